What follows belongs to an exercise in optimizing a design on an open flow for small area; a production flow would make more cautious choices. RTL that was checked went through simulation tests only; none was proved equivalent to the original. Order is by start time. A run may have started before the one above it ended, and the first run may already hold edits. The series may have gaps, and a smaller design here may also do less where the tests do not look. No functional check of the RTL was part of runs 17 and 18. The flow treats the clock pin as an ideal source, which a real chip does not have. Power figures rest on the tool's default switching activity, not on a simulated workload.

<file path="config.mk">
export PLATFORM = sky130hd
export DESIGN_NAME = axi_xdma_st_data_chk_slave_stream
export DESIGN_NICKNAME = axi_xdma_st_data_chk_slave_stream
export VERILOG_FILES = /design/flow/design.v
export SDC_FILE = /design/flow/constraint.sdc
export NUM_CORES = 4
export LEC_CHECK = 0
export CAP_MARGIN = 20
export CORE_MARGIN = 2
export CORE_UTILIZATION = 30
export SLEW_MARGIN = 20
</file>
<file path="constraint.sdc">
create_clock -name core_clock -period 6.0 [get_ports {S_AXIS_ACLK}]
set_input_delay 1.2000 -clock core_clock [delete_from_list [all_inputs] [get_ports {S_AXIS_ACLK}]]
set_output_delay 1.2000 -clock core_clock [all_outputs]
set_load 0.01 [all_outputs]
</file>
<file path="design.v">
package axi_xdma_st_data_pkg;
    localparam logic [1:0] COUNTER_NORMAL = 2'b00;
    localparam logic [1:0] COUNTER_DOWN   = 2'b01;
    localparam logic [1:0] COUNTER_STOP   = 2'b10;
    localparam logic [1:0] RANDOM_DATA    = 2'b11;
    typedef enum logic [1:0] {CLEAR = 2'd0, SEED = 2'd1, CHECK = 2'd2} chk_state_e;
    localparam int CFG_MODE      = 0;
    localparam int CFG_AUTO_SEED = 2;
    localparam int CFG_CLEAR     = 3;
    localparam int CFG_BP_EN     = 4;
    localparam int CFG_PRESET    = 5;
endpackage
module axis_bp_lfsr #(
    parameter logic [15:0] SEED = 16'hACE1
) (
    input  logic        i_clk,
    input  logic        i_rst_n,
    input  logic        i_en,
    output logic [15:0] o_lfsr
);
    logic [15:0] r_lfsr;
    assign o_lfsr = r_lfsr;
    always_ff @(posedge i_clk) begin
        if (!i_rst_n)
            r_lfsr <= SEED;
        else if (i_en)
            r_lfsr <= {1'b0, r_lfsr[15:1]} ^ (r_lfsr[0] ? 16'hB400 : 16'h0000);
    end
endmodule
module axi_xdma_st_data_chk_slave_stream #(
    parameter int          C_S_AXIS_TDATA_WIDTH  = 128,
    parameter int          NUMBER_OF_INPUT_WORDS = 64,
    parameter logic [15:0] BP_LFSR_SEED          = 16'hACE1
) (
    input  logic                              S_AXIS_ACLK,
    input  logic                              S_AXIS_ARESETN,
    input  logic                              S_AXIS_TVALID,
    input  logic [C_S_AXIS_TDATA_WIDTH-1:0]   S_AXIS_TDATA,
    input  logic [C_S_AXIS_TDATA_WIDTH/8-1:0] S_AXIS_TSTRB,
    input  logic                              S_AXIS_TLAST,
    output logic                              S_AXIS_TREADY,
    input  logic [31:0]                       config_reg0,
    input  logic [31:0]                       config_reg1,
    input  logic [31:0]                       config_reg2,
    output logic [63:0]                       beat_count,
    output logic [31:0]                       pkt_count,
    output logic [31:0]                       data_err_count,
    output logic [31:0]                       tlast_err_count,
    output logic                              first_err_valid,
    output logic [C_S_AXIS_TDATA_WIDTH-1:0]   first_err_data,
    output logic [C_S_AXIS_TDATA_WIDTH-1:0]   first_err_expected,
    output logic [31:0]                       first_err_beat
);
    localparam int          W        = C_S_AXIS_TDATA_WIDTH;
    localparam logic        CHK_LAST = NUMBER_OF_INPUT_WORDS > 0;
    localparam logic [31:0] LAST_IDX = 32'(NUMBER_OF_INPUT_WORDS) - 32'd1;
    axi_xdma_st_data_pkg::chk_state_e r_state;
    logic         r_tready;
    logic [63:0]  r_beat_count;
    logic [31:0]  r_pkt_count, r_data_err_count, r_tlast_err_count, r_first_err_beat, r_beat_idx;
    logic         r_first_err_valid;
    logic [W-1:0] r_expected, r_first_err_data, r_first_err_expected;
    logic [15:0]  w_lfsr;
    logic [1:0]   w_mode;
    logic         w_preset;
    logic         w_accept, w_data_err, w_at_last, w_tlast_err, w_unused;
    logic [W-1:0] w_step, w_base, w_next_exp;
    logic [31:0]  w_idx_next;
    axis_bp_lfsr #(.SEED(BP_LFSR_SEED)) u_bp_lfsr (
        .i_clk   (S_AXIS_ACLK),
        .i_rst_n (S_AXIS_ARESETN),
        .i_en    (1'b1),
        .o_lfsr  (w_lfsr)
    );
    assign w_unused = ^{config_reg0[31:6], w_lfsr[15:1]};
    assign w_mode   = config_reg0[axi_xdma_st_data_pkg::CFG_MODE +: 2];
    assign w_preset = config_reg0[axi_xdma_st_data_pkg::CFG_PRESET];
    assign w_accept = S_AXIS_TVALID & r_tready;
    assign w_step   = W'({config_reg2, config_reg1});
    assign w_base     = (r_state == axi_xdma_st_data_pkg::SEED) ? S_AXIS_TDATA : r_expected;
    assign w_next_exp = (w_mode == axi_xdma_st_data_pkg::COUNTER_NORMAL) ? w_base + w_step :
                        (w_mode == axi_xdma_st_data_pkg::COUNTER_DOWN)   ? w_base - w_step :
                        (w_mode == axi_xdma_st_data_pkg::COUNTER_STOP)   ? w_base : r_expected;
    assign w_data_err = (r_state == axi_xdma_st_data_pkg::CHECK && w_mode != axi_xdma_st_data_pkg::RANDOM_DATA && S_AXIS_TDATA != r_expected)
                        || !(&S_AXIS_TSTRB);
    assign w_at_last   = CHK_LAST && (r_beat_idx == LAST_IDX);
    assign w_tlast_err = CHK_LAST && (S_AXIS_TLAST != w_at_last);
    assign w_idx_next  = (!CHK_LAST || S_AXIS_TLAST || w_at_last) ? 32'd0 : r_beat_idx + 32'd1;
    assign S_AXIS_TREADY      = r_tready;
    assign beat_count         = r_beat_count;
    assign pkt_count          = r_pkt_count;
    assign data_err_count     = r_data_err_count;
    assign tlast_err_count    = r_tlast_err_count;
    assign first_err_valid    = r_first_err_valid;
    assign first_err_data     = r_first_err_data;
    assign first_err_expected = r_first_err_expected;
    assign first_err_beat     = r_first_err_beat;
    always_ff @(posedge S_AXIS_ACLK) begin
        if (!S_AXIS_ARESETN) begin
            r_state              <= axi_xdma_st_data_pkg::CLEAR;
            r_tready             <= 1'b0;
            r_beat_count         <= '0;
            r_pkt_count          <= '0;
            r_data_err_count     <= '0;
            r_tlast_err_count    <= '0;
            r_first_err_valid    <= 1'b0;
            r_first_err_data     <= '0;
            r_first_err_expected <= '0;
            r_first_err_beat     <= '0;
            r_expected           <= W'(1);
            r_beat_idx           <= '0;
        end else begin
            r_tready <= config_reg0[axi_xdma_st_data_pkg::CFG_CLEAR] ? 1'b0 : config_reg0[axi_xdma_st_data_pkg::CFG_BP_EN] ? w_lfsr[0] : 1'b1;
            if (r_state == axi_xdma_st_data_pkg::CLEAR) begin
                r_beat_count         <= w_preset ? {config_reg2, config_reg1} : '0;
                r_pkt_count          <= w_preset ? config_reg2 : '0;
                r_data_err_count     <= w_preset ? config_reg1 : '0;
                r_tlast_err_count    <= w_preset ? config_reg2 : '0;
                r_first_err_valid    <= 1'b0;
                r_first_err_data     <= '0;
                r_first_err_expected <= '0;
                r_first_err_beat     <= '0;
                r_expected           <= W'(1);
                r_beat_idx           <= '0;
                r_state <= config_reg0[axi_xdma_st_data_pkg::CFG_CLEAR] ? axi_xdma_st_data_pkg::CLEAR : config_reg0[axi_xdma_st_data_pkg::CFG_AUTO_SEED] ? axi_xdma_st_data_pkg::SEED : axi_xdma_st_data_pkg::CHECK;
            end else begin
                if (w_accept) begin
                    r_beat_count <= r_beat_count + 64'd1;
                    r_pkt_count  <= r_pkt_count + {31'd0, S_AXIS_TLAST};
                    r_expected   <= w_next_exp;
                    r_beat_idx   <= w_idx_next;
                    if (w_data_err) begin
                        r_data_err_count <= r_data_err_count + {31'd0, r_data_err_count != '1};
                        if (!r_first_err_valid) begin
                            r_first_err_valid    <= 1'b1;
                            r_first_err_data     <= S_AXIS_TDATA;
                            r_first_err_expected <= r_expected;
                            r_first_err_beat     <= r_beat_count[31:0];
                        end
                    end
                    if (w_tlast_err)
                        r_tlast_err_count <= r_tlast_err_count + {31'd0, r_tlast_err_count != '1};
                    if (r_state == axi_xdma_st_data_pkg::SEED)
                        r_state <= axi_xdma_st_data_pkg::CHECK;
                end
                if (config_reg0[axi_xdma_st_data_pkg::CFG_CLEAR])
                    r_state <= axi_xdma_st_data_pkg::CLEAR;
            end
        end
    end
endmodule
</file>
<file path="run.sh">
#!/bin/bash
# synth_recipe.tcl (not shown) runs the flow's synth.tcl, then flattens the netlist and writes it again
# the make line also repeats each setting of config.mk as NAME=value (left out here)
make -C /OpenROAD-flow-scripts/flow DESIGN_CONFIG=/design/flow/config.mk WORK_HOME=/design/flow/orfs CLKGATE_MAP_FILE= SYNTH_SCRIPT=/design/flow/synth_recipe.tcl finish
</file>
==> metrics.csv, run 1 <==
stage;metric;value;unit
outcome;outcome;timing/DRC/antenna clean;
critical_path;crit_fanout;5;
sta;finalSetupViolCount;0;
finish;syn2layout_area_growth;36.9;%
clocking;cts_root_buffer;clkbuf_16;
pwr;leakagePower;21.5;nW
critical_path;cp-end-kind;flop;
synth;postSynthCellCount;5746;
critical_path;setup.worst_path.class;primary input to flop;
critical_path;max_stage_delay;0.48;ns
drt;avgRoutedWirePerCell;27.9;µm
sta;rsz0062_at_grt;no;
synth;syn_area_per_cell;7.41;µm²
global_route;grt_max_degree;193;
flow_run;maxCapViolCount;0;
clocking;cts_hold_buf;0;
critical_path;cp_slowest_cell;clkdlybuf4s50_1;
global_route;grt_pass1_wl;345000;µm
drt;drt_iter0_drc;5966;
clocking;cts_buffer_depth;3;
hold_path;hold_path_class;flop to flop;
die;die_y;381;µm
critical_path;crit_start;S_AXIS_TDATA[0];
sta;clock.fmax;0.178;GHz
clocking;cts_max_level;3;
drt;viasPerCell;5.77;
hold_path;min_path_cells;1;
drt;vias;50400;
synth;syn_nets;6129;
die;ios;694;
synth;synth_top_flop_cell;dfxtp_1;
finish;final_cell_mix;nand2_1 (702), nor2_1 (690), clkdlybuf4s50_1 (664);
synth;syn-cell-area;0.0426;mm²
sta;fin_worst_skew;0.0496;ns
drt;postRouteWirelength;244000;µm
finish;layout.cells.non_filler;8743;
die;core;0.141;mm²
critical_path;crit_path_cell_trace;clkdlybuf4s50_1 -> mux2i_1 -> inv_1 -> ha_1 -> inv_1 -> fa_1 -> o21ba_1 -> or4_4 -> a2111oi_4 -> nor2_1 -> o21a_1 -> o31ai_4 -> buf_4 -> a21o_1 -> nand4_1 -> buf_4 -> o32ai_1 -> buf_4 -> mux2_1 -> a21oi_1;
finish;drive_gt1_share;13.4;%
critical_path;cp.arrival;6.24;ns
global_route;grt_pass1_vias;47000;
critical_path;regToRegStartpoint;r_state[0];
die;fp.dieArea;0.145;mm²
sta;whs;0.397;ns
synth;yosys_warnings;2;
sta;fin_crit;5.63;ns
pwr;p_per_area;211;mW/mm²
global_route;grt.overflow.total;0;
synth;netlist-cell-type-count;103;
critical_path;start_kind;primary input;
finish;fin_util;41.3;%
drt;dr.pass1.iters;6;
drt;route.detailed.drc;0;
synth;synthArstFlopShare;0;%
clocking;worstSkewPairLatency;0.72;ns
finish;final_common_cell;nand2_1;
critical_path;path_depth;20;
hold_path;holdCritStartpoint;u_bp_lfsr.r_lfsr[8];
clocking;cts_num_sinks;628;
clocking;post_cts_buffers;0;
sta;slew_headroom;13.5;%
sta;worst_pin_slew;1.30;ns
critical_path;cp.required;6.61;ns
global_route;antenna_found_initial;15;
die;num_rows;138;
clocking;clk_pin_slew_worst_paths;0.07;ns
synth;synth_seq_area_share;29.5;%
sta;slew_violations;0;
drt;ant_nets;0;
placement;numPortBuffers;667;
die;dieWidth;381;µm
global_route;groute.usage.overall;32.2;%
placement;place.gp.congestion;1.06;
clocking;post_cts_resized;0;
die;initial_core_util;30.2;%
finish;fin_nets;7168;
placement;dp.cells;8594;
sta;setup_tns;0;ns
clocking;cts_tree;built;
sta;fin_crit_sh;93.9;%
critical_path;crit_buf_inv;6;
clocking;numCtsBuffers;79;
placement;dp_hpwl;196000;µm
synth;synth-edff-count;0;
pwr;vdd_drop_max;0.169;mV
critical_path;cp_top_family;compound AO/OA/AOI/OAI gates;
synth;synth_seq_cells;628;
sta;finalHoldViolCount;0;
critical_path;path_common_cell;buf_4;
critical_path;reg2reg_depth;20;
pwr;p_total;0.0123;W
## synth_stat cells, types with 36 or more instances
library cell,instances,area [µm²]
a211oi_1,54,405
a21o_1,36,270
a21oi_1,493,2470
a31oi_1,103,644
and2_1,44,275
and3_1,74,463
buf_1,56,210
clkbuf_1,294,1100
dfxtp_1,628,12600
ha_1,137,1710
inv_1,165,619
mux2i_1,352,3520
nand2_1,706,2650
nand3_1,194,971
nand4_1,136,851
nor2_1,694,2610
nor3_1,135,676
nor4_1,66,413
o211ai_1,40,300
o21ai_0,310,1550
o21ai_1,36,180
o21bai_1,37,278
o31ai_1,58,435
or3_1,46,288
xnor2_1,241,2110
## kinds of logic (layout without fill, tap and decap cells)
kind of cell | after synthesis | count (layout) | synth area share, %
flops | 628 | 628 | 29.5
compound gates | 1494 | 1494 | 22.1
other cells | 0 | 9 | 0
fa+ha+maj | 139 | 139 | 4.12
xor+xnor | 274 | 274 | 5.64
mux | 375 | 375 | 8.88
simple gates | 2268 | 2268 | 24.6
buf+inv | 568 | 1666 | 5.17
## routing by layer
layer  wire, µm  global-route usage (%)  vias up
li1           -                       -    22700
met4      11700                    14.2        8
met1     106000                    44.8    24400
met2     100000                    46.7     2896
met3      25800                    7.66      438
met5         52                       0        -
## metrics by stage
step	area (µm²)	setup WS [ns]
6_report	58300	0.367
5_1_grt	58300	0.210
4_1_cts	58300	0.473
3_5_place_dp	55600	-0.188
3_3_place_gp	55600	-0.239
2_1_floorplan	42600	0.153
## state kept, by name (all words and copies together), names as in the netlist
signal and flops:
r_expected 128, r_first_err_data 128, r_first_err_expected 128, r_beat_count 64, r_beat_idx 32, r_data_err_count 32
r_first_err_beat 32, r_pkt_count 32, r_tlast_err_count 32, u_bp_lfsr.r_lfsr 16, r_state 2, r_first_err_valid 1
r_tready 1
## final cells by class
class,count,area [µm²]
fillers,14600,82900
repair buffers,1345,12100
diodes,9,22.5
clock inverters,27,327
inverters,181,679
well taps,1890,2360
multi-input cells,4550,27900
flip-flops and latches,628,12600
clock buffers,113,2370
## report_power, final
part	internal, W	switching, W	total (W)
clock network	0.00296	0.00208	0.00504
logic	0.00108	0.00176	0.00285
registers	0.00426	0.000147	0.00441
total	0.00831	0.00399	0.0123
## worst paths after layout
path / slack (ns) / endpoint
max: 0.37 / r_expected[98]
min: 0.40 / u_bp_lfsr.r_lfsr[7]
max reg2reg: 0.45 / r_expected[98]
min reg2reg: 0.40 / u_bp_lfsr.r_lfsr[7]
==> run 2: changes to the inputs <==
==> design.v (replaced) <==
package axi_xdma_st_data_pkg;
    localparam logic [1:0] COUNTER_NORMAL = 2'b00;
    localparam logic [1:0] COUNTER_DOWN   = 2'b01;
    localparam logic [1:0] COUNTER_STOP   = 2'b10;
    localparam logic [1:0] RANDOM_DATA    = 2'b11;
    typedef enum logic [1:0] {CLEAR = 2'd0, SEED = 2'd1, CHECK = 2'd2} chk_state_e;
    localparam int CFG_MODE      = 0;
    localparam int CFG_AUTO_SEED = 2;
    localparam int CFG_CLEAR     = 3;
    localparam int CFG_BP_EN     = 4;
    localparam int CFG_PRESET    = 5;
endpackage
module axis_bp_lfsr #(
    parameter logic [15:0] SEED = 16'hACE1
) (
    input  logic        i_clk,
    input  logic        i_rst_n,
    input  logic        i_en,
    output logic [15:0] o_lfsr
);
    logic [15:0] r_lfsr;
    assign o_lfsr = r_lfsr;
    always_ff @(posedge i_clk) begin
        if (!i_rst_n)
            r_lfsr <= SEED;
        else if (i_en)
            r_lfsr <= {1'b0, r_lfsr[15:1]} ^ (r_lfsr[0] ? 16'hB400 : 16'h0000);
    end
endmodule
module axi_xdma_st_data_chk_slave_stream #(
    parameter int          C_S_AXIS_TDATA_WIDTH  = 128,
    parameter int          NUMBER_OF_INPUT_WORDS = 64,
    parameter logic [15:0] BP_LFSR_SEED          = 16'hACE1
) (
    input  logic                              S_AXIS_ACLK,
    input  logic                              S_AXIS_ARESETN,
    input  logic                              S_AXIS_TVALID,
    input  logic [C_S_AXIS_TDATA_WIDTH-1:0]   S_AXIS_TDATA,
    input  logic [C_S_AXIS_TDATA_WIDTH/8-1:0] S_AXIS_TSTRB,
    input  logic                              S_AXIS_TLAST,
    output logic                              S_AXIS_TREADY,
    input  logic [31:0]                       config_reg0,
    input  logic [31:0]                       config_reg1,
    input  logic [31:0]                       config_reg2,
    output logic [63:0]                       beat_count,
    output logic [31:0]                       pkt_count,
    output logic [31:0]                       data_err_count,
    output logic [31:0]                       tlast_err_count,
    output logic                              first_err_valid,
    output logic [C_S_AXIS_TDATA_WIDTH-1:0]   first_err_data,
    output logic [C_S_AXIS_TDATA_WIDTH-1:0]   first_err_expected,
    output logic [31:0]                       first_err_beat
);
    function automatic logic [63:0] pre_and64(input logic [63:0] x);
        logic [7:0] blk, ball;
        logic [63:0] c;
        logic r;
        for (int b = 0; b < 8; b++) begin
            r = 1'b1;
            for (int i = 0; i < 8; i++) begin
                c[8*b+i] = r;
                r = r & x[8*b+i];
            end
            blk[b] = r;
        end
        ball[0] = 1'b1;
        for (int b = 1; b < 8; b++) ball[b] = ball[b-1] & blk[b-1];
        for (int b = 1; b < 8; b++)
            for (int i = 0; i < 8; i++) c[8*b+i] = c[8*b+i] & ball[b];
        pre_and64 = c;
    endfunction
    localparam int W = C_S_AXIS_TDATA_WIDTH;
    logic         r_clear, r_seed;           
    logic         r_tready;
    logic [63:0]  r_beat_count;
    logic [31:0]  r_pkt_count, r_data_err_count, r_tlast_err_count, r_first_err_beat;
    logic         r_first_err_valid;
    logic [W-1:0] r_expected, r_first_err_data, r_first_err_expected;
    logic [5:0]   r_beat_idx;
    logic [15:0]  w_lfsr;
    axis_bp_lfsr #(.SEED(BP_LFSR_SEED)) u_bp_lfsr (
        .i_clk   (S_AXIS_ACLK),
        .i_rst_n (S_AXIS_ARESETN),
        .i_en    (1'b1),
        .o_lfsr  (w_lfsr)
    );
    logic rst, ld, clr, acc, act, chk, m0, m1, m3, en, a, b, sel_t, sel_e, cin;
    logic [31:0] p1, p2;
    assign rst = ~S_AXIS_ARESETN;
    assign ld  = rst | r_clear;
    assign clr = config_reg0[3];
    assign acc = S_AXIS_TVALID & r_tready;
    assign act = acc & ~ld;
    assign chk = ~r_clear & ~r_seed;
    assign m0  = config_reg0[1:0] == 2'd0;
    assign m1  = config_reg0[1:0] == 2'd1;
    assign m3  = config_reg0[1:0] == 2'd3;
    assign p1  = config_reg1 & {32{~rst & config_reg0[5]}};
    assign p2  = config_reg2 & {32{~rst & config_reg0[5]}};
    assign en    = act & ~m3;
    assign a     = en & m0;
    assign b     = en & m1;
    assign sel_t = en & r_seed;
    assign sel_e = ~ld & ~sel_t;
    assign cin   = b | ld;                   
    logic [W-1:0] base, nexp;
    logic [63:0]  y, gp, pp, hq, hpre;
    logic         c64;
    logic [63:0] G, P;
    always_comb begin
        base = ({W{sel_t}} & S_AXIS_TDATA) | ({W{sel_e}} & r_expected);
        for (int i = 0; i < 64; i++) y[i] = i < 32 ? (config_reg1[i] ? a : b) : (config_reg2[i-32] ? a : b);
        pp = base[63:0] ^ y;
        gp = base[63:0] & y;
        G = gp;
        P = pp;
        G[0] = gp[0] | (pp[0] & cin);
        for (int l = 0; l < 6; l++)
            for (int i = 2**(l+1) - 1; i < 64; i += 2**(l+1)) begin
                G[i] = G[i] | (P[i] & G[i - 2**l]);
                P[i] = P[i] & P[i - 2**l];
            end
        for (int l = 4; l >= 0; l--)
            for (int i = 3 * 2**l - 1; i < 64; i += 2**(l+1))
                G[i] = G[i] | (P[i] & G[i - 2**l]);
        nexp[0] = pp[0] ^ cin;
        for (int i = 1; i < 64; i++) nexp[i] = pp[i] ^ G[i-1];
        c64 = G[63];
        hq   = base[127:64] ^ {64{b}};
        hpre = pre_and64(hq) & {64{c64 ^ b}};
        nexp[127:64] = base[127:64] ^ hpre;
    end
    logic neq, derr, at_last, terr, cap, hold;
    assign neq     = |(S_AXIS_TDATA ^ r_expected);
    assign derr    = (chk & ~m3 & neq) | ~(&S_AXIS_TSTRB);
    assign at_last = &r_beat_idx;
    assign terr    = S_AXIS_TLAST ^ at_last;
    assign cap     = act & derr & ~r_first_err_valid;
    assign hold    = ~ld & ~cap;
    logic [63:0] beat_t, beat_pre;
    logic [31:0] pkt_t, derr_t, terr_t;
    logic [63:0] pkt_pre, derr_pre, terr_pre;
    logic        derr_full, terr_full;
    assign beat_pre  = pre_and64(r_beat_count);
    assign beat_t    = beat_pre & {64{act}};
    assign pkt_pre   = pre_and64({32'd0, r_pkt_count});
    assign pkt_t     = pkt_pre[31:0] & {32{act & S_AXIS_TLAST}};
    assign derr_pre  = pre_and64({32'd0, r_data_err_count});
    assign derr_full = derr_pre[31] & r_data_err_count[31];
    assign derr_t    = derr_pre[31:0] & {32{act & derr & ~derr_full}};
    assign terr_pre  = pre_and64({32'd0, r_tlast_err_count});
    assign terr_full = terr_pre[31] & r_tlast_err_count[31];
    assign terr_t    = terr_pre[31:0] & {32{act & terr & ~terr_full}};
    assign S_AXIS_TREADY      = r_tready;
    assign beat_count         = r_beat_count;
    assign pkt_count          = r_pkt_count;
    assign data_err_count     = r_data_err_count;
    assign tlast_err_count    = r_tlast_err_count;
    assign first_err_valid    = r_first_err_valid;
    assign first_err_data     = r_first_err_data;
    assign first_err_expected = r_first_err_expected;
    assign first_err_beat     = r_first_err_beat;
    always_ff @(posedge S_AXIS_ACLK) begin
        r_clear  <= rst | clr;
        r_seed   <= ~rst & ~clr & (r_clear ? config_reg0[2] : (r_seed & ~acc));
        r_tready <= ~rst & ~clr & (~config_reg0[4] | w_lfsr[0]);
        r_expected <= nexp;
        r_beat_count      <= ld ? {p2, p1} : (r_beat_count ^ beat_t);
        r_pkt_count       <= ld ? p2 : (r_pkt_count ^ pkt_t);
        r_data_err_count  <= ld ? p1 : (r_data_err_count ^ derr_t);
        r_tlast_err_count <= ld ? p2 : (r_tlast_err_count ^ terr_t);
        r_first_err_valid    <= ~ld & (r_first_err_valid | (act & derr));
        r_first_err_data     <= ({W{cap}} & S_AXIS_TDATA) | ({W{hold}} & r_first_err_data);
        r_first_err_expected <= ({W{cap}} & r_expected) | ({W{hold}} & r_first_err_expected);
        r_first_err_beat     <= ({32{cap}} & r_beat_count[31:0]) | ({32{hold}} & r_first_err_beat);
        r_beat_idx <= (ld | (act & S_AXIS_TLAST)) ? 6'd0 : (act ? r_beat_idx + 6'd1 : r_beat_idx);
    end
endmodule
==> metrics.csv, run 2 <==
stage;metric;value;unit
critical_path;cp-end-kind;flop;
synth;syn_nets;4146;
sta;whs;0.411;ns
clocking;cts_root_buffer;clkbuf_16;
die;die_y;319;µm
pwr;swShare;25.2;%
sta;finalHoldViolCount;0;
die;fp.dieArea;0.102;mm²
pwr;combPwrFrac;7.7;%
sta;setup_tns;0;ns
die;initial_core_util;30.3;%
pwr;p_total;0.00947;W
sta;finalSetupViolCount;0;
die;core;0.0984;mm²
synth;netlist-cell-type-count;77;
critical_path;cp.arrival;6.29;ns
sta;worst_pin_slew;1.05;ns
finish;syn2layout_area_growth;39.3;%
synth;yosysTopAreaCellShare;40.4;%
pwr;seqPwrFrac;43.8;%
drt;ant_nets;0;
placement;place.gp.congestion;0.904;
global_route;grt_max_degree;169;
outcome;outcome;timing/DRC/antenna clean;
drt;dr.pass1.iters;6;
clocking;clk_pin_slew_worst_paths;0.06;ns
finish;top_regs;r_expected: 128 flops, r_first_err_data: 128 flops, r_first_err_expected: 128 flops;
synth;synth_seq_area_share;40.4;%
synth;yosys.area.top_type;dfxtp_1;
drt;drt_iter0_drc;2146;
finish;layout.cells.non_filler;5871;
global_route;antenna_found_initial;18;
clocking;cts_tree;built;
die;num_rows;115;
synth;yosys_warnings;2;
drt;wl_met1;56400;µm
global_route;groute.usage.overall;24.6;%
pwr;p_per_area;228;mW/mm²
sta;rsz0062_at_grt;no;
clocking;post_cts_buffers;0;
hold_path;hold_path_class;flop to flop;
sta;clock.fmax;0.175;GHz
clocking;numCtsBuffers;75;
die;dieWidth;319;µm
global_route;grt_pass1_wl;188000;µm
critical_path;cp.required;6.57;ns
critical_path;start_kind;primary input;
synth;syn_area_per_cell;7.84;µm²
pwr;leakagePower;15.3;nW
die;ios;694;
synth;postSynthCellCount;3802;
flow_run;maxCapViolCount;0;
synth;synth_common_cells;nand2_1 (1011), dfxtp_1 (602), o21ai_0 (511), xnor2_1 (254);
sta;fin_crit;5.72;ns
clocking;cts_hold_buf;0;
finish;nFillCells;9887;
drt;top_layer;met5;
placement;numPortBuffers;667;
finish;final_common_cell;nand2_1;
drt;met3WireLength;9560;µm
synth;synth-edff-count;0;
finish;final_cell_mix;nand2_1 (1009), clkdlybuf4s50_1 (666), dfxtp_1 (602);
critical_path;setup.worst_path.class;primary input to flop;
finish;fin_nets;4862;
clocking;cts_num_sinks;602;
pwr;p_switching;0.00238;W
synth;synthArstFlopShare;0;%
synth;yosys-top-cells-area;dfxtp_1 (40%), nand2_1 (13%), o21ai_0 (8.6%), xnor2_1 (7.5%), xor2_1 (4.0%);
critical_path;crit_fanout;22;
global_route;grt.overflow.total;0;
placement;dp.cells;5728;
drt;avgRoutedWirePerCell;22.1;µm
drt;postRouteWirelength;130000;µm
drt;route.detailed.drc;0;
finish;drive_gt1_share;7.76;%
sta;slew_violations;0;
drt;wl_met2;59800;µm
drt;vias;29400;
finish;fin_util;42.2;%
pwr;vdd_drop_max;0.187;mV
synth;synth_seq_cells;602;
drt;viasPerCell;5.01;
sta;fin_worst_skew;0.0272;ns
clocking;cts_max_level;3;
synth;synth_most_common_cell;nand2_1;
synth;syn-cell-area;0.0298;mm²
sta;slew_headroom;29.6;%
pwr;p_int;0.00709;W
placement;dp_hpwl;101000;µm
clocking;cts_buffer_depth;3;
clocking;worstSkewPairLatency;0.65;ns
global_route;grt_pass1_vias;27800;
synth;synth_top_flop_cell;dfxtp_1;
sta;fin_crit_sh;95.3;%
pwr;p_clk_share;48.6;%
==> run 2: cell types whose count changed after synthesis, sizes merged, moves of 94 or more <==
cell	before	now
nor2	694	83
a21oi	495	61
mux2i	352	10
nand2	706	1011
o21ai	346	546
inv	177	74
xor2	33	136
clkbuf	294	200
==> run 2: cells by family (layout without fill, tap and decap cells) <==
| kind of cell | after synthesis | after routing | share of synthesized area, % |
|---|---|---|---|
| compound gates | 759 | 759 | 14.2 |
| xor+xnor | 390 | 390 | 11.5 |
| fa+ha+maj | 100 | 100 | 5.03 |
| buf+inv | 300 | 1073 | 3.82 |
| flops | 602 | 602 | 40.4 |
| mux | 13 | 13 | 0.449 |
| other cells | 0 | 9 | 0 |
| simple gates | 1638 | 1638 | 24.6 |
==> run 2: path summary, 6_finish.rpt <==
| path | slack, ns | endpoint | cells past startpoint | from |
|---|---|---|---|---|
| hold / removal | 0.41 | u_bp_lfsr.r_lfsr[7] | 1 | u_bp_lfsr.r_lfsr[8] |
| setup reg to reg | 0.66 | r_expected[75] | 18 | r_tready |
| setup / recovery | 0.28 | r_expected[75] | 19 | S_AXIS_ARESETN |
| hold reg to reg | 0.41 | u_bp_lfsr.r_lfsr[7] | 1 | u_bp_lfsr.r_lfsr[8] |
==> run 2: what timing repair did <==
action	in CTS	in global routing
endpoints found under the hold margin	0	0
resized for setup	0	3
endpoints found under the setup margin	0	50
==> run 2: layout make-up <==
cell class	instances	area, µm²	area share (%)
timing repair buffer	865	8350	20.1
clock inverter	24	262	0.630
antenna	9	22.5	0.0542
clock buffer	110	2180	5.25
tap	1287	1610	3.88
inverter	74	278	0.669
multi-input combinational	2900	16800	40.4
sequential	602	12100	29.0
==> run 2: through the flow <==
step	area [µm²]	setup slack, ns
2_1_floorplan	30000	-0.00804
4_1_cts	41500	0.0261
6_report	41500	0.280
5_1_grt	41500	0.0823
3_5_place_dp	39000	-0.636
3_3_place_gp	39000	-0.541
==> run 2: metal layers <==
metal | GRT usage, % | vias up
met5 | 0 | -
met4 | 7.54 | 18
met3 | 6.71 | 203
met2 | 40.3 | 1000
met1 | 31.4 | 13800
li1 | - | 14400
==> run 2: critical path, cell delays in order <==
cell and delay, ns:
clkdlybuf4s50_1 0.52, nor2b_4 0.16, nand2_1 0.16, inv_2 0.16
nand2_4 0.19, nand3_1 0.13, o21ai_0 0.13, ha_1 0.33
nand4_1 0.19, or4_1 0.59, or4_1 0.57, a21oi_2 0.30
o31ai_4 0.13, a211o_1 0.40, and3_4 0.21, or2_1 0.24
buf_12 0.16, nor4_1 0.33, xor2_1 0.17
==> run 2: power groups by stage <==
stage          combinational [W]  sequential (W)  clock [W]
6_report                0.000725         0.00414    0.00460
2_1_floorplan           0.000202         0.00423          0
3_5_place_dp            0.000724         0.00423          0
4_1_cts                 0.000729         0.00414    0.00470
5_1_grt                 0.000764         0.00415    0.00486
3_3_place_gp            0.000724         0.00423          0
==> run 3: changes to the inputs <==
==> flow/run.sh (new file) <==
#!/bin/bash
set -euo pipefail
if [[ -f flow/extra.mk ]]; then cat flow/extra.mk >> config.mk; fi
bash standard.sh > standard.log 2>&1
==> flow/extra.mk (new file) <==
export BUFFER_PORTS_ARGS = -buffer_cell sky130_fd_sc_hd__buf_1
==> standard.sh (new file) <==
#!/bin/bash
# synth_recipe.tcl (not shown) runs the flow's synth.tcl, then flattens the netlist and writes it again
# the make line also repeats each setting of config.mk as NAME=value (left out here)
make -C /OpenROAD-flow-scripts/flow DESIGN_CONFIG=/design/flow/config.mk WORK_HOME=/design/flow/orfs CLKGATE_MAP_FILE= SYNTH_SCRIPT=/design/flow/synth_recipe.tcl "${@:-finish}"
--- a/config.mk
+++ b/config.mk
@@ -11 +11,2 @@
 export SLEW_MARGIN = 20
+export BUFFER_PORTS_ARGS = -buffer_cell sky130_fd_sc_hd__buf_1
removed: run.sh
==> metrics.csv, run 3 <==
stage;metric;value;unit
global_route;groute.usage.overall;24.1;%
die;num_rows;115;
sta;fin_crit_sh;90.7;%
clocking;worstSkewPairLatency;0.65;ns
clocking;post_cts_buffers;0;
pwr;p_per_area;257;mW/mm²
synth;yosys.area.top_type;dfxtp_1;
clocking;cts_tree;built;
synth;netlist-cell-type-count;77;
finish;layout.cells.non_filler;5812;
drt;postRouteWirelength;128000;µm
critical_path;setup.worst_path.class;primary input to flop;
synth;synth_common_cells;nand2_1 (1011), dfxtp_1 (602), o21ai_0 (511), xnor2_1 (254);
drt;ant_nets;0;
drt;viasPerCell;5.01;
global_route;antenna_found_initial;25;
drt;met3WireLength;9440;µm
finish;final_cell_mix;nand2_1 (1009), buf_1 (667), dfxtp_1 (602);
critical_path;regToRegStartpoint;r_tready;
sta;worst_pin_slew;1.16;ns
finish;top_regs;r_expected: 128 flops, r_first_err_data: 128 flops, r_first_err_expected: 128 flops;
finish;syn2layout_area_growth;23.7;%
pwr;p_clk_share;50.5;%
synth;synth_seq_cells;602;
die;dieWidth;319;µm
pwr;p_int;0.00708;W
finish;fin_nets;4795;
placement;numPortBuffers;667;
global_route;grt_max_degree;242;
clocking;clk_pin_slew_worst_paths;0.06;ns
die;fp.dieArea;0.102;mm²
clocking;post_cts_resized;0;
sta;finalSetupViolCount;0;
drt;drt_iter0_drc;2316;
placement;dp.cells;5660;
finish;final_common_cell;nand2_1;
drt;vias;29100;
critical_path;crit_start;S_AXIS_TVALID;
pwr;swShare;25.4;%
synth;synth_top_flop_cell;dfxtp_1;
clocking;cts_num_sinks;602;
critical_path;cp.arrival;6.01;ns
global_route;grt_pass1_vias;27500;
sta;finalHoldViolCount;0;
finish;nFillCells;10300;
clocking;cts_buffer_depth;3;
die;initial_core_util;30.3;%
pwr;p_switching;0.00241;W
pwr;vdd_drop_max;0.162;mV
die;ios;694;
sta;fin_crit;5.44;ns
pwr;leakagePower;13.4;nW
hold_path;min_path_cells;1;
clocking;cts_hold_buf;0;
synth;syn-cell-area;0.0298;mm²
critical_path;start_kind;primary input;
global_route;grt.overflow.total;0;
placement;place.gp.congestion;0.916;
sta;clock.fmax;0.184;GHz
clocking;cts_max_level;3;
sta;fin_worst_skew;0.0319;ns
critical_path;reg2reg_depth;19;
finish;drive_gt1_share;6.69;%
critical_path;crit_fanout;18;
drt;top_layer;met5;
critical_path;r2r_end;r_expected[78];
die;die_y;319;µm
sta;setup_tns;0;ns
synth;syn_area_per_cell;7.84;µm²
hold_path;holdCritStartpoint;u_bp_lfsr.r_lfsr[1];
drt;avgRoutedWirePerCell;22.0;µm
pwr;seqPwrFrac;43.7;%
synth;synthArstFlopShare;0;%
clocking;numCtsBuffers;76;
synth;syn_nets;4146;
sta;slew_headroom;22.5;%
die;core;0.0984;mm²
drt;wl_met2;58300;µm
sta;rsz0062_at_grt;no;
clocking;cts_root_buffer;clkbuf_16;
hold_path;hold-path-endpoint;u_bp_lfsr.r_lfsr[0];
outcome;outcome;timing/DRC/antenna clean;
drt;wl_met1;56100;µm
synth;yosys_warnings;2;
synth;synth_seq_area_share;40.4;%
hold_path;hold_path_class;flop to flop;
synth;synth_most_common_cell;nand2_1;
placement;dp_hpwl;99200;µm
pwr;combPwrFrac;5.9;%
synth;postSynthCellCount;3802;
critical_path;cp-end-kind;flop;
critical_path;cp.required;6.57;ns
sta;slew_violations;0;
synth;yosys-top-cells-area;dfxtp_1 (40%), nand2_1 (13%), o21ai_0 (8.6%), xnor2_1 (7.5%), xor2_1 (4.0%);
sta;whs;0.401;ns
synth;synth-edff-count;0;
global_route;grt_pass1_wl;184000;µm
drt;route.detailed.drc;0;
synth;yosysTopAreaCellShare;40.4;%
flow_run;maxCapViolCount;0;
critical_path;ff2ff_setup_slack;0.63;ns
drt;dr.pass1.iters;6;
[run 3: cell count changes in the layout (fill, tap and decap cells not counted), sizes merged, moves of 2 or more]
cell | before | now
buf | 198 | 797
clkbuf | 110 | 104
bufinv | 4 | 6
inv | 79 | 81
clkdlybuf4s50 | 666 | 0
diode | 9 | 14
clkinvlp | 3 | 8
[run 3: how the worst max path moves through the flow]
stage	endpoint	slack (ns)	depth (start not counted)
after floorplan	r_expected[102]	-0.008	24
after global placement	r_expected[78]	-0.13	20
after detailed placement	r_expected[78]	-0.20	20
after CTS	r_expected[78]	0.48	19
after global routing	r_expected[77]	0.28	20
final	r_expected[78]	0.56	20
[run 3: cells by family (layout without fill, tap and decap cells)]
group	count (synthesis)	in the layout	synth area share (%)
mux	13	13	0.449
fa+ha+maj	100	100	5.03
simple gates	1638	1638	24.6
compound gates	759	759	14.2
buf+inv	300	1009	3.82
other cells	0	14	0
xor+xnor	390	390	11.5
flops	602	602	40.4
[run 3: per-stage QoR]
stage          utilization (%)  area (µm²)  power (W)  worst slack [ns]
3_3_place_gp              34.8       34300    0.00478            -0.133
3_5_place_dp              34.8       34300    0.00479            -0.205
2_1_floorplan                -       30000    0.00443          -0.00804
6_report                  37.5       36900    0.00949             0.559
5_1_grt                   37.5       36900    0.00981             0.281
4_1_cts                   37.4       36800    0.00960             0.483
[run 3: area by class of cell]
class | count | area (µm²) | area share, %
multi-input cells | 2900 | 16700 | 45.4
flip-flops and latches | 602 | 12100 | 32.7
repair buffers | 797 | 3570 | 9.67
clock buffers | 104 | 2220 | 6.02
well taps | 1287 | 1610 | 4.37
clock inverters | 34 | 370 | 1.00
inverters | 74 | 278 | 0.753
diodes | 14 | 35.0 | 0.0950
[run 3: per-layer routing]
metal  vias to the layer above  GRT usage [%]
met1                     13700           31.1
li1                      14200              -
met4                        16           8.40
met5                         -              0
met2                       972           39.0
met3                       182           6.15
[run 3: worst max-delay path, stage by stage]
cell and delay [ns]:
buf_1 0.14, and2_1 0.17, nand2_1 0.12, nor3_2 0.34
buf_12 0.21, nand2_1 0.06, o21ai_0 0.15, ha_1 0.21
nand4_1 0.18, or4_1 0.59, or4_1 0.56, a21oi_2 0.26
o31ai_2 0.12, buf_4 0.16, a211o_1 0.37, and3_4 0.21
or2_1 0.26, buf_4 0.19, nor4_2 0.29, xor2_1 0.19
[run 3: power groups by stage]
stage               clock network [W]  registers [W]  logic (W)
global route                  0.00507        0.00415   0.000593
finish                        0.00479        0.00414   0.000556
floorplan                           0        0.00423   0.000202
CTS                           0.00490        0.00414   0.000560
global placement                    0        0.00423   0.000556
detailed placement                  0        0.00423   0.000558
==> run 4: changes to the inputs <==
--- a/config.mk
+++ b/config.mk
@@ -10,2 +10,3 @@
 export CORE_UTILIZATION = 30
+export CTS_BUF_LIST = sky130_fd_sc_hd__clkbuf_4
 export SLEW_MARGIN = 20
==> metrics.csv, run 4 <==
stage;metric;value;unit
outcome;outcome;timing/DRC/antenna clean;
clocking;cts_num_sinks;602;
critical_path;cp_top_family;simple AND/OR/NAND/NOR gates;
drt;postRouteWirelength;128000;µm
hold_path;holdCritStartpoint;config_reg0[4];
finish;drive_gt1_share;9.40;%
clocking;post_cts_resized;0;
synth;synth_common_cells;nand2_1 (1011), dfxtp_1 (602), o21ai_0 (511), xnor2_1 (254);
pwr;vdd_drop_max;0.147;mV
drt;vias;29800;
global_route;grt_pass1_vias;28300;
placement;place_area;0.0343;mm²
critical_path;cp.required;6.94;ns
critical_path;cp-end-kind;flop;
critical_path;crit_start;r_tready;
die;ios;694;
critical_path;cp.arrival;6.39;ns
synth;synth_top_flop_cell;dfxtp_1;
drt;route.detailed.drc;0;
synth;syn_nets;4146;
global_route;grt_pass1_wl;186000;µm
sta;worst_pin_slew;1.10;ns
finish;fin_nets;4897;
finish;syn2layout_area_growth;22.4;%
critical_path;max_stage_delay;0.58;ns
die;core;0.0984;mm²
synth;synth_seq_area_share;40.4;%
hold_path;hold_path_class;primary input to flop;
critical_path;crit_fanout;22;
global_route;antenna_found_initial;24;
global_route;grt.overflow.total;0;
finish;multi_input_area;0.0167;mm²
critical_path;crit_path_cell_trace;and2_1 -> nand2_1 -> inv_2 -> nand2_4 -> nand3_1 -> o21ai_0 -> ha_1 -> nand4_1 -> or4_1 -> or4_1 -> a21oi_2 -> o31ai_2 -> buf_4 -> a211o_1 -> and3_4 -> or2_1 -> buf_4 -> nor4_2 -> xor2_1;
flow_run;maxCapViolCount;0;
sta;fin_crit_sh;90.7;%
die;die_y;319;µm
sta;fin_worst_skew;0.104;ns
synth;syn_area_per_cell;7.84;µm²
synth;synthArstFlopShare;0;%
pwr;p_per_area;236;mW/mm²
sta;slew_headroom;26.4;%
synth;synth_seq_cells;602;
clocking;cts_root_buffer;clkbuf_4;
die;dieWidth;319;µm
sta;finalSetupViolCount;0;
sta;finalHoldViolCount;0;
sta;clock.fmax;0.184;GHz
placement;numPortBuffers;667;
drt;ant_nets;0;
placement;place.gp.congestion;0.916;
placement;dp_hpwl;99200;µm
drt;avgRoutedWirePerCell;21.5;µm
clocking;clk_pin_slew_worst_paths;0.07;ns
global_route;grt_max_degree;242;
sta;slew_violations;0;
synth;synth_most_common_cell;nand2_1;
synth;postSynthCellCount;3802;
finish;top_regs;r_expected: 128 flops, r_first_err_data: 128 flops, r_first_err_expected: 128 flops;
sta;rsz0062_at_grt;no;
finish;final_cell_mix;nand2_1 (1009), buf_1 (667), dfxtp_1 (602);
synth;yosys_warnings;2;
critical_path;start_kind;flop;
synth;syn-cell-area;0.0298;mm²
finish;final_common_cell;nand2_1;
clocking;cts_hold_buf;0;
synth;yosysTopAreaCellShare;40.4;%
die;initial_core_util;30.3;%
clocking;cts_max_level;4;
finish;regArea;0.0121;mm²
finish;final_area;0.0365;mm²
clocking;post_cts_buffers;0;
clocking;numCtsBuffers;178;
synth;yosys.area.top_type;dfxtp_1;
global_route;groute.usage.overall;24.4;%
synth;netlist-cell-type-count;77;
finish;nFillCells;10500;
critical_path;cp_slowest_cell;dfxtp_1;
drt;dr.pass1.iters;6;
critical_path;crit_buf_inv;3;
die;num_rows;115;
clocking;worstSkewPairLatency;1.09;ns
clocking;cts_tree;built;
pwr;leakagePower;13.4;nW
drt;drt_iter0_drc;2297;
critical_path;setup.worst_path.class;flop to flop;
clocking;cts_buffer_depth;3;
sta;fin_crit;5.44;ns
die;fp.dieArea;0.102;mm²
drt;viasPerCell;4.98;
synth;yosys-top-cells-area;dfxtp_1 (40%), nand2_1 (13%), o21ai_0 (8.6%), xnor2_1 (7.5%), xor2_1 (4.0%);
critical_path;regToRegStartpoint;r_tready;
synth;synth-edff-count;0;
finish;fin_util;37.1;%
[run 4: cell types whose count changed in the layout (fill, tap and decap cells not counted), sizes merged]
cell,change
clkbuf,+148
inv,+1
diode,+4
bufinv,-5
clkinv,+31
clkinvlp,-5
[run 4: power by group]
group          switching [W]  internal [W]
Clock                0.00194       0.00198
Combinational       0.000395      0.000161
Sequential         0.0000791       0.00406
Total                0.00241       0.00620
[run 4: worst paths after layout]
| check | cells after the start | slack (ns) | endpoint |
|---|---|---|---|
| setup / recovery | 19 | 0.56 | r_expected[78] |
| hold reg to reg | 1 | 0.39 | u_bp_lfsr.r_lfsr[5] |
| hold / removal | 2 | 0.30 | r_tready |
| setup reg to reg | 19 | 0.56 | r_expected[78] |
[run 4: logic make-up (layout without fill, tap and decap cells)]
logic type | after synthesis | in the layout | share of synthesized area, %
AOI/OAI and AO/OA | 759 | 759 | 14.2
xor gates and xnor gates | 390 | 390 | 11.5
DFF | 602 | 602 | 40.4
buffers and inverters | 300 | 1179 | 3.82
muxes | 13 | 13 | 0.449
adders and majority gates | 100 | 100 | 5.03
and+or+nand+nor | 1638 | 1638 | 24.6
other | 0 | 18 | 0
[run 4: through the flow]
stage	hold WS (ns)	cells	setup TNS, ns	worst slack [ns]	power, W
6_report	0.304	5986	0	0.556	0.00861
5_1_grt	0.207	5984	0	0.288	0.00903
4_1_cts	0.172	5968	0	0.453	0.00877
3_5_place_dp	0.397	5660	-4.07	-0.205	0.00479
3_3_place_gp	0.388	5660	-1.94	-0.133	0.00478
2_1_floorplan	0.386	3802	-0.0306	-0.00804	0.00443
[run 4: worst register-to-register path, stage by stage, from the launching register on]
cell	delay [ns]
dfxtp_1	0.58
and2_1	0.21
nand2_1	0.13
inv_2	0.16
nand2_4	0.22
nand3_1	0.17
o21ai_0	0.13
ha_1	0.32
nand4_1	0.18
or4_1	0.58
or4_1	0.56
a21oi_2	0.26
o31ai_2	0.12
buf_4	0.17
a211o_1	0.38
and3_4	0.22
or2_1	0.26
buf_4	0.19
nor4_2	0.29
xor2_1	0.19
[run 4: per-layer routing]
layer  vias up  track usage, %  wire length, µm
met5         -               0              133
met4        20            9.31             3950
met3       234            6.69            10100
met2      1144            39.2            58900
met1     13900            31.0            55300
li1      14500               -                -
[run 4: cell type report]
cell class | count | area share (%)
diodes | 18 | 0.123
clock buffers | 252 | 5.19
clock inverters | 56 | 0.782
inverters | 74 | 0.761
multi-input cells | 2900 | 45.9
flip-flops and latches | 602 | 33.0
well taps | 1287 | 4.41
repair buffers | 797 | 9.78
==> run 5: changes to the inputs <==
==> flow/run.sh (replaced) <==
#!/bin/bash
set -euo pipefail
if [[ -f flow/extra.mk ]]; then cat flow/extra.mk >> config.mk; fi
rm -rf scripts && cp -r "$FLOW_HOME/scripts" scripts
cp flow/abc_area.script scripts/abc_area.script
SCRIPTS_DIR="$PWD/scripts" bash standard.sh > standard.log 2>&1
==> flow/abc_area.script (new file) <==
&get -n
&st
&dch
&nf -a
&put
topo
stime -c
buffer -c
upsize -c
dnsize -c
--- a/config.mk
+++ b/config.mk
@@ -7,2 +7,3 @@
 export LEC_CHECK = 0
+export ABC_AREA = 1
 export CAP_MARGIN = 20
@@ -10,3 +11,2 @@
 export CORE_UTILIZATION = 30
-export CTS_BUF_LIST = sky130_fd_sc_hd__clkbuf_4
 export SLEW_MARGIN = 20
==> metrics.csv, run 5 <==
stage;metric;value;unit
synth;yosys_warnings;2;
die;die_y;304;µm
synth;synthArstFlopShare;0;%
synth;syn_nets;3116;
pwr;combPwrFrac;6.7;%
pwr;swShare;24.9;%
clocking;post_cts_resized;0;
drt;drt_iter0_drc;1819;
drt;ant_nets;0;
clocking;worstSkewPairLatency;0.64;ns
critical_path;max_stage_delay;0.52;ns
sta;rsz0062_at_grt;no;
pwr;p_switching;0.00234;W
hold_path;holdCritStartpoint;u_bp_lfsr.r_lfsr[8];
critical_path;regToRegStartpoint;r_clear;
die;num_rows;110;
global_route;antenna_found_initial;7;
synth;yosys-top-cells-area;dfxtp_1 (45%), a22o_1 (13%), xnor2_1 (8.1%), ha_1 (3.1%), nand2_1 (2.6%);
pwr;p_clk_share;48.3;%
sta;fin_worst_skew;0.0323;ns
hold_path;min_path_cells;1;
synth;synth_most_common_cell;dfxtp_1;
placement;place.gp.congestion;0.896;
finish;fin_nets;3753;
clocking;cts_max_level;3;
drt;postRouteWirelength;99000;µm
synth;yosys.area.top_type;dfxtp_1;
sta;slew_headroom;35.9;%
sta;slew_violations;0;
pwr;p_per_area;281;mW/mm²
sta;fin_crit;5.16;ns
finish;top_regs;r_expected: 128 flops, r_first_err_data: 128 flops, r_first_err_expected: 128 flops;
critical_path;crit_path_cell_trace;buf_1 -> nand4b_4 -> or3_2 -> buf_12 -> a21oi_1 -> ha_1 -> a21oi_1 -> nor2_1 -> a211oi_1 -> nor2_1 -> a2111oi_0 -> o41a_1 -> buf_12 -> o21ba_2 -> o21ai_0 -> a21boi_0 -> o21ai_0 -> fa_1 -> xor2_1;
placement;dp_hpwl;75300;µm
clocking;cts_tree;built;
finish;final_common_cell;buf_1;
synth;postSynthCellCount;2772;
synth;netlist-cell-type-count;80;
synth;yosysTopAreaCellShare;44.6;%
finish;final_cell_mix;buf_1 (667), dfxtp_1 (602), a22o_1 (400);
hold_path;hold_path_class;flop to flop;
critical_path;crit_start;S_AXIS_TVALID;
synth;synth_top_flop_cell;dfxtp_1;
clocking;post_cts_buffers;0;
synth;synth_seq_cells;602;
synth;synth-edff-count;0;
critical_path;crit_fanout;32;
critical_path;cp.arrival;5.68;ns
drt;wl_met2;45500;µm
drt;avgRoutedWirePerCell;21.3;µm
synth;syn-cell-area;0.0270;mm²
finish;drive_gt1_share;5.92;%
clocking;cts_num_sinks;602;
placement;numPortBuffers;667;
drt;vias;23900;
pwr;seqPwrFrac;45.0;%
pwr;p_int;0.00704;W
drt;viasPerCell;5.14;
critical_path;start_kind;primary input;
drt;wl_met1;44400;µm
sta;finalHoldViolCount;0;
critical_path;ff2ff_setup_slack;1.07;ns
critical_path;setup.worst_path.end;r_expected[63];
sta;worst_pin_slew;0.962;ns
critical_path;cp.required;6.52;ns
outcome;outcome;timing/DRC/antenna clean;
pwr;p_total;0.00938;W
die;fp.dieArea;0.0926;mm²
critical_path;r2r_end;r_expected[63];
clocking;numCtsBuffers;72;
pwr;vdd_drop_max;0.164;mV
drt;dr.pass1.iters;6;
die;core;0.0897;mm²
global_route;groute.usage.overall;20.6;%
drt;met3WireLength;5680;µm
critical_path;cp_slowest_cell;or3_2;
global_route;grt_pass1_wl;146000;µm
clocking;cts_root_buffer;clkbuf_16;
die;ios;694;
critical_path;cp-end-kind;flop;
drt;top_layer;met5;
flow_run;maxCapViolCount;0;
drt;route.detailed.drc;0;
synth;syn_area_per_cell;9.76;µm²
pwr;leakagePower;12.4;nW
die;dieWidth;304;µm
global_route;grt.overflow.total;0;
finish;syn2layout_area_growth;23.3;%
critical_path;setup.worst_path.class;primary input to flop;
synth;synth_common_cells;dfxtp_1 (602), a22o_1 (400), xnor2_1 (250), nand2_1 (187), nor2_1 (165);
synth;synth_seq_area_share;44.6;%
sta;fin_crit_sh;86.0;%
global_route;grt_max_degree;102;
critical_path;reg2reg_depth;18;
global_route;grt_pass1_vias;22500;
clocking;cts_buffer_depth;3;
clocking;cts_hold_buf;0;
sta;clock.fmax;0.194;GHz
sta;finalSetupViolCount;0;
sta;whs;0.408;ns
die;initial_core_util;30.1;%
clocking;clk_pin_slew_worst_paths;0.05;ns
[run 5: changes by cell type in the layout (fill, tap and decap cells not counted), sizes merged, moves of 75 or more]
cell	change
nand2	-823
o21ai	-406
a22o	+395
clkbuf	-150
nand3	-143
nor2	+83
buf	-75
[run 5: worst min path at each step]
stage                           to
2_1_floorplan  u_bp_lfsr.r_lfsr[0]
3_3_place_gp   u_bp_lfsr.r_lfsr[5]
3_5_place_dp   u_bp_lfsr.r_lfsr[7]
4_1_cts        u_bp_lfsr.r_lfsr[7]
5_1_grt        u_bp_lfsr.r_lfsr[0]
6_report       u_bp_lfsr.r_lfsr[7]
[run 5: power groups by stage]
stage / Combinational [W] / Clock (W) / Sequential [W]
3_5_place_dp: 0.000637 / 0 / 0.00430
2_1_floorplan: 0.000314 / 0 / 0.00430
6_report: 0.000633 / 0.00453 / 0.00422
3_3_place_gp: 0.000632 / 0 / 0.00430
5_1_grt: 0.000693 / 0.00479 / 0.00423
4_1_cts: 0.000641 / 0.00463 / 0.00422
[run 5: kinds of logic (layout without fill, tap and decap cells)]
kind of cell / count (synthesis) / count (layout) / share of synthesized area, %
and+or+nand+nor: 719 / 719 / 13.7
buffers and inverters: 211 / 901 / 3.42
xor gates and xnor gates: 312 / 312 / 10.1
AOI/OAI and AO/OA: 821 / 821 / 22.4
DFF: 602 / 602 / 44.6
adders and majority gates: 100 / 100 / 5.54
other: 0 / 5 / 0
muxes: 7 / 7 / 0.273
[run 5: final cells by class]
class | instances | area, µm²
Fill cell | 9173 | 56400
Inverter | 52 | 195
Tap cell | 1176 | 1470
Sequential cell | 602 | 12100
Timing Repair Buffer | 722 | 3070
Clock buffer | 102 | 2060
Antenna cell | 5 | 12.5
Clock inverter | 25 | 365
Multi-Input combinational cell | 1959 | 14100
[run 5: worst max-delay path: cells and delay by family]
kind | cells | cell delay, ns
buffers and inverters | 3 | 0.48
XOR/XNOR | 1 | 0.15
AO/OA/AOI/OAI | 9 | 2.19
adder cells (fa/ha/maj) | 2 | 0.75
AND/OR/NAND/NOR | 4 | 0.86
[run 5: per-stage QoR]
step / util [%] / cell area, µm² / std cells / setup WS [ns] / TNS, ns
CTS: 37.2 / 33300 / 4638 / 0.880 / 0
detailed placement: 34.5 / 30900 / 4511 / 0.237 / 0
global placement: 34.5 / 30900 / 4511 / 0.244 / 0
global route: 37.2 / 33300 / 4638 / 0.435 / 0
floorplan: - / 27100 / 2772 / -0.00816 / -0.00816
finish: 37.2 / 33400 / 4643 / 0.842 / 0
[run 5: metal layers]
metal | vias to the layer above | GRT usage, %
met5 | - | 0
met4 | 10 | 7.81
met3 | 160 | 4.09
met2 | 745 | 33.1
met1 | 11500 | 27.2
li1 | 11500 | -
==> run 6: changes to the inputs <==
--- a/design.v
+++ b/design.v
@@ -102,5 +102,5 @@
     assign b     = en & m1;
-    assign sel_t = en & r_seed;
-    assign sel_e = ~ld & ~sel_t;
-    assign cin   = b | ld;                   
+    assign sel_t = r_seed & ~m3;
+    assign sel_e = ~ld & ~r_seed;
+    assign cin   = b | ld | (r_seed & m3);   
     logic [W-1:0] base, nexp;
@@ -128,4 +128,4 @@
         c64 = G[63];
-        hq   = base[127:64] ^ {64{b}};
-        hpre = pre_and64(hq) & {64{c64 ^ b}};
+        hq   = base[127:64] ^ {64{m1}};
+        hpre = pre_and64(hq) & {64{en & (c64 ^ m1)}};
         nexp[127:64] = base[127:64] ^ hpre;
@@ -139,2 +139,5 @@
     assign hold    = ~ld & ~cap;
+    logic  cap_e, cap_1;
+    assign cap_e   = cap & ~r_seed;
+    assign cap_1   = cap & r_seed;
     logic [63:0] beat_t, beat_pre;
@@ -172,5 +175,5 @@
         r_first_err_valid    <= ~ld & (r_first_err_valid | (act & derr));
-        r_first_err_data     <= ({W{cap}} & S_AXIS_TDATA) | ({W{hold}} & r_first_err_data);
-        r_first_err_expected <= ({W{cap}} & r_expected) | ({W{hold}} & r_first_err_expected);
-        r_first_err_beat     <= ({32{cap}} & r_beat_count[31:0]) | ({32{hold}} & r_first_err_beat);
+        r_first_err_data     <= {W{~ld}} & (r_first_err_data | ({W{cap}} & S_AXIS_TDATA));
+        r_first_err_expected <= {W{~ld}} & (r_first_err_expected | ({W{cap_e}} & r_expected) | {{(W-1){1'b0}}, cap_1});
+        r_first_err_beat     <= {32{~ld}} & (r_first_err_beat | ({32{cap}} & r_beat_count[31:0]));
         r_beat_idx <= (ld | (act & S_AXIS_TLAST)) ? 6'd0 : (act ? r_beat_idx + 6'd1 : r_beat_idx);
==> flow/abc_area.script (replaced) <==
&get -n
&st
&dch
&nf -a
&put
topo
stime -c
dnsize -c
==> flow/extra.mk (replaced) <==
export BUFFER_PORTS_ARGS = -buffer_cell sky130_fd_sc_hd__buf_1
export CTS_ARGS = -sink_clustering_enable -repair_clock_nets -dont_use_dummy_load -buf_list {sky130_fd_sc_hd__clkbuf_4 sky130_fd_sc_hd__clkbuf_8 sky130_fd_sc_hd__clkbuf_16} -sink_clustering_size 25 -sink_clustering_max_diameter 80
--- a/config.mk
+++ b/config.mk
@@ -10,4 +10,5 @@
 export CORE_MARGIN = 2
-export CORE_UTILIZATION = 30
+export CORE_UTILIZATION = 70
 export SLEW_MARGIN = 20
 export BUFFER_PORTS_ARGS = -buffer_cell sky130_fd_sc_hd__buf_1
+export CTS_ARGS = -sink_clustering_enable -repair_clock_nets -dont_use_dummy_load -buf_list {sky130_fd_sc_hd__clkbuf_4 sky130_fd_sc_hd__clkbuf_8 sky130_fd_sc_hd__clkbuf_16} -sink_clustering_size 25 -sink_clustering_max_diameter 80
==> metrics.csv, run 6 <==
stage;metric;value;unit
die;core;0.0366;mm²
clocking;cts_root_buffer;clkbuf_16;
placement;place_area;0.0297;mm²
clocking;clk_pin_slew_worst_paths;0.09;ns
finish;top_regs;r_expected: 128 flops, r_first_err_data: 128 flops, r_first_err_expected: 128 flops;
sta;slew_violations;0;
sta;clock.fmax;0.190;GHz
sta;fin_crit;5.26;ns
pwr;p_int;0.00516;W
synth;syn_area_per_cell;9.00;µm²
synth;synth-edff-count;0;
critical_path;setup.worst_path.class;primary input to flop;
pwr;p_per_area;227;mW/mm²
drt;ant_nets;0;
sta;worst_pin_slew;1.08;ns
die;dieWidth;197;µm
synth;netlist-cell-type-count;47;
finish;fin_nets;3965;
placement;place.gp.congestion;1.01;
sta;fin_crit_sh;87.7;%
synth;synth_seq_area_share;46.4;%
clocking;numCtsBuffers;29;
synth;syn_nets;3234;
drt;dr.pass1.iters;7;
synth;yosys.area.top_type;dfxtp_1;
die;ios;694;
synth;synth_most_common_cell;dfxtp_1;
pwr;seqPwrFrac;60.5;%
die;fp.dieArea;0.0387;mm²
drt;viasPerCell;6.41;
pwr;p_clk_share;30.6;%
critical_path;start_kind;primary input;
hold_path;hold_path_class;flop to flop;
critical_path;cp-end-kind;flop;
pwr;p_switching;0.00176;W
critical_path;crit_buf_inv;3;
sta;fin_worst_skew;0.0332;ns
global_route;grt_pass1_wl;139000;µm
synth;postSynthCellCount;2890;
clocking;cts_max_level;1;
placement;dp_hpwl;68700;µm
synth;yosys_warnings;2;
sta;finalSetupViolCount;0;
critical_path;crit_fanout;30;
global_route;grt_pass1_vias;24700;
finish;drive_gt1_share;3.09;%
synth;synthArstFlopShare;0;%
sta;rsz0062_at_grt;no;
critical_path;cp_top_family;compound AO/OA/AOI/OAI gates;
finish;final_cell_mix;buf_1 (667), dfxtp_1 (602), nor2_1 (396);
pwr;p_total;0.00692;W
drt;postRouteWirelength;92800;µm
finish;syn2layout_area_growth;17.1;%
clocking;post_cts_resized;0;
clocking;cts_tree;built;
critical_path;cp_slowest_cell;nor3_4;
clocking;cts_hold_buf;0;
sta;slew_headroom;28.1;%
pwr;vdd_drop_max;0.254;mV
pwr;leakagePower;10.5;nW
finish;fin_util;83.1;%
drt;avgRoutedWirePerCell;22.6;µm
drt;vias;26300;
global_route;groute.usage.overall;46.0;%
die;num_rows;70;
synth;yosys-top-cells-area;dfxtp_1 (46%), xnor2_1 (8.6%), a21oi_1 (7.2%), nor2_1 (5.7%), o21ai_0 (3.9%);
clocking;post_cts_buffers;0;
global_route;grt_max_degree;140;
finish;final_common_cell;buf_1;
sta;finalHoldViolCount;0;
critical_path;cp.required;6.48;ns
synth;yosysTopAreaCellShare;46.4;%
clocking;cts_num_sinks;602;
flow_run;maxCapViolCount;0;
placement;numPortBuffers;667;
sta;fin_ws;0.737;ns
clocking;cts_buffer_depth;3;
pwr;combPwrFrac;8.9;%
drt;route.detailed.drc;0;
critical_path;cp.arrival;5.74;ns
die;initial_core_util;71.0;%
die;die_y;197;µm
synth;synth_common_cells;dfxtp_1 (602), nor2_1 (397), a21oi_1 (373), xnor2_1 (256), nand2_1 (230);
synth;synth_top_flop_cell;dfxtp_1;
global_route;grt.overflow.total;0;
placement;place_ws;0.306;ns
critical_path;max_stage_delay;0.49;ns
finish;final_area;0.0304;mm²
global_route;antenna_found_initial;14;
critical_path;crit_path_cell_trace;buf_1 -> nand4b_1 -> nor3_4 -> buf_4 -> nand2_1 -> o21ai_0 -> ha_1 -> a21oi_1 -> o21ai_0 -> a21oi_1 -> o31ai_1 -> a31oi_4 -> clkinv_2 -> a21o_1 -> a21boi_2 -> o21ai_2 -> a31o_1 -> fa_2 -> xor2_1;
synth;synth_seq_cells;602;
clocking;worstSkewPairLatency;0.61;ns
pwr;swShare;25.5;%
outcome;outcome;timing/DRC/antenna clean;
synth;syn-cell-area;0.0260;mm²
drt;drt_iter0_drc;2885;
## run 6: cell types whose count changed in the layout (fill, tap and decap cells not counted), moves of 51 or more
cell,change
inv_1,-51
clkinv_1,+52
o21ai_0,+59
a22o_1,-333
a22oi_1,+57
a21oi_1,+243
nor2_1,+232
## run 6: through the flow
step / cells / hold slack, ns / setup TNS [ns]
2_1_floorplan: 2890 / 0.386 / -163.28
3_3_place_gp: 4058 / 0.392 / 0
3_5_place_dp: 4058 / 0.406 / 0
4_1_cts: 4087 / 0.429 / 0
5_1_grt: 4097 / 0.446 / 0
6_report: 4101 / 0.425 / 0
## run 6: area by class of cell
class	instances	area (µm²)
clock buffers	29	726
diodes	14	35.0
repair buffers	700	2830
inverters	54	205
flip-flops and latches	602	12100
multi-input cells	2234	14000
fillers	2292	6180
well taps	468	586
## run 6: logic make-up (layout without fill, tap and decap cells)
kind of cell | after synthesis | in the layout | share of synthesized area, %
simple gates | 982 | 982 | 17.4
flops | 602 | 602 | 46.4
fa+ha+maj | 100 | 100 | 5.77
other cells | 0 | 14 | 0
mux | 2 | 2 | 0.0818
buf+inv | 54 | 783 | 0.780
xor+xnor | 331 | 331 | 11.2
compound gates | 819 | 819 | 18.4
## run 6: worst reg2reg max path, stage by stage (launching register included)
cell and delay, ns:
dfxtp_1 0.58, nand4b_1 0.33, clkinv_1 0.16, nand2_2 0.29, nand3_1 0.18, fa_1 0.48
fa_1 0.47, nand3_1 0.12, a21oi_1 0.10, o21ai_1 0.17, nand2_2 0.16, a31oi_4 0.26
clkinv_2 0.12, a21o_1 0.27, a21boi_2 0.28, o21ai_2 0.12, a31o_1 0.25, fa_2 0.35
xor2_1 0.16
## run 6: metal layers
layer | GRT usage [%] | share of wire [%]
met5 | 0 | 0.026
met4 | 33.8 | 8.7
met3 | 12.7 | 11
met2 | 73.8 | 45
met1 | 53.1 | 35
## run 6: path summary, 6_finish.rpt
path                       startpoint                  end  slack (ns)  cells past startpoint
hold / removal    u_bp_lfsr.r_lfsr[7]  u_bp_lfsr.r_lfsr[6]        0.42                      1
setup reg to reg              r_clear       r_expected[63]        1.03                     18
hold reg to reg   u_bp_lfsr.r_lfsr[7]  u_bp_lfsr.r_lfsr[6]        0.42                      1
setup / recovery       S_AXIS_ARESETN       r_expected[63]        0.74                     19
## run 6: power groups by stage
stage / combinational, W / sequential [W] / clock (W)
global route: 0.000651 / 0.00419 / 0.00223
finish: 0.000614 / 0.00419 / 0.00212
detailed placement: 0.000584 / 0.00427 / 0
CTS: 0.000593 / 0.00418 / 0.00210
floorplan: 0.000292 / 0.00427 / 0
global placement: 0.000565 / 0.00426 / 0
==> run 7: changes to the inputs <==
==> flow/abc_area.script (replaced) <==
&get -n
&st
&dch
&nf -a
&put
topo
stime -c
buffer -c
upsize -c
dnsize -c
==> metrics.csv, run 7 <==
stage;metric;value;unit
synth;syn_area_per_cell;8.77;µm²
critical_path;regToRegStartpoint;r_clear;
drt;ant_nets;0;
synth;netlist-cell-type-count;61;
die;core;0.0377;mm²
pwr;vdd_drop_max;0.233;mV
die;initial_core_util;71.0;%
synth;yosys.area.top_type;dfxtp_1;
synth;yosys-top-cells-area;dfxtp_1 (45%), xnor2_1 (8.4%), a21oi_1 (7.0%), nor2_1 (5.6%), o21ai_0 (3.8%);
sta;slew_headroom;32.3;%
synth;synth_seq_area_share;45.1;%
finish;syn2layout_area_growth;14.0;%
die;dieWidth;199;µm
critical_path;cp_slowest_cell;fa_1;
clocking;post_cts_buffers;0;
sta;rsz0062_at_grt;no;
global_route;grt.overflow.total;0;
critical_path;cp-end-kind;flop;
synth;postSynthCellCount;3048;
clocking;worstSkewPairLatency;0.62;ns
global_route;antenna_found_initial;15;
critical_path;start_kind;primary input;
placement;numPortBuffers;667;
clocking;cts_num_sinks;602;
drt;vias;26100;
drt;drt_iter0_drc;2435;
critical_path;reg2reg_depth;18;
die;die_y;199;µm
placement;dp_hpwl;69100;µm
sta;finalSetupViolCount;0;
sta;clock.fmax;0.196;GHz
synth;yosys_warnings;2;
synth;synth_most_common_cell;dfxtp_1;
global_route;grt_pass1_wl;136000;µm
clocking;cts_tree;built;
drt;viasPerCell;6.30;
finish;fin_nets;3970;
sta;fin_crit_sh;85.2;%
synth;syn-cell-area;0.0267;mm²
clocking;post_cts_resized;0;
sta;fin_worst_skew;0.0580;ns
outcome;outcome;timing/DRC/antenna clean;
sta;fin_crit;5.11;ns
sta;setup_tns;0;ns
critical_path;cp_top_family;compound AO/OA/AOI/OAI gates;
synth;synth_top_flop_cell;dfxtp_1;
clocking;cts_max_level;1;
pwr;p_switching;0.00178;W
finish;fin_util;80.9;%
critical_path;crit_start;S_AXIS_ARESETN;
synth;synthArstFlopShare;0;%
synth;syn_nets;3392;
synth;synth_seq_cells;602;
finish;top_regs;r_expected: 128 flops, r_first_err_data: 128 flops, r_first_err_expected: 128 flops;
drt;route.detailed.drc;0;
critical_path;crit_buf_inv;4;
finish;regArea;0.0121;mm²
clocking;cts_hold_buf;0;
synth;synth_common_cells;dfxtp_1 (602), nor2_1 (397), a21oi_1 (373), xnor2_1 (256), nand2_1 (230);
pwr;swShare;25.4;%
critical_path;setup.worst_path.end;r_expected[63];
clocking;cts_buffer_depth;3;
critical_path;cp.arrival;5.63;ns
critical_path;r2r_end;r_expected[63];
die;ios;694;
synth;yosysTopAreaCellShare;45.1;%
drt;avgRoutedWirePerCell;22.3;µm
die;fp.dieArea;0.0398;mm²
finish;multi_input_area;0.0139;mm²
clocking;cts_root_buffer;clkbuf_16;
clocking;clk_pin_slew_worst_paths;0.10;ns
sta;finalHoldViolCount;0;
global_route;grt_max_degree;181;
die;num_rows;71;
pwr;combPwrFrac;8.8;%
sta;slew_violations;0;
placement;place.gp.congestion;0.985;
critical_path;crit_path_cell_trace;buf_1 -> nand4b_1 -> inv_1 -> nand2_2 -> buf_4 -> o21ai_0 -> ha_1 -> a21oi_1 -> o21ai_0 -> a21oi_1 -> nand2_1 -> a31oi_2 -> inv_1 -> a21o_1 -> a21boi_1 -> o21ai_1 -> a31o_2 -> fa_1 -> xor2_1;
critical_path;setup.worst_path.class;primary input to flop;
finish;nFillCells;2623;
finish;final_common_cell;buf_1;
critical_path;ff2ff_setup_slack;1.22;ns
pwr;seqPwrFrac;59.9;%
pwr;p_int;0.00521;W
hold_path;hold_path_class;flop to flop;
finish;final_cell_mix;buf_1 (667), dfxtp_1 (602), nor2_1 (396);
pwr;p_per_area;229;mW/mm²
pwr;p_clk_share;31.3;%
flow_run;maxCapViolCount;0;
drt;postRouteWirelength;92300;µm
drt;dr.pass1.iters;6;
critical_path;path_depth;19;
pwr;leakagePower;10.7;nW
sta;worst_pin_slew;1.01;ns
synth;synth-edff-count;0;
critical_path;cp.required;6.52;ns
critical_path;crit_fanout;30;
finish;drive_gt1_share;2.84;%
clocking;numCtsBuffers;31;
global_route;grt_pass1_vias;24300;
critical_path;max_stage_delay;0.42;ns
global_route;groute.usage.overall;44.4;%
-- run 7: cell types whose count changed after synthesis, sizes merged --
cell    previous run  this run
inv                0        54
clkbuf             0       125
clkinv            54         0
buf                0        33
-- run 7: per-layer routing --
| layer | up-vias | GRT usage [%] | wire (µm) |
|---|---|---|---|
| met3 | 425 | 11.8 | 10200 |
| met2 | 1600 | 70.4 | 41200 |
| met5 | - | 0 | 80 |
| met4 | 14 | 34.3 | 8600 |
| li1 | 11800 | - | - |
| met1 | 12300 | 51.4 | 32100 |
-- run 7: per-stage QoR --
step	hold slack (ns)	worst slack [ns]	total power [W]	std cells	cell area, µm²
6_report	0.411	0.888	0.00699	4145	30500
5_1_grt	0.435	0.639	0.00716	4140	30500
4_1_cts	0.411	0.966	0.00695	4134	30400
3_5_place_dp	0.401	0.369	0.00486	4103	29700
3_3_place_gp	0.391	0.462	0.00484	4103	29700
2_1_floorplan	0.386	0.0340	0.00457	3048	26800
-- run 7: worst register-to-register path, delay by kind of cell (launching register included) --
family | cells | cell delay [ns]
compound gates | 7 | 1.58
fa+ha+maj | 3 | 1.35
simple gates | 5 | 0.83
flops | 1 | 0.56
buf+inv | 2 | 0.22
xor+xnor | 1 | 0.15
-- run 7: kinds of logic after synthesis --
kind of cell,Yosys count,synth area share [%]
AND/OR/NAND/NOR,982,17.3
multiplexers,2,0.0795
AO/OA/AOI/OAI,819,18.0
flip-flops,602,45.1
adder cells (fa/ha/maj),100,5.61
XOR/XNOR,331,10.8
buffers and inverters,212,3.09
-- run 7: how the worst min path moves through the flow --
stage | startpoint | end | slack, ns | cells after the start
6_report | u_bp_lfsr.r_lfsr[8] | u_bp_lfsr.r_lfsr[7] | 0.41 | 1
3_5_place_dp | u_bp_lfsr.r_lfsr[7] | u_bp_lfsr.r_lfsr[6] | 0.40 | 1
3_3_place_gp | u_bp_lfsr.r_lfsr[6] | u_bp_lfsr.r_lfsr[5] | 0.39 | 1
5_1_grt | u_bp_lfsr.r_lfsr[8] | u_bp_lfsr.r_lfsr[7] | 0.43 | 1
2_1_floorplan | u_bp_lfsr.r_lfsr[1] | u_bp_lfsr.r_lfsr[0] | 0.39 | 1
4_1_cts | u_bp_lfsr.r_lfsr[8] | u_bp_lfsr.r_lfsr[7] | 0.41 | 1
-- run 7: final cells by class --
cell class                 count  share of cell area, %
timing repair buffer         703                   9.38
clock buffer                  31                   2.54
tap                          511                   2.10
multi-input combinational   2234                   45.7
antenna                       10                 0.0821
inverter                      54                  0.665
sequential                   602                   39.5
-- run 7: power by group through the flow --
stage / sequential [W] / combinational (W) / clock, W
final: 0.00418 / 0.000616 / 0.00219
after floorplan: 0.00427 / 0.000307 / 0
after detailed placement: 0.00427 / 0.000591 / 0
after global routing: 0.00419 / 0.000652 / 0.00231
after CTS: 0.00418 / 0.000597 / 0.00218
after global placement: 0.00426 / 0.000573 / 0
==> run 8: changes to the inputs <==
==> flow/abc_area.script (replaced) <==
&get -n
&st
&dc2
&dch
&nf -a -R 1000
&put
topo
stime -c
dnsize -c
==> metrics.csv, run 8 <==
stage;metric;value;unit
synth;synth-edff-count;0;
synth;synth_seq_cells;602;
synth;yosys-top-cells-area;dfxtp_1 (48%), a21oi_1 (8.6%), xnor2_1 (6.3%), nor2_1 (5.6%), nand2_1 (3.6%);
synth;netlist-cell-type-count;44;
synth;yosys_warnings;2;
synth;synth_seq_area_share;48.0;%
outcome;failed_stage;I/O pin placement (3_2_place_iop);
synth;syn-cell-area;0.0251;mm²
synth;postSynthCellCount;2764;
synth;yosys.area.top_type;dfxtp_1;
outcome;outcome;did not finish;
synth;synthArstFlopShare;0;%
die;dieWidth;193;µm
die;initial_core_util;70.7;%
synth;syn_area_per_cell;9.08;µm²
die;num_rows;69;
synth;synth_most_common_cell;dfxtp_1;
synth;synth_common_cells;dfxtp_1 (602), a21oi_1 (429), nor2_1 (374), nand2_1 (243), xnor2_1 (180);
synth;yosysTopAreaCellShare;48.0;%
synth;syn_nets;3108;
outcome;firstError;[ERROR PPL-0024] Number of IO pins (694) exceeds maximum number of available positions (692). Increase the die perimeter from 773.44um to 943.84um.;
synth;synth_top_flop_cell;dfxtp_1;
die;die_y;193;µm
## run 8: cell count changes after synthesis, moves of 21 or more
cell,delta
a21oi_1,+56
and2_0,+57
and2_1,-29
buf_1,-21
clkbuf_1,-125
clkinv_1,+60
inv_1,-54
nand3_1,-33
nand4_1,-30
nor2_1,-23
nor3_1,-24
o21ai_0,-54
o31ai_1,+41
xnor2_1,-76
## run 8: kinds of logic after synthesis
kind of cell             synth area share, %
buffers and inverters                  0.897
AND/OR/NAND/NOR                         15.7
multiplexers                           0.479
adder cells (fa/ha/maj)                 5.97
XOR/XNOR                                8.51
flip-flops                              48.0
AO/OA/AOI/OAI                           20.4
==> run 9: changes to the inputs <==
==> flow/abc_area.script (replaced) <==
&get -n
&st
&dch
&nf -a
&put
topo
stime -c
buffer -c
upsize -c
dnsize -c
--- a/flow/extra.mk
+++ b/flow/extra.mk
@@ -2 +2,2 @@
 export CTS_ARGS = -sink_clustering_enable -repair_clock_nets -dont_use_dummy_load -buf_list {sky130_fd_sc_hd__clkbuf_4 sky130_fd_sc_hd__clkbuf_8 sky130_fd_sc_hd__clkbuf_16} -sink_clustering_size 25 -sink_clustering_max_diameter 80
+export ADDER_MAP_FILE =
--- a/config.mk
+++ b/config.mk
@@ -9,4 +9,4 @@
 export CAP_MARGIN = 20
-export CORE_MARGIN = 2
-export CORE_UTILIZATION = 70
+export CORE_AREA = 2 2 198 198
+export DIE_AREA = 0 0 200 200
 export SLEW_MARGIN = 20
@@ -14 +14,2 @@
 export CTS_ARGS = -sink_clustering_enable -repair_clock_nets -dont_use_dummy_load -buf_list {sky130_fd_sc_hd__clkbuf_4 sky130_fd_sc_hd__clkbuf_8 sky130_fd_sc_hd__clkbuf_16} -sink_clustering_size 25 -sink_clustering_max_diameter 80
+export ADDER_MAP_FILE =
==> metrics.csv, run 9 <==
stage;metric;value;unit
finish;final_common_cell;buf_1;
die;initial_core_util;70.4;%
finish;syn2layout_area_growth;14.0;%
synth;synthArstFlopShare;0;%
critical_path;reg2reg_depth;17;
sta;slew_headroom;23.4;%
clocking;cts_num_sinks;602;
finish;top_regs;r_expected: 128 flops, r_first_err_data: 128 flops, r_first_err_expected: 128 flops;
synth;netlist-cell-type-count;77;
synth;synth-edff-count;0;
critical_path;setup.worst_path.class;primary input to flop;
clocking;cts_root_buffer;clkbuf_16;
critical_path;cp.arrival;6.08;ns
synth;syn_nets;3326;
clocking;post_cts_buffers;0;
pwr;p_per_area;235;mW/mm²
sta;fin_worst_skew;0.0349;ns
synth;postSynthCellCount;3082;
synth;synth_common_cells;dfxtp_1 (602), a21oi_1 (409), nor2_1 (407), xnor2_1 (296), nand2_1 (171);
global_route;grt_pass1_vias;24300;
die;num_rows;71;
synth;synth_most_common_cell;dfxtp_1;
synth;syn-cell-area;0.0266;mm²
sta;clock.fmax;0.178;GHz
drt;avgRoutedWirePerCell;21.1;µm
die;core;0.0378;mm²
clocking;cts_max_level;1;
finish;drive_gt1_share;3.54;%
critical_path;crit_fanout;10;
finish;final_cell_mix;buf_1 (667), dfxtp_1 (602), a21oi_1 (409);
drt;route.detailed.drc;0;
clocking;cts_tree;built;
synth;yosys.area.top_type;dfxtp_1;
die;fp.dieArea;0.0400;mm²
clocking;cts_buffer_depth;3;
drt;wl_met2;41200;µm
sta;rsz0062_at_grt;no;
hold_path;min_path_cells;1;
drt;top_layer;met5;
synth;syn_area_per_cell;8.62;µm²
drt;dr.pass1.iters;6;
placement;place.gp.congestion;0.994;
synth;synth_top_flop_cell;dfxtp_1;
drt;ant_nets;0;
finish;nFillCells;2712;
outcome;outcome;timing/DRC/antenna clean;
synth;yosysTopAreaCellShare;45.4;%
clocking;post_cts_resized;0;
drt;vias;26100;
die;dieWidth;200;µm
global_route;groute.usage.overall;42.2;%
hold_path;hold_path_class;flop to flop;
sta;whs;0.411;ns
drt;drt_iter0_drc;2342;
sta;worst_pin_slew;1.15;ns
critical_path;cp.required;6.46;ns
sta;fin_crit_sh;93.8;%
placement;dp_hpwl;67200;µm
drt;wl_met1;31900;µm
pwr;leakagePower;9.83;nW
pwr;vdd_drop_max;0.216;mV
finish;fin_nets;3914;
placement;numPortBuffers;667;
clocking;numCtsBuffers;31;
sta;fin_crit;5.63;ns
sta;setup_tns;0;ns
synth;yosys_warnings;2;
drt;postRouteWirelength;88400;µm
synth;synth_seq_area_share;45.4;%
drt;met3WireLength;8830;µm
synth;synth_seq_cells;602;
die;ios;694;
global_route;grt_max_degree;116;
clocking;clk_pin_slew_worst_paths;0.09;ns
die;die_y;200;µm
clocking;cts_hold_buf;0;
sta;finalSetupViolCount;0;
clocking;worstSkewPairLatency;0.62;ns
drt;viasPerCell;6.23;
global_route;antenna_found_initial;9;
critical_path;start_kind;primary input;
sta;slew_violations;0;
synth;yosys-top-cells-area;dfxtp_1 (45%), xnor2_1 (9.8%), a21oi_1 (7.7%), nor2_1 (5.8%), a22oi_1 (3.6%);
sta;finalHoldViolCount;0;
global_route;grt.overflow.total;0;
flow_run;maxCapViolCount;0;
global_route;grt_pass1_wl;133000;µm
critical_path;cp-end-kind;flop;
run 9: cell types whose count changed after synthesis, moves of 29 or more:
cell / change
a22o_1: -65
a22oi_1: +64
and2_0: -56
and2_1: +41
clkbuf_1: +114
clkinv_1: -60
fa_1: -33
ha_1: -67
inv_1: +35
nand2_1: -72
nand3_1: +29
nor2_1: +33
xnor2_1: +116
xor2_1: +40
run 9: path summary, 6_finish.rpt:
check	start	end	slack [ns]
setup reg to reg	r_clear	r_beat_count[63]	0.74
hold / removal	u_bp_lfsr.r_lfsr[7]	u_bp_lfsr.r_lfsr[6]	0.41
hold reg to reg	u_bp_lfsr.r_lfsr[7]	u_bp_lfsr.r_lfsr[6]	0.41
setup / recovery	S_AXIS_ARESETN	r_beat_count[63]	0.37
run 9: layout make-up:
class	count	area, µm²	area share [%]
repair buffers	721	2950	9.74
multi-input cells	2279	13700	45.3
diodes	9	22.5	0.0744
clock buffers	31	776	2.56
well taps	511	639	2.11
flip-flops and latches	602	12100	39.8
inverters	35	131	0.434
run 9: worst max-delay path, stage by stage:
cell and delay, ns:
buf_1 0.31, nand4b_4 0.21, buf_4 0.22, nor4_2 0.50, nand4_1 0.27, nor4_1 0.41, buf_4 0.21, and4_1 0.26
nor3b_2 0.38, and4_1 0.30, and3_1 0.23, and3_1 0.21, and3_1 0.21, and3_1 0.24, and3_1 0.42, and4_1 0.29
xnor2_1 0.12, o21ai_0 0.08
run 9: where the power goes:
group / internal [W] / total [W] / switching [W]
Clock: 0.000916 / 0.00217 / 0.00126
Combinational: 0.000265 / 0.000733 / 0.000468
Sequential: 0.00410 / 0.00422 / 0.000121
Total: 0.00528 / 0.00713 / 0.00185
run 9: cell families after synthesis:
group / after synthesis / synth area share [%]
compound gates: 862 / 19.3
flops: 602 / 45.4
xor+xnor: 400 / 13.2
fa+ha+maj: 17 / 0.645
mux: 1 / 0.0377
simple gates: 999 / 18.2
buf+inv: 201 / 3.26
run 9: metal layers:
layer | up-vias | global-route usage, %
li1 | 11900 | -
met1 | 12300 | 49.7
met2 | 1495 | 70.2
met3 | 366 | 9.02
met4 | 4 | 27.0
met5 | - | 0
run 9: through the flow:
stage	util [%]	setup WS (ns)	instances	total power (W)	cell area [µm²]
floorplan	-	0.914	3082	0.00471	26600
CTS	80.1	0.496	4179	0.00710	30300
detailed placement	78.1	-0.0826	4148	0.00502	29500
global placement	78.1	0.132	4148	0.00499	29500
finish	80.2	0.374	4188	0.00713	30300
global route	80.2	0.106	4185	0.00733	30300
==> run 10: changes to the inputs <==
==> flow/abc_area.script (replaced) <==
&get -n
&st
&dch
&nf -a
&put
topo
stime -c
dnsize -c
==> metrics.csv, run 10 <==
stage;metric;value;unit
placement;numPortBuffers;667;
die;initial_core_util;68.0;%
drt;postRouteWirelength;86800;µm
clocking;worstSkewPairLatency;0.61;ns
pwr;p_clk_share;30.4;%
pwr;p_per_area;235;mW/mm²
hold_path;hold_path_class;flop to flop;
global_route;antenna_found_initial;10;
global_route;grt_pass1_vias;23800;
drt;vias;25700;
synth;synth_seq_area_share;46.9;%
synth;synthArstFlopShare;0;%
pwr;leakagePower;9.66;nW
global_route;grt.overflow.total;0;
finish;final_common_cell;buf_1;
synth;netlist-cell-type-count;51;
placement;place_ws;0.0112;ns
synth;synth_common_cells;dfxtp_1 (602), a21oi_1 (409), nor2_1 (408), xnor2_1 (296), nand2_1 (171);
critical_path;cp.arrival;6.01;ns
clocking;cts_max_level;1;
sta;clock.fmax;0.181;GHz
placement;dp_hpwl;65900;µm
clocking;numCtsBuffers;31;
finish;syn2layout_area_growth;18.0;%
synth;yosysTopAreaCellShare;46.9;%
synth;syn-cell-area;0.0257;mm²
global_route;grt_max_degree;121;
clocking;post_cts_buffers;0;
flow_run;maxCapViolCount;0;
clocking;cts_tree;built;
pwr;p_switching;0.00183;W
synth;syn_area_per_cell;8.81;µm²
synth;yosys.area.top_type;dfxtp_1;
drt;drt_iter0_drc;2177;
sta;finalSetupViolCount;0;
sta;slew_headroom;25.9;%
clocking;post_cts_resized;0;
sta;slew_violations;0;
critical_path;start_kind;primary input;
placement;place.gp.congestion;0.970;
sta;fin_worst_skew;0.0430;ns
global_route;groute.usage.overall;41.5;%
synth;yosys-top-cells-area;dfxtp_1 (47%), xnor2_1 (10%), a21oi_1 (8.0%), nor2_1 (6.0%), a22oi_1 (3.7%);
placement;dp.cells;4148;
finish;drive_gt1_share;3.24;%
pwr;combPwrFrac;10.2;%
pwr;swShare;25.7;%
sta;fin_crit_sh;91.9;%
finish;final_cell_mix;buf_1 (667), dfxtp_1 (602), a21oi_1 (408);
die;die_y;200;µm
clocking;cts_hold_buf;0;
synth;synth-edff-count;0;
synth;postSynthCellCount;2916;
finish;top_regs;r_expected: 128 flops, r_first_err_data: 128 flops, r_first_err_expected: 128 flops;
pwr;p_int;0.00529;W
critical_path;cp.required;6.50;ns
synth;syn_nets;3160;
finish;multi_input_area;0.0137;mm²
pwr;p_total;0.00711;W
critical_path;cp-end-kind;flop;
synth;synth_most_common_cell;dfxtp_1;
sta;worst_pin_slew;1.11;ns
drt;route.detailed.drc;0;
die;num_rows;71;
pwr;seqPwrFrac;59.3;%
drt;viasPerCell;6.14;
pwr;vdd_drop_max;0.246;mV
global_route;grt_pass1_wl;130000;µm
drt;avgRoutedWirePerCell;20.7;µm
finish;fin_nets;3914;
outcome;outcome;timing/DRC/antenna clean;
die;dieWidth;200;µm
sta;rsz0062_at_grt;no;
synth;synth_top_flop_cell;dfxtp_1;
sta;fin_crit;5.51;ns
clocking;cts_root_buffer;clkbuf_16;
finish;nFillCells;2730;
synth;yosys_warnings;2;
finish;final_area;0.0303;mm²
die;fp.dieArea;0.0400;mm²
synth;synth_seq_cells;602;
placement;place_area;0.0295;mm²
die;core;0.0378;mm²
finish;layout.cells.non_filler;4190;
drt;ant_nets;0;
die;ios;694;
sta;finalHoldViolCount;0;
drt;dr.pass1.iters;6;
finish;regArea;0.0121;mm²
clocking;clk_pin_slew_worst_paths;0.09;ns
critical_path;crit_fanout;23;
sta;whs;0.417;ns
clocking;cts_num_sinks;602;
clocking;cts_buffer_depth;3;
sta;fin_ws;0.486;ns
critical_path;setup.worst_path.class;primary input to flop;
[run 10: cell count changes after synthesis, moves of 14 or more]
cell / delta
or2_2: -17
clkinv_1: +35
or2_0: +19
and2_0: +41
buf_1: -14
clkbuf_1: -114
inv_1: -35
and2_1: -41
buf_2: -22
[run 10: metrics by stage]
stage          util [%]  setup TNS [ns]
6_report           80.3               0
5_1_grt            80.2               0
4_1_cts            80.2               0
3_5_place_dp       78.1               0
3_3_place_gp       78.1               0
2_1_floorplan         -         -325.34
[run 10: power by group through the flow]
stage,combinational (W),sequential [W],clock [W]
after detailed placement,0.000707,0.00431,0
final,0.000728,0.00422,0.00216
after CTS,0.000714,0.00421,0.00217
after floorplan,0.000390,0.00430,0
after global routing,0.000783,0.00423,0.00230
after global placement,0.000686,0.00430,0
[run 10: cell type report]
cell class                 count  area share (%)
sequential                   602            39.8
antenna                       11          0.0908
clock buffer                  31            2.56
timing repair buffer         721            9.78
tap                          511            2.11
inverter                      35           0.434
multi-input combinational   2279            45.3
[run 10: critical path, stage by stage]
cell and delay [ns]:
buf_1 0.23, nor3b_4 0.33, buf_4 0.22, buf_4 0.28, a22oi_1 0.19, xnor2_1 0.21, nor4bb_1 0.32, buf_4 0.17
and3_1 0.37, and4_1 0.36, and3_1 0.38, and3_1 0.26, nand2_1 0.07, nor4_1 0.41, nand2_1 0.16, nor3_2 0.49
nand4_1 0.19, xor2_1 0.17
[run 10: routing by layer]
layer / vias up / track usage, % / routed length, µm
met1: 12100 / 49.6 / 32100
met3: 288 / 10.8 / 9190
met4: 0 / 25.3 / 5760
met2: 1403 / 67.2 / 39800
met5: - / 0 / 0
li1: 11900 / - / -
[run 10: worst paths after layout]
check	startpoint	to	slack [ns]	cells past startpoint
worst max-delay path	S_AXIS_ARESETN	r_expected[123]	0.49	18
worst min-delay path	u_bp_lfsr.r_lfsr[8]	u_bp_lfsr.r_lfsr[7]	0.42	1
worst max register to register	r_seed	r_expected[123]	0.86	15
worst min register to register	u_bp_lfsr.r_lfsr[8]	u_bp_lfsr.r_lfsr[7]	0.42	1
[run 10: cell families after synthesis]
kind of cell / share of synthesized area, %
XOR/XNOR: 13.6
AO/OA/AOI/OAI: 19.7
buffers and inverters: 0.511
AND/OR/NAND/NOR: 18.5
flip-flops: 46.9
multiplexers: 0.0390
adder cells (fa/ha/maj): 0.662
==> run 11: changes to the inputs <==
==> flow/extra.mk (replaced) <==
export BUFFER_PORTS_ARGS = -buffer_cell sky130_fd_sc_hd__buf_1
export CTS_ARGS = -sink_clustering_enable -repair_clock_nets -dont_use_dummy_load -buf_list {sky130_fd_sc_hd__clkbuf_8} -sink_clustering_size 16 -sink_clustering_max_diameter 50
export ADDER_MAP_FILE =
--- a/config.mk
+++ b/config.mk
@@ -13,3 +13,3 @@
 export BUFFER_PORTS_ARGS = -buffer_cell sky130_fd_sc_hd__buf_1
-export CTS_ARGS = -sink_clustering_enable -repair_clock_nets -dont_use_dummy_load -buf_list {sky130_fd_sc_hd__clkbuf_4 sky130_fd_sc_hd__clkbuf_8 sky130_fd_sc_hd__clkbuf_16} -sink_clustering_size 25 -sink_clustering_max_diameter 80
+export CTS_ARGS = -sink_clustering_enable -repair_clock_nets -dont_use_dummy_load -buf_list {sky130_fd_sc_hd__clkbuf_8} -sink_clustering_size 16 -sink_clustering_max_diameter 50
 export ADDER_MAP_FILE =
==> metrics.csv, run 11 <==
stage;metric;value;unit
clocking;post_cts_resized;0;
synth;yosys_warnings;2;
drt;vias;25800;
hold_path;hold_path_class;flop to flop;
critical_path;crit_path_cell_trace;buf_1 -> nor3b_4 -> buf_4 -> buf_4 -> a22oi_1 -> xnor2_1 -> nor4bb_1 -> buf_4 -> and3_1 -> and4_1 -> and3_1 -> and3_1 -> nand2_1 -> nor4_1 -> nand2_1 -> nor3_2 -> nand3_1 -> xor2_1;
drt;postRouteWirelength;87300;µm
die;initial_core_util;68.0;%
drt;avgRoutedWirePerCell;20.7;µm
finish;fin_nets;3932;
pwr;p_per_area;231;mW/mm²
die;fp.dieArea;0.0400;mm²
die;die_y;200;µm
sta;clock.fmax;0.180;GHz
synth;synth_seq_cells;602;
die;ios;694;
sta;rsz0062_at_grt;no;
global_route;groute.usage.overall;41.6;%
synth;yosysTopAreaCellShare;46.9;%
drt;dr.pass1.iters;7;
global_route;antenna_found_initial;10;
critical_path;cp-end-kind;flop;
global_route;grt_max_degree;121;
critical_path;cp.arrival;6.10;ns
critical_path;cp_slowest_cell;nor3_2;
outcome;outcome;timing/DRC/antenna clean;
critical_path;max_stage_delay;0.49;ns
finish;final_area;0.0302;mm²
clocking;cts_max_level;2;
placement;numPortBuffers;667;
clocking;cts_num_sinks;602;
synth;synth_seq_area_share;46.9;%
synth;yosys-top-cells-area;dfxtp_1 (47%), xnor2_1 (10%), a21oi_1 (8.0%), nor2_1 (6.0%), a22oi_1 (3.7%);
finish;drive_gt1_share;3.72;%
sta;finalHoldViolCount;0;
placement;dp.cells;4148;
synth;synth-edff-count;0;
finish;final_cell_mix;buf_1 (667), dfxtp_1 (602), a21oi_1 (408);
sta;finalSetupViolCount;0;
drt;ant_nets;0;
critical_path;start_kind;primary input;
critical_path;cp.required;6.54;ns
sta;slew_violations;0;
synth;syn_nets;3160;
sta;worst_pin_slew;1.11;ns
placement;place.gp.congestion;0.970;
die;core;0.0378;mm²
pwr;vdd_drop_max;0.228;mV
drt;route.detailed.drc;0;
synth;postSynthCellCount;2916;
pwr;p_total;0.00696;W
sta;fin_crit;5.56;ns
clocking;post_cts_buffers;0;
pwr;leakagePower;9.63;nW
clocking;numCtsBuffers;49;
finish;top_regs;r_expected: 128 flops, r_first_err_data: 128 flops, r_first_err_expected: 128 flops;
critical_path;crit_buf_inv;4;
clocking;worstSkewPairLatency;0.68;ns
synth;synth_top_flop_cell;dfxtp_1;
global_route;grt.overflow.total;0;
synth;yosys.area.top_type;dfxtp_1;
clocking;cts_tree;built;
synth;syn-cell-area;0.0257;mm²
clocking;cts_root_buffer;clkbuf_8;
critical_path;crit_fanout;23;
synth;synthArstFlopShare;0;%
die;dieWidth;200;µm
placement;dp_hpwl;65900;µm
drt;viasPerCell;6.12;
critical_path;cp_top_family;simple AND/OR/NAND/NOR gates;
global_route;grt_pass1_wl;129000;µm
flow_run;maxCapViolCount;0;
synth;synth_most_common_cell;dfxtp_1;
synth;synth_common_cells;dfxtp_1 (602), a21oi_1 (409), nor2_1 (408), xnor2_1 (296), nand2_1 (171);
placement;place_area;0.0295;mm²
finish;final_common_cell;buf_1;
clocking;clk_pin_slew_worst_paths;0.10;ns
finish;syn2layout_area_growth;17.6;%
global_route;grt_pass1_vias;23800;
sta;fin_worst_skew;0.0484;ns
clocking;cts_buffer_depth;3;
sta;setup_tns;0;ns
drt;drt_iter0_drc;2103;
synth;syn_area_per_cell;8.81;µm²
finish;layout.cells.non_filler;4208;
critical_path;setup.worst_path.class;primary input to flop;
sta;fin_crit_sh;92.7;%
finish;fin_util;80.0;%
clocking;cts_hold_buf;0;
synth;netlist-cell-type-count;51;
sta;slew_headroom;25.7;%
die;num_rows;71;
[run 11: cell counts after synthesis]
No cell type changed its count.
[run 11: worst paths after layout]
check,startpoint,endpoint,slack (ns),cells after the start
worst max-delay path,S_AXIS_ARESETN,r_expected[121],0.44,18
worst min-delay path,u_bp_lfsr.r_lfsr[7],u_bp_lfsr.r_lfsr[6],0.42,1
worst max register to register,r_seed,r_expected[121],0.74,17
worst min register to register,u_bp_lfsr.r_lfsr[7],u_bp_lfsr.r_lfsr[6],0.42,1
[run 11: power breakdown]
group          switching (W)  internal (W)
Combinational       0.000462      0.000266
Sequential          0.000115       0.00410
Clock                0.00128      0.000730
Total                0.00186       0.00510
[run 11: area by class of cell]
type / instances / area (µm²)
multi-input combinational: 2279 / 13700
antenna: 11 / 27.5
timing repair buffer: 721 / 2960
inverter: 35 / 131
sequential: 602 / 12100
fill: 2768 / 7560
clock buffer: 49 / 674
tap: 511 / 639
[run 11: cell families (layout without fill, tap and decap cells)]
logic type / count (synthesis) / count (layout) / share of synthesized area (%)
AND/OR/NAND/NOR: 999 / 999 / 18.5
AO/OA/AOI/OAI: 862 / 862 / 19.7
flip-flops: 602 / 602 / 46.9
XOR/XNOR: 400 / 400 / 13.6
buffers and inverters: 35 / 805 / 0.511
adder cells (fa/ha/maj): 17 / 17 / 0.662
multiplexers: 1 / 1 / 0.0390
other: 0 / 11 / 0
[run 11: per-stage QoR]
step                      hold slack (ns)  setup WS [ns]
after detailed placement            0.396         0.0112
after CTS                           0.416          0.648
after global placement              0.393          0.132
after global routing                0.435          0.104
after floorplan                     0.386          -1.97
final                               0.416          0.436
[run 11: worst register-to-register path: cells and delay by family, from the launching register on]
family                 cells  cell delay [ns]
AND/OR/NAND/NOR           11             3.37
XOR/XNOR                   2             0.39
AO/OA/AOI/OAI              1             0.20
buffers and inverters      3             0.70
flip-flops                 1             0.46
[run 11: layer usage]
metal	vias to the layer above	part of all wire (%)	GRT usage [%]	routed length, µm
li1	12000	-	-	-
met1	12100	37	49.3	32400
met2	1401	45	66.4	39500
met3	329	11	11.8	9170
met4	0	7.1	27.2	6210
met5	-	0	0	0
==> run 12: changes to the inputs <==
==> flow/abc_area.script (replaced) <==
&get -n
&st
&dch
&nf -a -R 1000
&put
topo
stime -c
dnsize -c
--- a/config.mk
+++ b/config.mk
@@ -9,4 +9,4 @@
 export CAP_MARGIN = 20
-export CORE_AREA = 2 2 198 198
-export DIE_AREA = 0 0 200 200
+export CORE_AREA = 2 2 194 194
+export DIE_AREA = 0 0 196 196
 export SLEW_MARGIN = 20
==> metrics.csv, run 12 <==
stage;metric;value;unit
drt;viasPerCell;6.13;
hold_path;holdCritStartpoint;u_bp_lfsr.r_lfsr[1];
synth;yosys_warnings;2;
clocking;post_cts_buffers;0;
clocking;numCtsBuffers;47;
clocking;post_cts_resized;0;
placement;place_ws;-0.220;ns
critical_path;cp_slowest_cell;nor4_1;
drt;drt_iter0_drc;2413;
synth;synth_most_common_cell;dfxtp_1;
finish;final_cell_mix;buf_1 (667), dfxtp_1 (602), nor2_1 (456);
clocking;cts_root_buffer;clkbuf_8;
pwr;p_per_area;233;mW/mm²
pwr;p_clk_share;28.3;%
clocking;clk_pin_slew_worst_paths;0.10;ns
finish;final_area;0.0300;mm²
finish;nFillCells;2408;
pwr;vdd_drop_max;0.251;mV
sta;clock.fmax;0.176;GHz
global_route;antenna_found_initial;4;
placement;place.gp.congestion;0.967;
critical_path;path_depth;27;
critical_path;reg2reg_depth;26;
finish;fin_util;82.3;%
finish;final_common_cell;buf_1;
global_route;grt.overflow.total;0;
die;die_y;196;µm
clocking;worstSkewPairLatency;0.68;ns
critical_path;r2r_end;r_expected[116];
sta;finalHoldViolCount;0;
critical_path;crit_fanout;35;
clocking;cts_buffer_depth;3;
synth;netlist-cell-type-count;41;
critical_path;crit_buf_inv;6;
clocking;cts_max_level;2;
sta;worst_pin_slew;1.03;ns
hold_path;hold_path_class;flop to flop;
die;dieWidth;196;µm
critical_path;cp.arrival;6.24;ns
sta;fin_ws;0.315;ns
placement;dp_hpwl;64600;µm
placement;numPortBuffers;667;
synth;yosys.area.top_type;dfxtp_1;
critical_path;regToRegStartpoint;r_clear;
sta;fin_crit;5.69;ns
synth;synth_seq_area_share;47.5;%
sta;slew_violations;0;
die;fp.dieArea;0.0384;mm²
finish;drive_gt1_share;5.05;%
pwr;seqPwrFrac;60.7;%
synth;synth_seq_cells;602;
pwr;combPwrFrac;11.0;%
synth;yosys-top-cells-area;dfxtp_1 (47%), xnor2_1 (10%), a21oi_1 (7.9%), nor2_1 (6.8%), a22oi_1 (3.8%);
drt;avgRoutedWirePerCell;20.7;µm
critical_path;setup.worst_path.end;r_expected[116];
global_route;grt_pass1_wl;130000;µm
synth;synth_top_flop_cell;dfxtp_1;
die;core;0.0364;mm²
sta;finalSetupViolCount;0;
pwr;p_switching;0.00189;W
drt;route.detailed.drc;0;
finish;syn2layout_area_growth;18.1;%
sta;slew_headroom;31.1;%
synth;synth_common_cells;dfxtp_1 (602), nor2_1 (462), a21oi_1 (400), xnor2_1 (299), nand2_1 (232);
critical_path;cp-end-kind;flop;
synth;syn_area_per_cell;8.65;µm²
critical_path;start_kind;primary input;
global_route;grt_pass1_vias;23900;
synth;syn-cell-area;0.0254;mm²
sta;rsz0062_at_grt;no;
die;ios;694;
pwr;p_int;0.00511;W
sta;fin_crit_sh;94.8;%
synth;syn_nets;3179;
placement;place_area;0.0293;mm²
flow_run;maxCapViolCount;0;
pwr;swShare;27.0;%
sta;fin_worst_skew;0.0751;ns
global_route;grt_max_degree;266;
die;num_rows;70;
global_route;groute.usage.overall;43.0;%
critical_path;cp_top_family;simple AND/OR/NAND/NOR gates;
synth;synthArstFlopShare;0;%
finish;fin_nets;3948;
pwr;leakagePower;9.77;nW
critical_path;cp.required;6.56;ns
critical_path;crit_start;S_AXIS_ARESETN;
clocking;cts_hold_buf;0;
critical_path;max_stage_delay;0.57;ns
clocking;cts_tree;built;
synth;postSynthCellCount;2935;
drt;vias;25600;
clocking;cts_num_sinks;602;
synth;yosysTopAreaCellShare;47.5;%
critical_path;ff2ff_setup_slack;0.69;ns
synth;synth-edff-count;0;
drt;postRouteWirelength;86300;µm
drt;dr.pass1.iters;8;
outcome;outcome;timing/DRC/antenna clean;
die;initial_core_util;69.7;%
finish;top_regs;r_expected: 128 flops, r_first_err_data: 128 flops, r_first_err_expected: 128 flops;
drt;ant_nets;0;
critical_path;setup.worst_path.class;primary input to flop;
-- run 12: cell families (layout without fill, tap and decap cells) --
| group | after synthesis | after routing | share of synthesized area [%] |
|---|---|---|---|
| AOI/OAI and AO/OA | 821 | 821 | 18.6 |
| and+or+nand+nor | 1027 | 1027 | 18.3 |
| adders and majority gates | 28 | 28 | 1.10 |
| muxes | 5 | 5 | 0.217 |
| DFF | 602 | 602 | 47.5 |
| buffers and inverters | 62 | 829 | 0.917 |
| xor gates and xnor gates | 390 | 390 | 13.5 |
| other | 0 | 4 | 0 |
-- run 12: worst min-delay path by stage --
stage,endpoint,cells after the start
finish,u_bp_lfsr.r_lfsr[0],1
floorplan,u_bp_lfsr.r_lfsr[0],1
global placement,u_bp_lfsr.r_lfsr[5],1
CTS,u_bp_lfsr.r_lfsr[0],1
detailed placement,u_bp_lfsr.r_lfsr[0],1
global route,u_bp_lfsr.r_lfsr[4],1
-- run 12: per-layer routing --
layer  track usage (%)  routed length [µm]
met3              9.40                7930
met5                 0                   0
met4              29.1                6510
met2              70.8               39800
met1              50.5               32100
-- run 12: layout make-up --
| cell class | count | area, µm² | area share [%] |
|---|---|---|---|
| antenna | 4 | 10.0 | 0.0334 |
| clock buffer | 47 | 647 | 2.16 |
| inverter | 62 | 233 | 0.776 |
| multi-input combinational | 2271 | 13500 | 45.0 |
| sequential | 602 | 12100 | 40.2 |
| tap | 468 | 586 | 1.95 |
| timing repair buffer | 720 | 2980 | 9.92 |
-- run 12: power groups by stage --
| stage | registers [W] | clock network [W] | logic [W] |
|---|---|---|---|
| 4_1_cts | 0.00424 | 0.00197 | 0.000749 |
| 3_3_place_gp | 0.00432 | 0 | 0.000714 |
| 3_5_place_dp | 0.00433 | 0 | 0.000742 |
| 2_1_floorplan | 0.00433 | 0 | 0.000434 |
| 6_report | 0.00425 | 0.00198 | 0.000766 |
| 5_1_grt | 0.00426 | 0.00210 | 0.000822 |
-- run 12: through the flow --
stage               std cells  total power, W  hold WS [ns]  TNS [ns]
finish                   4174         0.00699         0.422         0
global route             4174         0.00719         0.445         0
CTS                      4169         0.00696         0.427         0
detailed placement       4122         0.00507         0.397     -6.10
global placement         4122         0.00504         0.394    -0.427
floorplan                2935         0.00476         0.386  -1260.18
==> run 13: changes to the inputs <==
--- a/flow/extra.mk
+++ b/flow/extra.mk
@@ -3 +3,2 @@
 export ADDER_MAP_FILE =
+export RECOVER_POWER = 100
--- a/config.mk
+++ b/config.mk
@@ -15 +15,2 @@
 export ADDER_MAP_FILE =
+export RECOVER_POWER = 100
==> metrics.csv, run 13 <==
stage;metric;value;unit
outcome;outcome;failed layout checks;
outcome;failed_checks;max-capacitance violations, max-slew violations;
die;die_y;196;µm
sta;fin_worst_skew;0.0769;ns
clocking;clk_pin_slew_worst_paths;0.09;ns
synth;syn_nets;3179;
global_route;groute.usage.overall;43.0;%
sta;setup_tns;0;ns
critical_path;cp_slowest_cell;or3_4;
critical_path;cp-end-kind;flop;
clocking;cts_num_sinks;602;
synth;synth_most_common_cell;dfxtp_1;
critical_path;setup.worst_path.class;primary input to flop;
finish;fin_nets;3948;
hold_path;hold-path-endpoint;u_bp_lfsr.r_lfsr[0];
clocking;cts_buffer_depth;3;
drt;viasPerCell;6.13;
sta;whs;0.423;ns
synth;yosys.area.top_type;dfxtp_1;
pwr;p_total;0.00699;W
sta;fin_ws;0.322;ns
synth;synth_common_cells;dfxtp_1 (602), nor2_1 (462), a21oi_1 (400), xnor2_1 (299), nand2_1 (232);
finish;regArea;0.0121;mm²
die;num_rows;70;
finish;final_common_cell;buf_1;
sta;slew_headroom;-131;%
sta;fin_crit_sh;94.6;%
drt;avgRoutedWirePerCell;20.6;µm
drt;top_layer;met4;
pwr;leakagePower;9.70;nW
placement;numPortBuffers;667;
critical_path;cp.required;6.56;ns
critical_path;start_kind;primary input;
critical_path;path_depth;23;
hold_path;hold_path_class;flop to flop;
die;core;0.0364;mm²
drt;ant_nets;0;
synth;yosysTopAreaCellShare;47.5;%
synth;synth_seq_cells;602;
sta;worst_pin_slew;3.46;ns
sta;slew_violations;104;
critical_path;crit_start;config_reg0[1];
drt;postRouteWirelength;86000;µm
critical_path;reg2reg_depth;24;
synth;postSynthCellCount;2935;
synth;yosys-top-cells-area;dfxtp_1 (47%), xnor2_1 (10%), a21oi_1 (7.9%), nor2_1 (6.8%), a22oi_1 (3.8%);
drt;wl_met2;39500;µm
flow_run;maxCapViolCount;2;
drt;drt_iter0_drc;2389;
placement;dp_hpwl;64600;µm
critical_path;crit_path_cell_trace;clkbuf_1 -> nand2_1 -> and2_4 -> buf_4 -> a22oi_1 -> clkinv_1 -> xnor2_1 -> nor3_1 -> a311oi_1 -> nor3_1 -> or3_4 -> a31oi_4 -> nor3_1 -> nor2_2 -> clkinv_1 -> a31o_1 -> or2_1 -> a21oi_4 -> buf_12 -> nor2b_1 -> nor2b_4 -> nand2_1 -> xor2_1;
synth;synth_top_flop_cell;dfxtp_1;
critical_path;r2r_end;r_beat_count[63];
die;initial_core_util;69.7;%
global_route;antenna_found_initial;4;
global_route;grt_pass1_vias;23900;
pwr;vdd_drop_max;0.252;mV
hold_path;min_path_cells;1;
finish;drive_gt1_share;4.02;%
finish;final_cell_mix;buf_1 (637), dfxtp_1 (602), nor2_1 (457);
pwr;p_per_area;234;mW/mm²
finish;syn2layout_area_growth;17.4;%
drt;vias;25600;
hold_path;holdCritStartpoint;u_bp_lfsr.r_lfsr[1];
sta;clock.fmax;0.176;GHz
die;fp.dieArea;0.0384;mm²
drt;met3WireLength;8480;µm
finish;multi_input_area;0.0133;mm²
global_route;grt.overflow.total;0;
synth;syn-cell-area;0.0254;mm²
finish;fin_util;81.8;%
sta;rsz0062_at_grt;no;
critical_path;crit_buf_inv;5;
drt;route.detailed.drc;0;
critical_path;crit_fanout;69;
placement;place.gp.congestion;0.967;
synth;syn_area_per_cell;8.65;µm²
die;dieWidth;196;µm
global_route;grt_pass1_wl;130000;µm
sta;finalHoldViolCount;0;
critical_path;max_stage_delay;0.44;ns
clocking;cts_root_buffer;clkbuf_8;
placement;place_ws;-0.220;ns
critical_path;ff2ff_setup_slack;0.55;ns
die;ios;694;
critical_path;path_common_cell;nor3_1;
critical_path;cp.arrival;6.24;ns
synth;synth_seq_area_share;47.5;%
clocking;numCtsBuffers;47;
critical_path;cp_top_family;simple AND/OR/NAND/NOR gates;
finish;top_regs;r_expected: 128 flops, r_first_err_data: 128 flops, r_first_err_expected: 128 flops;
drt;dr.pass1.iters;8;
synth;yosys_warnings;2;
clocking;worstSkewPairLatency;0.68;ns
clocking;cts_max_level;2;
synth;synthArstFlopShare;0;%
synth;synth-edff-count;0;
sta;fin_crit;5.68;ns
clocking;cts_tree;built;
finish;nFillCells;2443;
drt;wl_met1;31400;µm
sta;finalSetupViolCount;0;
global_route;grt_max_degree;266;
critical_path;regToRegStartpoint;r_clear;
synth;netlist-cell-type-count;41;
## run 13: cell counts after synthesis
No cell type changed its count.
## run 13: final cells by class
| cell class | count | share of cell area, % |
|---|---|---|
| Sequential cell | 602 | 40.4 |
| Clock buffer | 47 | 2.17 |
| Antenna cell | 7 | 0.0588 |
| Inverter | 62 | 0.781 |
| Tap cell | 468 | 1.96 |
| Timing Repair Buffer | 720 | 9.83 |
| Multi-Input combinational cell | 2271 | 44.8 |
## run 13: worst register-to-register path: stages, from the launching register on
cell and delay (ns):
dfxtp_1 0.37, nand2b_2 0.20, nor2_1 0.14, and3_1 0.22
and2_4 0.17, and3_4 0.21, and3_4 0.19, and2_4 0.19
nor3b_1 0.40, and3_1 0.39, and3_1 0.28, and3_1 0.21
nand2_2 0.09, nor3_2 0.20, and2_0 0.20, and4_4 0.26
and3_4 0.21, and3_4 0.20, and2_4 0.15, and3_4 0.18
and2_4 0.14, and3_4 0.23, and4_1 0.25, xnor2_1 0.12
o21ai_0 0.08
## run 13: metal layers
metal / global-route usage (%) / vias to the layer above
met4: 29.1 / 0
met1: 50.5 / 12000
met3: 9.40 / 334
li1: - / 11800
met5: 0 / -
met2: 70.8 / 1458
## run 13: power breakdown
group          internal (W)  switching [W]  total, W
sequential          0.00412       0.000129   0.00425
clock              0.000702        0.00128   0.00198
combinational      0.000288       0.000473  0.000761
total               0.00511        0.00188   0.00699
## run 13: kinds of logic after synthesis
kind of cell	after synthesis	synth area share [%]
mux	5	0.217
xor+xnor	390	13.5
buf+inv	62	0.917
compound gates	821	18.6
flops	602	47.5
fa+ha+maj	28	1.10
simple gates	1027	18.3
## run 13: how the worst max path moves through the flow
stage | slack (ns) | endpoint
floorplan | -5.78 | r_expected[70]
global placement | -0.04 | r_expected[73]
detailed placement | -0.22 | r_expected[116]
CTS | 0.42 | r_expected[116]
global route | 0.01 | r_expected[70]
finish | 0.32 | r_expected[70]
## run 13: what timing repair did
item,CTS,global route
hold buffers,0,0
gates resized for setup,0,1
endpoints found under the hold margin,0,0
setup endpoints to repair,0,2
setup buffers,0,0
## run 13: stage by stage
stage / instances / instance area (µm²)
3_5_place_dp: 4122 / 29300
5_1_grt: 4174 / 29800
3_3_place_gp: 4122 / 29300
2_1_floorplan: 2935 / 25700
6_report: 4177 / 29800
4_1_cts: 4169 / 29900
==> run 14: changes to the inputs <==
--- a/flow/run.sh
+++ b/flow/run.sh
@@ -5,2 +5,3 @@
 cp flow/abc_area.script scripts/abc_area.script
+if [[ -f flow/global_route.tcl ]]; then cp flow/global_route.tcl scripts/global_route.tcl; fi
 SCRIPTS_DIR="$PWD/scripts" bash standard.sh > standard.log 2>&1
==> flow/global_route.tcl (new file) <==
utl::set_metrics_stage "globalroute__{}"
source $::env(SCRIPTS_DIR)/load.tcl
erase_non_stage_variables grt
load_design 4_cts.odb 4_cts.sdc

# This proc is here to allow us to use 'return' to return early from this
# file which is sourced
proc global_route_helper { } {
  source_step_tcl PRE GLOBAL_ROUTE

  set res_aware ""
  append_env_var res_aware ENABLE_RESISTANCE_AWARE -resistance_aware 0

  proc do_global_route { res_aware } {
    set all_args [concat [list \
      -congestion_report_file $::global_route_congestion_report] \
      $::env(GLOBAL_ROUTE_ARGS) {*}$res_aware]

    log_cmd global_route {*}$all_args
  }
  set additional_args ""
  append_env_var additional_args dbProcessNode -db_process_node 1
  append_env_var additional_args VIA_IN_PIN_MIN_LAYER -via_in_pin_bottom_layer 1
  append_env_var additional_args VIA_IN_PIN_MAX_LAYER -via_in_pin_top_layer 1

  log_cmd pin_access {*}$additional_args

  set result [catch { do_global_route $res_aware } errMsg]

  if { $result != 0 } {
    if { !$::env(GENERATE_ARTIFACTS_ON_FAILURE) } {
      orfs_write_db $::env(RESULTS_DIR)/5_1_grt-failed.odb
      error $errMsg
    }
    orfs_write_sdc $::env(RESULTS_DIR)/5_1_grt.sdc
    orfs_write_db $::env(RESULTS_DIR)/5_1_grt.odb
    return
  }

  set_placement_padding -global \
    -left $::env(CELL_PAD_IN_SITES_DETAIL_PLACEMENT) \
    -right $::env(CELL_PAD_IN_SITES_DETAIL_PLACEMENT)

  set_propagated_clock [all_clocks]
  log_cmd estimate_parasitics -global_routing

  if { [env_var_exists_and_non_empty DONT_USE_CELLS] } {
    set_dont_use $::env(DONT_USE_CELLS)
  }

  if { !$::env(SKIP_INCREMENTAL_REPAIR) } {
    if { $::env(DETAILED_METRICS) } {
      report_metrics 5 "global route pre repair design"
    }

    # Repair design using global route parasitics
    repair_design_helper
    if { $::env(DETAILED_METRICS) } {
      report_metrics 5 "global route post repair design"
    }

    # Running DPL to fix overlapped instances
    # Run to get modified net by DPL
    log_cmd global_route -start_incremental
    log_cmd detailed_placement
    # Route only the modified net by DPL
    log_cmd global_route -end_incremental {*}$res_aware \
      -congestion_report_file $::env(REPORTS_DIR)/congestion_post_repair_design.rpt

    # Repair timing using global route parasitics
    puts "Repair setup and hold violations..."
    log_cmd estimate_parasitics -global_routing

    repair_timing_helper

    if { $::env(DETAILED_METRICS) } {
      report_metrics 5 "global route post repair timing"
    }

    # Running DPL to fix overlapped instances
    # Run to get modified net by DPL
    log_cmd global_route -start_incremental
    log_cmd detailed_placement
    # Route only the modified net by DPL
    log_cmd global_route -end_incremental {*}$res_aware \
      -congestion_report_file $::env(REPORTS_DIR)/congestion_post_repair_timing.rpt
  }


  log_cmd global_route -start_incremental
  recover_power_helper
  # the power recovery's downsizing can leave slew violations; repair them
  if { $::env(RECOVER_POWER) != 0 } {
    repair_design_helper
  }
  # Route the modified nets by rsz journal restore
  log_cmd global_route -end_incremental {*}$res_aware \
    -congestion_report_file $::env(REPORTS_DIR)/congestion_post_recover_power.rpt

  if {
    !$::env(SKIP_ANTENNA_REPAIR) &&
    [env_var_exists_and_non_empty MAX_REPAIR_ANTENNAS_ITER_GRT]
  } {
    puts "Repair antennas..."
    repair_antennas -iterations $::env(MAX_REPAIR_ANTENNAS_ITER_GRT)
    check_placement -verbose
    check_antennas -report_file $::env(REPORTS_DIR)/grt_antennas.log
  }

  puts "Estimate parasitics..."
  log_cmd estimate_parasitics -global_routing

  report_metrics 5 "global route"

  # Write SDC to results with updated clock periods that are just failing.
  # Use make target update_sdc_clock to install the updated sdc.
  source [file join $::env(SCRIPTS_DIR) "write_ref_sdc.tcl"]

  write_guides $::env(RESULTS_DIR)/route.guide
  source_step_tcl POST GLOBAL_ROUTE
  orfs_write_db $::env(RESULTS_DIR)/5_1_grt.odb
  orfs_write_sdc $::env(RESULTS_DIR)/5_1_grt.sdc
}

global_route_helper
==> metrics.csv, run 14 <==
stage;metric;value;unit
outcome;outcome;timing/DRC/antenna clean;
die;dieWidth;196;µm
critical_path;start_kind;primary input;
synth;syn_area_per_cell;8.65;µm²
sta;clock.fmax;0.176;GHz
global_route;groute.usage.overall;43.0;%
sta;setup_tns;0;ns
finish;top_regs;r_expected: 128 flops, r_first_err_data: 128 flops, r_first_err_expected: 128 flops;
sta;fin_worst_skew;0.0807;ns
global_route;grt_pass1_vias;23900;
clocking;cts_max_level;2;
drt;wl_met1;31500;µm
pwr;p_total;0.00700;W
sta;whs;0.423;ns
finish;nFillCells;2424;
sta;fin_crit;5.68;ns
clocking;cts_hold_buf;0;
die;core;0.0364;mm²
clocking;cts_num_sinks;602;
critical_path;setup.worst_path.class;primary input to flop;
drt;viasPerCell;6.14;
sta;rsz0062_at_grt;no;
flow_run;maxCapViolCount;0;
synth;synth_most_common_cell;dfxtp_1;
pwr;p_switching;0.00189;W
placement;dp_hpwl;64600;µm
global_route;grt_pass1_wl;130000;µm
die;num_rows;70;
critical_path;reg2reg_depth;24;
finish;final_cell_mix;buf_1 (637), dfxtp_1 (602), nor2_1 (457);
synth;synth_top_flop_cell;dfxtp_1;
clocking;cts_root_buffer;clkbuf_8;
finish;drive_gt1_share;4.13;%
sta;finalHoldViolCount;0;
synth;netlist-cell-type-count;41;
critical_path;cp.required;6.57;ns
pwr;leakagePower;9.72;nW
hold_path;hold-path-endpoint;u_bp_lfsr.r_lfsr[0];
die;ios;694;
synth;synth_seq_cells;602;
synth;yosysTopAreaCellShare;47.5;%
placement;place.gp.congestion;0.967;
synth;postSynthCellCount;2935;
die;initial_core_util;69.7;%
synth;yosys-top-cells-area;dfxtp_1 (47%), xnor2_1 (10%), a21oi_1 (7.9%), nor2_1 (6.8%), a22oi_1 (3.8%);
hold_path;hold_path_class;flop to flop;
drt;drt_iter0_drc;2319;
pwr;swShare;27.0;%
critical_path;crit_fanout;35;
critical_path;cp-end-kind;flop;
placement;numPortBuffers;667;
drt;dr.pass1.iters;8;
sta;fin_ws;0.319;ns
finish;syn2layout_area_growth;17.6;%
clocking;cts_buffer_depth;3;
drt;avgRoutedWirePerCell;20.7;µm
drt;postRouteWirelength;86500;µm
clocking;post_cts_buffers;0;
sta;slew_headroom;32.0;%
synth;synth_seq_area_share;47.5;%
finish;regArea;0.0121;mm²
finish;multi_input_area;0.0134;mm²
finish;layout.cells.non_filler;4177;
clocking;clk_pin_slew_worst_paths;0.10;ns
synth;synth-edff-count;0;
die;die_y;196;µm
sta;finalSetupViolCount;0;
clocking;cts_tree;built;
pwr;combPwrFrac;10.9;%
placement;dp.cells;4122;
pwr;seqPwrFrac;60.7;%
synth;yosys.area.top_type;dfxtp_1;
synth;synth_common_cells;dfxtp_1 (602), nor2_1 (462), a21oi_1 (400), xnor2_1 (299), nand2_1 (232);
synth;syn_nets;3179;
synth;synthArstFlopShare;0;%
drt;vias;25700;
pwr;p_int;0.00511;W
synth;syn-cell-area;0.0254;mm²
die;fp.dieArea;0.0384;mm²
pwr;p_clk_share;28.4;%
drt;wl_met2;39700;µm
sta;worst_pin_slew;1.02;ns
finish;fin_nets;3950;
drt;met3WireLength;8390;µm
hold_path;holdCritStartpoint;u_bp_lfsr.r_lfsr[1];
sta;slew_violations;0;
finish;final_common_cell;buf_1;
placement;place_ws;-0.220;ns
drt;route.detailed.drc;0;
critical_path;cp.arrival;6.25;ns
critical_path;ff2ff_setup_slack;0.54;ns
pwr;vdd_drop_max;0.252;mV
hold_path;min_path_cells;1;
global_route;grt.overflow.total;0;
clocking;numCtsBuffers;47;
drt;ant_nets;0;
sta;fin_crit_sh;94.7;%
global_route;antenna_found_initial;4;
critical_path;regToRegStartpoint;r_clear;
drt;top_layer;met4;
pwr;p_per_area;234;mW/mm²
synth;yosys_warnings;2;
global_route;grt_max_degree;266;
clocking;worstSkewPairLatency;0.69;ns
critical_path;r2r_end;r_beat_count[63];
## run 14: how the worst max path moves through the flow
stage	startpoint	end	slack [ns]	cells past startpoint
global route	S_AXIS_ARESETN	r_expected[70]	0.008	27
global placement	S_AXIS_ARESETN	r_expected[73]	-0.04	22
CTS	S_AXIS_ARESETN	r_expected[116]	0.42	26
finish	S_AXIS_ARESETN	r_expected[70]	0.32	27
detailed placement	S_AXIS_ARESETN	r_expected[116]	-0.22	26
floorplan	S_AXIS_ARESETN	r_expected[70]	-5.78	21
## run 14: routing by layer
metal | track usage [%] | vias to the layer above
met5 | 0 | -
met4 | 29.1 | 0
met3 | 9.40 | 351
met2 | 70.8 | 1396
met1 | 50.5 | 12100
li1 | - | 11800
## run 14: through the flow
stage                     instance area [µm²]  utilization (%)
after global placement                  29300             80.4
after CTS                               29900             82.2
after global routing                    29900             81.9
after floorplan                         25700                -
after detailed placement                29300             80.4
final                                   29900             81.9
## run 14: logic make-up (layout without fill, tap and decap cells)
| logic type | Yosys count | in the layout | share of synthesized area (%) |
|---|---|---|---|
| flip-flops | 602 | 602 | 47.5 |
| other | 0 | 5 | 0 |
| multiplexers | 5 | 5 | 0.217 |
| AND/OR/NAND/NOR | 1027 | 1027 | 18.3 |
| buffers and inverters | 62 | 831 | 0.917 |
| AO/OA/AOI/OAI | 821 | 821 | 18.6 |
| XOR/XNOR | 390 | 390 | 13.5 |
| adder cells (fa/ha/maj) | 28 | 28 | 1.10 |
## run 14: power groups by stage
stage	sequential, W	clock (W)	combinational, W
after floorplan	0.00433	0	0.000434
after global placement	0.00432	0	0.000714
after detailed placement	0.00433	0	0.000742
after CTS	0.00424	0.00197	0.000749
after global routing	0.00426	0.00210	0.000818
final	0.00425	0.00199	0.000763
## run 14: area by class of cell
type,instances,area share (%)
sequential,602,40.4
timing repair buffer,722,9.96
multi-input combinational,2271,44.7
inverter,62,0.779
antenna,5,0.0419
clock buffer,47,2.17
tap,468,1.96
## run 14: worst max-delay path: stages
cell	delay [ns]
buf_1	0.14
nor2b_1	0.19
nand3_1	0.11
clkbuf_1	0.15
nor2_4	0.19
buf_4	0.39
buf_4	0.38
nor2_1	0.07
a21oi_1	0.23
xnor2_1	0.17
nor2_1	0.20
nand2_1	0.08
nor4_1	0.57
nand2b_1	0.11
nand3_1	0.15
a31oi_4	0.07
nor3_1	0.32
nor2_2	0.11
clkinv_1	0.08
a31o_1	0.16
nand2_1	0.11
a21oi_4	0.19
buf_12	0.18
nor2b_1	0.24
nor2b_4	0.20
nand2_1	0.07
xor2_1	0.14
## run 14: timing repair
action / 4_1_cts / 5_1_grt
setup endpoints to repair: 0 / 2
resized for setup: 0 / 1
hold endpoints to repair: 0 / 0
==> run 15: changes to the inputs <==
==> flow/abc_area.script (replaced) <==
&get -n
&st
&dch
&nf -a
&put
topo
stime -c
dnsize -c
==> metrics.csv, run 15 <==
stage;metric;value;unit
outcome;outcome;timing/DRC/antenna clean;
sta;fin_crit_sh;93.5;%
clocking;numCtsBuffers;49;
finish;top_regs;r_expected: 128 flops, r_first_err_data: 128 flops, r_first_err_expected: 128 flops;
clocking;clk_pin_slew_worst_paths;0.11;ns
drt;dr.pass1.iters;6;
flow_run;maxCapViolCount;0;
die;initial_core_util;70.5;%
synth;syn_nets;3160;
clocking;cts_root_buffer;clkbuf_8;
global_route;grt_max_degree;204;
sta;finalHoldViolCount;0;
sta;clock.fmax;0.178;GHz
pwr;vdd_drop_max;0.195;mV
global_route;groute.layer.met2.usage;69.3;%
synth;synth_seq_area_share;46.9;%
pwr;p_per_area;232;mW/mm²
synth;synth_most_common_cell;dfxtp_1;
global_route;groute.usage.overall;43.7;%
sta;finalSetupViolCount;0;
critical_path;cp-end-kind;flop;
synth;synth-edff-count;0;
clocking;cts_num_sinks;602;
die;fp.dieArea;0.0384;mm²
synth;syn_area_per_cell;8.81;µm²
drt;vias;25900;
synth;yosys_warnings;2;
critical_path;crit_fanout;43;
global_route;busiest_layer;met2;
sta;rsz0062_at_grt;no;
global_route;grt_util_met3;11.2;%
critical_path;cp.required;6.52;ns
drt;avgRoutedWirePerCell;21.0;µm
sta;fin_crit;5.61;ns
synth;yosys-top-cells-area;dfxtp_1 (47%), xnor2_1 (10%), a21oi_1 (8.0%), nor2_1 (6.0%), a22oi_1 (3.7%);
die;core;0.0364;mm²
placement;place_area;0.0294;mm²
synth;synthArstFlopShare;0;%
global_route;grt_use_met1;51.3;%
placement;numPortBuffers;667;
clocking;post_cts_resized;0;
critical_path;start_kind;primary input;
sta;worst_pin_slew;1.06;ns
synth;postSynthCellCount;2916;
placement;dp_hpwl;66300;µm
global_route;grt.overflow.total;0;
synth;yosys.area.top_type;dfxtp_1;
placement;place_ws;0.0503;ns
clocking;post_cts_buffers;0;
sta;fin_ws;0.389;ns
drt;postRouteWirelength;87700;µm
finish;nFillCells;2453;
clocking;cts_buffer_depth;3;
drt;route.detailed.drc;0;
clocking;cts_tree;built;
sta;slew_headroom;29.3;%
drt;ant_nets;0;
finish;multi_input_area;0.0136;mm²
clocking;worstSkewPairLatency;0.69;ns
die;ios;694;
global_route;grt_pass1_vias;24300;
finish;fin_util;82.6;%
finish;fin_nets;3935;
finish;final_common_cell;buf_1;
die;dieWidth;196;µm
pwr;p_total;0.00698;W
synth;synth_seq_cells;602;
drt;viasPerCell;6.21;
synth;synth_top_flop_cell;dfxtp_1;
die;num_rows;70;
sta;slew_violations;0;
critical_path;setup.worst_path.class;primary input to flop;
clocking;cts_hold_buf;0;
finish;drive_gt1_share;3.09;%
sta;setup_tns;0;ns
synth;synth_common_cells;dfxtp_1 (602), a21oi_1 (409), nor2_1 (408), xnor2_1 (296), nand2_1 (171);
clocking;cts_max_level;2;
global_route;grt_pass1_wl;132000;µm
sta;fin_worst_skew;0.0625;ns
synth;netlist-cell-type-count;51;
finish;final_area;0.0301;mm²
drt;drt_iter0_drc;2237;
pwr;leakagePower;9.62;nW
finish;final_cell_mix;buf_1 (643), dfxtp_1 (602), a21oi_1 (409);
finish;regArea;0.0121;mm²
synth;syn-cell-area;0.0257;mm²
placement;place.gp.congestion;0.951;
finish;syn2layout_area_growth;17.2;%
critical_path;cp.arrival;6.13;ns
synth;yosysTopAreaCellShare;46.9;%
global_route;antenna_found_initial;12;
die;die_y;196;µm
hold_path;hold_path_class;flop to flop;
-- run 15: power by group --
part	switching (W)	internal [W]
clock	0.00129	0.000730
combinational	0.000466	0.000266
sequential	0.000115	0.00410
total	0.00188	0.00510
-- run 15: layout make-up --
class                           instances  area share, %
Antenna cell                           12         0.0997
Clock buffer                           49           2.24
Inverter                               35          0.436
Multi-Input combinational cell       2279           45.3
Sequential cell                       602           40.0
Tap cell                              468           1.94
Timing Repair Buffer                  724           9.98
-- run 15: worst paths after layout --
check / from / endpoint / slack, ns / cells past startpoint
min: u_bp_lfsr.r_lfsr[12] / u_bp_lfsr.r_lfsr[11] / 0.38 / 1
max: S_AXIS_ARESETN / r_expected[93] / 0.39 / 18
max reg2reg: r_clear / r_expected[93] / 0.60 / 17
min reg2reg: u_bp_lfsr.r_lfsr[12] / u_bp_lfsr.r_lfsr[11] / 0.38 / 1
-- run 15: kinds of logic (layout without fill, tap and decap cells) --
kind of cell | after synthesis | in the layout | share of synthesized area, %
flops | 602 | 602 | 46.9
mux | 1 | 1 | 0.0390
fa+ha+maj | 17 | 17 | 0.662
simple gates | 999 | 999 | 18.5
buf+inv | 35 | 808 | 0.511
other cells | 0 | 12 | 0
xor+xnor | 400 | 400 | 13.6
compound gates | 862 | 862 | 19.7
-- run 15: per-layer routing --
metal / vias up / wire length [µm] / share of wire [%]
li1: 12000 / - / -
met4: 2 / 6970 / 7.9
met3: 360 / 9120 / 10
met1: 12100 / 31800 / 36
met2: 1472 / 39800 / 45
met5: - / 12 / 0.014
-- run 15: per-stage QoR --
| stage | hold WS, ns | cells |
|---|---|---|
| after floorplan | 0.386 | 2916 |
| after global placement | 0.391 | 4105 |
| after detailed placement | 0.396 | 4105 |
| after CTS | 0.397 | 4154 |
| after global routing | 0.432 | 4167 |
| final | 0.378 | 4169 |
-- run 15: worst max-delay path, cell delays in order --
cell and delay (ns):
buf_1 0.09, clkbuf_1 0.26, clkbuf_1 0.60, nand2b_4 0.08, a311oi_1 0.41, maj3_1 0.32
o21ai_2 0.09, a221oi_2 0.39, o311a_1 0.38, o311ai_4 0.19, a311oi_4 0.58, o31ai_1 0.20
xnor2_1 0.19, a211oi_4 0.28, buf_12 0.26, and3_2 0.29, nand4_1 0.12, xor2_1 0.16
==> run 16: changes to the inputs <==
--- a/design.v
+++ b/design.v
@@ -99,3 +99,3 @@
     assign p2  = config_reg2 & {32{~rst & config_reg0[5]}};
-    assign en    = act & ~m3;
+    assign en    = acc & ~r_clear & ~m3;
     assign a     = en & m0;
@@ -103,4 +103,4 @@
     assign sel_t = r_seed & ~m3;
-    assign sel_e = ~ld & ~r_seed;
-    assign cin   = b | ld | (r_seed & m3);   
+    assign sel_e = ~r_clear & ~r_seed;
+    assign cin   = b | r_clear | (r_seed & m3);   
     logic [W-1:0] base, nexp;
==> flow/abc_area.script (replaced) <==
&get -n
&st
&dch
&nf -a -R 1000
&put
topo
stime -c
dnsize -c
==> metrics.csv, run 16 <==
stage;metric;value;unit
outcome;outcome;timing/DRC/antenna clean;
pwr;p_per_area;229;mW/mm²
clocking;cts_num_sinks;602;
finish;drive_gt1_share;3.36;%
clocking;cts_max_level;2;
finish;final_common_cell;buf_1;
hold_path;hold_path_class;flop to flop;
clocking;cts_buffer_depth;3;
synth;yosys.area.top_type;dfxtp_1;
finish;fin_nets;3903;
sta;finalHoldViolCount;0;
sta;clock.fmax;0.174;GHz
synth;yosys-top-cells-area;dfxtp_1 (48%), xnor2_1 (9.0%), a21oi_1 (8.7%), nor2_1 (6.5%), xor2_1 (4.5%);
die;num_rows;70;
synth;synthArstFlopShare;0;%
critical_path;crit_path_cell_trace;clkbuf_1 -> a21oi_1 -> nor2b_1 -> nand2_2 -> nor2_1 -> a21oi_1 -> maj3_2 -> nand2b_1 -> o21ai_0 -> a311oi_4 -> o311ai_4 -> a21oi_4 -> o211ai_1 -> nand3_1 -> nand4_1 -> a41oi_1 -> xnor2_1 -> and2_4 -> clkinv_1 -> nor2_4 -> nand3_1 -> xor2_1;
drt;drt_iter0_drc;2466;
drt;vias;25300;
pwr;leakagePower;9.87;nW
finish;top_regs;r_expected: 128 flops, r_first_err_data: 128 flops, r_first_err_expected: 128 flops;
drt;dr.pass1.iters;6;
synth;yosys_warnings;2;
synth;syn-cell-area;0.0252;mm²
sta;fin_ws;0.267;ns
drt;postRouteWirelength;87000;µm
flow_run;maxCapViolCount;0;
synth;yosysTopAreaCellShare;47.8;%
sta;slew_headroom;34.3;%
synth;synth_comb_area_leader;compound AO/OA/AOI/OAI gates;
sta;rsz0062_at_grt;no;
finish;nFillCells;2568;
global_route;grt_pass1_wl;130000;µm
synth;synth_common_cells;dfxtp_1 (602), a21oi_1 (439), nor2_1 (435), xnor2_1 (258), nand2_1 (243);
global_route;grt_max_degree;112;
sta;fin_crit_sh;95.5;%
clocking;cts_root_buffer;clkbuf_8;
finish;fin_util;81.2;%
global_route;grt.overflow.total;0;
sta;slew_violations;0;
synth;synth_mux_area_share;0;%
finish;regArea;0.0121;mm²
synth;synth_seq_cells;602;
sta;setup_tns;0;ns
global_route;antenna_found_initial;9;
synth;synth_simple_gate_area_share;18.9;%
sta;finalSetupViolCount;0;
critical_path;cp_top_family;compound AO/OA/AOI/OAI gates;
critical_path;crit_fanout;20;
drt;route.detailed.drc;0;
synth;postSynthCellCount;2897;
sta;fin_crit;5.73;ns
finish;multi_input_area;0.0133;mm²
clocking;numCtsBuffers;48;
finish;syn2layout_area_growth;17.3;%
placement;dp_hpwl;65500;µm
drt;avgRoutedWirePerCell;21.1;µm
critical_path;crit_buf_inv;2;
die;die_y;196;µm
clocking;cts_hold_buf;0;
die;core;0.0364;mm²
placement;place.gp.congestion;0.946;
critical_path;cp.required;6.55;ns
finish;final_cell_mix;buf_1 (631), dfxtp_1 (601), a21oi_1 (437);
die;initial_core_util;69.2;%
sta;fin_worst_skew;0.0566;ns
die;dieWidth;196;µm
placement;numPortBuffers;667;
die;ios;694;
global_route;groute.usage.overall;43.3;%
synth;synth-xor-area-share;13.4;%
critical_path;cp-end-kind;flop;
synth;syn_area_per_cell;8.70;µm²
clocking;cts_tree;built;
synth;synth_seq_area_share;47.8;%
drt;viasPerCell;6.13;
critical_path;setup.worst_path.class;primary input to flop;
critical_path;cp_slowest_cell;o311ai_4;
critical_path;cp.arrival;6.28;ns
placement;place_ws;-0.307;ns
placement;place_area;0.0290;mm²
pwr;vdd_drop_max;0.205;mV
finish;final_area;0.0296;mm²
synth;synth_top_flop_cell;dfxtp_1;
synth;syn_nets;3141;
drt;ant_nets;0;
synth;synth-edff-count;0;
critical_path;max_stage_delay;0.46;ns
critical_path;start_kind;primary input;
sta;whs;0.426;ns
global_route;grt_pass1_vias;23500;
clocking;worstSkewPairLatency;0.68;ns
synth;netlist-cell-type-count;41;
synth;synth_compound_area_share;19.0;%
clocking;clk_pin_slew_worst_paths;0.10;ns
die;fp.dieArea;0.0384;mm²
synth;synth_most_common_cell;dfxtp_1;
sta;worst_pin_slew;0.986;ns
synth;synth_fa_ha_area_share;0.635;%
[run 16: changes by cell type after synthesis, moves of 19 or more]
cell	previous run	this run
nand2_1	171	243
o31ai_1	88	64
a21oi_1	409	439
nand2b_1	32	13
nor2_1	408	435
xor2_1	104	129
xnor2_1	296	258
clkinv_1	35	15
nor3_1	47	20
[run 16: worst paths after layout]
path	from	end	slack (ns)	cells past startpoint
min	u_bp_lfsr.r_lfsr[12]	u_bp_lfsr.r_lfsr[11]	0.43	1
min reg2reg	u_bp_lfsr.r_lfsr[12]	u_bp_lfsr.r_lfsr[11]	0.43	1
max reg2reg	r_clear	r_expected[115]	0.57	21
max	config_reg0[0]	r_expected[115]	0.27	22
[run 16: logic make-up (layout without fill, tap and decap cells)]
family	Yosys count	in the layout
AND/OR/NAND/NOR	1035	1035
AO/OA/AOI/OAI	842	842
flip-flops	602	602
XOR/XNOR	387	387
adder cells (fa/ha/maj)	16	16
buffers and inverters	15	775
other	0	7
[run 16: layer usage]
metal  up-vias  track usage [%]  routed length [µm]  share of wire, %
met4         6             30.0                6820               7.8
met5         -                0                  36             0.041
met3       323             12.1                9720                11
li1      11700                -                   -                 -
met2      1382             66.9               38100                44
met1     11900             52.7               32400                37
[run 16: timing repair]
action,CTS,global route
setup buffers,0,0
endpoints found under the setup margin,0,7
gates resized for setup,0,3
[run 16: where the power goes]
| group | leakage [nW] | internal, W | switching [W] |
|---|---|---|---|
| registers | 4.88 | 0.00408 | 0.0000942 |
| logic | 4.65 | 0.000206 | 0.000397 |
| clock network | 0.345 | 0.000716 | 0.00127 |
| total | 9.87 | 0.00500 | 0.00177 |
[run 16: layout make-up]
type,instances,area share (%)
well taps,468,1.98
clock buffers,48,2.23
diodes,7,0.0592
inverters,15,0.195
flip-flops and latches,602,40.8
repair buffers,712,9.80
multi-input cells,2280,45.0
[run 16: worst reg2reg max path: cells and delay by family (launching register included)]
kind / cells / cell delay (ns)
XOR/XNOR: 2 / 0.35
AND/OR/NAND/NOR: 9 / 1.94
AO/OA/AOI/OAI: 8 / 2.02
adder cells (fa/ha/maj): 1 / 0.35
flip-flops: 1 / 0.41
buffers and inverters: 1 / 0.28
[run 16: stage by stage]
stage,total power (W),instances
global route,0.00696,4129
global placement,0.00482,4074
floorplan,0.00456,2897
detailed placement,0.00485,4074
CTS,0.00674,4122
finish,0.00677,4132
==> run 17: changes to the inputs <==
--- a/design.v
+++ b/design.v
@@ -106,3 +106,3 @@
     logic [W-1:0] base, nexp;
-    logic [63:0]  y, gp, pp, hq, hpre;
+    logic [63:0]  y, gp, pp, hpre;
     logic         c64;
@@ -128,4 +128,4 @@
         c64 = G[63];
-        hq   = base[127:64] ^ {64{m1}};
-        hpre = pre_and64(hq) & {64{en & (c64 ^ m1)}};
+        hpre = (pre_and64(base[127:64]) & {64{en & ~m1 & c64}}) |
+               (pre_and64(~base[127:64]) & {64{en & m1 & ~c64}});
         nexp[127:64] = base[127:64] ^ hpre;
==> metrics.csv, run 17 <==
stage;metric;value;unit
outcome;outcome;timing/DRC/antenna clean;
critical_path;cp_top_family;simple AND/OR/NAND/NOR gates;
pwr;leakagePower;10.6;nW
clocking;cts_root_buffer;clkbuf_8;
critical_path;max_stage_delay;0.70;ns
finish;final_area;0.0303;mm²
hold_path;holdCritStartpoint;u_bp_lfsr.r_lfsr[12];
critical_path;regToRegStartpoint;r_seed;
drt;met3WireLength;8580;µm
finish;top_regs;r_expected: 128 flops, r_first_err_data: 128 flops, r_first_err_expected: 128 flops;
critical_path;cp_slowest_cell;or4_2;
critical_path;cp.required;6.58;ns
synth;synth_most_common_cell;dfxtp_1;
sta;fin_worst_skew;0.0578;ns
sta;worst_pin_slew;1.05;ns
synth;synth_top_flop_cell;dfxtp_1;
critical_path;setup.worst_path.class;primary input to flop;
global_route;groute.usage.overall;44.7;%
synth;synth_seq_area_share;47.8;%
critical_path;crit_buf_inv;7;
global_route;grt_max_degree;245;
placement;numPortBuffers;667;
pwr;p_per_area;238;mW/mm²
drt;ant_nets;0;
synth;synth-edff-count;0;
clocking;cts_tree;built;
drt;postRouteWirelength;89800;µm
finish;final_cell_mix;buf_1 (649), dfxtp_1 (601), nor2_1 (389);
synth;yosys-top-cells-area;dfxtp_1 (48%), xnor2_1 (8.4%), a21oi_1 (7.5%), nor2_1 (5.8%), o21ai_0 (4.9%);
sta;rsz0062_at_grt;no;
critical_path;r2r_end;r_expected[93];
drt;wl_met2;41200;µm
synth;yosys.area.top_type;dfxtp_1;
drt;vias;26600;
finish;fin_nets;4015;
synth;synth_common_cells;dfxtp_1 (602), nor2_1 (390), a21oi_1 (379), nand2_1 (300), o21ai_0 (245);
finish;fin_util;83.2;%
die;die_y;196;µm
drt;drt_iter0_drc;2295;
finish;syn2layout_area_growth;20.1;%
drt;dr.pass1.iters;7;
die;dieWidth;196;µm
critical_path;reg2reg_depth;22;
critical_path;path_depth;24;
clocking;cts_num_sinks;602;
placement;place_area;0.0298;mm²
critical_path;cp.arrival;6.32;ns
die;num_rows;70;
placement;place.gp.congestion;0.984;
clocking;cts_hold_buf;0;
finish;final_common_cell;buf_1;
hold_path;hold_path_class;flop to flop;
critical_path;ff2ff_setup_slack;0.48;ns
sta;finalHoldViolCount;0;
sta;fin_crit;5.74;ns
drt;top_layer;met5;
flow_run;maxCapViolCount;0;
drt;viasPerCell;6.26;
placement;dp_hpwl;67800;µm
finish;drive_gt1_share;5.41;%
synth;synthArstFlopShare;0;%
critical_path;crit_path_cell_trace;clkbuf_1 -> clkbuf_1 -> or4_2 -> buf_12 -> buf_4 -> nand2_1 -> o21ai_0 -> or2_0 -> nor2_1 -> a311o_1 -> clkinv_1 -> o21ai_0 -> a31o_1 -> a311o_1 -> nand4b_1 -> o211ai_1 -> buf_4 -> nand3_1 -> buf_1 -> nand2_2 -> nand2_4 -> or3_1 -> o31ai_1 -> xnor2_1;
synth;syn_area_per_cell;8.64;µm²
clocking;cts_max_level;2;
sta;finalSetupViolCount;0;
pwr;vdd_drop_max;0.221;mV
global_route;antenna_found_initial;14;
critical_path;cp-end-kind;flop;
synth;postSynthCellCount;2919;
drt;avgRoutedWirePerCell;21.1;µm
sta;fin_crit_sh;95.7;%
critical_path;setup.worst_path.end;r_expected[93];
synth;synth_seq_cells;602;
clocking;cts_buffer_depth;3;
sta;slew_violations;0;
die;core;0.0364;mm²
global_route;grt_pass1_wl;135000;µm
drt;wl_met1;32500;µm
global_route;grt.overflow.total;0;
die;fp.dieArea;0.0384;mm²
clocking;clk_pin_slew_worst_paths;0.09;ns
synth;yosys_warnings;2;
critical_path;start_kind;primary input;
drt;route.detailed.drc;0;
clocking;post_cts_resized;0;
synth;syn_nets;3163;
die;ios;694;
synth;netlist-cell-type-count;46;
global_route;grt_pass1_vias;25000;
die;initial_core_util;69.2;%
sta;slew_headroom;29.6;%
critical_path;crit_fanout;19;
finish;nFillCells;2374;
synth;syn-cell-area;0.0252;mm²
sta;clock.fmax;0.174;GHz
critical_path;crit_start;config_reg0[0];
clocking;numCtsBuffers;50;
synth;yosysTopAreaCellShare;47.8;%
clocking;post_cts_buffers;0;
clocking;worstSkewPairLatency;0.69;ns
[run 17: logic make-up after synthesis]
family | share of synthesized area, %
xor+xnor | 11.6
compound gates | 20.3
fa+ha+maj | 0.555
mux | 0.278
simple gates | 19.2
buf+inv | 0.342
flops | 47.8
[run 17: through the flow]
step / power, W / setup WS (ns) / instances / setup TNS, ns / hold slack (ns)
after floorplan: 0.00487 / -1.20 / 2919 / -154.18 / 0.386
final: 0.00722 / 0.257 / 4251 / 0 / 0.417
after CTS: 0.00719 / 0.448 / 4234 / 0 / 0.419
after global placement: 0.00521 / -0.153 / 4184 / -0.719 / 0.391
after detailed placement: 0.00526 / -0.264 / 4184 / -3.50 / 0.397
after global routing: 0.00743 / 0.0251 / 4245 / 0 / 0.431
[run 17: cell type report]
| cell class | count | area, µm² | share of cell area, % |
|---|---|---|---|
| multi-input cells | 2294 | 13300 | 44.0 |
| flip-flops and latches | 602 | 12100 | 39.8 |
| repair buffers | 800 | 3510 | 11.6 |
| clock buffers | 50 | 688 | 2.27 |
| well taps | 468 | 586 | 1.93 |
| inverters | 23 | 86.3 | 0.285 |
| diodes | 14 | 35.0 | 0.116 |
[run 17: worst reg2reg max path, cell delays in order, from the launching register on]
cell,delay (ns)
dfxtp_1,0.41
nor2_4,0.36
buf_4,0.31
buf_4,0.37
a22oi_1,0.20
maj3_2,0.37
nand2b_4,0.16
o21ai_4,0.06
a311o_1,0.22
clkinv_1,0.07
o21ai_0,0.26
a31o_1,0.30
a311o_1,0.38
nand4b_1,0.14
o211ai_1,0.12
buf_4,0.19
nand3_1,0.12
buf_1,0.16
nand2_2,0.12
nand2_4,0.12
or3_1,0.52
o31ai_1,0.31
xnor2_1,0.16
[run 17: power breakdown]
| group | switching (W) | internal, W | total, W |
|---|---|---|---|
| Sequential | 0.000157 | 0.00414 | 0.00430 |
| Clock | 0.00128 | 0.000744 | 0.00202 |
| Combinational | 0.000548 | 0.000350 | 0.000898 |
[run 17: worst min-delay path by stage]
| stage | to | slack (ns) | cells after the start |
|---|---|---|---|
| 6_report | u_bp_lfsr.r_lfsr[11] | 0.42 | 1 |
| 2_1_floorplan | u_bp_lfsr.r_lfsr[0] | 0.39 | 1 |
| 3_3_place_gp | u_bp_lfsr.r_lfsr[5] | 0.39 | 1 |
| 4_1_cts | u_bp_lfsr.r_lfsr[11] | 0.42 | 1 |
| 3_5_place_dp | u_bp_lfsr.r_lfsr[11] | 0.40 | 1 |
| 5_1_grt | u_bp_lfsr.r_lfsr[11] | 0.43 | 1 |
[run 17: routing by layer]
| metal | global-route usage (%) | vias to the layer above |
|---|---|---|
| met5 | 0 | - |
| met4 | 34.1 | 6 |
| met3 | 10.7 | 427 |
| li1 | - | 12100 |
| met1 | 50.6 | 12500 |
| met2 | 73.3 | 1548 |
==> run 18: changes to the inputs <==
--- a/design.v
+++ b/design.v
@@ -106,3 +106,3 @@
     logic [W-1:0] base, nexp;
-    logic [63:0]  y, gp, pp, hpre;
+    logic [63:0]  y, gp, pp, hq, hpre;
     logic         c64;
@@ -128,4 +128,4 @@
         c64 = G[63];
-        hpre = (pre_and64(base[127:64]) & {64{en & ~m1 & c64}}) |
-               (pre_and64(~base[127:64]) & {64{en & m1 & ~c64}});
+        hq   = base[127:64] ^ {64{m1}};
+        hpre = pre_and64(hq) & {64{en & (c64 ^ m1)}};
         nexp[127:64] = base[127:64] ^ hpre;
@@ -178,3 +178,3 @@
         r_first_err_beat     <= {32{~ld}} & (r_first_err_beat | ({32{cap}} & r_beat_count[31:0]));
-        r_beat_idx <= (ld | (act & S_AXIS_TLAST)) ? 6'd0 : (act ? r_beat_idx + 6'd1 : r_beat_idx);
+        r_beat_idx <= (r_clear | (act & S_AXIS_TLAST)) ? 6'd0 : (act ? r_beat_idx + 6'd1 : r_beat_idx);
     end
==> metrics.csv, run 18 <==
stage;metric;value;unit
critical_path;reg2reg_depth;22;
sta;clock.fmax;0.177;GHz
global_route;groute.usage.overall;43.1;%
pwr;swShare;26.3;%
die;initial_core_util;69.3;%
synth;yosys_warnings;2;
global_route;grt_max_degree;269;
global_route;antenna_found_initial;14;
die;dieWidth;196;µm
hold_path;hold_path_class;flop to flop;
finish;syn2layout_area_growth;18.5;%
synth;synth_top_flop_cell;dfxtp_1;
finish;top_regs;r_expected: 128 flops, r_first_err_data: 128 flops, r_first_err_expected: 128 flops;
pwr;leakagePower;10.0;nW
critical_path;cp.arrival;6.26;ns
sta;fin_crit_sh;94.2;%
drt;dr.pass1.iters;12;
critical_path;ff2ff_setup_slack;0.69;ns
hold_path;holdCritStartpoint;u_bp_lfsr.r_lfsr[10];
outcome;outcome;timing/DRC/antenna clean;
sta;fin_crit;5.65;ns
synth;yosysTopAreaCellShare;47.8;%
placement;numPortBuffers;667;
clocking;cts_hold_buf;0;
placement;place_ws;-0.0477;ns
finish;fin_nets;3927;
critical_path;cp.required;6.60;ns
clocking;cts_tree;built;
die;num_rows;70;
clocking;cts_num_sinks;602;
finish;final_common_cell;buf_1;
pwr;p_switching;0.00180;W
critical_path;crit_fanout;19;
sta;finalHoldViolCount;0;
critical_path;r2r_end;r_expected[91];
sta;finalSetupViolCount;0;
die;core;0.0364;mm²
synth;synth_most_common_cell;dfxtp_1;
die;fp.dieArea;0.0384;mm²
synth;synth_seq_area_share;47.8;%
clocking;post_cts_buffers;0;
critical_path;start_kind;primary input;
sta;whs;0.412;ns
synth;yosys-top-cells-area;dfxtp_1 (48%), xnor2_1 (9.0%), a21oi_1 (8.7%), nor2_1 (6.5%), xor2_1 (4.4%);
finish;final_cell_mix;buf_1 (640), dfxtp_1 (600), a21oi_1 (439);
synth;synth_seq_cells;602;
clocking;cts_max_level;2;
pwr;vdd_drop_max;0.181;mV
synth;yosys.area.top_type;dfxtp_1;
clocking;cts_root_buffer;clkbuf_8;
global_route;grt_pass1_wl;130000;µm
synth;netlist-cell-type-count;42;
clocking;clk_pin_slew_worst_paths;0.10;ns
die;ios;694;
drt;ant_nets;0;
drt;vias;25500;
clocking;numCtsBuffers;49;
critical_path;setup.worst_path.class;primary input to flop;
critical_path;cp-end-kind;flop;
flow_run;maxCapViolCount;0;
finish;drive_gt1_share;4.07;%
pwr;p_per_area;229;mW/mm²
synth;syn_area_per_cell;8.70;µm²
synth;syn_nets;3145;
pwr;seqPwrFrac;61.3;%
pwr;combPwrFrac;9.2;%
placement;place.gp.congestion;0.986;
global_route;grt_pass1_vias;23800;
global_route;grt.overflow.total;0;
drt;avgRoutedWirePerCell;20.8;µm
sta;fin_worst_skew;0.0571;ns
synth;synth-edff-count;0;
sta;slew_violations;0;
drt;drt_iter0_drc;2148;
critical_path;crit_start;S_AXIS_ARESETN;
sta;slew_headroom;38.9;%
die;die_y;196;µm
clocking;cts_buffer_depth;3;
drt;viasPerCell;6.13;
pwr;p_int;0.00504;W
synth;syn-cell-area;0.0252;mm²
clocking;worstSkewPairLatency;0.68;ns
synth;synthArstFlopShare;0;%
sta;fin_ws;0.347;ns
placement;dp_hpwl;64700;µm
sta;rsz0062_at_grt;no;
clocking;post_cts_resized;0;
pwr;p_clk_share;29.5;%
drt;route.detailed.drc;0;
sta;worst_pin_slew;0.908;ns
synth;synth_common_cells;dfxtp_1 (602), a21oi_1 (441), nor2_1 (434), xnor2_1 (260), nand2_1 (243);
critical_path;regToRegStartpoint;r_tready;
critical_path;setup.worst_path.end;r_pkt_count[31];
synth;postSynthCellCount;2901;
drt;postRouteWirelength;86700;µm
## run 18: changes by cell type after synthesis, sizes merged, moves of 11 or more
cell | before | now
xor2 | 90 | 126
o21ai | 245 | 176
nor2 | 390 | 434
xnor2 | 243 | 260
a21oi | 379 | 441
a22o | 12 | 1
and3 | 75 | 86
nand2 | 300 | 243
## run 18: final cells by class
class                      instances  area, µm²
multi-input combinational       2285      13400
fill                            2450       6540
clock buffer                      49        674
timing repair buffer             731       3110
antenna                           12       30.0
tap                              468        586
sequential                       602      12100
inverter                          14       53.8
## run 18: cells by family (layout without fill, tap and decap cells)
group                      Yosys count  count (layout)  synth area share, %
buffers and inverters               14             794                0.208
and+or+nand+nor                   1039            1039                 19.0
adders and majority gates           16              16                0.635
xor gates and xnor gates           386             386                 13.4
AOI/OAI and AO/OA                  844             844                 19.0
other                                0              12                    0
DFF                                602             602                 47.8
## run 18: how the worst min path moves through the flow
stage	to	slack (ns)	cells past startpoint
finish	u_bp_lfsr.r_lfsr[9]	0.41	1
floorplan	u_bp_lfsr.r_lfsr[0]	0.39	1
global route	u_bp_lfsr.r_lfsr[9]	0.41	1
detailed placement	u_bp_lfsr.r_lfsr[7]	0.40	1
global placement	u_bp_lfsr.r_lfsr[6]	0.39	1
CTS	u_bp_lfsr.r_lfsr[9]	0.41	1
## run 18: worst max-delay path, cell delays in order
cell,delay (ns)
clkbuf_1,0.29
clkbuf_1,0.65
nand2b_4,0.08
nor2_1,0.20
and2_0,0.51
and3_4,0.30
and3_4,0.21
and3_4,0.22
and3_4,0.21
and3_4,0.21
and3_4,0.20
and2_4,0.17
and3_4,0.21
and3_4,0.21
and3_4,0.22
and3_4,0.21
and3_4,0.21
and2_4,0.18
nor2b_4,0.18
and2_4,0.15
o21ai_1,0.06
o21ai_1,0.15
## run 18: metrics by stage
step | cells | total power [W] | area [µm²] | TNS [ns] | utilization, %
final | 4161 | 0.00685 | 29900 | 0 | 82.1
after global routing | 4158 | 0.00703 | 29900 | 0 | 82.0
after CTS | 4142 | 0.00682 | 29900 | 0 | 81.9
after detailed placement | 4093 | 0.00489 | 29200 | -0.132 | 80.1
after global placement | 4093 | 0.00486 | 29200 | 0 | 80.1
after floorplan | 2901 | 0.00459 | 25600 | -302.14 | -
## run 18: per-layer routing
metal  track usage, %  wire (µm)
met5                0         13
met4             34.1       7550
met3             11.0       8320
met2             69.2      40100
met1             49.0      30600
## run 18: power groups by stage
stage | Sequential, W | Clock [W] | Combinational (W)
after CTS | 0.00419 | 0.00202 | 0.000613
after global routing | 0.00420 | 0.00215 | 0.000671
after detailed placement | 0.00428 | 0 | 0.000608
after floorplan | 0.00428 | 0 | 0.000313
after global placement | 0.00427 | 0 | 0.000588
final | 0.00419 | 0.00202 | 0.000632
==> run 19: changes to the inputs <==
--- a/design.v
+++ b/design.v
@@ -178,3 +178,3 @@
         r_first_err_beat     <= {32{~ld}} & (r_first_err_beat | ({32{cap}} & r_beat_count[31:0]));
-        r_beat_idx <= (r_clear | (act & S_AXIS_TLAST)) ? 6'd0 : (act ? r_beat_idx + 6'd1 : r_beat_idx);
+        r_beat_idx <= (ld | (act & S_AXIS_TLAST)) ? 6'd0 : (act ? r_beat_idx + 6'd1 : r_beat_idx);
     end
==> flow/extra.mk (replaced) <==
export BUFFER_PORTS_ARGS = -buffer_cell sky130_fd_sc_hd__buf_1
export CTS_ARGS = -sink_clustering_enable -repair_clock_nets -dont_use_dummy_load -buf_list {sky130_fd_sc_hd__clkbuf_8} -sink_clustering_size 18 -sink_clustering_max_diameter 50
export ADDER_MAP_FILE =
export RECOVER_POWER = 100
--- a/config.mk
+++ b/config.mk
@@ -13,3 +13,3 @@
 export BUFFER_PORTS_ARGS = -buffer_cell sky130_fd_sc_hd__buf_1
-export CTS_ARGS = -sink_clustering_enable -repair_clock_nets -dont_use_dummy_load -buf_list {sky130_fd_sc_hd__clkbuf_8} -sink_clustering_size 16 -sink_clustering_max_diameter 50
+export CTS_ARGS = -sink_clustering_enable -repair_clock_nets -dont_use_dummy_load -buf_list {sky130_fd_sc_hd__clkbuf_8} -sink_clustering_size 18 -sink_clustering_max_diameter 50
 export ADDER_MAP_FILE =
==> metrics.csv, run 19 <==
stage;metric;value;unit
synth;syn-cell-area;0.0252;mm²
critical_path;crit_fanout;20;
die;core;0.0364;mm²
global_route;grt_pass1_vias;23400;
finish;syn2layout_area_growth;17.3;%
sta;finalHoldViolCount;0;
global_route;grt_max_degree;112;
die;dieWidth;196;µm
clocking;cts_tree;built;
synth;synth_mux_area_share;0;%
finish;drive_gt1_share;3.42;%
sta;finalSetupViolCount;0;
sta;rsz0062_at_grt;no;
synth;synth_comb_area_leader;compound AO/OA/AOI/OAI gates;
drt;met3WireLength;9380;µm
critical_path;start_kind;primary input;
synth;synth_compound_area_share;19.0;%
drt;postRouteWirelength;86700;µm
drt;viasPerCell;6.15;
drt;route.detailed.drc;0;
die;die_y;196;µm
clocking;worstSkewPairLatency;0.67;ns
die;num_rows;70;
synth;yosys_warnings;2;
synth;synth_simple_gate_area_share;18.9;%
drt;top_layer;met5;
critical_path;cp.arrival;6.30;ns
pwr;p_per_area;227;mW/mm²
clocking;cts_num_sinks;602;
die;ios;694;
global_route;groute.usage.overall;43.0;%
synth;postSynthCellCount;2897;
finish;top_regs;r_expected: 128 flops, r_first_err_data: 128 flops, r_first_err_expected: 128 flops;
synth;yosys.area.top_type;dfxtp_1;
placement;dp_hpwl;65500;µm
drt;drt_iter0_drc;2556;
sta;fin_worst_skew;0.0387;ns
synth;synth_most_common_cell;dfxtp_1;
placement;place.gp.congestion;0.946;
finish;final_common_cell;buf_1;
synth;syn_nets;3141;
synth;synth_top_flop_cell;dfxtp_1;
synth;synth_fa_ha_area_share;0.635;%
synth;yosysTopAreaCellShare;47.8;%
clocking;cts_buffer_depth;3;
sta;whs;0.427;ns
synth;synth_seq_cells;602;
finish;fin_nets;3901;
drt;wl_met1;32400;µm
pwr;leakagePower;9.88;nW
critical_path;crit_buf_inv;2;
critical_path;cp_slowest_cell;o311ai_4;
critical_path;crit_path_cell_trace;clkbuf_1 -> a21oi_1 -> nor2b_1 -> nand2_2 -> nor2_1 -> a21oi_1 -> maj3_1 -> nand2b_4 -> o21ai_0 -> a311oi_4 -> o311ai_4 -> a21oi_4 -> o211ai_1 -> nand3_1 -> nand4_1 -> a41oi_1 -> xnor2_1 -> and2_4 -> clkinv_1 -> nor2_4 -> nand3_1 -> xor2_1;
outcome;outcome;timing/DRC/antenna clean;
finish;layout.cells.non_filler;4134;
global_route;antenna_found_initial;13;
sta;worst_pin_slew;0.992;ns
sta;slew_violations;0;
hold_path;hold_path_class;flop to flop;
critical_path;max_stage_delay;0.46;ns
synth;synthArstFlopShare;0;%
drt;wl_met2;38300;µm
synth;synth-xor-area-share;13.4;%
drt;dr.pass1.iters;8;
die;fp.dieArea;0.0384;mm²
synth;synth-edff-count;0;
drt;ant_nets;0;
synth;synth_common_cells;dfxtp_1 (602), a21oi_1 (439), nor2_1 (435), xnor2_1 (258), nand2_1 (243);
synth;synth_seq_area_share;47.8;%
clocking;clk_pin_slew_worst_paths;0.10;ns
critical_path;cp_top_family;compound AO/OA/AOI/OAI gates;
sta;fin_crit_sh;95.8;%
synth;yosys-top-cells-area;dfxtp_1 (48%), xnor2_1 (9.0%), a21oi_1 (8.7%), nor2_1 (6.5%), xor2_1 (4.5%);
pwr;vdd_drop_max;0.227;mV
placement;numPortBuffers;667;
critical_path;setup.worst_path.class;primary input to flop;
global_route;grt_pass1_wl;130000;µm
placement;dp.cells;4074;
synth;netlist-cell-type-count;41;
global_route;grt.overflow.total;0;
clocking;numCtsBuffers;46;
sta;slew_headroom;33.9;%
critical_path;cp-end-kind;flop;
sta;fin_crit;5.75;ns
critical_path;cp.required;6.55;ns
drt;avgRoutedWirePerCell;21.0;µm
clocking;cts_hold_buf;0;
flow_run;maxCapViolCount;0;
synth;syn_area_per_cell;8.70;µm²
finish;final_cell_mix;buf_1 (628), dfxtp_1 (601), a21oi_1 (438);
die;initial_core_util;69.2;%
clocking;cts_root_buffer;clkbuf_8;
drt;vias;25400;
sta;clock.fmax;0.174;GHz
clocking;cts_max_level;2;
[run 19: final cells by class]
type,count,area (µm²)
antenna,11,27.5
clock buffer,46,633
fill,2549,6870
inverter,15,57.6
multi-input combinational,2280,13300
sequential,602,12100
tap,468,586
timing repair buffer,712,2900
[run 19: cell families (layout without fill, tap and decap cells)]
| logic type | count (synthesis) | in the layout |
|---|---|---|
| XOR/XNOR | 387 | 387 |
| AO/OA/AOI/OAI | 842 | 842 |
| AND/OR/NAND/NOR | 1035 | 1035 |
| buffers and inverters | 15 | 773 |
| other | 0 | 11 |
| adder cells (fa/ha/maj) | 16 | 16 |
| flip-flops | 602 | 602 |
[run 19: stage by stage]
step	power (W)	area, µm²	setup TNS (ns)	utilization, %	setup slack [ns]
2_1_floorplan	0.00456	25500	-268.52	-	-1.53
3_3_place_gp	0.00482	29000	-0.188	79.6	-0.0694
3_5_place_dp	0.00485	29000	-2.29	79.6	-0.307
4_1_cts	0.00670	29600	0	81.3	0.308
5_1_grt	0.00691	29600	0	81.1	0.0242
6_report	0.00673	29600	0	81.2	0.250
[run 19: what timing repair did]
| action | in CTS | in global routing |
|---|---|---|
| setup buffers | 0 | 0 |
| setup endpoints to repair | 0 | 8 |
| endpoints found under the hold margin | 0 | 0 |
| gates resized for setup | 0 | 4 |
[run 19: final timing paths]
kind              depth (start not counted)                   end  slack, ns            startpoint
setup / recovery                         22       r_expected[115]       0.25        config_reg0[0]
setup reg to reg                         21       r_expected[115]       0.56               r_clear
hold reg to reg                           1  u_bp_lfsr.r_lfsr[11]       0.43  u_bp_lfsr.r_lfsr[12]
hold / removal                            1  u_bp_lfsr.r_lfsr[11]       0.43  u_bp_lfsr.r_lfsr[12]
[run 19: layer usage]
| layer | vias to the layer above | global-route usage, % |
|---|---|---|
| li1 | 11700 | - |
| met2 | 1375 | 67.1 |
| met1 | 12000 | 52.5 |
| met5 | - | 0 |
| met4 | 6 | 29.0 |
| met3 | 315 | 11.4 |
[run 19: report_power, final]
part | switching [W] | internal (W) | total [W]
Clock | 0.00126 | 0.000688 | 0.00195
Combinational | 0.000397 | 0.000206 | 0.000603
Sequential | 0.0000938 | 0.00408 | 0.00418
Total | 0.00175 | 0.00498 | 0.00673

-- afterwards: timing with drivers on the ports --
Ports are ideal in the flow. The routed layouts listed here were re-timed in OpenROAD.
Step 1 (the two cells are an assumption about what drives the block):
set clk [get_ports {S_AXIS_ACLK}]
set_driving_cell -lib_cell sky130_fd_sc_hd__clkbuf_16 $clk
set_driving_cell -lib_cell sky130_fd_sc_hd__buf_2 [delete_from_list [all_inputs] $clk]
Step 2 adds t to the input delays and takes it off the output delays; t is the mean of the earliest and latest rising clock arrival at the registers after step 1. Input paths then give back, and output paths get back, about the clock's delay inside the block.
Slacks: ideal / step 1 / step 2; pairs: ideal / step 1.
run	t, ns	setup slack, ns	hold slack, ns
run 1	0.774	0.367 / 0.414 / -0.360	0.397 / 0.397 / 0.397
run 2	0.706	0.280 / 0.214 / -0.492	0.411 / 0.411 / 0.411
run 3	0.704	0.559 / 0.478 / -0.227	0.401 / 0.401 / 0.401
run 4	1.102	0.556 / 0.556 / -0.293	0.304 / 0.363 / 0.388
run 5	0.694	0.842 / 0.837 / 0.144	0.408 / 0.408 / 0.408
run 6	0.649	0.737 / 0.759 / 0.110	0.425 / 0.425 / 0.425
run 7	0.652	0.888 / 0.922 / 0.270	0.411 / 0.411 / 0.411
run 9	0.663	0.374 / 0.392 / -0.270	0.411 / 0.411 / 0.411
run 10	0.647	0.486 / 0.399 / -0.248	0.417 / 0.417 / 0.417
run 11	0.712	0.436 / 0.353 / -0.359	0.416 / 0.416 / 0.416
run 12	0.699	0.315 / 0.287 / -0.412	0.422 / 0.422 / 0.422
run 13	0.698	0.322 / 0.301 / -0.396	0.423 / 0.423 / 0.423
run 14	0.699	0.319 / 0.289 / -0.409	0.423 / 0.423 / 0.423
run 15	0.712	0.389 / 0.294 / -0.417	0.378 / 0.378 / 0.378
run 16	0.698	0.267 / 0.277 / -0.421	0.426 / 0.426 / 0.426
run 17	0.713	0.257 / 0.205 / -0.508	0.417 / 0.417 / 0.417
run 18	0.707	0.347 / 0.337 / -0.370	0.412 / 0.412 / 0.412
run 19	0.699	0.250 / 0.265 / -0.433	0.427 / 0.427 / 0.427
For run 4, which loses most, drivers alone change the setup slack by 0.000 ns; drivers and shift together by -0.849 ns.
